Background: an optimization exercise with open tools, aiming at small area, a short achievable clock period and few clock cycles. Do not read the settings as production practice. Only simulation tests tie the RTL to the original design; equivalence was not proved. The runs stand in the order in which they began. Some may have run side by side, so a run need not build on the results above it, and the first need not be the original design. Some runs may be left out. An edit can pass the tests and still lose a function that they never use. Power figures rest on the tool's default switching activity, not on a simulated workload.

[design/flow/config.mk]
export PLATFORM = sky130hd
export DESIGN_NAME = kalman_tilt_angle_filter_unit
export DESIGN_NICKNAME = kalman_tilt_angle_filter_unit
export VERILOG_FILES = /design/flow/design.v
export SDC_FILE = /design/flow/constraint.sdc
export NUM_CORES = 4
export LEC_CHECK = 0
export CAP_MARGIN = 20
export CORE_MARGIN = 2
export CORE_UTILIZATION = 35
export PLACE_DENSITY = 0.5
export SLEW_MARGIN = 20
[design/flow/constraint.sdc]
create_clock -name core_clock -period 22.0 [get_ports {clk_i}]
set_input_delay 4.4000 -clock core_clock [delete_from_list [all_inputs] [get_ports {clk_i}]]
set_output_delay 4.4000 -clock core_clock [all_outputs]
set_load 0.01 [all_outputs]
[design/flow/design.v]
`default_nettype none
package ktaf_pkg;
  localparam int DataWidthDef = 32;
  localparam int FracBitsDef  = 16;
  localparam int CfgBits      = 24;
  localparam int IdxBits      = 2;
  localparam logic [IdxBits-1:0] RegQAngle = 2'd0;
  localparam logic [IdxBits-1:0] RegQBias  = 2'd1;
  localparam logic [IdxBits-1:0] RegR      = 2'd2;
  localparam logic [IdxBits-1:0] RegDt     = 2'd3;
  localparam logic [CfgBits-1:0] QAngleRst = 24'd16777;
  localparam logic [CfgBits-1:0] QBiasRst  = 24'd50332;
  localparam logic [CfgBits-1:0] RRst      = 24'd8388608;
  localparam logic [CfgBits-1:0] DtRst     = 24'd335544;
  typedef enum logic [4:0] {
    ST_IDLE,
    ST_PRED_A, ST_PRED_P00A, ST_PRED_P00B, ST_PRED_P01, ST_PRED_P11,
    ST_PRED_FIN,
    ST_DIV_P00, ST_DIV_P01, ST_DIV_P10, ST_DIV_P11, ST_DIV_ANG, ST_DIV_BIAS,
    ST_FIN,
    ST_OUT
  } ktaf_state_e;
  typedef enum logic [3:0] {
    OP_NONE,
    OP_PRED_A, OP_PRED_P00A, OP_PRED_P00B, OP_PRED_P01, OP_PRED_P11,
    OP_PRED_FIN,
    OP_DIV_P00, OP_DIV_P01, OP_DIV_P10, OP_DIV_P11, OP_DIV_ANG, OP_DIV_BIAS,
    OP_FIN
  } ktaf_op_e;
  typedef struct packed {
    logic     start;
    ktaf_op_e op;
  } ktaf_cmd_t;
  typedef struct packed {
    logic busy;
    logic e_pos;
  } ktaf_sts_t;
endpackage
`default_nettype wire
`default_nettype none
import ktaf_pkg::*;
module ktaf_ctrl
(
  input  logic      clk_i,
  input  logic      rst_ni,
  input  logic      in_fire_i,
  input  logic      out_free_i,
  input  ktaf_pkg::ktaf_sts_t sts_i,
  output ktaf_pkg::ktaf_cmd_t cmd_o,
  output logic      idle_o,
  output logic      out_load_o
);
  ktaf_pkg::ktaf_state_e state_q, state_d;
  logic        issued_q, issued_d;
  always_comb begin
    state_d  = state_q;
    issued_d = issued_q;
    case (state_q)
      ST_IDLE: begin
        if (in_fire_i) begin
          state_d  = ST_PRED_A;
          issued_d = 1'b0;
        end
      end
      ST_OUT: begin
        if (out_free_i) state_d = ST_IDLE;
      end
      default: begin
        if (!issued_q) begin
          issued_d = 1'b1;
        end else if (!sts_i.busy) begin
          issued_d = 1'b0;
          case (state_q)
            ST_PRED_A:    state_d = ST_PRED_P00A;
            ST_PRED_P00A: state_d = ST_PRED_P00B;
            ST_PRED_P00B: state_d = ST_PRED_P01;
            ST_PRED_P01:  state_d = ST_PRED_P11;
            ST_PRED_P11:  state_d = ST_PRED_FIN;
            ST_PRED_FIN:  state_d = sts_i.e_pos ? ST_DIV_P00 : ST_FIN;
            ST_DIV_P00:   state_d = ST_DIV_P01;
            ST_DIV_P01:   state_d = ST_DIV_P10;
            ST_DIV_P10:   state_d = ST_DIV_P11;
            ST_DIV_P11:   state_d = ST_DIV_ANG;
            ST_DIV_ANG:   state_d = ST_DIV_BIAS;
            ST_DIV_BIAS:  state_d = ST_FIN;
            default:      state_d = ST_OUT;
          endcase
        end
      end
    endcase
  end
  always_comb begin
    cmd_o.start = 1'b0;
    cmd_o.op    = OP_NONE;
    case (state_q)
      ST_PRED_A:    cmd_o.op = OP_PRED_A;
      ST_PRED_P00A: cmd_o.op = OP_PRED_P00A;
      ST_PRED_P00B: cmd_o.op = OP_PRED_P00B;
      ST_PRED_P01:  cmd_o.op = OP_PRED_P01;
      ST_PRED_P11:  cmd_o.op = OP_PRED_P11;
      ST_PRED_FIN:  cmd_o.op = OP_PRED_FIN;
      ST_DIV_P00:   cmd_o.op = OP_DIV_P00;
      ST_DIV_P01:   cmd_o.op = OP_DIV_P01;
      ST_DIV_P10:   cmd_o.op = OP_DIV_P10;
      ST_DIV_P11:   cmd_o.op = OP_DIV_P11;
      ST_DIV_ANG:   cmd_o.op = OP_DIV_ANG;
      ST_DIV_BIAS:  cmd_o.op = OP_DIV_BIAS;
      ST_FIN:       cmd_o.op = OP_FIN;
      default:      cmd_o.op = OP_NONE;
    endcase
    if (cmd_o.op != OP_NONE) cmd_o.start = !issued_q;
    idle_o     = (state_q == ST_IDLE);
    out_load_o = (state_q == ST_OUT) && out_free_i;
  end
  always_ff @(posedge clk_i or negedge rst_ni) begin
    if (!rst_ni) begin
      state_q  <= ST_IDLE;
      issued_q <= 1'b0;
    end else begin
      state_q  <= state_d;
      issued_q <= issued_d;
    end
  end
endmodule
`default_nettype wire
`default_nettype none
import ktaf_pkg::*;
module ktaf_dp
#(
  parameter int DATA_WIDTH = DataWidthDef,
  parameter int FRAC_BITS  = FracBitsDef
) (
  input  logic                         clk_i,
  input  logic                         rst_ni,
  input  logic                         in_load_i,
  input  logic signed [DATA_WIDTH-1:0] meas_i,
  input  logic signed [DATA_WIDTH-1:0] gyro_i,
  input  logic        [CfgBits-1:0]    q_angle_i,
  input  logic        [CfgBits-1:0]    q_bias_i,
  input  logic        [CfgBits-1:0]    r_i,
  input  logic        [CfgBits-1:0]    dt_i,
  input  ktaf_pkg::ktaf_cmd_t                    cmd_i,
  output ktaf_pkg::ktaf_sts_t                    sts_o,
  output logic signed [DATA_WIDTH-1:0] angle_o,
  output logic signed [DATA_WIDTH-1:0] rate_o
);
  localparam int W   = 64;
  localparam int PW  = 128;
  localparam int CntW = 8;
  localparam logic [W-1:0] Cap = {2'b01, {(W-2){1'b0}}};
  localparam logic signed [W-1:0] SatHi = (W)'((64'sd1 <<< (DATA_WIDTH-1)) - 1);
  localparam logic signed [W-1:0] SatLo = -SatHi - 1;
  localparam int QShift = 2*CfgBits - FRAC_BITS;
  localparam int RShift = CfgBits - FRAC_BITS;
  function automatic logic signed [W-1:0] sat_f(input logic signed [W-1:0] v);
    if (v > SatHi) sat_f = SatHi;
    else if (v < SatLo) sat_f = SatLo;
    else sat_f = v;
  endfunction
  function automatic logic [W-1:0] mag_f(input logic signed [W-1:0] v);
    mag_f = v[W-1] ? W'(-v) : v;
  endfunction
  function automatic logic signed [W-1:0] cap_f(input logic [PW-1:0] m, input logic neg);
    logic [W-1:0] c;
    c = (m > PW'(Cap)) ? Cap : m[W-1:0];
    cap_f = neg ? W'(-c) : c;
  endfunction
  function automatic logic [PW-1:0] rsh_f(input logic [PW-1:0] m, input int s);
    logic [PW:0] t;
    if (s == 0) begin
      rsh_f = m;
    end else begin
      t = {1'b0, m} + ((PW+1)'(1) << (s-1));
      rsh_f = PW'(t >> s);
    end
  endfunction
  logic signed [W-1:0] ang_q, bias_q, p00_q, p01_q, p10_q, p11_q;
  logic signed [W-1:0] a_q, n00_q, n01_q, n10_q, n11_q, e_q, err_q, meas_q, gyro_q;
  logic signed [W-1:0] t_q;
  logic                epos_q;
  logic [W-1:0]  ma_q, mb_q;
  logic [PW-1:0] prod_q, num_q;
  logic [W:0]    rem_q;
  logic [W-1:0]  quo_q;
  logic          over_q, neg_q;
  logic [CntW-1:0] cnt_q;
  typedef enum logic [1:0] {U_IDLE, U_MUL, U_DIV, U_DONE} ktaf_unit_e;
  ktaf_unit_e  unit_q;
  ktaf_pkg::ktaf_op_e    op_q;
  logic        div_q;
  logic [6:0]  sh_q;
  logic signed [W-1:0] opa, opb;
  logic                use_div;
  logic [6:0]          sh;
  logic signed [W-1:0] res;
  logic [W:0]          rem_sh;
  logic [W-1:0]        divisor;
  logic [PW-1:0]       prod_nxt;
  always_comb begin
    opa = '0; opb = '0; use_div = 1'b0; sh = 7'd0;
    case (cmd_i.op)
      OP_PRED_A:    begin opa = W'(gyro_q) - bias_q; opb = W'(dt_i); sh = 7'(CfgBits); end
      OP_PRED_P00A: begin opa = W'(q_angle_i); opb = W'(dt_i); sh = 7'(QShift); end
      OP_PRED_P00B: begin opa = -(p01_q + p10_q); opb = W'(dt_i); sh = 7'(CfgBits); end
      OP_PRED_P01:  begin opa = -p11_q; opb = W'(dt_i); sh = 7'(CfgBits); end
      OP_PRED_P11:  begin opa = W'(q_bias_i); opb = W'(dt_i); sh = 7'(QShift); end
      OP_DIV_P00:   begin opa = n00_q; opb = n00_q; use_div = 1'b1; end
      OP_DIV_P01:   begin opa = n00_q; opb = n01_q; use_div = 1'b1; end
      OP_DIV_P10:   begin opa = n10_q; opb = n00_q; use_div = 1'b1; end
      OP_DIV_P11:   begin opa = n10_q; opb = n01_q; use_div = 1'b1; end
      OP_DIV_ANG:   begin opa = n00_q; opb = err_q; use_div = 1'b1; end
      OP_DIV_BIAS:  begin opa = n10_q; opb = err_q; use_div = 1'b1; end
      default:      ;
    endcase
  end
  assign divisor = e_q;
  assign rem_sh  = {rem_q[W-1:0], num_q[PW-1]};
  assign prod_nxt = prod_q + (PW'(mb_q[0] ? ma_q : '0) << cnt_q)
                           + (PW'(mb_q[1] ? ma_q : '0) << (cnt_q + 1));
  always_comb begin
    if (div_q) begin
      if (over_q) res = cap_f({{(PW-1){1'b0}}, 1'b1} << W, neg_q);
      else res = cap_f(PW'(quo_q) + PW'((rem_q >= ((W+1)'(divisor) - rem_q)) ? 1 : 0),
                       neg_q);
    end else begin
      res = cap_f(rsh_f(prod_q, int'(sh_q)), neg_q);
    end
  end
  assign sts_o.busy  = (unit_q != U_IDLE) || cmd_i.start;
  assign sts_o.e_pos = epos_q;
  always_ff @(posedge clk_i or negedge rst_ni) begin
    if (!rst_ni) begin
      unit_q <= U_IDLE;
      ang_q  <= '0;
      bias_q <= '0;
      p00_q  <= W'(64'sd1 <<< FRAC_BITS);
      p01_q  <= '0;
      p10_q  <= '0;
      p11_q  <= W'(64'sd1 <<< FRAC_BITS);
      a_q    <= '0;
      n00_q  <= '0;
      n01_q  <= '0;
      n10_q  <= '0;
      n11_q  <= '0;
      e_q    <= '0;
      err_q  <= '0;
      meas_q <= '0;
      gyro_q <= '0;
      t_q    <= '0;
      epos_q <= 1'b0;
      ma_q   <= '0;
      mb_q   <= '0;
      prod_q <= '0;
      num_q  <= '0;
      rem_q  <= '0;
      quo_q  <= '0;
      over_q <= 1'b0;
      neg_q  <= 1'b0;
      cnt_q  <= '0;
      op_q   <= OP_NONE;
      div_q  <= 1'b0;
      sh_q   <= '0;
    end else begin
      if (in_load_i) begin
        meas_q <= W'(meas_i);
        gyro_q <= W'(gyro_i);
      end
      case (unit_q)
        U_IDLE: begin
          if (cmd_i.start) begin
            op_q  <= cmd_i.op;
            sh_q  <= sh;
            div_q <= use_div;
            neg_q <= opa[W-1] ^ opb[W-1];
            ma_q  <= mag_f(opa);
            mb_q  <= mag_f(opb);
            prod_q <= '0;
            cnt_q <= '0;
            if (cmd_i.op == OP_PRED_FIN || cmd_i.op == OP_FIN) unit_q <= U_DONE;
            else unit_q <= U_MUL;
          end
        end
        U_MUL: begin
          prod_q <= prod_nxt;
          mb_q   <= mb_q >> 2;
          if (cnt_q == CntW'(W-2)) begin
            if (div_q) begin
              unit_q <= U_DIV;
              cnt_q  <= '0;
              rem_q  <= '0;
              quo_q  <= '0;
              over_q <= 1'b0;
              num_q  <= prod_nxt;
            end else begin
              unit_q <= U_DONE;
            end
          end else begin
            cnt_q <= cnt_q + CntW'(2);
          end
        end
        U_DIV: begin
          num_q <= num_q << 1;
          cnt_q <= cnt_q + CntW'(1);
          if (rem_sh >= (W+1)'(divisor)) begin
            rem_q <= rem_sh - (W+1)'(divisor);
            if (cnt_q < CntW'(W)) over_q <= 1'b1;
            else quo_q <= {quo_q[W-2:0], 1'b1};
          end else begin
            rem_q <= rem_sh;
            if (cnt_q >= CntW'(W)) quo_q <= {quo_q[W-2:0], 1'b0};
          end
          if (cnt_q == CntW'(PW-1)) unit_q <= U_DONE;
        end
        default: begin
          unit_q <= U_IDLE;
          case (op_q)
            OP_PRED_A:    a_q <= sat_f(ang_q + res);
            OP_PRED_P00A: t_q <= p00_q + res;
            OP_PRED_P00B: n00_q <= sat_f(t_q + res);
            OP_PRED_P01: begin
              n01_q <= sat_f(p01_q + res);
              n10_q <= sat_f(p10_q + res);
            end
            OP_PRED_P11:  n11_q <= sat_f(p11_q + res);
            OP_PRED_FIN: begin
              e_q    <= W'(cap_f(rsh_f(PW'(r_i), RShift), 1'b0)) + n00_q;
              epos_q <= !((W'(cap_f(rsh_f(PW'(r_i), RShift), 1'b0)) + n00_q) <= 0);
              err_q  <= meas_q - a_q;
              p00_q <= n00_q; p01_q <= n01_q; p10_q <= n10_q; p11_q <= n11_q;
              ang_q <= a_q;
            end
            OP_DIV_P00:  p00_q  <= sat_f(n00_q - res);
            OP_DIV_P01:  p01_q  <= sat_f(n01_q - res);
            OP_DIV_P10:  p10_q  <= sat_f(n10_q - res);
            OP_DIV_P11:  p11_q  <= sat_f(n11_q - res);
            OP_DIV_ANG:  ang_q  <= sat_f(a_q - 0 + res);
            OP_DIV_BIAS: bias_q <= sat_f(bias_q + res);
            default: ;
          endcase
        end
      endcase
    end
  end
  assign angle_o = DATA_WIDTH'(ang_q);
  assign rate_o  = DATA_WIDTH'(sat_f(gyro_q - bias_q));
endmodule
`default_nettype wire
`default_nettype none
import ktaf_pkg::*;
module kalman_tilt_angle_filter_unit
#(
  parameter int DATA_WIDTH = DataWidthDef,
  parameter int FRAC_BITS  = FracBitsDef
) (
  input  logic                    clk_i,
  input  logic                    rst_ni,
  input  logic                    s_axis_tvalid,
  output logic                    s_axis_tready,
  input  logic [2*DATA_WIDTH-1:0] s_axis_tdata,
  output logic                    m_axis_tvalid,
  input  logic                    m_axis_tready,
  output logic [2*DATA_WIDTH-1:0] m_axis_tdata,
  input  logic                    cfg_we_i,
  input  logic [IdxBits-1:0]      cfg_idx_i,
  input  logic [CfgBits-1:0]      cfg_data_i
);
  logic [CfgBits-1:0] q_angle_q, q_bias_q, r_q, dt_q;
  ktaf_pkg::ktaf_cmd_t cmd;
  ktaf_pkg::ktaf_sts_t sts;
  logic idle, out_load, in_fire, out_free;
  logic signed [DATA_WIDTH-1:0] ang, rate;
  logic [2*DATA_WIDTH-1:0] out_q;
  logic out_vld_q;
  assign s_axis_tready = idle && !out_vld_q;
  assign in_fire  = s_axis_tvalid && s_axis_tready;
  assign out_free = !out_vld_q || m_axis_tready;
  always_ff @(posedge clk_i or negedge rst_ni) begin
    if (!rst_ni) begin
      q_angle_q <= QAngleRst;
      q_bias_q  <= QBiasRst;
      r_q       <= RRst;
      dt_q      <= DtRst;
    end else if (cfg_we_i) begin
      case (cfg_idx_i)
        RegQAngle: q_angle_q <= cfg_data_i;
        RegQBias:  q_bias_q  <= cfg_data_i;
        RegR:      r_q       <= cfg_data_i;
        RegDt:     dt_q      <= cfg_data_i;
        default:   ;
      endcase
    end
  end
  ktaf_ctrl u_ctrl (
    .clk_i, .rst_ni, .in_fire_i(in_fire), .out_free_i(out_free),
    .sts_i(sts), .cmd_o(cmd), .idle_o(idle), .out_load_o(out_load)
  );
  ktaf_dp #(.DATA_WIDTH(DATA_WIDTH), .FRAC_BITS(FRAC_BITS)) u_dp (
    .clk_i, .rst_ni, .in_load_i(in_fire),
    .meas_i(s_axis_tdata[DATA_WIDTH-1:0]),
    .gyro_i(s_axis_tdata[2*DATA_WIDTH-1:DATA_WIDTH]),
    .q_angle_i(q_angle_q), .q_bias_i(q_bias_q), .r_i(r_q), .dt_i(dt_q),
    .cmd_i(cmd), .sts_o(sts), .angle_o(ang), .rate_o(rate)
  );
  always_ff @(posedge clk_i or negedge rst_ni) begin
    if (!rst_ni) begin
      out_vld_q <= 1'b0;
    end else begin
      if (out_load) out_vld_q <= 1'b1;
      else if (m_axis_tready) out_vld_q <= 1'b0;
    end
  end
  always_ff @(posedge clk_i) begin
    if (out_load) out_q <= {rate, ang};
  end
  assign m_axis_tvalid = out_vld_q;
  assign m_axis_tdata  = out_q;
endmodule
`default_nettype wire
[design/flow/run.sh]
#!/bin/bash
# synth_recipe.tcl (not shown) runs the flow's synth.tcl, then flattens the netlist and writes it again
# the make line also repeats each setting of config.mk as NAME=value (left out here)
make -C /OpenROAD-flow-scripts/flow DESIGN_CONFIG=/design/flow/config.mk WORK_HOME=/design/flow/orfs CLKGATE_MAP_FILE= SYNTH_SCRIPT=/design/flow/synth_recipe.tcl finish
==> results of run 1 <==
-- worst paths after layout --
check / endpoint / start / depth (start not counted) / slack, ps
max: u_dp.p10_q[12] / u_dp.e_q[0] / 68 / 1110
min: u_dp.num_q[121] / u_dp.num_q[121] / 2 / 480
max reg2reg: u_dp.p10_q[12] / u_dp.e_q[0] / 68 / 1110
min reg2reg: u_dp.num_q[121] / u_dp.num_q[121] / 2 / 480
max in group asynchronous: u_dp.a_q[59] / rst_ni / 5 / 15020
min in group asynchronous: u_dp.num_q[113] / rst_ni / 1 / 3340
-- layout make-up --
| type | count | share of cell area |
|---|---|---|
| antenna | 42 | 0.000527 |
| timing repair buffer | 769 | 0.0317 |
| inverter | 1243 | 0.0234 |
| clock buffer | 308 | 0.0326 |
| clock inverter | 120 | 0.00860 |
| multi-input combinational | 19114 | 0.651 |
| tap | 6757 | 0.0424 |
| sequential | 1652 | 0.209 |
-- power by group through the flow --
stage	clock network, W	logic [W]	registers [W]
after detailed placement	0	0.0230	0.00534
after CTS	0.00426	0.0232	0.00530
after global placement	0	0.0231	0.00535
after global routing	0.00436	0.0254	0.00541
final	0.00420	0.0238	0.00536
after floorplan	0	0.0152	0.00461
-- layout by cell type, fill, tap and decap left out, types with 260 or more instances in the layout --
cell / synthesis / final
nand2_1: 2401 / 2390
a21oi_1: 1990 / 1981
o21ai_0: 1983 / 1970
nor2_1: 1737 / 1721
dfrtp_1: 1563 / 1551
ha_1: 1384 / 1374
inv_1: 1231 / 1231
xnor2_1: 905 / 889
a21o_1: 780 / 780
nand3_1: 678 / 674
buf_4: 8 / 597
xor2_1: 558 / 549
nor3_1: 487 / 481
nand4_1: 350 / 350
and3_1: 319 / 318
nand2b_1: 303 / 301
o22ai_1: 329 / 281
mux2i_1: 282 / 279
a31oi_1: 262 / 260
-- worst max-delay path, delay by kind of cell (launching register included) --
kind,cells,cell delay (ps)
compound gates,28,8400
simple gates,19,5630
fa+ha+maj,7,2610
buf+inv,10,2290
xor+xnor,3,690
mux,1,480
flops,1,400
-- what timing repair did --
item	in CTS	in global routing
endpoints found under the setup margin	0	125
gates resized for setup	0	4
setup buffers	0	0
-- routing by layer --
| layer | track usage | vias up | routed length (um) |
|---|---|---|---|
| li1 | - | 85109 | - |
| met1 | 0.437 | 92614 | 386000 |
| met2 | 0.588 | 8457 | 447000 |
| met3 | 0.0673 | 2174 | 71700 |
| met4 | 0.300 | 44 | 98300 |
| met5 | 0 | - | 696 |
-- metrics by stage --
step / setup slack [ps] / instance area (um^2) / hold WS, ps
final: 1110 / 199000 / 477
after global routing: 55.4 / 199000 / 499
after CTS: 1340 / 199000 / 479
after detailed placement: 1480 / 191000 / 465
after global placement: 1490 / 191000 / 461
after floorplan: 6390 / 180000 / 440
-- kinds of logic (layout without fill, tap and decap cells) --
group                      after synthesis  count (layout)
DFF                                   1652            1652
adders and majority gates             1530            1530
buffers and inverters                 2604            2440
and+or+nand+nor                       7711            7711
other                                    1              46
muxes                                  583             583
xor gates and xnor gates              1470            1470
AOI/OAI and AO/OA                     7816            7816
==> results.toml, run 1 <==
[placement]
port_buffers = 160
dp.cells = 29532
dp_hpwl_um = 814000
place.gp.congestion = 1.08

[detailed_routing]
firstDrtPassIters = 9
drt-total-wl_um = 1000000
ant_nets = 0
drc = 0
num_vias = 188398
drt_iter0_drc = 20417
viasPerCell = 6.28
routedWlPerCell_um = 33.4

[yosys]
ys_top_cells_by_count = "nand2_1 (2401), a21oi_1 (1990), o21ai_0 (1983)"
synth_cells = 23367
synthAdderAreaFrac = 0.112
synth_xor_area_frac = 0.0720
synth-main-ff-cell = "dfrtp_1"
seq_area_frac_synth = 0.231
yosysTopAreaCell = "dfrtp_1"
synth.area.mux_share = 0.0413
ys_ff_latch = 1652
synth_cell_type_count = 127
avgSynthCellArea_um2 = 7.71
synth_compound_area_frac = 0.280
synthTopCellsByArea = "dfrtp_1 (22%), ha_1 (9.6%), a21oi_1 (5.5%)"
yosys_warnings = 3
async_flop_share = 0.961
syn-cell-area_um2 = 180000
yosysTopAreaCellShare = 0.217
synth_comb_area_leader = "compound AO/OA/AOI/OAI gates"
synth_edf_count = 64
yosys.area_share.simple = 0.209
synth.most_common_cell = "nand2_1"

[finish]
final_core_util = 0.389
ff_latch_area_um2 = 41700
multi_input_area_um2 = 130000
nFillCells = 53571
syn_to_final_growth_pct = 10.6
final_cells = 30005
final_nets = 24634
drive_gt1_frac = 0.0786
top_regs = "u_dp.num_q (128), u_dp.prod_q (128), u_dp.rem_q (65)"

[clock_tree]
cts-root-buf = "clkbuf_16"
ctsLongestPathBuffers = 4
clkTransAtPathRegs_ps = 60
clk_latency_ps = 1070
numCtsBuffers = 229
clkSinkCount = 1652
cts_tree = "done"
cts_max_level = 4
holdBufCountCts = 0

[critical_path]
max_stage_delay_ps = 720
worst_setup_path_start_kind = "flip-flop"
path_class = "flip-flop to flip-flop"
critPathSlowestCell = "nor4b_1"
crit_path_end_kind = "flip-flop"
arrival_ps = 21760
critPathRequiredTime_ps = 22860
path_max_fanout = 35

[global_route]
grt_pass1_wl_um = 1390000
grt_max_degree = 163
grt_pass1_vias = 178465
grt_overflow = 0
antenna_found_initial = 89
track_usage = 0.370

[sta]
worst_pin_slew_ps = 1320
setup_violations = 0
period_share = 0.950
final_max_slew_viol_count = 0
relSlewSlack = 0.117
skew_ps = 132
finalHoldViolations = 0
fin_crit_ps = 20890
tns_ps = 0
rsz0062_at_grt = "false"
fmax_ghz = 0.0479

[floorplan]
rows = 263
dieArea_um2 = 521000
initial_utilization = 0.351
core_area_um2 = 513000
die_y_um = 722
io_pins = 161
fp.dieW_um = 722

[power]
peakVddDrop_mv = 0.187
switchingPower_w = 0.0189
power.total_w = 0.0334
power_leakage_nw = 87.9
p_int_w = 0.0145
p_seq_frac = 0.161
comb_power_share = 0.713
swShare = 0.566
clockPowerShare = 0.126
p_per_area_nw_per_um2 = 167

[job]
maxCapViolCount = 0

[hold_path]
hold_path_class = "flip-flop to flip-flop"

[outcome]
outcome = "timing/DRC/antenna clean"
Testbench counts, summed over its fixed seeds: cycles 446,208.
==> inputs of run 2 (changes only) <==
==> design/flow/design.v (replaced) <==
`default_nettype none
package ktaf_pkg;
  localparam int DataWidthDef = 32;
  localparam int FracBitsDef  = 16;
  localparam int CfgBits      = 24;
  localparam int IdxBits      = 2;
  localparam logic [IdxBits-1:0] RegQAngle = 2'd0;
  localparam logic [IdxBits-1:0] RegQBias  = 2'd1;
  localparam logic [IdxBits-1:0] RegR      = 2'd2;
  localparam logic [IdxBits-1:0] RegDt     = 2'd3;
  localparam logic [CfgBits-1:0] QAngleRst = 24'd16777;
  localparam logic [CfgBits-1:0] QBiasRst  = 24'd50332;
  localparam logic [CfgBits-1:0] RRst      = 24'd8388608;
  localparam logic [CfgBits-1:0] DtRst     = 24'd335544;
endpackage
`default_nettype wire
`default_nettype none
import ktaf_pkg::*;
module kalman_tilt_angle_filter_unit
#(
  parameter int DATA_WIDTH = DataWidthDef,
  parameter int FRAC_BITS  = FracBitsDef
) (
  input  logic                    clk_i,
  input  logic                    rst_ni,
  input  logic                    s_axis_tvalid,
  output logic                    s_axis_tready,
  input  logic [2*DATA_WIDTH-1:0] s_axis_tdata,
  output logic                    m_axis_tvalid,
  input  logic                    m_axis_tready,
  output logic [2*DATA_WIDTH-1:0] m_axis_tdata,
  input  logic                    cfg_we_i,
  input  logic [IdxBits-1:0]      cfg_idx_i,
  input  logic [CfgBits-1:0]      cfg_data_i
);
  localparam logic [3:0] OP_M1 = 4'd0;   
  localparam logic [3:0] OP_M2 = 4'd1;   
  localparam logic [3:0] OP_M3 = 4'd2;   
  localparam logic [3:0] OP_M4 = 4'd3;   
  localparam logic [3:0] OP_M5 = 4'd4;   
  localparam logic [3:0] OP_D1 = 4'd5;   
  localparam logic [3:0] OP_D2 = 4'd6;   
  localparam logic [3:0] OP_D3 = 4'd7;   
  localparam logic [3:0] OP_D4 = 4'd8;   
  localparam logic [3:0] OP_D5 = 4'd9;   
  localparam logic [2:0] PH_IDLE = 3'd0;
  localparam logic [2:0] PH_MUL  = 3'd1;
  localparam logic [2:0] PH_DIV  = 3'd2;
  localparam logic [2:0] PH_WB   = 3'd3;
  localparam logic [2:0] PH_OUT  = 3'd4;
  localparam logic signed [34:0] SatHi = 35'sd2147483647;
  localparam logic signed [34:0] SatLo = -35'sd2147483648;
  logic [23:0] qa_q, qb_q, dt_q;
  logic [16:0] rr_q;   
  logic signed [32:0] p00_q;
  logic signed [31:0] p01_q, p11_q, ang_q, bias_q;
  logic signed [31:0] gyr_q;
  logic signed [32:0] mes_q;
  logic signed [32:0] e_q;
  logic [65:0] acc_q;
  logic [31:0] ma_q, mb_q;
  logic [5:0]  cnt_q;
  logic        neg_q, started_q, ovf_q, first_q, errp_q;
  logic [3:0]  op_q;
  logic [2:0]  ph_q;
  logic        rdy_q, vld_q;
  assign s_axis_tready = rdy_q;
  assign m_axis_tvalid = vld_q;
  assign m_axis_tdata  = {gyr_q, ang_q};
  always_ff @(posedge clk_i or negedge rst_ni) begin
    if (!rst_ni) begin
      qa_q <= QAngleRst;
      qb_q <= QBiasRst;
      rr_q <= RRst[23:7];
      dt_q <= DtRst;
    end else if (cfg_we_i) begin
      case (cfg_idx_i)
        RegQAngle: qa_q <= cfg_data_i;
        RegQBias:  qb_q <= cfg_data_i;
        RegR:      rr_q <= cfg_data_i[23:7];
        default:   dt_q <= cfg_data_i;
      endcase
    end
  end
  logic signed [32:0] g;         
  logic signed [31:0] g_sat;
  assign g = 33'(gyr_q) - 33'(bias_q);
  assign g_sat = (g > 33'sd2147483647) ? 32'sh7fffffff :
                 (g < -33'sd2147483648) ? 32'sh80000000 : g[31:0];
  logic [3:0]         op_n;
  logic signed [32:0] sa, sb;
  logic [5:0]         cnt_n;
  logic               inv_n;
  always_comb begin
    sa = 33'(dt_q); sb = 33'({qa_q, 8'd0}); cnt_n = 6'd24; inv_n = 1'b0;
    case (op_n)
      OP_M1: begin sa = 33'(dt_q); sb = 33'({qa_q, 8'd0}); cnt_n = 6'd24; end
      OP_M2: begin sa = 33'(dt_q); sb = 33'(p01_q); cnt_n = 6'd32; inv_n = 1'b1; end
      OP_M3: begin sa = 33'(dt_q); sb = 33'(p11_q); cnt_n = 6'd32; inv_n = 1'b1; end
      OP_M4: begin sa = 33'(dt_q); sb = 33'({qb_q, 8'd0}); cnt_n = 6'd24; end
      OP_M5: begin sa = g;         sb = 33'({dt_q, 8'd0}); cnt_n = 6'd24; end
      OP_D1: begin sa = 33'(p01_q); sb = 33'(p01_q); cnt_n = 6'd32; inv_n = 1'b1; end
      OP_D2: begin sa = mes_q;     sb = p00_q; cnt_n = 6'd32; end
      OP_D3: begin sa = mes_q;     sb = 33'(p01_q); cnt_n = 6'd32; end
      OP_D4: begin sa = p00_q;     sb = 33'(p01_q); cnt_n = 6'd32; inv_n = 1'b1; end
      default: begin sa = p00_q;   sb = p00_q; cnt_n = 6'd32; inv_n = 1'b1; end
    endcase
  end
  logic [32:0] sa_mag, sb_mag;
  assign sa_mag = sa[32] ? 33'(-sa) : sa;
  assign sb_mag = sb[32] ? 33'(-sb) : sb;
  logic [65:0] mul_nxt, mul_t1;
  logic [34:0] lo1, lo2;
  always_comb begin
    lo1 = {1'b0, acc_q[32:0], 1'b0} + {1'b0, (mb_q[31] ? ma_q : 32'd0), 2'b00};
    mul_t1 = {acc_q[64:33] + 32'(lo1[34]), lo1[33:0]};
    lo2 = {1'b0, mul_t1[32:0], 1'b0} + {1'b0, (mb_q[30] ? ma_q : 32'd0), 2'b00};
    mul_nxt = {mul_t1[64:33] + 32'(lo2[34]), lo2[33:0]};
  end
  logic [65:0] div_nxt;
  logic [31:0] rem1, rem2;
  logic [33:0] dd1, dd2;
  logic [33:0] df1, df2;
  logic        dovf;
  always_comb begin
    df1  = {1'b0, acc_q[65:34], acc_q[33]} - {2'b00, e_q[31:0]};
    rem1 = df1[33] ? {acc_q[64:34], acc_q[33]} : df1[31:0];
    dd1  = {acc_q[32:0], ~df1[33]};
    df2  = {1'b0, rem1, dd1[33]} - {2'b00, e_q[31:0]};
    rem2 = df2[33] ? {rem1[30:0], dd1[33]} : df2[31:0];
    dd2  = {dd1[32:0], ~df2[33]};
    div_nxt = {rem2, dd2};
    dovf = acc_q[65:34] >= e_q[31:0];
  end
  logic signed [34:0] wx;
  logic [31:0]        wy;
  logic               wr;
  logic signed [34:0] wsum;
  logic signed [31:0] wsat;
  always_comb begin
    case (op_q)
      OP_M1, OP_M2:   wx = 35'(p00_q);
      OP_M3, OP_D4:   wx = 35'(p01_q);
      OP_M4, OP_D1:   wx = 35'(p11_q);
      OP_M5, OP_D2:   wx = 35'(ang_q);
      OP_D3:          wx = 35'(bias_q);
      default:        wx = 35'(p00_q);
    endcase
    case (op_q)
      OP_M1, OP_M4:        begin wy = acc_q[65:34]; wr = acc_q[33]; end
      OP_M2:               begin wy = acc_q[56:25]; wr = acc_q[24]; end
      OP_M3, OP_M5:        begin wy = acc_q[57:26]; wr = acc_q[25]; end
      default:             begin wy = acc_q[33:2];  wr = acc_q[1];  end
    endcase
    wsum = wx + (neg_q ? ~(35'(wy)) : 35'(wy)) + 35'(neg_q ^ wr);
    if (ovf_q)             wsat = neg_q ? 32'sh80000000 : 32'sh7fffffff;
    else if (wsum > SatHi) wsat = 32'sh7fffffff;
    else if (wsum < SatLo) wsat = 32'sh80000000;
    else                   wsat = wsum[31:0];
  end
  logic skip8, skip4;
  assign skip8 = !started_q && (mb_q[31:24] == 8'd0) && (cnt_q >= 6'd8);
  assign skip4 = !started_q && (mb_q[31:28] == 4'd0);
  always_comb begin
    op_n = op_q + 4'd1;
    if (ph_q == PH_IDLE || ph_q == PH_OUT) op_n = OP_M1;
  end
  logic signed [32:0] e_n;
  assign e_n = {p00_q[31], p00_q[31:0]} + 33'(rr_q[16:1]) + 33'(rr_q[0]);
  always_ff @(posedge clk_i or negedge rst_ni) begin
    if (!rst_ni) begin
      ph_q   <= PH_IDLE;
      rdy_q  <= 1'b1;
      vld_q  <= 1'b0;
      ang_q  <= '0;
      bias_q <= '0;
      p00_q  <= 33'sd65536;
      p01_q  <= '0;
      p11_q  <= 32'sd65536;
    end else begin
      case (ph_q)
        PH_IDLE: begin
          if (s_axis_tvalid) begin
            ph_q  <= PH_MUL;
            rdy_q <= 1'b0;
          end
        end
        PH_MUL: begin
          if (errp_q && e_q <= 0) begin
            ph_q  <= PH_OUT;
            vld_q <= 1'b1;
          end else if (cnt_q <= 6'd2 && !skip8 && !skip4 || cnt_q == 6'd4 && skip4 || cnt_q == 6'd8 && skip8) begin
            ph_q <= (op_q >= OP_D1) ? PH_DIV : PH_WB;
          end
        end
        PH_DIV: begin
          if (first_q && dovf) ph_q <= PH_WB;
          else if (cnt_q == 6'd2) ph_q <= PH_WB;
        end
        PH_WB: begin
          case (op_q)
            OP_M1:        p00_q <= wsum[32:0];
            OP_M2, OP_D5: p00_q <= 33'(wsat);
            OP_M3, OP_D4: p01_q <= wsat;
            OP_M4, OP_D1: p11_q <= wsat;
            OP_M5, OP_D2: ang_q <= wsat;
            OP_D3:        bias_q <= wsat;
            default: ;
          endcase
          if (op_q == OP_D5) begin
            ph_q  <= PH_OUT;
            vld_q <= 1'b1;
          end else begin
            ph_q <= PH_MUL;
          end
        end
        default: begin   
          if (m_axis_tready) begin
            vld_q <= 1'b0;
            rdy_q <= 1'b1;
            ph_q  <= PH_IDLE;
          end
        end
      endcase
    end
  end
  always_ff @(posedge clk_i) begin
    if (rdy_q) begin
      gyr_q <= s_axis_tdata[63:32];
      mes_q <= {s_axis_tdata[31], s_axis_tdata[31:0]};
    end
    case (ph_q)
      PH_MUL: begin
        if (errp_q) begin
          errp_q <= 1'b0;
          mes_q  <= mes_q - 33'(ang_q);
          if (e_q <= 0) gyr_q <= g_sat;
        end
        if (skip8) begin
          mb_q  <= {mb_q[23:0], 8'd0};
          cnt_q <= cnt_q - 6'd8;
        end else if (skip4) begin
          mb_q  <= {mb_q[27:0], 4'd0};
          cnt_q <= cnt_q - 6'd4;
        end else begin
          started_q <= 1'b1;
          mb_q  <= {mb_q[29:0], 2'd0};
          acc_q <= mul_nxt;
          cnt_q <= cnt_q - 6'd2;
        end
        if (cnt_q <= 6'd2 && !skip8 && !skip4 || cnt_q == 6'd4 && skip4 || cnt_q == 6'd8 && skip8) begin
          cnt_q   <= 6'd34;
          first_q <= 1'b1;
        end
      end
      PH_DIV: begin
        first_q <= 1'b0;
        acc_q   <= div_nxt;
        cnt_q   <= cnt_q - 6'd2;
        if (first_q && dovf) ovf_q <= 1'b1;
      end
      default: begin
        ma_q      <= sa_mag[31:0];
        mb_q      <= sb_mag[31:0];
        neg_q     <= sa[32] ^ sb[32] ^ inv_n;
        cnt_q     <= cnt_n;
        acc_q     <= '0;
        started_q <= 1'b0;
        ovf_q     <= 1'b0;
        if (ph_q == PH_WB && op_q == OP_M5) begin
          errp_q <= 1'b1;
          e_q    <= e_n;
        end else begin
          errp_q <= 1'b0;
        end
        if (ph_q == PH_WB && op_q == OP_D5) gyr_q <= g_sat;
        if (ph_q == PH_WB) op_q <= op_n;
        else op_q <= OP_M1;
      end
    endcase
  end
endmodule
`default_nettype wire
==> results.toml, run 2 <==
[outcome]
outcome = "timing/DRC/antenna clean"

[yosys]
yosys.area_share.simple = 0.159
synth.area.mux_share = 0.0780
synth_edf_count = 174
synth_comb_area_leader = "compound AO/OA/AOI/OAI gates"
async_flop_share = 0.513
yosysTopAreaCell = "dfrtp_1"
synth_cell_type_count = 109
syn-cell-area_um2 = 42300
synth_xor_area_frac = 0.0736
synthTopCellsByArea = "dfrtp_1 (14%), edfxtp_1 (12%), ha_1 (8.5%)"
ys_top_cells_by_count = "nand2_1 (499), o21ai_0 (370), a21oi_1 (327)"
synth_compound_area_frac = 0.240
ys_ff_latch = 497
synthAdderAreaFrac = 0.0943
synth_cells = 4875
synth.most_common_cell = "nand2_1"
avgSynthCellArea_um2 = 8.68
yosys_warnings = 1
seq_area_frac_synth = 0.307
synth-main-ff-cell = "dfrtp_1"
yosysTopAreaCellShare = 0.135

[critical_path]
crit_path_end_kind = "flip-flop"
critPathRequiredTime_ps = 22420
worst_setup_path_start_kind = "flip-flop"
crit_start = "mb_q[31]"
r2r-start = "mb_q[31]"
arrival_ps = 8740
r2r-end = "acc_q[65]"
worstSetupEndpoint = "acc_q[65]"
max_stage_delay_ps = 650
r2r_cells = 32
path_max_fanout = 32
path_class = "flip-flop to flip-flop"
critPathSlowestCell = "nor4b_1"
regToRegSetupSlack_ps = 13680

[finish]
regMostFlops = "acc_q"
final_cell_mix = "nand2_1 (498), o21ai_0 (368), a21oi_1 (324)"
nFillCells = 12220
drive_gt1_frac = 0.0942
final_nets = 5275
largest_reg_flops = 66
syn_to_final_growth_pct = 12.3
final_common_cell = "nand2_1"

[sta]
holdWs_ps = 504
rsz0062_at_grt = "false"
relSlewSlack = 0.178
fmax_ghz = 0.120
setup_slack_ps = 13680
skew_ps = 67.1
worst_pin_slew_ps = 1220
final_max_slew_viol_count = 0
tns_ps = 0
setup_violations = 0
finalHoldViolations = 0
fin_crit_ps = 8320
period_share = 0.378

[floorplan]
core_area_um2 = 120000
dieArea_um2 = 124000
io_pins = 161
die_y_um = 352
fp.dieW_um = 352
initial_utilization = 0.353
rows = 127

[placement]
port_buffers = 160
place.gp.congestion = 1.02
pre_cts_ws_ps = 13720
dp_hpwl_um = 139000

[detailed_routing]
num_vias = 39065
firstDrtPassIters = 13
ant_nets = 0
viasPerCell = 5.97
routedWlPerCell_um = 27.2
drt-total-wl_um = 178000
drc = 0
drt_iter0_drc = 4127

[clock_tree]
post_cts_resized = 0
cts_max_level = 2
cts-root-buf = "clkbuf_16"
holdBufCountCts = 0
cts_tree = "done"
clkTransAtPathRegs_ps = 60
clkSinkCount = 497
numCtsBuffers = 61
post_cts_buffers = 0
ctsLongestPathBuffers = 3
clk_latency_ps = 730

[global_route]
antenna_found_initial = 6
grt_overflow = 0
grt_pass1_wl_um = 257000
grt_max_degree = 105
track_usage = 0.282
grt_pass1_vias = 36939

[hold_path]
hold_path_class = "flip-flop to flip-flop"

[job]
maxCapViolCount = 0
==> run 2: cell types whose count changed after synthesis, moves of 962 or more <==
| cell | previous run | this run |
|---|---|---|
| nand2_1 | 2401 | 499 |
| nor2_1 | 1737 | 315 |
| o21ai_0 | 1983 | 370 |
| clkbuf_1 | 1182 | 220 |
| inv_1 | 1231 | 217 |
| ha_1 | 1384 | 287 |
| a21oi_1 | 1990 | 327 |
| dfrtp_1 | 1563 | 229 |
==> run 2: logic make-up after synthesis <==
| family | count (synthesis) |
|---|---|
| muxes | 307 |
| and+or+nand+nor | 1390 |
| AOI/OAI and AO/OA | 1509 |
| buffers and inverters | 501 |
| DFF | 497 |
| adders and majority gates | 317 |
| xor gates and xnor gates | 354 |
==> run 2: layout make-up <==
type	instances	area [um^2]	share of cell area
Tap cell	1612	2020	0.0424
Inverter	219	822	0.0173
Antenna cell	1	2.50	0.0000527
Sequential cell	497	13000	0.274
Clock inverter	31	387	0.00814
Multi-Input combinational cell	3877	27400	0.577
Clock buffer	85	1750	0.0368
Timing Repair Buffer	227	2120	0.0446
==> run 2: critical path, delay by kind of cell, from the launching register on <==
kind,cells,cell delay [ps]
compound gates,13,3600
xor+xnor,2,230
fa+ha+maj,3,790
buf+inv,1,240
flops,1,400
simple gates,13,2790
==> run 2: worst min-delay path by stage <==
stage | startpoint | endpoint | slack, ps | cells past startpoint
finish | qb_q[19] | qb_q[19] | 500 | 1
global route | qb_q[19] | qb_q[19] | 510 | 1
CTS | qb_q[19] | qb_q[19] | 510 | 1
detailed placement | qb_q[19] | qb_q[19] | 490 | 1
global placement | p11_q[6] | p11_q[6] | 490 | 2
floorplan | bias_q[12] | bias_q[12] | 470 | 2
==> run 2: per-stage QoR <==
stage          cells  cell area [um^2]   util
2_1_floorplan   4875             42300      -
3_3_place_gp    6431             45400  0.378
3_5_place_dp    6432             45400  0.378
4_1_cts         6548             47500  0.396
5_1_grt         6548             47500  0.396
6_report        6549             47500  0.396
==> run 2: routing by layer <==
layer | wire length, um | GRT usage
met1 | 75700 | 0.373
met2 | 79000 | 0.444
met4 | 10700 | 0.147
met5 | 31 | 0
met3 | 12600 | 0.0435
Testbench counts for the RTL of run 2, summed over its fixed seeds: cycles 74,329.
Power of run 2 is not shown: default switching activity piles up to over one toggle a cycle in this logic, so the estimate is an artifact.
==> inputs of run 3 (changes only) <==
==> design/flow/design.v (replaced) <==
`default_nettype none
package ktaf_pkg;
  localparam int DataWidthDef = 32;
  localparam int FracBitsDef  = 16;
  localparam int CfgBits      = 24;
  localparam int IdxBits      = 2;
  localparam logic [IdxBits-1:0] RegQAngle = 2'd0;
  localparam logic [IdxBits-1:0] RegQBias  = 2'd1;
  localparam logic [IdxBits-1:0] RegR      = 2'd2;
  localparam logic [IdxBits-1:0] RegDt     = 2'd3;
  localparam logic [CfgBits-1:0] QAngleRst = 24'd16777;
  localparam logic [CfgBits-1:0] QBiasRst  = 24'd50332;
  localparam logic [CfgBits-1:0] RRst      = 24'd8388608;
  localparam logic [CfgBits-1:0] DtRst     = 24'd335544;
endpackage
`default_nettype wire
`default_nettype none
import ktaf_pkg::*;
module kalman_tilt_angle_filter_unit
#(
  parameter int DATA_WIDTH = DataWidthDef,
  parameter int FRAC_BITS  = FracBitsDef
) (
  input  logic                    clk_i,
  input  logic                    rst_ni,
  input  logic                    s_axis_tvalid,
  output logic                    s_axis_tready,
  input  logic [2*DATA_WIDTH-1:0] s_axis_tdata,
  output logic                    m_axis_tvalid,
  input  logic                    m_axis_tready,
  output logic [2*DATA_WIDTH-1:0] m_axis_tdata,
  input  logic                    cfg_we_i,
  input  logic [IdxBits-1:0]      cfg_idx_i,
  input  logic [CfgBits-1:0]      cfg_data_i
);
  localparam logic [3:0] OP_RST = 4'd0;    
  localparam logic [3:0] OP_C1  = 4'd1;    
  localparam logic [3:0] OP_C4  = 4'd2;    
  localparam logic [3:0] OP_A1  = 4'd3;    
  localparam logic [3:0] OP_M2  = 4'd4;    
  localparam logic [3:0] OP_M3  = 4'd5;    
  localparam logic [3:0] OP_P1  = 4'd6;    
  localparam logic [3:0] OP_A4  = 4'd7;    
  localparam logic [3:0] OP_P4  = 4'd8;    
  localparam logic [3:0] OP_M5  = 4'd9;    
  localparam logic [3:0] OP_ERR = 4'd10;   
  localparam logic [3:0] OP_P5  = 4'd11;   
  localparam logic [3:0] OP_P3  = 4'd12;   
  localparam logic [3:0] OP_P2  = 4'd13;   
  localparam logic [3:0] OP_CP  = 4'd14;   
  localparam logic signed [34:0] SatHi = 35'sd2147483647;
  localparam logic signed [34:0] SatLo = -35'sd2147483648;
  logic [23:0] qa_q, qb_q, dt_q;
  logic [16:0] rr_q;   
  logic [16:0] c1_q, c4_q;
  logic        cval_q;
  logic signed [31:0] p00_q, p01_q, p11_q, ang_q, bias_q;
  logic signed [32:0] n00_q;
  logic signed [31:0] n01_q;
  logic signed [31:0] gyr_q;
  logic signed [32:0] mes_q;
  logic        rdy_q, vld_q, smp_q, epos_q;
  logic [3:0]  mop_q;
  logic        mrun_q;
  logic [1:0]  mcnt_q;
  logic [31:0] ma_q, mb_q, ms_q, mc_q;
  logic        mneg_q;
  logic [1:0]  dph_q;
  logic [3:0]  dcnt_q;
  logic [31:0] dr_q, ed_q;
  logic [35:0] dd_q;
  logic        dneg_q, dovf_q, dfirst_q;
  logic [3:0]  dtgt_q;
  localparam logic [1:0] D_IDLE = 2'd0;
  localparam logic [1:0] D_RUN  = 2'd1;
  localparam logic [1:0] D_WB   = 2'd2;
  assign s_axis_tready = rdy_q;
  assign m_axis_tvalid = vld_q;
  assign m_axis_tdata  = {gyr_q, ang_q};
  always_ff @(posedge clk_i or negedge rst_ni) begin
    if (!rst_ni) begin
      qa_q <= QAngleRst;
      qb_q <= QBiasRst;
      rr_q <= RRst[23:7];
      dt_q <= DtRst;
    end else if (cfg_we_i) begin
      case (cfg_idx_i)
        RegQAngle: qa_q <= cfg_data_i;
        RegQBias:  qb_q <= cfg_data_i;
        RegR:      rr_q <= cfg_data_i[23:7];
        default:   dt_q <= cfg_data_i;
      endcase
    end
  end
  logic signed [32:0] g;         
  logic signed [31:0] g_sat;
  assign g = 33'(gyr_q) - 33'(bias_q);
  assign g_sat = (g > 33'sd2147483647) ? 32'sh7fffffff :
                 (g < -33'sd2147483648) ? 32'sh80000000 : g[31:0];
  logic signed [32:0] e_n;       
  assign e_n = {n00_q[31], n00_q[31:0]} + 33'(rr_q[16:1]) + 33'(rr_q[0]);
  logic e_pos;
  assign e_pos = !e_n[32] && (e_n != '0);
  logic dfree;
  assign dfree = (dph_q == D_IDLE) || (dph_q == D_WB);
  logic is_p, m_go, m_mul_n, m_xfer;
  logic [3:0] mop_n;
  always_comb begin
    is_p = (mop_q == OP_P1) || (mop_q == OP_P4) || (mop_q == OP_P5) ||
           (mop_q == OP_P3) || (mop_q == OP_P2);
    case (mop_q)
      OP_P1:                       m_go = smp_q && (!e_pos || dfree);
      OP_P4, OP_P5, OP_P3, OP_P2:  m_go = dfree;
      default:                     m_go = 1'b1;
    endcase
    m_go   = m_go && !mrun_q;
    m_xfer = m_go && is_p && (mop_q != OP_P1 || e_pos);
    case (mop_q)
      OP_RST:  mop_n = cval_q ? OP_A1 : OP_C1;
      OP_C1:   mop_n = OP_C4;
      OP_C4:   mop_n = OP_A1;
      OP_A1:   mop_n = OP_M3;
      OP_M3:   mop_n = OP_M2;
      OP_M2:   mop_n = OP_P1;
      OP_P1:   mop_n = e_pos ? OP_A4 : OP_CP;
      OP_CP:   mop_n = OP_A4;
      OP_A4:   mop_n = epos_q ? OP_P4 : OP_M5;
      OP_P4:   mop_n = OP_M5;
      OP_M5:   mop_n = epos_q ? OP_ERR : OP_RST;
      OP_ERR:  mop_n = OP_P5;
      OP_P5:   mop_n = OP_P3;
      OP_P3:   mop_n = OP_P2;
      default: mop_n = OP_RST;
    endcase
    case (mop_n)
      OP_RST, OP_A1, OP_A4, OP_ERR, OP_CP: m_mul_n = 1'b0;
      default:                             m_mul_n = 1'b1;
    endcase
  end
  logic signed [32:0] sa, sb;
  logic               inv_n;
  always_comb begin
    sa = 33'(dt_q); sb = 33'(qa_q); inv_n = 1'b0;
    case (mop_n)
      OP_C4:   begin sb = 33'(qb_q); end
      OP_M2:   begin sb = 33'(p01_q); inv_n = 1'b1; end
      OP_M3:   begin sb = 33'(p11_q); inv_n = 1'b1; end
      OP_P1:   begin sa = 33'(n01_q); sb = 33'(n01_q); inv_n = 1'b1; end
      OP_P4:   begin sa = n00_q;      sb = 33'(n01_q); inv_n = 1'b1; end
      OP_M5:   begin sb = g; end
      OP_P5:   begin sa = n00_q;      sb = n00_q; inv_n = 1'b1; end
      OP_P3:   begin sa = mes_q;      sb = 33'(n01_q); end
      OP_P2:   begin sa = mes_q;      sb = n00_q; end
      default: ;
    endcase
  end
  logic [32:0] sa_mag, sb_mag;
  assign sa_mag = sa[32] ? 33'(-sa) : sa;
  assign sb_mag = sb[32] ? 33'(-sb) : sb;
  logic [31:0] cs_s, cs_c, pp, ts, tc;
  logic [7:0]  cs_out;
  always_comb begin
    cs_s = ms_q;
    cs_c = mc_q;
    for (int j = 0; j < 8; j++) begin
      pp = mb_q[j] ? ma_q : 32'd0;
      ts = cs_s ^ cs_c ^ pp;
      tc = (cs_s & cs_c) | (cs_s & pp) | (cs_c & pp);
      cs_out[j] = ts[0];
      cs_s = {1'b0, ts[31:1]};
      cs_c = tc;
    end
  end
  logic [31:0] mv;   
  assign mv = ms_q + mc_q;
  logic signed [34:0] mx, myx, msum;
  logic               mr, mnw;
  logic signed [31:0] msat;
  always_comb begin
    mnw = mneg_q;
    mx  = '0;
    myx = 35'(mv);
    mr  = mb_q[31];
    case (mop_q)
      OP_A1:  begin mx = 35'(p00_q); myx = 35'(c1_q); mr = 1'b0; mnw = 1'b0; end
      OP_M2:  begin mx = 35'(n00_q); myx = 35'({mv[22:0], mb_q[31:23]}); mr = mb_q[22]; end
      OP_M3:  begin mx = 35'(p01_q); myx = 35'({mv[23:0], mb_q[31:24]}); mr = mb_q[23]; end
      OP_A4:  begin mx = 35'(p11_q); myx = 35'(c4_q); mr = 1'b0; mnw = 1'b0; end
      OP_M5:  begin mx = 35'(ang_q); myx = 35'({mv[23:0], mb_q[31:24]}); mr = mb_q[23]; end
      OP_ERR: begin mx = 35'(mes_q); myx = 35'(ang_q); mr = 1'b0; mnw = 1'b1; end
      default: ;
    endcase
    msum = mx + (mnw ? ~myx : myx) + 35'(mnw ^ mr);
    if (msum > SatHi)      msat = 32'sh7fffffff;
    else if (msum < SatLo) msat = 32'sh80000000;
    else                   msat = msum[31:0];
  end
  logic [31:0] dv_r;
  logic [35:0] dv_d;
  logic [33:0] df;
  logic        dovf_c, dskip;
  always_comb begin
    dv_r = dr_q;
    dv_d = dd_q;
    for (int j = 0; j < 4; j++) begin
      df   = {1'b0, dv_r, dv_d[35]} - {2'b00, ed_q};
      dv_r = df[33] ? {dv_r[30:0], dv_d[35]} : df[31:0];
      dv_d = {dv_d[34:0], ~df[33]};
    end
    dovf_c = dr_q >= ed_q;
    dskip  = (dr_q[31:24] == 8'd0) && ({dr_q[23:0], dd_q[35:28]} < ed_q) && (dcnt_q <= 4'd7);
  end
  logic signed [34:0] dx, dsum;
  logic signed [31:0] dsat;
  always_comb begin
    case (dtgt_q)
      OP_P1:   dx = 35'(p11_q);
      OP_P3:   dx = 35'(bias_q);
      OP_P2:   dx = 35'(ang_q);
      OP_P4:   dx = 35'(n01_q);
      default: dx = 35'(n00_q);
    endcase
    dsum = dx + (dneg_q ? ~(35'(dd_q[35:4])) : 35'(dd_q[35:4])) + 35'(dneg_q ^ dd_q[3]);
    if (dovf_q)            dsat = dneg_q ? 32'sh80000000 : 32'sh7fffffff;
    else if (dsum > SatHi) dsat = 32'sh7fffffff;
    else if (dsum < SatLo) dsat = 32'sh80000000;
    else                   dsat = dsum[31:0];
  end
  logic [3:0] dcnt_n;
  assign dcnt_n = dcnt_q + (dskip ? 4'd2 : 4'd1);
  always_ff @(posedge clk_i or negedge rst_ni) begin
    if (!rst_ni) begin
      rdy_q  <= 1'b1;
      vld_q  <= 1'b0;
      smp_q  <= 1'b0;
      cval_q <= 1'b0;
      mop_q  <= OP_RST;
      mrun_q <= 1'b0;
      dph_q  <= D_IDLE;
      ang_q  <= '0;
      bias_q <= '0;
      p00_q  <= 32'sd65536;
      p01_q  <= '0;
      p11_q  <= 32'sd65536;
    end else begin
      if (s_axis_tvalid && rdy_q) begin
        rdy_q <= 1'b0;
        smp_q <= 1'b1;
      end
      if (vld_q && m_axis_tready) begin
        vld_q <= 1'b0;
        rdy_q <= 1'b1;
      end
      if (mrun_q) begin
        if (mcnt_q == 2'd3) mrun_q <= 1'b0;
      end else if (m_go) begin
        mop_q  <= mop_n;
        mrun_q <= m_mul_n;
        if (mop_q == OP_P1) smp_q <= 1'b0;
        if (mop_q == OP_C4) cval_q <= 1'b1;
        case (mop_q)
          OP_A4: p11_q <= msat;
          OP_M5: ang_q <= msat;
          OP_CP: begin
            p00_q <= n00_q[31:0];
            p01_q <= n01_q;
          end
          default: ;
        endcase
        if (mop_q == OP_M5 && !epos_q) vld_q <= 1'b1;
      end
      if (cfg_we_i) begin
        cval_q <= 1'b0;
        mop_q  <= OP_RST;
        mrun_q <= 1'b0;
      end
      case (dph_q)
        D_RUN: begin
          if (dfirst_q && dovf_c) dph_q <= D_WB;
          else if (dcnt_n == 4'd9) dph_q <= D_WB;
        end
        D_WB: begin
          dph_q <= D_IDLE;
          case (dtgt_q)
            OP_P1:   p11_q  <= dsat;
            OP_P3:   bias_q <= dsat;
            OP_P2:   ang_q  <= dsat;
            OP_P4:   p01_q  <= dsat;
            default: p00_q  <= dsat;
          endcase
          if (dtgt_q == OP_P2) vld_q <= 1'b1;
        end
        default: ;
      endcase
      if (m_xfer) dph_q <= D_RUN;
    end
  end
  always_ff @(posedge clk_i) begin
    if (rdy_q) begin
      gyr_q <= s_axis_tdata[63:32];
      mes_q <= {s_axis_tdata[31], s_axis_tdata[31:0]};
    end
    if (mrun_q) begin
      ms_q   <= cs_s;
      mc_q   <= cs_c;
      mb_q   <= {cs_out, mb_q[31:8]};
      mcnt_q <= mcnt_q + 2'd1;
    end else if (m_go) begin
      case (mop_q)
        OP_C1:  c1_q <= msum[16:0];
        OP_C4:  c4_q <= msum[16:0];
        OP_A1:  n00_q <= msum[32:0];
        OP_M2:  n00_q <= 33'(msat);
        OP_M3:  n01_q <= msat;
        OP_ERR: mes_q <= msum[32:0];
        default: ;
      endcase
      if (mop_q == OP_P1) epos_q <= e_pos;
      if (mop_q == OP_M5 && !epos_q) gyr_q <= g_sat;
      ma_q   <= sa_mag[31:0];
      mb_q   <= sb_mag[31:0];
      mneg_q <= sa[32] ^ sb[32] ^ inv_n;
      ms_q   <= '0;
      mc_q   <= '0;
      mcnt_q <= '0;
    end
    if (dph_q == D_RUN) begin
      dfirst_q <= 1'b0;
      dcnt_q   <= dcnt_n;
      if (dskip) begin
        dr_q <= {dr_q[23:0], dd_q[35:28]};
        dd_q <= {dd_q[27:0], 8'd0};
      end else begin
        dr_q <= dv_r;
        dd_q <= dv_d;
      end
      if (dfirst_q && dovf_c) dovf_q <= 1'b1;
    end
    if (dph_q == D_WB && dtgt_q == OP_P2) gyr_q <= g_sat;
    if (m_xfer) begin
      dr_q     <= mv;
      dd_q     <= {mb_q, 4'd0};
      dneg_q   <= mneg_q;
      dtgt_q   <= mop_q;
      dcnt_q   <= '0;
      dfirst_q <= 1'b1;
      dovf_q   <= 1'b0;
      if (mop_q == OP_P1) ed_q <= e_n[31:0];
    end
  end
endmodule
`default_nettype wire
==> results.toml, run 3 <==
[global_route]
top_usage_layer = "met2"
use_met2 = 0.471
met1_usage = 0.407
use_met3 = 0.0633
track_usage = 0.305
grt_max_degree = 133
grt_pass1_vias = 51582
grt_pass1_wl_um = 377000
grt_overflow = 0
antenna_found_initial = 24

[critical_path]
r2r-start = "ed_q[1]"
max_stage_delay_ps = 880
r2r-end = "dr_q[30]"
critPathSlowestCell = "o311ai_0"
critPathRequiredTime_ps = 22550
worstSetupEndpoint = "dr_q[30]"
r2r_cells = 56
arrival_ps = 16400
worst_setup_path_start_kind = "flip-flop"
regToRegSetupSlack_ps = 6150
path_max_fanout = 53
crit_start = "ed_q[1]"
crit_path_end_kind = "flip-flop"
path_class = "flip-flop to flip-flop"
path_common_cell = "a21oi_1"

[floorplan]
dieArea_um2 = 170000
die_y_um = 412
core_area_um2 = 165000
io_pins = 161
rows = 149
initial_utilization = 0.353
fp.dieW_um = 412

[clock_tree]
clkSinkCount = 666
clkTransAtPathRegs_ps = 60
cts_max_level = 3
numCtsBuffers = 88
clk_latency_ps = 730
post_cts_buffers = 0
cts_tree = "done"
post_cts_resized = 0
cts-root-buf = "clkbuf_16"
holdBufCountCts = 0
ctsLongestPathBuffers = 3

[yosys]
syn-cell-area_um2 = 58200
synth_edf_count = 331
avgSynthCellArea_um2 = 9.09
yosys_warnings = 1
yosysTopAreaCell = "edfxtp_1"
yosysTopAreaCellShare = 0.171
seq_area_frac_synth = 0.309
async_flop_share = 0.390
synth_cells = 6406
ys_top_cells_by_count = "nand2_1 (757), a21oi_1 (383), nor2_1 (369)"
synth_cell_type_count = 126
synthTopCellsByArea = "edfxtp_1 (17%), dfrtp_1 (10%), fa_1 (9.0%)"
ys_ff_latch = 666
synth-main-ff-cell = "edfxtp_1"
synth.most_common_cell = "nand2_1"

[finish]
final_common_cell = "nand2_1"
nFillCells = 16684
syn_to_final_growth_pct = 12.7
final_nets = 7147
top_regs = "dd_q (36), mes_q (33), n00_q (33)"
final_cell_mix = "nand2_1 (755), a21oi_1 (379), nor2_1 (361)"
regMostFlops = "dd_q"
largest_reg_flops = 36
postLayoutCellArea_um2 = 65700
drive_gt1_frac = 0.0945
final_cells = 8721

[job]
maxCapViolCount = 0

[placement]
place_area_um2 = 62600
dp_hpwl_um = 198000
dp.cells = 8544
place.gp.congestion = 0.979
port_buffers = 160
pre_cts_ws_ps = 6370

[detailed_routing]
ant_nets = 0
drt_iter0_drc = 5984
drc = 0
drt-total-wl_um = 265000
num_vias = 53423
firstDrtPassIters = 7
viasPerCell = 6.13
routedWlPerCell_um = 30.4

[sta]
tns_ps = 0
fin_crit_ps = 15850
finalHoldViolations = 0
setup_violations = 0
final_max_slew_viol_count = 0
fmax_ghz = 0.0631
worst_pin_slew_ps = 1230
skew_ps = 45.5
setup_slack_ps = 6150
relSlewSlack = 0.175
rsz0062_at_grt = "false"
period_share = 0.721

[hold_path]
hold_path_class = "flip-flop to flip-flop"

[outcome]
outcome = "timing/DRC/antenna clean"
==> run 3: through the flow <==
step / hold WS, ps / utilization
3_5_place_dp: 442 / 0.379
2_1_floorplan: 420 / -
4_1_cts: 454 / 0.397
6_report: 456 / 0.398
3_3_place_gp: 432 / 0.379
5_1_grt: 475 / 0.397
==> run 3: layout make-up <==
type	count	area [um^2]	share of cell area
diodes	11	27.5	0.000419
inverters	334	1250	0.0191
flip-flops and latches	666	18000	0.274
repair buffers	303	2710	0.0412
clock inverters	47	544	0.00829
multi-input cells	5052	37900	0.578
clock buffers	119	2480	0.0378
well taps	2189	2740	0.0417
==> run 3: kinds of logic (layout without fill, tap and decap cells) <==
group	after synthesis	after routing	synth area share
XOR/XNOR	361	361	0.0543
adder cells (fa/ha/maj)	618	618	0.166
AND/OR/NAND/NOR	1927	1927	0.158
multiplexers	247	247	0.0456
AO/OA/AOI/OAI	1899	1899	0.222
flip-flops	666	666	0.309
buffers and inverters	688	803	0.0457
other	0	11	0
==> run 3: worst max-delay path, delay by kind of cell (launching register included) <==
kind                     cells  cell delay, ps
AND/OR/NAND/NOR              8            1800
buffers and inverters        8            2160
AO/OA/AOI/OAI               34            9150
multiplexers                 2             860
adder cells (fa/ha/maj)      4             980
flip-flops                   1             540
==> run 3: per-layer routing <==
| metal | wire length, um | vias up |
|---|---|---|
| met4 | 13700 | 20 |
| met1 | 110000 | 26566 |
| li1 | - | 23491 |
| met5 | 134 | - |
| met2 | 117000 | 2701 |
| met3 | 23600 | 645 |
==> run 3: worst min path at each step <==
stage          startpoint  depth (start not counted)  slack [ps]   endpoint
5_1_grt          dfirst_q                          2         480   dfirst_q
4_1_cts          dfirst_q                          2         450   dfirst_q
2_1_floorplan    mop_q[2]                          0         420  dtgt_q[2]
3_3_place_gp     dfirst_q                          2         430   dfirst_q
6_report         dfirst_q                          2         460   dfirst_q
3_5_place_dp     dfirst_q                          2         440   dfirst_q
Testbench counts for the RTL of run 3, summed over its fixed seeds: cycles 19,998.
Power of run 3 is left out for the same reason.
==> inputs of run 4 (changes only) <==
--- a/design/flow/design.v
+++ b/design/flow/design.v
@@ -69,4 +69,5 @@
   logic [3:0]  dcnt_q;
   logic [31:0] dr_q, ed_q;
+  logic [33:0] e3_q;        
   logic [35:0] dd_q;
   logic        dneg_q, dovf_q, dfirst_q;
@@ -110,10 +111,10 @@
            (mop_q == OP_P3) || (mop_q == OP_P2);
     case (mop_q)
-      OP_P1:                       m_go = smp_q && (!e_pos || dfree);
+      OP_P1:                       m_go = smp_q && (!epos_q || dfree);
       OP_P4, OP_P5, OP_P3, OP_P2:  m_go = dfree;
       default:                     m_go = 1'b1;
     endcase
     m_go   = m_go && !mrun_q;
-    m_xfer = m_go && is_p && (mop_q != OP_P1 || e_pos);
+    m_xfer = m_go && is_p && (mop_q != OP_P1 || epos_q);
     case (mop_q)
       OP_RST:  mop_n = cval_q ? OP_A1 : OP_C1;
@@ -123,5 +124,5 @@
       OP_M3:   mop_n = OP_M2;
       OP_M2:   mop_n = OP_P1;
-      OP_P1:   mop_n = e_pos ? OP_A4 : OP_CP;
+      OP_P1:   mop_n = epos_q ? OP_A4 : OP_CP;
       OP_CP:   mop_n = OP_A4;
       OP_A4:   mop_n = epos_q ? OP_P4 : OP_M5;
@@ -198,13 +199,19 @@
   logic [31:0] dv_r;
   logic [35:0] dv_d;
-  logic [33:0] df;
+  logic [33:0] dx4;
+  logic [34:0] df1, df2, df3;
   logic        dovf_c, dskip;
   always_comb begin
     dv_r = dr_q;
     dv_d = dd_q;
-    for (int j = 0; j < 4; j++) begin
-      df   = {1'b0, dv_r, dv_d[35]} - {2'b00, ed_q};
-      dv_r = df[33] ? {dv_r[30:0], dv_d[35]} : df[31:0];
-      dv_d = {dv_d[34:0], ~df[33]};
+    for (int j = 0; j < 2; j++) begin
+      dx4  = {dv_r, dv_d[35:34]};
+      df1  = {1'b0, dx4} - {3'b000, ed_q};
+      df2  = {1'b0, dx4} - {2'b00, ed_q, 1'b0};
+      df3  = {1'b0, dx4} - {1'b0, e3_q};
+      if (!df3[34])      begin dv_r = df3[31:0]; dv_d = {dv_d[33:0], 2'd3}; end
+      else if (!df2[34]) begin dv_r = df2[31:0]; dv_d = {dv_d[33:0], 2'd2}; end
+      else if (!df1[34]) begin dv_r = df1[31:0]; dv_d = {dv_d[33:0], 2'd1}; end
+      else               begin dv_r = dx4[31:0]; dv_d = {dv_d[33:0], 2'd0}; end
     end
     dovf_c = dr_q >= ed_q;
@@ -302,4 +309,5 @@
     end
     if (mrun_q) begin
+      if (mop_q == OP_P1) epos_q <= e_pos;   
       ms_q   <= cs_s;
       mc_q   <= cs_c;
@@ -316,5 +324,4 @@
         default: ;
       endcase
-      if (mop_q == OP_P1) epos_q <= e_pos;
       if (mop_q == OP_M5 && !epos_q) gyr_q <= g_sat;
       ma_q   <= sa_mag[31:0];
@@ -346,5 +353,8 @@
       dfirst_q <= 1'b1;
       dovf_q   <= 1'b0;
-      if (mop_q == OP_P1) ed_q <= e_n[31:0];
+      if (mop_q == OP_P1) begin
+        ed_q <= e_n[31:0];
+        e3_q <= 34'(e_n[31:0]) + {1'b0, e_n[31:0], 1'b0};
+      end
     end
   end
==> results.toml, run 4 <==
[outcome]
outcome = "timing/DRC/antenna clean"

[hold_path]
hold_start = "dcnt_q[0]"
hold_path_class = "flip-flop to flip-flop"

[floorplan]
rows = 157
core_area_um2 = 183000
initial_utilization = 0.353
dieArea_um2 = 188000
fp.dieW_um = 434
die_y_um = 434
io_pins = 161

[yosys]
synth_edf_count = 364
synth.most_common_cell = "nand2_1"
synth_cell_type_count = 112
seq_area_frac_synth = 0.293
async_flop_share = 0.372
synth-main-ff-cell = "edfxtp_1"
syn-cell-area_um2 = 64800
yosys_warnings = 1
synthTopCellsByArea = "edfxtp_1 (17%), dfrtp_1 (9.0%), ha_1 (8.9%)"
yosysTopAreaCellShare = 0.169
ys_ff_latch = 699
synth_cells = 7200
avgSynthCellArea_um2 = 8.99
ys_top_cells_by_count = "nand2_1 (767), o21ai_0 (515), a21oi_1 (501)"
yosysTopAreaCell = "edfxtp_1"

[critical_path]
path_cells = "inv_1 > fa_1 > nand2b_1 > a21o_1 > a2111oi_2 > nor3_1 > nor2_2 > a31o_2 > a21oi_1 > o31ai_1 > ha_1 > a21o_1 > a21o_1 > a21oi_1 > o21a_1 > o21ai_0 > a22o_1 > a21oi_1 > nor3b_1 > a31oi_4 > buf_4 > nand2b_1 > nor2_1 > a221oi_1"
arrival_ps = 9310
path_class = "flip-flop to flip-flop"
max_stage_delay_ps = 900
path_max_fanout = 44
crit_path_end_kind = "flip-flop"
crit_start = "dd_q[35]"
r2r-start = "dd_q[35]"
critPathRequiredTime_ps = 22390
worst_setup_path_start_kind = "flip-flop"
critPathSlowestCell = "o31ai_1"

[power]
peakVddDrop_mv = 0.0959
power_leakage_nw = 28.9
p_per_area_nw_per_um2 = 118

[sta]
worst_pin_slew_ps = 1290
fmax_ghz = 0.112
finalHoldViolations = 0
period_share = 0.406
rsz0062_at_grt = "false"
skew_ps = 48.6
setup_violations = 0
relSlewSlack = 0.142
fin_crit_ps = 8920
final_max_slew_viol_count = 0
tns_ps = 0

[detailed_routing]
drt_iter0_drc = 7117
firstDrtPassIters = 6
drc = 0
ant_nets = 0
routedWlPerCell_um = 31.0
viasPerCell = 6.09
drt-total-wl_um = 303000
num_vias = 59508

[finish]
largest_reg_flops = 36
final_common_cell = "nand2_1"
final_cell_mix = "nand2_1 (766), o21ai_0 (513), a21oi_1 (497)"
final_nets = 8040
drive_gt1_frac = 0.0886
nFillCells = 18512
syn_to_final_growth_pct = 11.8
multi_input_area_um2 = 43100
final_cells = 9765
ff_latch_area_um2 = 19000
regMostFlops = "dd_q"

[clock_tree]
post_cts_buffers = 0
clkTransAtPathRegs_ps = 60
clk_latency_ps = 720
clkSinkCount = 699
holdBufCountCts = 0
cts-root-buf = "clkbuf_16"
post_cts_resized = 0
ctsLongestPathBuffers = 3
numCtsBuffers = 87
cts_max_level = 3
cts_tree = "done"

[placement]
place.gp.congestion = 0.975
dp.cells = 9594
dp_hpwl_um = 235000
port_buffers = 160

[global_route]
grt_pass1_wl_um = 426000
track_usage = 0.314
antenna_found_initial = 17
grt_overflow = 0
grt_max_degree = 151
grt_pass1_vias = 57288

[job]
maxCapViolCount = 0
==> run 4: final cells by class <==
cell class	instances	area share
clock buffer	117	0.0336
antenna	9	0.000311
multi-input combinational	5720	0.596
timing repair buffer	300	0.0369
inverter	412	0.0214
tap	2464	0.0426
clock inverter	44	0.00680
sequential	699	0.262
==> run 4: final timing paths <==
check                              to  cells past startpoint  slack (ps)
max reg2reg                  dr_q[28]                     24       13080
min in group asynchronous  bias_q[12]                      1        3610
max in group asynchronous   ang_q[27]                      2       16990
min reg2reg                 dcnt_q[0]                      2         470
max                          dr_q[28]                     24       13080
min                         dcnt_q[0]                      2         470
==> run 4: cells by family after synthesis <==
group | after synthesis | share of synthesized area
multiplexers | 285 | 0.0474
AND/OR/NAND/NOR | 1981 | 0.146
buffers and inverters | 781 | 0.0468
XOR/XNOR | 438 | 0.0592
AO/OA/AOI/OAI | 2282 | 0.236
adder cells (fa/ha/maj) | 734 | 0.172
flip-flops | 699 | 0.293
==> run 4: layer usage <==
layer  routed length [um]  track usage  vias up  part of all wire
met5                   13            0        -          0.000043
li1                     -            -    26433                 -
met4                23100        0.209        2             0.076
met3                24800       0.0599      631             0.082
met1               125000        0.412    29486              0.41
met2               130000        0.470     2956              0.43
==> run 4: power breakdown <==
group          internal, W  switching (W)  leakage (nW)
registers          0.00178       0.000270          7.57
logic              0.00198        0.00296          19.9
clock network     0.000885       0.000644          1.42
==> run 4: worst max-delay path, delay by kind of cell, from the launching register on <==
family | cells | cell delay (ps)
DFF | 1 | 680
buffers and inverters | 2 | 520
adders and majority gates | 2 | 950
and+or+nand+nor | 6 | 2160
AOI/OAI and AO/OA | 14 | 4290
==> run 4: through the flow <==
stage / hold slack [ps] / setup slack, ps / total power (W) / cell area, um^2 / util
3_5_place_dp: 459 / 13230 / 0.00701 / 69400 / 0.378
3_3_place_gp: 453 / 13380 / 0.00698 / 69400 / 0.378
4_1_cts: 467 / 13180 / 0.00859 / 72300 / 0.394
5_1_grt: 519 / 12720 / 0.00925 / 72300 / 0.394
6_report: 474 / 13080 / 0.00852 / 72400 / 0.394
2_1_floorplan: 420 / 15230 / 0.00526 / 64800 / -
Testbench counts for the RTL of run 4, summed over its fixed seeds: cycles 19,998.
==> inputs of run 5 (changes only) <==
==> design/flow/design.v (replaced) <==
`default_nettype none
package ktaf_pkg;
  localparam int DataWidthDef = 32;
  localparam int FracBitsDef  = 16;
  localparam int CfgBits      = 24;
  localparam int IdxBits      = 2;
  localparam logic [IdxBits-1:0] RegQAngle = 2'd0;
  localparam logic [IdxBits-1:0] RegQBias  = 2'd1;
  localparam logic [IdxBits-1:0] RegR      = 2'd2;
  localparam logic [IdxBits-1:0] RegDt     = 2'd3;
  localparam logic [CfgBits-1:0] QAngleRst = 24'd16777;
  localparam logic [CfgBits-1:0] QBiasRst  = 24'd50332;
  localparam logic [CfgBits-1:0] RRst      = 24'd8388608;
  localparam logic [CfgBits-1:0] DtRst     = 24'd335544;
endpackage
`default_nettype wire
`default_nettype none
import ktaf_pkg::*;
module kalman_tilt_angle_filter_unit
#(
  parameter int DATA_WIDTH = DataWidthDef,
  parameter int FRAC_BITS  = FracBitsDef
) (
  input  logic                    clk_i,
  input  logic                    rst_ni,
  input  logic                    s_axis_tvalid,
  output logic                    s_axis_tready,
  input  logic [2*DATA_WIDTH-1:0] s_axis_tdata,
  output logic                    m_axis_tvalid,
  input  logic                    m_axis_tready,
  output logic [2*DATA_WIDTH-1:0] m_axis_tdata,
  input  logic                    cfg_we_i,
  input  logic [IdxBits-1:0]      cfg_idx_i,
  input  logic [CfgBits-1:0]      cfg_data_i
);
  localparam logic [3:0] OP_C1 = 4'd0;    
  localparam logic [3:0] OP_C4 = 4'd1;    
  localparam logic [3:0] OP_M3 = 4'd2;    
  localparam logic [3:0] OP_M2 = 4'd3;    
  localparam logic [3:0] OP_P1 = 4'd4;    
  localparam logic [3:0] OP_P4 = 4'd5;    
  localparam logic [3:0] OP_M5 = 4'd6;    
  localparam logic [3:0] OP_P5 = 4'd7;    
  localparam logic [3:0] OP_P3 = 4'd8;    
  localparam logic [3:0] OP_P2 = 4'd9;    
  localparam logic signed [34:0] SatHi = 35'sd2147483647;
  localparam logic signed [34:0] SatLo = -35'sd2147483648;
  logic [23:0] qa_q, qb_q, dt_q;
  logic [16:0] rr_q;   
  logic [16:0] c1_q, c4_q;
  logic        cval_q;
  logic signed [31:0] p00_q, p01_q, p11_q, ang_q, bias_q;
  logic signed [32:0] n00_q;
  logic signed [31:0] n01_q;
  logic signed [31:0] gyr_q;
  logic signed [32:0] mes_q;
  logic        rdy_q, vld_q, smp_q;
  logic        epos_q;     
  logic        eps_q;      
  logic        erdy_q;     
  logic        m2wb_q;     
  logic        dec_q;      
  logic        a1p_q;      
  logic        np2_q;      
  logic        nd5_q;      
  logic        errp_q;     
  logic        errd_q;     
  logic [3:0]  mpc_q;      
  logic [3:0]  mop_q;      
  logic        mrun_q;
  logic [1:0]  mcnt_q;
  logic [31:0] ma_q, mb_q, ms_q, mc_q;
  logic        mneg_q;
  logic        pbv_q, pbneg_q;
  logic [3:0]  pbop_q;
  logic [31:0] pbh_q, pbl_q;
  logic        drun_q, dfirst_q, dneg_q;
  logic [3:0]  dcnt_q;
  logic [3:0]  dtgt_q;
  logic [31:0] dr_q, ed_q;
  logic [33:0] e3_q;       
  logic [35:0] dd_q;
  logic        qv_q, qneg_q, qovf_q;
  logic [3:0]  qtgt_q;
  logic [32:0] qq_q;       
  assign s_axis_tready = rdy_q;
  assign m_axis_tvalid = vld_q;
  assign m_axis_tdata  = {gyr_q, ang_q};
  always_ff @(posedge clk_i or negedge rst_ni) begin
    if (!rst_ni) begin
      qa_q <= QAngleRst;
      qb_q <= QBiasRst;
      rr_q <= RRst[23:7];
      dt_q <= DtRst;
    end else if (cfg_we_i) begin
      case (cfg_idx_i)
        RegQAngle: qa_q <= cfg_data_i;
        RegQBias:  qb_q <= cfg_data_i;
        RegR:      rr_q <= cfg_data_i[23:7];
        default:   dt_q <= cfg_data_i;
      endcase
    end
  end
  logic signed [32:0] g;         
  logic signed [31:0] g_sat;
  assign g = 33'(gyr_q) - 33'(bias_q);
  assign g_sat = (g > 33'sd2147483647) ? 32'sh7fffffff :
                 (g < -33'sd2147483648) ? 32'sh80000000 : g[31:0];
  logic signed [32:0] e_n;       
  assign e_n = {n00_q[31], n00_q[31:0]} + 33'(rr_q[16:1]) + 33'(rr_q[0]);
  logic e_pos;
  assign e_pos = !e_n[32] && (e_n != '0);
  logic signed [32:0] a1_sum, err_sum, a4_sum;
  logic signed [31:0] a4_sat;
  assign a1_sum  = 33'(p00_q) + 33'(c1_q);
  assign err_sum = mes_q - 33'(ang_q);
  assign a4_sum  = 33'(p11_q) + 33'(c4_q);
  assign a4_sat  = (a4_sum > 33'sd2147483647) ? 32'sh7fffffff : a4_sum[31:0];
  logic dlast, dacc;
  logic d_ovf, dskip16, dskip8;
  logic [3:0] dcnt_n;
  logic [31:0] dv_r;
  logic [35:0] dv_d;
  logic [33:0] dx4;
  logic [34:0] df1, df2, df3;
  always_comb begin
    dv_r = dr_q;
    dv_d = dd_q;
    for (int j = 0; j < 2; j++) begin
      dx4  = {dv_r, dv_d[35:34]};
      df1  = {1'b0, dx4} - {3'b000, ed_q};
      df2  = {1'b0, dx4} - {2'b00, ed_q, 1'b0};
      df3  = {1'b0, dx4} - {1'b0, e3_q};
      if (!df3[34])      begin dv_r = df3[31:0]; dv_d = {dv_d[33:0], 2'd3}; end
      else if (!df2[34]) begin dv_r = df2[31:0]; dv_d = {dv_d[33:0], 2'd2}; end
      else if (!df1[34]) begin dv_r = df1[31:0]; dv_d = {dv_d[33:0], 2'd1}; end
      else               begin dv_r = dx4[31:0]; dv_d = {dv_d[33:0], 2'd0}; end
    end
    d_ovf   = dfirst_q && (dr_q >= ed_q);
    dskip16 = (dr_q[31:16] == 16'd0) && ({dr_q[15:0], dd_q[35:20]} < ed_q) && (dcnt_q <= 4'd5);
    dskip8  = (dr_q[31:24] == 8'd0) && ({dr_q[23:0], dd_q[35:28]} < ed_q) && (dcnt_q <= 4'd7);
    if (dskip16) begin
      dv_r   = {dr_q[15:0], dd_q[35:20]};
      dv_d   = {dd_q[19:0], 16'd0};
      dcnt_n = dcnt_q + 4'd4;
    end else if (dskip8) begin
      dv_r   = {dr_q[23:0], dd_q[35:28]};
      dv_d   = {dd_q[27:0], 8'd0};
      dcnt_n = dcnt_q + 4'd2;
    end else begin
      dcnt_n = dcnt_q + 4'd1;
    end
    dlast = drun_q && (d_ovf || dcnt_n == 4'd9);
    dacc  = !drun_q || dlast;    
  end
  logic pb_m, pb_p, mwb, xfer, dec, pb_free;
  always_comb begin
    pb_m = pbv_q && (pbop_q == OP_C1 || pbop_q == OP_C4 || pbop_q == OP_M3 ||
                     pbop_q == OP_M2 || pbop_q == OP_M5);
    pb_p = pbv_q && !pb_m;
    mwb  = pb_m && (pbop_q != OP_M2 || !a1p_q);
    dec  = pb_p && (pbop_q == OP_P1) && smp_q && erdy_q && !dec_q;
    xfer = pb_p && dacc && ((pbop_q == OP_P1) ? (dec && epos_q) : 1'b1);
    pb_free = !pbv_q || mwb || xfer || (dec && !epos_q);
  end
  logic [3:0] mst;         
  logic       mlong, mfin, mstart, mcond;
  logic [3:0] mpc_n;
  always_comb begin
    mst = mpc_q;
    if (mpc_q == OP_P4 && !eps_q) mst = OP_M5;
    case (mpc_q)
      OP_P4:   mcond = dec_q;
      OP_M5:   mcond = dec_q;
      OP_P3:   mcond = errd_q;
      default: mcond = 1'b1;
    endcase
    mlong  = (mop_q == OP_P1) || (mop_q == OP_P4) || (mop_q == OP_P5) ||
             (mop_q == OP_P3) || (mop_q == OP_P2);
    mfin   = mrun_q && (mcnt_q == (mlong ? 2'd3 : 2'd2)) && pb_free;
    mstart = (!mrun_q || mfin) && mcond && !(mpc_q == OP_P4 && !dec_q);
    case (mst)
      OP_C1:   mpc_n = OP_C4;
      OP_C4:   mpc_n = OP_M3;
      OP_M3:   mpc_n = OP_M2;
      OP_M2:   mpc_n = OP_P1;
      OP_P1:   mpc_n = OP_P4;
      OP_P4:   mpc_n = OP_M5;
      OP_M5:   mpc_n = eps_q ? OP_P5 : OP_M3;
      OP_P5:   mpc_n = OP_P3;
      OP_P3:   mpc_n = OP_P2;
      default: mpc_n = OP_M3;
    endcase
  end
  logic signed [32:0] sa, sb;
  logic               inv_n;
  always_comb begin
    sa = 33'(qa_q); sb = 33'(dt_q); inv_n = 1'b0;
    case (mst)
      OP_C4:   begin sa = 33'(qb_q); end
      OP_M3:   begin sa = 33'(p11_q); inv_n = 1'b1; end
      OP_M2:   begin sa = 33'(p01_q); inv_n = 1'b1; end
      OP_M5:   begin sa = g; end
      OP_P1:   begin sa = 33'(n01_q); sb = 33'(n01_q); inv_n = 1'b1; end
      OP_P4:   begin sa = 33'(n01_q); sb = n00_q; inv_n = 1'b1; end
      OP_P5:   begin sa = n00_q;      sb = n00_q; inv_n = 1'b1; end
      OP_P3:   begin sa = mes_q;      sb = 33'(n01_q); end
      OP_P2:   begin sa = mes_q;      sb = n00_q; end
      default: ;
    endcase
  end
  logic [32:0] sa_mag, sb_mag;
  assign sa_mag = sa[32] ? 33'(-sa) : sa;
  assign sb_mag = sb[32] ? 33'(-sb) : sb;
  logic [31:0] cs_s, cs_c, pp, ts, tc;
  logic [7:0]  cs_out;
  always_comb begin
    cs_s = ms_q;
    cs_c = mc_q;
    for (int j = 0; j < 8; j++) begin
      pp = mb_q[j] ? ma_q : 32'd0;
      ts = cs_s ^ cs_c ^ pp;
      tc = (cs_s & cs_c) | (cs_s & pp) | (cs_c & pp);
      cs_out[j] = ts[0];
      cs_s = {1'b0, ts[31:1]};
      cs_c = tc;
    end
  end
  logic signed [34:0] mx, myx, msum;
  logic               mr;
  logic signed [31:0] msat;
  always_comb begin
    mx  = '0;
    myx = 35'(pbh_q[31:8]);
    mr  = pbh_q[7];
    case (pbop_q)
      OP_M3:   begin mx = 35'(p01_q); myx = 35'(pbh_q); mr = pbl_q[31]; end
      OP_M2:   begin mx = 35'(n00_q); myx = 35'({pbh_q[30:0], pbl_q[31]}); mr = pbl_q[30]; end
      OP_M5:   begin mx = 35'(ang_q); myx = 35'(pbh_q); mr = pbl_q[31]; end
      default: ;
    endcase
    msum = mx + (pbneg_q ? ~myx : myx) + 35'(pbneg_q ^ mr);
    if (msum > SatHi)      msat = 32'sh7fffffff;
    else if (msum < SatLo) msat = 32'sh80000000;
    else                   msat = msum[31:0];
  end
  logic signed [34:0] dx, dsum;
  logic signed [31:0] dsat;
  always_comb begin
    case (qtgt_q)
      OP_P1:   dx = 35'(p11_q);
      OP_P3:   dx = 35'(bias_q);
      OP_P2:   dx = 35'(ang_q);
      OP_P4:   dx = 35'(n01_q);
      default: dx = 35'(n00_q);
    endcase
    dsum = dx + (qneg_q ? ~(35'(qq_q[32:1])) : 35'(qq_q[32:1])) + 35'(qneg_q ^ qq_q[0]);
    if (qovf_q)            dsat = qneg_q ? 32'sh80000000 : 32'sh7fffffff;
    else if (dsum > SatHi) dsat = 32'sh7fffffff;
    else if (dsum < SatLo) dsat = 32'sh80000000;
    else                   dsat = dsum[31:0];
  end
  logic a1_go;
  assign a1_go = a1p_q && !np2_q && !nd5_q && cval_q;
  always_ff @(posedge clk_i or negedge rst_ni) begin
    if (!rst_ni) begin
      rdy_q  <= 1'b1;
      vld_q  <= 1'b0;
      smp_q  <= 1'b0;
      cval_q <= 1'b0;
      mpc_q  <= OP_C1;
      mrun_q <= 1'b0;
      pbv_q  <= 1'b0;
      drun_q <= 1'b0;
      qv_q   <= 1'b0;
      erdy_q <= 1'b0;
      m2wb_q <= 1'b0;
      dec_q  <= 1'b0;
      a1p_q  <= 1'b1;
      np2_q  <= 1'b0;
      nd5_q  <= 1'b0;
      errp_q <= 1'b0;
      errd_q <= 1'b0;
      ang_q  <= '0;
      bias_q <= '0;
      p00_q  <= 32'sd65536;
      p01_q  <= '0;
      p11_q  <= 32'sd65536;
    end else begin
      if (s_axis_tvalid && rdy_q) begin
        rdy_q <= 1'b0;
        smp_q <= 1'b1;
      end
      if (vld_q && m_axis_tready) begin
        vld_q <= 1'b0;
        rdy_q <= 1'b1;
      end
      if (mstart) begin
        mrun_q <= 1'b1;
        mpc_q  <= mpc_n;
        if (mst == OP_P2) np2_q <= 1'b0;
      end else if (mfin) begin
        mrun_q <= 1'b0;
      end
      if (mfin)         pbv_q <= 1'b1;
      else if (pb_free) pbv_q <= 1'b0;
      errp_q <= 1'b0;
      m2wb_q <= mwb && (pbop_q == OP_M2);
      erdy_q <= erdy_q || m2wb_q;
      if (mwb) begin
        case (pbop_q)
          OP_C4: cval_q <= 1'b1;
          OP_M5: begin
            ang_q <= msat;
            if (!eps_q) vld_q <= 1'b1;
            else errp_q <= 1'b1;
          end
          default: ;
        endcase
      end
      if (dec) begin
        dec_q  <= 1'b1;
        smp_q  <= 1'b0;
        erdy_q <= 1'b0;
        a1p_q  <= 1'b1;
        np2_q  <= epos_q;
        nd5_q  <= epos_q;
        p11_q  <= a4_sat;                  
        if (!epos_q) begin                 
          p00_q <= n00_q[31:0];
          p01_q <= n01_q;
        end
      end
      if (mstart && mst == OP_M3) dec_q <= 1'b0;
      if (a1_go) a1p_q <= 1'b0;
      if (errp_q) errd_q <= 1'b1;
      if (mstart && mst == OP_P2) errd_q <= 1'b0;
      if (xfer)       drun_q <= 1'b1;
      else if (dlast) drun_q <= 1'b0;
      qv_q <= dlast;
      if (qv_q) begin
        case (qtgt_q)
          OP_P1:   p11_q  <= dsat;
          OP_P3:   bias_q <= dsat;
          OP_P2:   ang_q  <= dsat;
          OP_P4:   p01_q  <= dsat;
          default: begin
            p00_q <= dsat;
            nd5_q <= 1'b0;
          end
        endcase
        if (qtgt_q == OP_P2) vld_q <= 1'b1;
      end
      if (cfg_we_i) begin
        cval_q <= 1'b0;
        mpc_q  <= OP_C1;
        mrun_q <= 1'b0;
        pbv_q  <= 1'b0;
        erdy_q <= 1'b0;
        m2wb_q <= 1'b0;
        a1p_q  <= 1'b1;
        dec_q  <= 1'b0;
      end
    end
  end
  always_ff @(posedge clk_i) begin
    if (rdy_q) begin
      gyr_q <= s_axis_tdata[63:32];
      mes_q <= {s_axis_tdata[31], s_axis_tdata[31:0]};
    end
    epos_q <= e_pos;
    if (dec) eps_q <= epos_q;
    if (a1_go) n00_q <= a1_sum;
    if (errp_q) mes_q <= err_sum;
    if (mstart) begin
      mop_q  <= mst;
      ma_q   <= sa_mag[31:0];
      mb_q   <= sb_mag[31:0];
      mneg_q <= sa[32] ^ sb[32] ^ inv_n;
      ms_q   <= '0;
      mc_q   <= '0;
      mcnt_q <= '0;
    end else if (mrun_q && !(mcnt_q == (mlong ? 2'd3 : 2'd2))) begin
      ms_q   <= cs_s;
      mc_q   <= cs_c;
      mb_q   <= {cs_out, mb_q[31:8]};
      mcnt_q <= mcnt_q + 2'd1;
    end
    if (mfin) begin
      pbop_q  <= mop_q;
      pbneg_q <= mneg_q;
      pbh_q   <= cs_s + cs_c;
      pbl_q   <= {cs_out, mb_q[31:8]};
    end
    if (mwb) begin
      case (pbop_q)
        OP_C1: c1_q <= msum[16:0];
        OP_C4: c4_q <= msum[16:0];
        OP_M3: n01_q <= msat;
        OP_M2: n00_q <= 33'(msat);
        OP_M5: if (!eps_q) gyr_q <= g_sat;
        default: ;
      endcase
    end
    if (xfer) begin
      dr_q     <= pbh_q;
      dd_q     <= {pbl_q, 4'd0};
      dneg_q   <= pbneg_q;
      dtgt_q   <= pbop_q;
      dcnt_q   <= '0;
      dfirst_q <= 1'b1;
      if (pbop_q == OP_P1) begin
        ed_q <= e_n[31:0];
        e3_q <= 34'(e_n[31:0]) + {1'b0, e_n[31:0], 1'b0};
      end
    end else if (drun_q) begin
      dfirst_q <= 1'b0;
      dcnt_q   <= dcnt_n;
      dr_q     <= dv_r;
      dd_q     <= dv_d;
    end
    if (dlast) begin
      qq_q   <= dv_d[35:3];
      qneg_q <= dneg_q;
      qovf_q <= d_ovf;
      qtgt_q <= dtgt_q;
    end
    if (qv_q && qtgt_q == OP_P2) gyr_q <= g_sat;
  end
endmodule
`default_nettype wire
==> results.toml, run 5 <==
[finish]
drive_gt1_frac = 0.0797
final_common_cell = "nand2_1"
final_core_util = 0.394
final_nets = 8898
syn_to_final_growth_pct = 11.8
largest_reg_flops = 36
final_cells = 10747
final_cell_mix = "nand2_1 (926), ha_1 (560), a21oi_1 (535)"
regMostFlops = "dd_q"

[critical_path]
regToRegSetupSlack_ps = 12620
path_max_fanout = 24
r2r-start = "dd_q[34]"
crit_path_end_kind = "flip-flop"
worst_setup_path_start_kind = "flip-flop"
crit_start = "dd_q[34]"
arrival_ps = 9890
path_common_cell = "a21oi_1"
max_stage_delay_ps = 640
critPathRequiredTime_ps = 22500
path_class = "flip-flop to flip-flop"
critPathSlowestCell = "mux2i_1"

[sta]
fin_crit_ps = 9380
period_share = 0.427
skew_ps = 99.0
tns_ps = 0
setup_violations = 0
setup_slack_ps = 12620
relSlewSlack = 0.154
final_max_slew_viol_count = 0
worst_pin_slew_ps = 1270
finalHoldViolations = 0
rsz0062_at_grt = "false"
fmax_ghz = 0.107

[clock_tree]
holdBufCountCts = 0
numCtsBuffers = 101
post_cts_buffers = 0
post_cts_resized = 0
cts_tree = "done"
ctsLongestPathBuffers = 3
clkSinkCount = 820
clkTransAtPathRegs_ps = 70
cts-root-buf = "clkbuf_16"
clk_latency_ps = 800
cts_max_level = 3

[yosys]
seq_area_frac_synth = 0.306
yosys_warnings = 1
synth-main-ff-cell = "edfxtp_1"
async_flop_share = 0.328
avgSynthCellArea_um2 = 9.02
ys_ff_latch = 820
yosysTopAreaCellShare = 0.173
synth_edf_count = 411
syn-cell-area_um2 = 71500
synth_cell_type_count = 112
synth_cells = 7934
synth.most_common_cell = "nand2_1"
yosysTopAreaCell = "edfxtp_1"
ys_top_cells_by_count = "nand2_1 (929), ha_1 (560), a21oi_1 (537)"
synthTopCellsByArea = "edfxtp_1 (17%), ha_1 (9.8%), dfrtp_1 (8.5%)"

[global_route]
grt_pass1_vias = 62204
use_met2 = 0.454
track_usage = 0.297
antenna_found_initial = 21
met1_usage = 0.390
grt_pass1_wl_um = 452000
grt_overflow = 0
use_met3 = 0.0616
grt_max_degree = 139
top_usage_layer = "met2"

[placement]
port_buffers = 160
pre_cts_ws_ps = 12840
dp.cells = 10543
place.gp.congestion = 0.998
dp_hpwl_um = 246000

[floorplan]
dieArea_um2 = 208000
rows = 165
die_y_um = 456
initial_utilization = 0.353
core_area_um2 = 203000
fp.dieW_um = 456
io_pins = 161

[detailed_routing]
drt_iter0_drc = 7690
firstDrtPassIters = 11
num_vias = 64661
routedWlPerCell_um = 29.6
drt-total-wl_um = 318000
viasPerCell = 6.02
drc = 0
ant_nets = 0

[outcome]
outcome = "timing/DRC/antenna clean"

[hold_path]
hold_path_class = "flip-flop to flip-flop"
hold_start = "dtgt_q[0]"

[job]
maxCapViolCount = 0
## run 5: cell count changes after synthesis, moves of 47 or more
cell      previous run  this run
ha_1               461       560
inv_1              411       505
nor2_1             376       488
a32oi_1              2        82
dfxtp_1             75       140
a22oi_1            209       111
xnor2_1            240       317
edfxtp_1           364       411
nand2_1            767       929
## run 5: path summary, 6_finish.rpt
check	depth (start not counted)	to
max in group asynchronous	3	rr_q[6]
min	0	qtgt_q[0]
max reg2reg	28	dr_q[0]
max	28	dr_q[0]
min reg2reg	0	qtgt_q[0]
min in group asynchronous	1	bias_q[15]
## run 5: final cells by class
cell class	instances	area, um^2
fill	20328	123000
multi-input combinational	6240	46400
sequential	820	21900
tap	2672	3340
clock buffer	123	2730
timing repair buffer	307	2720
inverter	507	1910
clock inverter	69	885
antenna	9	22.5
## run 5: through the flow
stage	area, um^2	hold slack [ps]
after detailed placement	76300	406
after CTS	79900	421
after global placement	76300	405
after floorplan	71500	400
final	80000	421
after global routing	79900	423
## run 5: cells by family after synthesis
| group | share of synthesized area |
|---|---|
| AOI/OAI and AO/OA | 0.217 |
| xor gates and xnor gates | 0.0632 |
| adders and majority gates | 0.174 |
| buffers and inverters | 0.0477 |
| DFF | 0.306 |
| muxes | 0.0433 |
| and+or+nand+nor | 0.148 |
## run 5: worst max-delay path, delay by kind of cell, from the launching register on
| family | cells | cell delay [ps] |
|---|---|---|
| AOI/OAI and AO/OA | 14 | 4600 |
| and+or+nand+nor | 7 | 1830 |
| DFF | 1 | 450 |
| muxes | 1 | 640 |
| buffers and inverters | 3 | 540 |
| adders and majority gates | 3 | 1060 |
## run 5: metal layers
metal,share of wire,vias to the layer above
met4,0.063,4
met1,0.41,31865
li1,-,28815
met3,0.094,627
met5,0.000072,-
met2,0.43,3350
Testbench counts for the RTL of run 5, summed over its fixed seeds: cycles 13,888.
Power of run 5 is not shown: the default activity estimate is doubtful for this run.
==> inputs of run 6 (changes only) <==
--- a/design/flow/design.v
+++ b/design/flow/design.v
@@ -56,4 +56,10 @@
   logic signed [32:0] mes_q;
   logic        rdy_q, vld_q, smp_q;
+  logic [63:0] o_q;        
+  logic        relp2_q;    
+  logic        ratep_q;    
+  logic        relrt_q;    
+  logic        angp_q;     
+  logic        d2p_q;      
   logic        epos_q;     
   logic        eps_q;      
@@ -74,5 +80,6 @@
   logic        pbv_q, pbneg_q;
   logic [3:0]  pbop_q;
-  logic [31:0] pbh_q, pbl_q;
+  logic [31:0] pbs_q, pbc_q, pbl_q;   
+  logic [31:0] pbh;
   logic        drun_q, dfirst_q, dneg_q;
   logic [3:0]  dcnt_q;
@@ -86,5 +93,5 @@
   assign s_axis_tready = rdy_q;
   assign m_axis_tvalid = vld_q;
-  assign m_axis_tdata  = {gyr_q, ang_q};
+  assign m_axis_tdata  = o_q;
   always_ff @(posedge clk_i or negedge rst_ni) begin
     if (!rst_ni) begin
@@ -118,5 +125,5 @@
   assign a4_sat  = (a4_sum > 33'sd2147483647) ? 32'sh7fffffff : a4_sum[31:0];
   logic dlast, dacc;
-  logic d_ovf, dskip16, dskip8;
+  logic d_ovf, dskip20, dskip16, dskip12;
   logic [3:0] dcnt_n;
   logic [31:0] dv_r;
@@ -138,14 +145,19 @@
     end
     d_ovf   = dfirst_q && (dr_q >= ed_q);
+    dskip20 = (dr_q[31:12] == 20'd0) && ({dr_q[11:0], dd_q[35:16]} < ed_q) && (dcnt_q <= 4'd4);
     dskip16 = (dr_q[31:16] == 16'd0) && ({dr_q[15:0], dd_q[35:20]} < ed_q) && (dcnt_q <= 4'd5);
-    dskip8  = (dr_q[31:24] == 8'd0) && ({dr_q[23:0], dd_q[35:28]} < ed_q) && (dcnt_q <= 4'd7);
-    if (dskip16) begin
+    dskip12 = (dr_q[31:20] == 12'd0) && ({dr_q[19:0], dd_q[35:24]} < ed_q) && (dcnt_q <= 4'd6);
+    if (dskip20) begin
+      dv_r   = {dr_q[11:0], dd_q[35:16]};
+      dv_d   = {dd_q[15:0], 20'd0};
+      dcnt_n = dcnt_q + 4'd5;
+    end else if (dskip16) begin
       dv_r   = {dr_q[15:0], dd_q[35:20]};
       dv_d   = {dd_q[19:0], 16'd0};
       dcnt_n = dcnt_q + 4'd4;
-    end else if (dskip8) begin
-      dv_r   = {dr_q[23:0], dd_q[35:28]};
-      dv_d   = {dd_q[27:0], 8'd0};
-      dcnt_n = dcnt_q + 4'd2;
+    end else if (dskip12) begin
+      dv_r   = {dr_q[19:0], dd_q[35:24]};
+      dv_d   = {dd_q[23:0], 12'd0};
+      dcnt_n = dcnt_q + 4'd3;
     end else begin
       dcnt_n = dcnt_q + 4'd1;
@@ -159,6 +171,7 @@
                      pbop_q == OP_M2 || pbop_q == OP_M5);
     pb_p = pbv_q && !pb_m;
-    mwb  = pb_m && (pbop_q != OP_M2 || !a1p_q);
-    dec  = pb_p && (pbop_q == OP_P1) && smp_q && erdy_q && !dec_q;
+    mwb  = pb_m && (pbop_q != OP_M2 || !a1p_q) && (pbop_q != OP_M5 || eps_q || !vld_q);
+    dec  = pb_p && (pbop_q == OP_P1) && smp_q && erdy_q && !dec_q &&
+           (epos_q ? dacc : (!d2p_q || (qv_q && qtgt_q == OP_P2)));
     xfer = pb_p && dacc && ((pbop_q == OP_P1) ? (dec && epos_q) : 1'b1);
     pb_free = !pbv_q || mwb || xfer || (dec && !epos_q);
@@ -227,4 +240,5 @@
     end
   end
+  assign pbh = pbs_q + pbc_q;
   logic signed [34:0] mx, myx, msum;
   logic               mr;
@@ -232,10 +246,10 @@
   always_comb begin
     mx  = '0;
-    myx = 35'(pbh_q[31:8]);
-    mr  = pbh_q[7];
+    myx = 35'(pbh[31:8]);
+    mr  = pbh[7];
     case (pbop_q)
-      OP_M3:   begin mx = 35'(p01_q); myx = 35'(pbh_q); mr = pbl_q[31]; end
-      OP_M2:   begin mx = 35'(n00_q); myx = 35'({pbh_q[30:0], pbl_q[31]}); mr = pbl_q[30]; end
-      OP_M5:   begin mx = 35'(ang_q); myx = 35'(pbh_q); mr = pbl_q[31]; end
+      OP_M3:   begin mx = 35'(p01_q); myx = 35'(pbh); mr = pbl_q[31]; end
+      OP_M2:   begin mx = 35'(n00_q); myx = 35'({pbh[30:0], pbl_q[31]}); mr = pbl_q[30]; end
+      OP_M5:   begin mx = 35'(ang_q); myx = 35'(pbh); mr = pbl_q[31]; end
       default: ;
     endcase
@@ -267,4 +281,9 @@
       rdy_q  <= 1'b1;
       vld_q  <= 1'b0;
+      relp2_q <= 1'b0;
+      ratep_q <= 1'b0;
+      relrt_q <= 1'b0;
+      angp_q  <= 1'b0;
+      d2p_q   <= 1'b0;
       smp_q  <= 1'b0;
       cval_q <= 1'b0;
@@ -292,12 +311,25 @@
         smp_q <= 1'b1;
       end
-      if (vld_q && m_axis_tready) begin
-        vld_q <= 1'b0;
-        rdy_q <= 1'b1;
+      if (vld_q && m_axis_tready) vld_q <= 1'b0;
+      if (ratep_q && !vld_q) begin
+        ratep_q <= 1'b0;
+        relrt_q <= 1'b1;
+      end
+      if (relp2_q && relrt_q) begin
+        relp2_q <= 1'b0;
+        rdy_q   <= 1'b1;
+      end
+      if (angp_q && relrt_q) begin
+        angp_q  <= 1'b0;
+        relrt_q <= 1'b0;
+        vld_q   <= 1'b1;
       end
       if (mstart) begin
         mrun_q <= 1'b1;
         mpc_q  <= mpc_n;
-        if (mst == OP_P2) np2_q <= 1'b0;
+        if (mst == OP_P2) begin
+          np2_q   <= 1'b0;
+          relp2_q <= 1'b1;
+        end
       end else if (mfin) begin
         mrun_q <= 1'b0;
@@ -313,6 +345,8 @@
           OP_M5: begin
             ang_q <= msat;
-            if (!eps_q) vld_q <= 1'b1;
-            else errp_q <= 1'b1;
+            if (!eps_q) begin
+              vld_q <= 1'b1;
+              rdy_q <= 1'b1;
+            end else errp_q <= 1'b1;
           end
           default: ;
@@ -326,4 +360,5 @@
         np2_q  <= epos_q;
         nd5_q  <= epos_q;
+        d2p_q  <= epos_q;
         p11_q  <= a4_sat;                  
         if (!epos_q) begin                 
@@ -342,6 +377,13 @@
         case (qtgt_q)
           OP_P1:   p11_q  <= dsat;
-          OP_P3:   bias_q <= dsat;
-          OP_P2:   ang_q  <= dsat;
+          OP_P3: begin
+            bias_q  <= dsat;
+            ratep_q <= 1'b1;
+          end
+          OP_P2: begin
+            ang_q  <= dsat;
+            angp_q <= 1'b1;
+            d2p_q  <= 1'b0;
+          end
           OP_P4:   p01_q  <= dsat;
           default: begin
@@ -350,5 +392,4 @@
           end
         endcase
-        if (qtgt_q == OP_P2) vld_q <= 1'b1;
       end
       if (cfg_we_i) begin
@@ -390,5 +431,6 @@
       pbop_q  <= mop_q;
       pbneg_q <= mneg_q;
-      pbh_q   <= cs_s + cs_c;
+      pbs_q   <= cs_s;
+      pbc_q   <= cs_c;
       pbl_q   <= {cs_out, mb_q[31:8]};
     end
@@ -399,10 +441,10 @@
         OP_M3: n01_q <= msat;
         OP_M2: n00_q <= 33'(msat);
-        OP_M5: if (!eps_q) gyr_q <= g_sat;
+        OP_M5: if (!eps_q) o_q <= {g_sat, msat};
         default: ;
       endcase
     end
     if (xfer) begin
-      dr_q     <= pbh_q;
+      dr_q     <= pbh;
       dd_q     <= {pbl_q, 4'd0};
       dneg_q   <= pbneg_q;
@@ -426,5 +468,6 @@
       qtgt_q <= dtgt_q;
     end
-    if (qv_q && qtgt_q == OP_P2) gyr_q <= g_sat;
+    if (ratep_q && !vld_q) o_q[63:32] <= g_sat;
+    if (angp_q && relrt_q) o_q[31:0] <= ang_q;
   end
 endmodule
==> results.toml, run 6 <==
[finish]
nFillCells = 21536
syn_to_final_growth_pct = 12.8
final_cell_mix = "nand2_1 (922), a21oi_1 (693), ha_1 (592)"
final_nets = 9179
regMostFlops = "o_q"
largest_reg_flops = 64
drive_gt1_frac = 0.0908
final_common_cell = "nand2_1"
top_regs = "o_q (64), dd_q (36)"

[detailed_routing]
viasPerCell = 5.93
num_vias = 66210
ant_nets = 0
routedWlPerCell_um = 30.5
drt_iter0_drc = 7823
drt-total-wl_um = 340000
drc = 0
firstDrtPassIters = 9

[critical_path]
r2r-end = "dr_q[14]"
critPathRequiredTime_ps = 22600
worst_setup_path_start_kind = "flip-flop"
path_common_cell = "a21o_1"
critPathSlowestCell = "nand3_1"
arrival_ps = 10180
crit_start = "dd_q[34]"
r2r_cells = 27
crit_cells = 27
path_class = "flip-flop to flip-flop"
crit_family = "compound AO/OA/AOI/OAI gates"
regToRegSetupSlack_ps = 12420
crit_path_end_kind = "flip-flop"
crit_buf_inv = 3
path_max_fanout = 35
max_stage_delay_ps = 790
r2r-start = "dd_q[34]"
worstSetupEndpoint = "dr_q[14]"

[clock_tree]
cts-root-buf = "clkbuf_16"
clk_latency_ps = 840
cts_max_level = 3
clkSinkCount = 920
post_cts_resized = 0
cts_tree = "done"
numCtsBuffers = 112
ctsLongestPathBuffers = 3
post_cts_buffers = 0
holdBufCountCts = 0
clkTransAtPathRegs_ps = 80

[floorplan]
fp.dieW_um = 468
initial_utilization = 0.351
core_area_um2 = 214000
rows = 170
die_y_um = 468
io_pins = 161
dieArea_um2 = 219000

[sta]
relSlewSlack = 0.0910
final_max_slew_viol_count = 0
fmax_ghz = 0.104
fin_crit_ps = 9580
finalHoldViolations = 0
skew_ps = 99.0
rsz0062_at_grt = "false"
setup_violations = 0
worst_pin_slew_ps = 1360
holdWs_ps = 389
tns_ps = 0
period_share = 0.435

[global_route]
track_usage = 0.303
antenna_found_initial = 19
grt_max_degree = 83
grt_pass1_vias = 63480
top_usage_layer = "met2"
use_met2 = 0.460
grt_pass1_wl_um = 476000
grt_overflow = 0
use_met3 = 0.0515
met1_usage = 0.402

[yosys]
yosysTopAreaCell = "edfxtp_1"
yosys.area_share.simple = 0.140
ys_top_cells_by_count = "nand2_1 (927), a21oi_1 (697), ha_1 (592)"
ys_ff_latch = 920
synth.most_common_cell = "nand2_1"
synth_xor_area_frac = 0.0621
synthTopCellsByArea = "edfxtp_1 (21%), ha_1 (9.8%), dfrtp_1 (8.2%)"
seq_area_frac_synth = 0.335
avgSynthCellArea_um2 = 9.30
synthAdderAreaFrac = 0.170
async_flop_share = 0.298
synth_edf_count = 538
synth_cells = 8102
synth_compound_area_frac = 0.207
syn-cell-area_um2 = 75400
yosys_warnings = 1
synth-main-ff-cell = "edfxtp_1"
yosysTopAreaCellShare = 0.214
synth_comb_area_leader = "compound AO/OA/AOI/OAI gates"
synth_cell_type_count = 116
synth.area.mux_share = 0.0425

[job]
maxCapViolCount = 0

[hold_path]
hold_path_class = "flip-flop to flip-flop"

[outcome]
outcome = "timing/DRC/antenna clean"

[placement]
port_buffers = 160
place.gp.congestion = 1.00
dp_hpwl_um = 265000
-- run 6: cell count changes after synthesis, sizes merged, moves of 36 or more --
cell | before | now
a32oi | 82 | 2
mux2i | 142 | 106
edfxtp | 411 | 538
a21oi | 560 | 701
nor2 | 490 | 444
and3 | 61 | 105
mux2 | 149 | 190
-- run 6: per-layer routing --
layer,part of all wire,vias to the layer above
met1,0.42,32747
li1,-,29738
met5,0.00016,-
met3,0.076,714
met4,0.072,8
met2,0.43,3003
-- run 6: final cells by class --
class,instances,area [um^2],share of cell area
Clock inverter,73,962,0.0113
Sequential cell,920,25200,0.296
Multi-Input combinational cell,6332,47200,0.555
Clock buffer,140,3020,0.0355
Timing Repair Buffer,374,3250,0.0382
Inverter,485,1820,0.0214
Antenna cell,2,5.00,0.0000589
Tap cell,2838,3550,0.0418
-- run 6: per-stage QoR --
step	instances	utilization	worst slack, ps	cell area (um^2)
3_5_place_dp	10945	0.378	12900	81000
4_1_cts	11158	0.396	12840	84900
5_1_grt	11162	0.397	12140	85000
6_report	11164	0.397	12420	85000
3_3_place_gp	10941	0.377	12860	80900
2_1_floorplan	8102	-	13050	75400
-- run 6: logic make-up after synthesis --
group	count (synthesis)
fa+ha+maj	868
buf+inv	850
compound gates	2383
xor+xnor	534
flops	920
mux	296
simple gates	2251
-- run 6: worst min-delay path by stage --
| stage | slack, ps | start | depth (start not counted) | end |
|---|---|---|---|---|
| after detailed placement | 400 | dtgt_q[3] | 0 | qtgt_q[3] |
| after global routing | 380 | mneg_q | 0 | pbneg_q |
| after CTS | 380 | mneg_q | 0 | pbneg_q |
| after floorplan | 400 | mneg_q | 0 | pbneg_q |
| final | 390 | mneg_q | 0 | pbneg_q |
| after global placement | 400 | dneg_q | 0 | qneg_q |
-- run 6: worst reg2reg max path: cells and delay by family (launching register included) --
kind | cells | cell delay, ps
compound gates | 15 | 4960
buf+inv | 3 | 600
fa+ha+maj | 3 | 1010
simple gates | 6 | 2200
flops | 1 | 580
Testbench counts for the RTL of run 6, summed over its fixed seeds: cycles 12,583.
Power of run 6 is not shown: the default activity estimate is doubtful for this run.
==> inputs of run 7 (changes only) <==
--- a/design/flow/design.v
+++ b/design/flow/design.v
@@ -61,5 +61,5 @@
   logic        relrt_q;    
   logic        angp_q;     
-  logic        d2p_q;      
+  logic [1:0]  d2c_q;      
   logic        epos_q;     
   logic        eps_q;      
@@ -80,7 +80,8 @@
   logic        pbv_q, pbneg_q;
   logic [3:0]  pbop_q;
-  logic [31:0] pbs_q, pbc_q, pbl_q;   
-  logic [31:0] pbh;
-  logic        drun_q, dfirst_q, dneg_q;
+  logic [1:0]  pbk_q;     
+  logic [31:0] pbh_q, pbl_q;   
+  logic        drun_q, dfirst_q, dneg_q, dovf_q;
+  logic signed [32:0] en_q;   
   logic [3:0]  dcnt_q;
   logic [3:0]  dtgt_q;
@@ -125,5 +126,5 @@
   assign a4_sat  = (a4_sum > 33'sd2147483647) ? 32'sh7fffffff : a4_sum[31:0];
   logic dlast, dacc;
-  logic d_ovf, dskip20, dskip16, dskip12;
+  logic d_ovf;
   logic [3:0] dcnt_n;
   logic [31:0] dv_r;
@@ -131,4 +132,25 @@
   logic [33:0] dx4;
   logic [34:0] df1, df2, df3;
+  logic [31:0] ex;         
+  logic [7:0]  zok;        
+  logic [67:0] rdx;        
+  logic [67:0] rds;
+  logic [3:0]  g0;
+  always_comb begin
+    ex  = (pbop_q == OP_P1) ? en_q[31:0] : ed_q;
+    case (pbk_q)
+      2'd0:    rdx = {27'd0, pbh_q, pbl_q[31:24], 1'b0};
+      2'd1:    rdx = {19'd0, pbh_q, pbl_q[31:16], 1'b0};
+      2'd2:    rdx = {11'd0, pbh_q, pbl_q[31:8], 1'b0};
+      default: rdx = {3'd0, pbh_q, pbl_q, 1'b0};
+    endcase
+    for (int k = 0; k < 8; k++)
+      zok[k] = (rdx[67 -: 32] >> (32 - 4 * k)) == 32'd0 && 32'(rdx >> (36 - 4 * k)) < ex;
+    zok[0] = rdx[64:33] < ex;      
+    g0 = 4'd0;
+    for (int k = 1; k < 8; k++)
+      if (zok[k]) g0 = 4'(k);
+    rds = rdx << (4 * g0);
+  end
   always_comb begin
     dv_r = dr_q;
@@ -144,23 +166,6 @@
       else               begin dv_r = dx4[31:0]; dv_d = {dv_d[33:0], 2'd0}; end
     end
-    d_ovf   = dfirst_q && (dr_q >= ed_q);
-    dskip20 = (dr_q[31:12] == 20'd0) && ({dr_q[11:0], dd_q[35:16]} < ed_q) && (dcnt_q <= 4'd4);
-    dskip16 = (dr_q[31:16] == 16'd0) && ({dr_q[15:0], dd_q[35:20]} < ed_q) && (dcnt_q <= 4'd5);
-    dskip12 = (dr_q[31:20] == 12'd0) && ({dr_q[19:0], dd_q[35:24]} < ed_q) && (dcnt_q <= 4'd6);
-    if (dskip20) begin
-      dv_r   = {dr_q[11:0], dd_q[35:16]};
-      dv_d   = {dd_q[15:0], 20'd0};
-      dcnt_n = dcnt_q + 4'd5;
-    end else if (dskip16) begin
-      dv_r   = {dr_q[15:0], dd_q[35:20]};
-      dv_d   = {dd_q[19:0], 16'd0};
-      dcnt_n = dcnt_q + 4'd4;
-    end else if (dskip12) begin
-      dv_r   = {dr_q[19:0], dd_q[35:24]};
-      dv_d   = {dd_q[23:0], 12'd0};
-      dcnt_n = dcnt_q + 4'd3;
-    end else begin
-      dcnt_n = dcnt_q + 4'd1;
-    end
+    d_ovf  = dfirst_q && dovf_q;
+    dcnt_n = dcnt_q + 4'd1;
     dlast = drun_q && (d_ovf || dcnt_n == 4'd9);
     dacc  = !drun_q || dlast;    
@@ -173,10 +178,10 @@
     mwb  = pb_m && (pbop_q != OP_M2 || !a1p_q) && (pbop_q != OP_M5 || eps_q || !vld_q);
     dec  = pb_p && (pbop_q == OP_P1) && smp_q && erdy_q && !dec_q &&
-           (epos_q ? dacc : (!d2p_q || (qv_q && qtgt_q == OP_P2)));
+           (epos_q ? dacc : (d2c_q == 2'd0 || (d2c_q == 2'd1 && qv_q && qtgt_q == OP_P2)));
     xfer = pb_p && dacc && ((pbop_q == OP_P1) ? (dec && epos_q) : 1'b1);
     pb_free = !pbv_q || mwb || xfer || (dec && !epos_q);
   end
   logic [3:0] mst;         
-  logic       mlong, mfin, mstart, mcond;
+  logic       mlong, mlast, mfin, mstart, mcond;
   logic [3:0] mpc_n;
   always_comb begin
@@ -191,5 +196,14 @@
     mlong  = (mop_q == OP_P1) || (mop_q == OP_P4) || (mop_q == OP_P5) ||
              (mop_q == OP_P3) || (mop_q == OP_P2);
-    mfin   = mrun_q && (mcnt_q == (mlong ? 2'd3 : 2'd2)) && pb_free;
+    if (mlong)
+      case (mcnt_q)
+        2'd0:    mlast = mb_q[31:8] == 24'd0;
+        2'd1:    mlast = mb_q[23:8] == 16'd0;
+        2'd2:    mlast = mb_q[15:8] == 8'd0;
+        default: mlast = 1'b1;
+      endcase
+    else
+      mlast = mcnt_q == 2'd2;
+    mfin   = mrun_q && mlast && pb_free;
     mstart = (!mrun_q || mfin) && mcond && !(mpc_q == OP_P4 && !dec_q);
     case (mst)
@@ -216,5 +230,5 @@
       OP_M5:   begin sa = g; end
       OP_P1:   begin sa = 33'(n01_q); sb = 33'(n01_q); inv_n = 1'b1; end
-      OP_P4:   begin sa = 33'(n01_q); sb = n00_q; inv_n = 1'b1; end
+      OP_P4:   begin sa = n00_q; sb = 33'(n01_q); inv_n = 1'b1; end
       OP_P5:   begin sa = n00_q;      sb = n00_q; inv_n = 1'b1; end
       OP_P3:   begin sa = mes_q;      sb = 33'(n01_q); end
@@ -240,5 +254,4 @@
     end
   end
-  assign pbh = pbs_q + pbc_q;
   logic signed [34:0] mx, myx, msum;
   logic               mr;
@@ -246,10 +259,10 @@
   always_comb begin
     mx  = '0;
-    myx = 35'(pbh[31:8]);
-    mr  = pbh[7];
+    myx = 35'(pbh_q[31:8]);
+    mr  = pbh_q[7];
     case (pbop_q)
-      OP_M3:   begin mx = 35'(p01_q); myx = 35'(pbh); mr = pbl_q[31]; end
-      OP_M2:   begin mx = 35'(n00_q); myx = 35'({pbh[30:0], pbl_q[31]}); mr = pbl_q[30]; end
-      OP_M5:   begin mx = 35'(ang_q); myx = 35'(pbh); mr = pbl_q[31]; end
+      OP_M3:   begin mx = 35'(p01_q); myx = 35'(pbh_q); mr = pbl_q[31]; end
+      OP_M2:   begin mx = 35'(n00_q); myx = 35'({pbh_q[30:0], pbl_q[31]}); mr = pbl_q[30]; end
+      OP_M5:   begin mx = 35'(ang_q); myx = 35'(pbh_q); mr = pbl_q[31]; end
       default: ;
     endcase
@@ -285,5 +298,5 @@
       relrt_q <= 1'b0;
       angp_q  <= 1'b0;
-      d2p_q   <= 1'b0;
+      d2c_q   <= 2'd0;
       smp_q  <= 1'b0;
       cval_q <= 1'b0;
@@ -360,5 +373,4 @@
         np2_q  <= epos_q;
         nd5_q  <= epos_q;
-        d2p_q  <= epos_q;
         p11_q  <= a4_sat;                  
         if (!epos_q) begin                 
@@ -374,4 +386,5 @@
       else if (dlast) drun_q <= 1'b0;
       qv_q <= dlast;
+      d2c_q <= d2c_q + 2'(dec && epos_q) - 2'(qv_q && qtgt_q == OP_P2);
       if (qv_q) begin
         case (qtgt_q)
@@ -384,5 +397,4 @@
             ang_q  <= dsat;
             angp_q <= 1'b1;
-            d2p_q  <= 1'b0;
           end
           OP_P4:   p01_q  <= dsat;
@@ -411,4 +423,5 @@
     end
     epos_q <= e_pos;
+    en_q   <= e_n;
     if (dec) eps_q <= epos_q;
     if (a1_go) n00_q <= a1_sum;
@@ -422,5 +435,5 @@
       mc_q   <= '0;
       mcnt_q <= '0;
-    end else if (mrun_q && !(mcnt_q == (mlong ? 2'd3 : 2'd2))) begin
+    end else if (mrun_q && !mlast) begin
       ms_q   <= cs_s;
       mc_q   <= cs_c;
@@ -431,6 +444,6 @@
       pbop_q  <= mop_q;
       pbneg_q <= mneg_q;
-      pbs_q   <= cs_s;
-      pbc_q   <= cs_c;
+      pbh_q   <= cs_s + cs_c;
+      pbk_q   <= mcnt_q;
       pbl_q   <= {cs_out, mb_q[31:8]};
     end
@@ -446,13 +459,14 @@
     end
     if (xfer) begin
-      dr_q     <= pbh;
-      dd_q     <= {pbl_q, 4'd0};
+      dr_q     <= rds[67:36];
+      dd_q     <= rds[35:0];
       dneg_q   <= pbneg_q;
       dtgt_q   <= pbop_q;
-      dcnt_q   <= '0;
+      dcnt_q   <= g0;
       dfirst_q <= 1'b1;
+      dovf_q   <= !zok[0];
       if (pbop_q == OP_P1) begin
-        ed_q <= e_n[31:0];
-        e3_q <= 34'(e_n[31:0]) + {1'b0, e_n[31:0], 1'b0};
+        ed_q <= en_q[31:0];
+        e3_q <= 34'(en_q[31:0]) + {1'b0, en_q[31:0], 1'b0};
       end
     end else if (drun_q) begin
@@ -463,5 +477,5 @@
     end
     if (dlast) begin
-      qq_q   <= dv_d[35:3];
+      qq_q   <= dv_d[32:0];       
       qneg_q <= dneg_q;
       qovf_q <= d_ovf;
==> results.toml, run 7 <==
[critical_path]
r2r-end = "dr_q[0]"
regToRegSetupSlack_ps = 12280
path_common_cell = "o21ai_0"
worstSetupEndpoint = "dr_q[0]"
crit_family = "compound AO/OA/AOI/OAI gates"
max_stage_delay_ps = 880
path_class = "flip-flop to flip-flop"
crit_path_end_kind = "flip-flop"
arrival_ps = 10240
crit_buf_inv = 2
r2r-start = "ed_q[1]"
critPathSlowestCell = "nor2_1"
crit_cells = 27
r2r_cells = 27
worst_setup_path_start_kind = "flip-flop"
crit_start = "ed_q[1]"
path_max_fanout = 46
critPathRequiredTime_ps = 22510

[sta]
worst_pin_slew_ps = 1320
holdWs_ps = 423
rsz0062_at_grt = "false"
fin_crit_ps = 9720
period_share = 0.442
final_max_slew_viol_count = 0
finalHoldViolations = 0
skew_ps = 92.2
setup_violations = 0
tns_ps = 0
fmax_ghz = 0.103
relSlewSlack = 0.113

[yosys]
synth_cell_type_count = 109
synth-main-ff-cell = "edfxtp_1"
async_flop_share = 0.297
yosysTopAreaCellShare = 0.195
synth_cells = 8736
ys_ff_latch = 926
synth_comb_area_leader = "compound AO/OA/AOI/OAI gates"
synth_compound_area_frac = 0.203
yosys_warnings = 1
yosysTopAreaCell = "edfxtp_1"
synthAdderAreaFrac = 0.179
avgSynthCellArea_um2 = 9.13
ys_top_cells_by_count = "nand2_1 (987), ha_1 (703), a21oi_1 (663)"
synth_xor_area_frac = 0.0577
synth_edf_count = 519
synth.most_common_cell = "nand2_1"
yosys.area_share.simple = 0.143
syn-cell-area_um2 = 79700
synthTopCellsByArea = "edfxtp_1 (20%), ha_1 (11%), dfrtp_1 (7.8%)"
synth.area.mux_share = 0.0587
seq_area_frac_synth = 0.315

[finish]
top_regs = "o_q (64), dd_q (36), e3_q (34)"
ff_latch_area_um2 = 25100
multi_input_area_um2 = 51300
final_nets = 9906
regMostFlops = "o_q"
final_common_cell = "nand2_1"
final_core_util = 0.394
drive_gt1_frac = 0.0808
final_cell_mix = "nand2_1 (984), ha_1 (703), a21oi_1 (654)"
syn_to_final_growth_pct = 12.0
nFillCells = 22911
largest_reg_flops = 64

[floorplan]
initial_utilization = 0.351
rows = 175
core_area_um2 = 227000
dieArea_um2 = 232000
die_y_um = 481
io_pins = 161
fp.dieW_um = 481

[global_route]
antenna_found_initial = 38
grt_pass1_vias = 68935
grt_max_degree = 87
grt_pass1_wl_um = 501000
track_usage = 0.299
grt_overflow = 0

[clock_tree]
clkSinkCount = 926
clk_latency_ps = 840
post_cts_resized = 0
cts_tree = "done"
clkTransAtPathRegs_ps = 60
cts_max_level = 3
cts-root-buf = "clkbuf_16"
holdBufCountCts = 0
ctsLongestPathBuffers = 3
post_cts_buffers = 0
numCtsBuffers = 113

[job]
maxCapViolCount = 0

[placement]
place.gp.congestion = 1.00
port_buffers = 160
dp_hpwl_um = 279000

[hold_path]
hold_path_class = "flip-flop to flip-flop"

[detailed_routing]
num_vias = 70732
drt-total-wl_um = 355000
drc = 0
viasPerCell = 5.91
routedWlPerCell_um = 29.7
drt_iter0_drc = 7464
firstDrtPassIters = 6
ant_nets = 0

[power]
swShare = 0.472
p_seq_frac = 0.208
comb_power_share = 0.640
p_int_w = 0.00690
power_leakage_nw = 37.1
p_per_area_nw_per_um2 = 146
power.total_w = 0.0131
peakVddDrop_mv = 0.345
switchingPower_w = 0.00616
clockPowerShare = 0.151

[outcome]
outcome = "timing/DRC/antenna clean"
## run 7: area by class of cell
type	instances	share of cell area
clock inverters	62	0.00758
well taps	3009	0.0422
repair buffers	376	0.0363
flip-flops and latches	926	0.282
multi-input cells	6900	0.575
inverters	525	0.0221
diodes	12	0.000336
clock buffers	154	0.0352
## run 7: worst min path at each step
| stage | startpoint | endpoint | cells after the start |
|---|---|---|---|
| finish | dtgt_q[1] | qtgt_q[1] | 0 |
| global route | mb_q[31] | pbl_q[23] | 0 |
| global placement | mneg_q | pbneg_q | 0 |
| CTS | dtgt_q[1] | qtgt_q[1] | 0 |
| floorplan | mneg_q | pbneg_q | 0 |
| detailed placement | dtgt_q[1] | qtgt_q[1] | 0 |
## run 7: kinds of logic after synthesis
family / Yosys count
xor gates and xnor gates: 525
buffers and inverters: 910
adders and majority gates: 982
muxes: 433
and+or+nand+nor: 2468
DFF: 926
AOI/OAI and AO/OA: 2492
## run 7: power groups by stage
| stage | Combinational, W | Clock (W) | Sequential [W] |
|---|---|---|---|
| final | 0.00836 | 0.00198 | 0.00272 |
| after global routing | 0.00929 | 0.00207 | 0.00274 |
| after CTS | 0.00836 | 0.00201 | 0.00271 |
| after detailed placement | 0.00831 | 0 | 0.00275 |
| after global placement | 0.00825 | 0 | 0.00274 |
| after floorplan | 0.00576 | 0 | 0.00258 |
## run 7: per-layer routing
metal,GRT usage,routed length (um),vias up
li1,-,-,31901
met1,0.386,146000,34949
met2,0.456,154000,3166
met3,0.0606,29300,698
met4,0.192,26500,18
met5,0,113,-
## run 7: worst reg2reg max path: cells and delay by family, from the launching register on
kind	cells	cell delay, ps
flops	1	490
compound gates	19	5590
buf+inv	2	740
mux	1	310
fa+ha+maj	2	730
simple gates	3	1610
## run 7: per-stage QoR
| step | instance area [um^2] | std cells | setup WS (ps) |
|---|---|---|---|
| after detailed placement | 85400 | 11735 | 12360 |
| after global placement | 85400 | 11734 | 12270 |
| final | 89300 | 11964 | 12280 |
| after floorplan | 79700 | 8736 | 14600 |
| after global routing | 89300 | 11956 | 11750 |
| after CTS | 89300 | 11951 | 12340 |
Testbench counts for the RTL of run 7, summed over its fixed seeds: cycles 8,866.
==> inputs of run 8 (changes only) <==
--- a/design/flow/config.mk
+++ b/design/flow/config.mk
@@ -8,5 +8,5 @@
 export CAP_MARGIN = 20
 export CORE_MARGIN = 2
-export CORE_UTILIZATION = 35
-export PLACE_DENSITY = 0.5
+export CORE_UTILIZATION = 60
+export PLACE_DENSITY = 0.75
 export SLEW_MARGIN = 20
==> results.toml, run 8 <==
[outcome]
outcome = "timing/DRC/antenna clean"

[sta]
final_max_slew_viol_count = 0
tns_ps = 0
finalHoldViolations = 0
fin_crit_ps = 9980
setup_violations = 0
relSlewSlack = 0.0637
rsz0062_at_grt = "false"
worst_pin_slew_ps = 1370
fmax_ghz = 0.100
holdWs_ps = 426
period_share = 0.454
skew_ps = 61.5

[clock_tree]
clkTransAtPathRegs_ps = 60
ctsLongestPathBuffers = 3
clkSinkCount = 926
numCtsBuffers = 105
cts-root-buf = "clkbuf_16"
post_cts_resized = 0
holdBufCountCts = 0
cts_tree = "done"
post_cts_buffers = 0
cts_max_level = 3
clk_latency_ps = 780

[global_route]
grt_overflow = 0
track_usage = 0.465
use_met2 = 0.699
antenna_found_initial = 15
grt_max_degree = 169
met1_usage = 0.553
use_met3 = 0.141
grt_pass1_vias = 70353
grt_pass1_wl_um = 465000
top_usage_layer = "met2"

[job]
maxCapViolCount = 0

[yosys]
synthTopCellsByArea = "edfxtp_1 (20%), ha_1 (11%), dfrtp_1 (7.8%)"
yosys_warnings = 1
yosysTopAreaCell = "edfxtp_1"
synth_edf_count = 519
syn-cell-area_um2 = 79700
seq_area_frac_synth = 0.315
synth-main-ff-cell = "edfxtp_1"
ys_top_cells_by_count = "nand2_1 (987), ha_1 (703), a21oi_1 (663)"
ys_ff_latch = 926
avgSynthCellArea_um2 = 9.13
synth_cells = 8736
async_flop_share = 0.297
synth_cell_type_count = 109
yosysTopAreaCellShare = 0.195
synth.most_common_cell = "nand2_1"

[finish]
final_common_cell = "nand2_1"
drive_gt1_frac = 0.0784
regMostFlops = "o_q"
largest_reg_flops = 64
final_nets = 9857
top_regs = "o_q (64), dd_q (36), e3_q (34)"
final_cell_mix = "nand2_1 (984), ha_1 (703), a21oi_1 (656)"
syn_to_final_growth_pct = 9.65

[critical_path]
worst_setup_path_start_kind = "flip-flop"
critPathRequiredTime_ps = 22510
path_class = "flip-flop to flip-flop"
arrival_ps = 10490
crit_path_end_kind = "flip-flop"
path_max_fanout = 31
r2r_cells = 27

[power]
power_leakage_nw = 36.9
peakVddDrop_mv = 0.402
p_per_area_nw_per_um2 = 147
power.total_w = 0.0129

[floorplan]
initial_utilization = 0.606
io_pins = 161
fp.dieW_um = 369
dieArea_um2 = 136000
die_y_um = 369
core_area_um2 = 132000
rows = 133

[detailed_routing]
drt_iter0_drc = 9862
routedWlPerCell_um = 30.3
viasPerCell = 6.87
num_vias = 73124
drt-total-wl_um = 322000
firstDrtPassIters = 11
drc = 0
ant_nets = 0

[placement]
port_buffers = 160
dp_hpwl_um = 248000
place.gp.congestion = 1.15

[hold_path]
hold_path_class = "flip-flop to flip-flop"
min_delay_path_depth = 0
-- run 8: cell counts after synthesis --
No cell type changed its count.
-- run 8: worst max-delay path, cell delays in order, from the launching register on --
cell	delay, ps
edfxtp_1	360
inv_1	110
ha_1	180
inv_1	60
fa_1	420
a211oi_1	330
o211ai_1	220
a31oi_1	270
o21bai_1	210
a221oi_1	810
o31ai_1	270
a21o_1	400
buf_4	270
o21ai_0	580
ha_1	400
o211ai_1	190
a21oi_1	60
a211oi_1	720
o22ai_1	300
o31ai_1	690
o21bai_1	300
o211a_1	310
o21ai_0	220
a31oi_1	160
or2_2	330
nor2_4	870
o21ai_0	380
and2_1	250
-- run 8: final timing paths --
| check | start | to | slack (ps) |
|---|---|---|---|
| worst max-delay path | dd_q[34] | dd_q[0] | 12020 |
| worst min-delay path | dtgt_q[0] | qtgt_q[0] | 430 |
| worst max register to register | dd_q[34] | dd_q[0] | 12020 |
| worst min register to register | dtgt_q[0] | qtgt_q[0] | 430 |
| max in group asynchronous | rst_ni | bias_q[10] | 16730 |
| min in group asynchronous | rst_ni | vld_q | 3690 |
-- run 8: per-layer routing --
layer | wire (um) | vias to the layer above
met5 | 59 | -
li1 | - | 31814
met2 | 138000 | 5029
met3 | 40500 | 1254
met1 | 112000 | 35019
met4 | 31900 | 8
-- run 8: where the power goes --
group,switching [W],internal (W),leakage (nW)
logic,0.00484,0.00337,25.7
registers,0.000334,0.00242,9.42
clock network,0.000826,0.00107,1.81
total,0.00600,0.00686,36.9
-- run 8: layout make-up --
cell class                      count  area (um^2)
Sequential cell                   926        25100
Inverter                          525         1970
Clock inverter                     59          658
Tap cell                         1755         2200
Clock buffer                      141         3040
Timing Repair Buffer              335         2970
Multi-Input combinational cell   6900        51400
Antenna cell                        6         15.0
Fill cell                       10557        44200
-- run 8: cells by family (layout without fill, tap and decap cells) --
family | Yosys count | in the layout | synth area share
compound gates | 2492 | 2492 | 0.203
simple gates | 2468 | 2468 | 0.143
fa+ha+maj | 982 | 982 | 0.179
flops | 926 | 926 | 0.315
buf+inv | 910 | 1060 | 0.0443
xor+xnor | 525 | 525 | 0.0577
mux | 433 | 433 | 0.0587
other cells | 0 | 6 | 0
-- run 8: metrics by stage --
step	utilization	setup slack [ps]	area, um^2	cells
final	0.664	12020	87400	10647
after global routing	0.664	11670	87400	10642
after CTS	0.663	12290	87300	10636
after detailed placement	0.635	12300	83600	10436
after global placement	0.635	12400	83600	10435
after floorplan	-	14600	79700	8736
==> inputs of run 9 (changes only) <==
--- a/design/flow/design.v
+++ b/design/flow/design.v
@@ -78,8 +78,12 @@
   logic [31:0] ma_q, mb_q, ms_q, mc_q;
   logic        mneg_q;
-  logic        pbv_q, pbneg_q;
-  logic [3:0]  pbop_q;
-  logic [1:0]  pbk_q;     
-  logic [31:0] pbh_q, pbl_q;   
+  logic        pmv_q, pmneg_q;
+  logic [3:0]  pmop_q;
+  logic [31:0] pmh_q;     
+  logic [1:0]  pml_q;     
+  logic        ppv_q, ppneg_q;
+  logic [3:0]  ppop_q;
+  logic [1:0]  ppk_q;     
+  logic [31:0] pph_q, ppl_q;   
   logic        drun_q, dfirst_q, dneg_q, dovf_q;
   logic signed [32:0] en_q;   
@@ -138,16 +142,17 @@
   logic [3:0]  g0;
   always_comb begin
-    ex  = (pbop_q == OP_P1) ? en_q[31:0] : ed_q;
-    case (pbk_q)
-      2'd0:    rdx = {27'd0, pbh_q, pbl_q[31:24], 1'b0};
-      2'd1:    rdx = {19'd0, pbh_q, pbl_q[31:16], 1'b0};
-      2'd2:    rdx = {11'd0, pbh_q, pbl_q[31:8], 1'b0};
-      default: rdx = {3'd0, pbh_q, pbl_q, 1'b0};
+    ex  = (ppop_q == OP_P1) ? en_q[31:0] : ed_q;
+    case (ppk_q)
+      2'd0:    rdx = {27'd0, pph_q, ppl_q[31:24], 1'b0};
+      2'd1:    rdx = {19'd0, pph_q, ppl_q[31:16], 1'b0};
+      2'd2:    rdx = {11'd0, pph_q, ppl_q[31:8], 1'b0};
+      default: rdx = {3'd0, pph_q, ppl_q, 1'b0};
     endcase
-    for (int k = 0; k < 8; k++)
+    zok = '0;
+    for (int k = 4; k < 8; k++)
       zok[k] = (rdx[67 -: 32] >> (32 - 4 * k)) == 32'd0 && 32'(rdx >> (36 - 4 * k)) < ex;
     zok[0] = rdx[64:33] < ex;      
     g0 = 4'd0;
-    for (int k = 1; k < 8; k++)
+    for (int k = 4; k < 8; k++)
       if (zok[k]) g0 = 4'(k);
     rds = rdx << (4 * g0);
@@ -171,14 +176,12 @@
     dacc  = !drun_q || dlast;    
   end
-  logic pb_m, pb_p, mwb, xfer, dec, pb_free;
+  logic mwb, xfer, dec, pm_free, pp_free;
   always_comb begin
-    pb_m = pbv_q && (pbop_q == OP_C1 || pbop_q == OP_C4 || pbop_q == OP_M3 ||
-                     pbop_q == OP_M2 || pbop_q == OP_M5);
-    pb_p = pbv_q && !pb_m;
-    mwb  = pb_m && (pbop_q != OP_M2 || !a1p_q) && (pbop_q != OP_M5 || eps_q || !vld_q);
-    dec  = pb_p && (pbop_q == OP_P1) && smp_q && erdy_q && !dec_q &&
+    mwb  = pmv_q && (pmop_q != OP_M2 || !a1p_q) && (pmop_q != OP_M5 || eps_q || !vld_q);
+    dec  = ppv_q && (ppop_q == OP_P1) && smp_q && erdy_q && !dec_q &&
            (epos_q ? dacc : (d2c_q == 2'd0 || (d2c_q == 2'd1 && qv_q && qtgt_q == OP_P2)));
-    xfer = pb_p && dacc && ((pbop_q == OP_P1) ? (dec && epos_q) : 1'b1);
-    pb_free = !pbv_q || mwb || xfer || (dec && !epos_q);
+    xfer = ppv_q && dacc && ((ppop_q == OP_P1) ? (dec && epos_q) : 1'b1);
+    pm_free = !pmv_q || mwb;
+    pp_free = !ppv_q || xfer || (dec && !epos_q);
   end
   logic [3:0] mst;         
@@ -205,5 +208,5 @@
     else
       mlast = mcnt_q == 2'd2;
-    mfin   = mrun_q && mlast && pb_free;
+    mfin   = mrun_q && mlast && (mlong ? pp_free : pm_free);
     mstart = (!mrun_q || mfin) && mcond && !(mpc_q == OP_P4 && !dec_q);
     case (mst)
@@ -259,13 +262,13 @@
   always_comb begin
     mx  = '0;
-    myx = 35'(pbh_q[31:8]);
-    mr  = pbh_q[7];
-    case (pbop_q)
-      OP_M3:   begin mx = 35'(p01_q); myx = 35'(pbh_q); mr = pbl_q[31]; end
-      OP_M2:   begin mx = 35'(n00_q); myx = 35'({pbh_q[30:0], pbl_q[31]}); mr = pbl_q[30]; end
-      OP_M5:   begin mx = 35'(ang_q); myx = 35'(pbh_q); mr = pbl_q[31]; end
+    myx = 35'(pmh_q[31:8]);
+    mr  = pmh_q[7];
+    case (pmop_q)
+      OP_M3:   begin mx = 35'(p01_q); myx = 35'(pmh_q); mr = pml_q[1]; end
+      OP_M2:   begin mx = 35'(n00_q); myx = 35'({pmh_q[30:0], pml_q[1]}); mr = pml_q[0]; end
+      OP_M5:   begin mx = 35'(ang_q); myx = 35'(pmh_q); mr = pml_q[1]; end
       default: ;
     endcase
-    msum = mx + (pbneg_q ? ~myx : myx) + 35'(pbneg_q ^ mr);
+    msum = mx + (pmneg_q ? ~myx : myx) + 35'(pmneg_q ^ mr);
     if (msum > SatHi)      msat = 32'sh7fffffff;
     else if (msum < SatLo) msat = 32'sh80000000;
@@ -303,5 +306,6 @@
       mpc_q  <= OP_C1;
       mrun_q <= 1'b0;
-      pbv_q  <= 1'b0;
+      pmv_q  <= 1'b0;
+      ppv_q  <= 1'b0;
       drun_q <= 1'b0;
       qv_q   <= 1'b0;
@@ -348,11 +352,13 @@
         mrun_q <= 1'b0;
       end
-      if (mfin)         pbv_q <= 1'b1;
-      else if (pb_free) pbv_q <= 1'b0;
+      if (mfin && !mlong) pmv_q <= 1'b1;
+      else if (mwb)       pmv_q <= 1'b0;
+      if (mfin && mlong)  ppv_q <= 1'b1;
+      else if (pp_free)   ppv_q <= 1'b0;
       errp_q <= 1'b0;
-      m2wb_q <= mwb && (pbop_q == OP_M2);
+      m2wb_q <= mwb && (pmop_q == OP_M2);
       erdy_q <= erdy_q || m2wb_q;
       if (mwb) begin
-        case (pbop_q)
+        case (pmop_q)
           OP_C4: cval_q <= 1'b1;
           OP_M5: begin
@@ -409,5 +415,6 @@
         mpc_q  <= OP_C1;
         mrun_q <= 1'b0;
-        pbv_q  <= 1'b0;
+        pmv_q  <= 1'b0;
+      ppv_q  <= 1'b0;
         erdy_q <= 1'b0;
         m2wb_q <= 1'b0;
@@ -442,12 +449,19 @@
     end
     if (mfin) begin
-      pbop_q  <= mop_q;
-      pbneg_q <= mneg_q;
-      pbh_q   <= cs_s + cs_c;
-      pbk_q   <= mcnt_q;
-      pbl_q   <= {cs_out, mb_q[31:8]};
+      if (mlong) begin
+        ppop_q  <= mop_q;
+        ppneg_q <= mneg_q;
+        pph_q   <= cs_s + cs_c;
+        ppk_q   <= mcnt_q;
+        ppl_q   <= {cs_out, mb_q[31:8]};
+      end else begin
+        pmop_q  <= mop_q;
+        pmneg_q <= mneg_q;
+        pmh_q   <= cs_s + cs_c;
+        pml_q   <= cs_out[7:6];
+      end
     end
     if (mwb) begin
-      case (pbop_q)
+      case (pmop_q)
         OP_C1: c1_q <= msum[16:0];
         OP_C4: c4_q <= msum[16:0];
@@ -461,10 +475,10 @@
       dr_q     <= rds[67:36];
       dd_q     <= rds[35:0];
-      dneg_q   <= pbneg_q;
-      dtgt_q   <= pbop_q;
+      dneg_q   <= ppneg_q;
+      dtgt_q   <= ppop_q;
       dcnt_q   <= g0;
       dfirst_q <= 1'b1;
       dovf_q   <= !zok[0];
-      if (pbop_q == OP_P1) begin
+      if (ppop_q == OP_P1) begin
         ed_q <= en_q[31:0];
         e3_q <= 34'(en_q[31:0]) + {1'b0, en_q[31:0], 1'b0};
--- a/design/flow/config.mk
+++ b/design/flow/config.mk
@@ -8,5 +8,5 @@
 export CAP_MARGIN = 20
 export CORE_MARGIN = 2
-export CORE_UTILIZATION = 60
-export PLACE_DENSITY = 0.75
+export CORE_UTILIZATION = 35
+export PLACE_DENSITY = 0.5
 export SLEW_MARGIN = 20
==> results.toml, run 9 <==
[outcome]
outcome = "timing/DRC/antenna clean"

[yosys]
yosys_warnings = 1
synth.most_common_cell = "nand2_1"
synthTopCellsByArea = "edfxtp_1 (21%), ha_1 (9.7%), dfrtp_1 (7.9%)"
async_flop_share = 0.286
yosysTopAreaCell = "edfxtp_1"
synth-main-ff-cell = "edfxtp_1"
ys_ff_latch = 966
synth_cells = 8454
synth_cell_type_count = 115
syn-cell-area_um2 = 78500
synth_edf_count = 558
yosysTopAreaCellShare = 0.213
ys_top_cells_by_count = "nand2_1 (863), a21oi_1 (667), ha_1 (610)"
seq_area_frac_synth = 0.335
avgSynthCellArea_um2 = 9.29

[sta]
rsz0062_at_grt = "false"
fmax_ghz = 0.107
finalHoldViolations = 0
relSlewSlack = 0.103
skew_ps = 43.3
fin_crit_ps = 9370
period_share = 0.426
worst_pin_slew_ps = 1350
tns_ps = 0
final_max_slew_viol_count = 0
setup_violations = 0

[floorplan]
dieArea_um2 = 228000
fp.dieW_um = 478
core_area_um2 = 223000
io_pins = 161
die_y_um = 478
rows = 173
initial_utilization = 0.353

[global_route]
grt_pass1_vias = 66849
antenna_found_initial = 23
grt_pass1_wl_um = 485000
grt_max_degree = 118
grt_overflow = 0
track_usage = 0.292

[clock_tree]
clk_latency_ps = 800
ctsLongestPathBuffers = 3
numCtsBuffers = 118
holdBufCountCts = 0
post_cts_buffers = 0
clkTransAtPathRegs_ps = 60
cts_tree = "done"
cts-root-buf = "clkbuf_16"
post_cts_resized = 0
cts_max_level = 3
clkSinkCount = 966

[finish]
drive_gt1_frac = 0.0881
syn_to_final_growth_pct = 12.0
regMostFlops = "o_q"
top_regs = "o_q (64), dd_q (36), e3_q (34)"
final_cell_mix = "nand2_1 (860), a21oi_1 (659), ha_1 (610)"
final_cells = 11613
final_common_cell = "nand2_1"
final_nets = 9493
nFillCells = 22054
largest_reg_flops = 64
final_core_util = 0.395
postLayoutCellArea_um2 = 88000

[critical_path]
crit_path_end_kind = "flip-flop"
path_class = "flip-flop to flip-flop"
path_max_fanout = 17
arrival_ps = 9870
max_stage_delay_ps = 810
crit_family = "adder cells"
worst_setup_path_start_kind = "flip-flop"
critPathSlowestCell = "o311ai_0"
path_common_cell = "fa_1"
critPathRequiredTime_ps = 22510
crit_buf_inv = 3

[detailed_routing]
ant_nets = 0
firstDrtPassIters = 9
drc = 0
routedWlPerCell_um = 29.6
drt-total-wl_um = 344000
viasPerCell = 5.90
num_vias = 68547
drt_iter0_drc = 8195

[placement]
place_area_um2 = 84000
dp_hpwl_um = 271000
port_buffers = 160
place.gp.congestion = 0.993
dp.cells = 11375

[hold_path]
hold_path_class = "flip-flop to flip-flop"

[job]
maxCapViolCount = 0
==> run 9: cell count changes after synthesis, moves of 32 or more <==
cell	delta
nand2_1	-124
o21ai_0	+64
and2_1	-38
mux2_2	+41
mux2i_1	-87
nand3_1	-32
edfxtp_1	+39
a222oi_1	+36
nor2_1	-40
ha_1	-93
==> run 9: per-stage QoR <==
step	hold WS [ps]	setup WS (ps)
2_1_floorplan	400	14270
3_3_place_gp	406	12740
3_5_place_dp	405	12660
4_1_cts	419	12620
5_1_grt	430	12110
6_report	418	12630
==> run 9: final cells by class <==
class / instances / area [um^2] / area share
clock inverters: 59 / 512 / 0.00582
diodes: 11 / 27.5 / 0.000313
well taps: 2975 / 3720 / 0.0423
flip-flops and latches: 966 / 26300 / 0.299
clock buffers: 166 / 3450 / 0.0392
repair buffers: 357 / 3120 / 0.0355
inverters: 533 / 2000 / 0.0228
multi-input cells: 6546 / 48800 / 0.555
==> run 9: cell families after synthesis <==
kind of cell	synth area share
buffers and inverters	0.0467
AO/OA/AOI/OAI	0.210
flip-flops	0.335
adder cells (fa/ha/maj)	0.165
XOR/XNOR	0.0581
multiplexers	0.0525
AND/OR/NAND/NOR	0.132
==> run 9: final timing paths <==
kind	start	endpoint	slack, ps	cells after the start
max	mb_q[0]	pmh_q[31]	12630	26
min	dtgt_q[1]	qtgt_q[1]	420	0
max reg2reg	mb_q[0]	pmh_q[31]	12630	26
min reg2reg	dtgt_q[1]	qtgt_q[1]	420	0
max in group asynchronous	rst_ni	ang_q[4]	16210	3
min in group asynchronous	rst_ni	p01_q[6]	3630	1
==> run 9: layer usage <==
layer,share of wire,vias to the layer above,global-route usage
met5,0.00023,-,0
met4,0.053,12,0.139
met3,0.089,525,0.0650
met2,0.44,3044,0.447
met1,0.42,34083,0.389
li1,-,30883,-
Testbench counts for the RTL of run 9, summed over its fixed seeds: cycles 8,612.
Power of run 9 is not shown: the default activity estimate is doubtful for this run.
==> inputs of run 10 (changes only) <==
--- a/design/flow/config.mk
+++ b/design/flow/config.mk
@@ -6,4 +6,5 @@
 export NUM_CORES = 4
 export LEC_CHECK = 0
+export ABC_AREA = 1
 export CAP_MARGIN = 20
 export CORE_MARGIN = 2
==> results.toml, run 10 <==
[floorplan]
rows = 179
dieArea_um2 = 244000
fp.dieW_um = 494
die_y_um = 494
initial_utilization = 0.353
core_area_um2 = 238000
io_pins = 161

[outcome]
outcome = "timing/DRC/antenna clean"

[clock_tree]
cts_tree = "done"
holdBufCountCts = 0
post_cts_resized = 0
cts-root-buf = "clkbuf_16"
numCtsBuffers = 119
clkTransAtPathRegs_ps = 60
clk_latency_ps = 820
clkSinkCount = 966
post_cts_buffers = 0
cts_max_level = 3
ctsLongestPathBuffers = 3

[yosys]
syn-cell-area_um2 = 84000
yosysTopAreaCellShare = 0.199
synth_cells = 11347
yosysTopAreaCell = "edfxtp_1"
synth_cell_type_count = 77
synthTopCellsByArea = "edfxtp_1 (20%), nand2_1 (14%), ha_1 (9.1%)"
seq_area_frac_synth = 0.313
avgSynthCellArea_um2 = 7.40
synth.most_common_cell = "nand2_1"
synth-main-ff-cell = "edfxtp_1"
yosys_warnings = 1
ys_top_cells_by_count = "nand2_1 (3215), inv_1 (1370), a21oi_1 (794)"
synth_edf_count = 558
async_flop_share = 0.286
ys_ff_latch = 966

[critical_path]
worst_setup_path_start_kind = "flip-flop"
critPathRequiredTime_ps = 22650
regToRegSetupSlack_ps = 13550
path_common_cell = "nand2_1"
max_stage_delay_ps = 1060
crit_path_end_kind = "flip-flop"
path_max_fanout = 20
arrival_ps = 9090
path_class = "flip-flop to flip-flop"
critPathSlowestCell = "o21ai_0"

[sta]
fin_crit_ps = 8450
skew_ps = 59.9
finalHoldViolations = 0
worst_pin_slew_ps = 1340
relSlewSlack = 0.0967
period_share = 0.384
setup_violations = 0
tns_ps = 0
final_max_slew_viol_count = 0
rsz0062_at_grt = "false"
fmax_ghz = 0.118

[global_route]
grt_pass1_wl_um = 596000
grt_pass1_vias = 80210
grt_max_degree = 125
track_usage = 0.342
grt_overflow = 0
antenna_found_initial = 20

[detailed_routing]
drt-total-wl_um = 429000
viasPerCell = 5.66
met2WireLength_um = 194000
dr_wl_met3_um = 32500
ant_nets = 0
routed.top_layer = "met5"
drc = 0
firstDrtPassIters = 9
wl_met1_um = 165000
drt_iter0_drc = 9135
num_vias = 82912
routedWlPerCell_um = 29.2

[finish]
top_regs = "o_q (64), dd_q (36), e3_q (34)"
final_cell_mix = "nand2_1 (3208), inv_1 (1365), a21oi_1 (792)"
drive_gt1_frac = 0.0510
final_nets = 12347
final_core_util = 0.392
largest_reg_flops = 64
syn_to_final_growth_pct = 11.1
regMostFlops = "o_q"
multi_input_area_um2 = 50800
final_cells = 14657
final_common_cell = "nand2_1"
ff_latch_area_um2 = 26300
nFillCells = 25168

[placement]
dp_hpwl_um = 346000
dp.cells = 14422
place.gp.congestion = 1.07
port_buffers = 160

[job]
maxCapViolCount = 0

[hold_path]
hold_path_class = "flip-flop to flip-flop"
-- run 10: cell count changes in the layout (fill, tap and decap cells not counted), sizes merged, moves of 157 or more --
| cell | before | now |
|---|---|---|
| nand2 | 863 | 3246 |
| inv | 541 | 1401 |
| nand3 | 124 | 729 |
| o21ai | 608 | 821 |
| mux2 | 205 | 0 |
| a21o | 225 | 50 |
| mux2i | 170 | 0 |
| xnor2 | 322 | 157 |
| nor2 | 552 | 709 |
-- run 10: per-stage QoR --
step	hold slack, ps	cell area [um^2]	worst slack (ps)
after floorplan	400	84000	14810
after global placement	410	89000	14020
final	427	93300	13550
after detailed placement	419	89000	13920
after CTS	432	93300	13930
after global routing	439	93300	13410
-- run 10: path summary, 6_finish.rpt --
| check | endpoint | cells past startpoint | startpoint |
|---|---|---|---|
| worst max-delay path | dr_q[0] | 28 | ed_q[0] |
| worst min-delay path | qtgt_q[1] | 0 | dtgt_q[1] |
| worst max register to register | dr_q[0] | 28 | ed_q[0] |
| worst min register to register | qtgt_q[1] | 0 | dtgt_q[1] |
| max in group asynchronous | mrun_q | 3 | rst_ni |
| min in group asynchronous | bias_q[1] | 1 | rst_ni |
-- run 10: cell families after synthesis --
kind of cell | count (synthesis) | share of synthesized area
xor+xnor | 458 | 0.0477
buf+inv | 1793 | 0.0840
fa+ha+maj | 876 | 0.154
simple gates | 5043 | 0.251
compound gates | 2211 | 0.150
flops | 966 | 0.313
-- run 10: metal layers --
metal,up-vias,track usage
met5,-,0
li1,37861,-
met4,16,0.243
met2,3956,0.552
met1,40133,0.410
met3,946,0.0619
-- run 10: layout make-up --
class,count,area share
tap,3167,0.0425
antenna,8,0.000215
clock buffer,154,0.0368
clock inverter,73,0.00912
timing repair buffer,299,0.0285
sequential,966,0.282
multi-input combinational,8588,0.544
inverter,1402,0.0564
-- run 10: worst max-delay path: cells and delay by family, from the launching register on --
family	cells	cell delay, ps
AO/OA/AOI/OAI	10	3600
adder cells (fa/ha/maj)	3	1400
buffers and inverters	4	790
flip-flops	1	600
AND/OR/NAND/NOR	11	1890
Power of run 10 is not shown: the default activity estimate is doubtful for this run.
==> inputs of run 11 (changes only) <==
--- a/design/flow/design.v
+++ b/design/flow/design.v
@@ -67,4 +67,5 @@
   logic        m2wb_q;     
   logic        dec_q;      
+  logic        m5ok_q;     
   logic        a1p_q;      
   logic        np2_q;      
@@ -178,5 +179,6 @@
   logic mwb, xfer, dec, pm_free, pp_free;
   always_comb begin
-    mwb  = pmv_q && (pmop_q != OP_M2 || !a1p_q) && (pmop_q != OP_M5 || eps_q || !vld_q);
+    mwb  = pmv_q && (pmop_q != OP_M2 || !a1p_q) &&
+           (pmop_q != OP_M5 || (m5ok_q && d2c_q == {1'b0, eps_q} && (eps_q || (!vld_q && !angp_q))));
     dec  = ppv_q && (ppop_q == OP_P1) && smp_q && erdy_q && !dec_q &&
            (epos_q ? dacc : (d2c_q == 2'd0 || (d2c_q == 2'd1 && qv_q && qtgt_q == OP_P2)));
@@ -190,8 +192,8 @@
   always_comb begin
     mst = mpc_q;
-    if (mpc_q == OP_P4 && !eps_q) mst = OP_M5;
+    if (mpc_q == OP_P4 && !eps_q) mst = OP_M3;    
     case (mpc_q)
       OP_P4:   mcond = dec_q;
-      OP_M5:   mcond = dec_q;
+      OP_M5:   mcond = smp_q || dec_q;
       OP_P3:   mcond = errd_q;
       default: mcond = 1'b1;
@@ -209,5 +211,5 @@
       mlast = mcnt_q == 2'd2;
     mfin   = mrun_q && mlast && (mlong ? pp_free : pm_free);
-    mstart = (!mrun_q || mfin) && mcond && !(mpc_q == OP_P4 && !dec_q);
+    mstart = (!mrun_q || mfin) && mcond;
     case (mst)
       OP_C1:   mpc_n = OP_C4;
@@ -215,7 +217,7 @@
       OP_M3:   mpc_n = OP_M2;
       OP_M2:   mpc_n = OP_P1;
-      OP_P1:   mpc_n = OP_P4;
-      OP_P4:   mpc_n = OP_M5;
-      OP_M5:   mpc_n = eps_q ? OP_P5 : OP_M3;
+      OP_P1:   mpc_n = OP_M5;
+      OP_M5:   mpc_n = OP_P4;
+      OP_P4:   mpc_n = OP_P5;
       OP_P5:   mpc_n = OP_P3;
       OP_P3:   mpc_n = OP_P2;
@@ -313,4 +315,5 @@
       m2wb_q <= 1'b0;
       dec_q  <= 1'b0;
+      m5ok_q <= 1'b0;
       a1p_q  <= 1'b1;
       np2_q  <= 1'b0;
@@ -372,6 +375,8 @@
         endcase
       end
+      if (mwb && pmop_q == OP_M5) m5ok_q <= 1'b0;
       if (dec) begin
         dec_q  <= 1'b1;
+        m5ok_q <= 1'b1;
         smp_q  <= 1'b0;
         erdy_q <= 1'b0;
@@ -421,4 +426,5 @@
         a1p_q  <= 1'b1;
         dec_q  <= 1'b0;
+        m5ok_q <= 1'b0;
       end
     end
==> results.toml, run 11 <==
[sta]
setup_violations = 0
rsz0062_at_grt = "false"
skew_ps = 87.3
fin_crit_ps = 8790
holdWs_ps = 418
period_share = 0.399
fmax_ghz = 0.114
worst_pin_slew_ps = 1230
relSlewSlack = 0.175
final_max_slew_viol_count = 0
tns_ps = 0
finalHoldViolations = 0

[critical_path]
path_class = "flip-flop to flip-flop"
critPathSlowestCell = "o21ai_0"
crit_buf_inv = 7
max_stage_delay_ps = 700
critPathRequiredTime_ps = 22470
regToRegSetupSlack_ps = 13210
path_max_fanout = 32
crit_family = "compound AO/OA/AOI/OAI gates"
worst_setup_path_start_kind = "flip-flop"
arrival_ps = 9250
crit_path_end_kind = "flip-flop"

[global_route]
grt_pass1_vias = 78818
grt_pass1_wl_um = 565000
grt_overflow = 0
grt_max_degree = 77
antenna_found_initial = 24
track_usage = 0.323

[clock_tree]
numCtsBuffers = 118
post_cts_resized = 0
ctsLongestPathBuffers = 3
clk_latency_ps = 830
holdBufCountCts = 0
cts-root-buf = "clkbuf_16"
cts_tree = "done"
clkTransAtPathRegs_ps = 60
clkSinkCount = 967
cts_max_level = 3
post_cts_buffers = 0

[yosys]
synth_xor_area_frac = 0.0484
ys_top_cells_by_count = "nand2_1 (3071), inv_1 (1334), o21ai_0 (903)"
synth_edf_count = 558
async_flop_share = 0.286
synthTopCellsByArea = "edfxtp_1 (20%), nand2_1 (14%), ha_1 (9.2%)"
synth_cell_type_count = 65
seq_area_frac_synth = 0.318
synthAdderAreaFrac = 0.157
syn-cell-area_um2 = 82900
yosysTopAreaCell = "edfxtp_1"
yosysTopAreaCellShare = 0.202
synth.most_common_cell = "nand2_1"
synth_comb_area_leader = "simple AND/OR/NAND/NOR gates"
synth_compound_area_frac = 0.158
synth_cells = 11179
avgSynthCellArea_um2 = 7.41
ys_ff_latch = 967
synth-main-ff-cell = "edfxtp_1"
synth.area.mux_share = 0
yosys.area_share.simple = 0.238
yosys_warnings = 1

[detailed_routing]
viasPerCell = 5.60
drt_iter0_drc = 8453
drt-total-wl_um = 401000
num_vias = 81200
routedWlPerCell_um = 27.7
ant_nets = 0
firstDrtPassIters = 6
drc = 0

[placement]
port_buffers = 160
place.gp.congestion = 1.06
dp.cells = 14268
dp_hpwl_um = 325000

[floorplan]
rows = 178
dieArea_um2 = 241000
initial_utilization = 0.352
io_pins = 161
fp.dieW_um = 491
core_area_um2 = 235000
die_y_um = 491

[finish]
nFillCells = 24902
drive_gt1_frac = 0.0480
regMostFlops = "o_q"
final_cells = 14499
final_nets = 12212
top_regs = "o_q (64), dd_q (36), e3_q (34)"
syn_to_final_growth_pct = 11.5
largest_reg_flops = 64
final_common_cell = "nand2_1"
final_core_util = 0.392
final_cell_mix = "nand2_1 (3066), inv_1 (1333), o21ai_0 (896)"

[outcome]
outcome = "timing/DRC/antenna clean"

[hold_path]
hold_path_class = "flip-flop to flip-flop"

[job]
maxCapViolCount = 0
run 11: changes by cell type in the layout (fill, tap and decap cells not counted), moves of 26 or more:
cell / change
buf_4: +26
a21oi_1: +39
nand3_1: -39
nand4_1: -47
o21ai_0: +138
inv_1: -32
nand2_1: -142
run 11: final timing paths:
| check | start | endpoint | depth (start not counted) |
|---|---|---|---|
| worst min-delay path | ppneg_q | dneg_q | 0 |
| worst max-delay path | dr_q[28] | dr_q[5] | 26 |
| min in group asynchronous | rst_ni | bias_q[8] | 1 |
| worst max register to register | dr_q[28] | dr_q[5] | 26 |
| worst min register to register | ppneg_q | dneg_q | 0 |
| max in group asynchronous | rst_ni | mrun_q | 3 |
run 11: worst reg2reg max path: cells and delay by family (launching register included):
kind | cells | cell delay [ps]
AOI/OAI and AO/OA | 6 | 2720
buffers and inverters | 7 | 1990
DFF | 1 | 670
adders and majority gates | 2 | 880
and+or+nand+nor | 11 | 2200
run 11: cells by family (layout without fill, tap and decap cells):
logic type / Yosys count / after routing
adders and majority gates: 878 / 878
DFF: 967 / 967
AOI/OAI and AO/OA: 2335 / 2335
and+or+nand+nor: 4783 / 4783
other: 0 / 5
buffers and inverters: 1758 / 1923
xor gates and xnor gates: 458 / 458
run 11: per-layer routing:
metal,wire [um],GRT usage,share of wire,vias up
met5,64,0,0.00016,-
met4,31800,0.217,0.079,10
met3,28000,0.0500,0.070,938
met2,186000,0.531,0.46,3561
met1,156000,0.389,0.39,39256
li1,-,-,-,37435
run 11: final cells by class:
class                           instances  area [um^2]  area share
Tap cell                             3150         3940      0.0427
Multi-Input combinational cell       8454        50000       0.541
Inverter                             1372         5150      0.0558
Clock inverter                         77          870     0.00941
Timing Repair Buffer                  326         2870      0.0311
Sequential cell                       967        26400       0.285
Clock buffer                          148         3230      0.0349
Antenna cell                            5         12.5    0.000135
run 11: per-stage QoR:
| stage | setup slack (ps) | cell area, um^2 |
|---|---|---|
| finish | 13210 | 92400 |
| global route | 13010 | 92400 |
| CTS | 13460 | 92400 |
| detailed placement | 13560 | 88300 |
| global placement | 13370 | 88200 |
| floorplan | 14860 | 82900 |
Testbench counts for the RTL of run 11, summed over its fixed seeds: cycles 8,386.
Power of run 11 is not shown: the default activity estimate is doubtful for this run.
==> inputs of run 12 (changes only) <==
--- a/design/flow/design.v
+++ b/design/flow/design.v
@@ -336,5 +336,5 @@
         relrt_q <= 1'b1;
       end
-      if (relp2_q && relrt_q) begin
+      if (relp2_q && (relrt_q || (ratep_q && !vld_q) || (qv_q && qtgt_q == OP_P3 && !vld_q && !angp_q))) begin
         relp2_q <= 1'b0;
         rdy_q   <= 1'b1;
==> results.toml, run 12 <==
[clock_tree]
clk_latency_ps = 840
post_cts_resized = 0
ctsLongestPathBuffers = 3
clkTransAtPathRegs_ps = 60
clkSinkCount = 967
post_cts_buffers = 0
holdBufCountCts = 0
numCtsBuffers = 117
cts_tree = "done"
cts-root-buf = "clkbuf_16"
cts_max_level = 3

[yosys]
avgSynthCellArea_um2 = 7.35
ys_ff_latch = 967
yosysTopAreaCell = "edfxtp_1"
synth_cell_type_count = 75
seq_area_frac_synth = 0.313
syn-cell-area_um2 = 84300
synth_edf_count = 558
yosysTopAreaCellShare = 0.199
synth-main-ff-cell = "edfxtp_1"
async_flop_share = 0.286
yosys_warnings = 1
synth.most_common_cell = "nand2_1"
synth_cells = 11479
ys_top_cells_by_count = "nand2_1 (3215), inv_1 (1434), o21ai_0 (852)"
synthTopCellsByArea = "edfxtp_1 (20%), nand2_1 (14%), ha_1 (9.1%)"

[critical_path]
crit_family = "adder cells"
arrival_ps = 8550
critPathRequiredTime_ps = 22530
path_common_cell = "fa_1"
path_max_fanout = 30
critPathSlowestCell = "fa_1"
crit_buf_inv = 6
path_class = "flip-flop to flip-flop"
worst_setup_path_start_kind = "flip-flop"
max_stage_delay_ps = 510
crit_path_end_kind = "flip-flop"

[global_route]
grt_pass1_vias = 81222
track_usage = 0.339
grt_pass1_wl_um = 595000
use_met3 = 0.0658
grt_max_degree = 145
antenna_found_initial = 29
met1_usage = 0.422
use_met2 = 0.536
top_usage_layer = "met2"
grt_overflow = 0

[finish]
nFillCells = 25437
final_nets = 12498
final_core_util = 0.391
final_common_cell = "nand2_1"
top_regs = "o_q (64), dd_q (36), e3_q (34)"
final_cell_mix = "nand2_1 (3209), inv_1 (1432), o21ai_0 (832)"
final_cells = 14827
regMostFlops = "o_q"
largest_reg_flops = 64
syn_to_final_growth_pct = 11.2
drive_gt1_frac = 0.0472

[sta]
rsz0062_at_grt = "false"
fin_crit_ps = 8020
setup_violations = 0
relSlewSlack = 0.142
period_share = 0.365
tns_ps = 0
fmax_ghz = 0.125
worst_pin_slew_ps = 1270
setup_slack_ps = 13980
final_max_slew_viol_count = 0
finalHoldViolations = 0
skew_ps = 70.6

[placement]
pre_cts_ws_ps = 13990
dp_hpwl_um = 343000
dp.cells = 14590
port_buffers = 160
place.gp.congestion = 1.06

[hold_path]
hold_path_class = "flip-flop to flip-flop"

[floorplan]
dieArea_um2 = 245000
io_pins = 161
rows = 180
core_area_um2 = 240000
initial_utilization = 0.351
fp.dieW_um = 495
die_y_um = 495

[detailed_routing]
routedWlPerCell_um = 28.7
num_vias = 83754
drt_iter0_drc = 9513
drt-total-wl_um = 425000
drc = 0
ant_nets = 0
viasPerCell = 5.65
firstDrtPassIters = 7

[outcome]
outcome = "timing/DRC/antenna clean"

[job]
maxCapViolCount = 0
-- run 12: cells by family after synthesis --
| kind of cell | share of synthesized area |
|---|---|
| fa+ha+maj | 0.154 |
| compound gates | 0.154 |
| flops | 0.313 |
| mux | 0.000119 |
| xor+xnor | 0.0479 |
| simple gates | 0.246 |
| buf+inv | 0.0854 |
-- run 12: final cells by class --
class                      count  area [um^2]  share of cell area
sequential                   967        26400               0.281
inverter                    1464         5500              0.0587
multi-input combinational   8648        51000               0.543
clock inverter                51          633             0.00675
timing repair buffer         327         2880              0.0307
clock buffer                 172         3430              0.0366
tap                         3185         3990              0.0425
antenna                       13         32.5            0.000347
-- run 12: worst paths after layout --
check,depth (start not counted),end,startpoint,slack (ps)
setup / recovery,32,pph_q[26],mb_q[0],13980
hold / removal,0,dneg_q,ppneg_q,420
setup reg to reg,32,pph_q[26],mb_q[0],13980
hold reg to reg,0,dneg_q,ppneg_q,420
max in group asynchronous,2,mrun_q,rst_ni,16900
min in group asynchronous,1,bias_q[17],rst_ni,3620
-- run 12: worst register-to-register path: cells and delay by family, from the launching register on --
family                     cells  cell delay, ps
buffers and inverters          6             710
adders and majority gates     10            4340
AOI/OAI and AO/OA              5            1400
and+or+nand+nor               10             770
xor gates and xnor gates       1             160
DFF                            1             360
-- run 12: through the flow --
stage / hold slack [ps] / instance area [um^2]
2_1_floorplan: 400 / 84300
3_5_place_dp: 408 / 89700
5_1_grt: 439 / 93800
3_3_place_gp: 410 / 89600
6_report: 422 / 93800
4_1_cts: 423 / 93700
-- run 12: routing by layer --
metal	part of all wire	up-vias
met3	0.085	944
li1	-	38264
met5	0.00022	-
met2	0.44	4148
met4	0.077	14
met1	0.39	40384
Testbench counts for the RTL of run 12, summed over its fixed seeds: cycles 7,803.
Power of run 12 is not shown: the default activity estimate is doubtful for this run.
==> inputs of run 13 (changes only) <==
--- a/design/flow/config.mk
+++ b/design/flow/config.mk
@@ -9,5 +9,5 @@
 export CAP_MARGIN = 20
 export CORE_MARGIN = 2
-export CORE_UTILIZATION = 35
-export PLACE_DENSITY = 0.5
+export CORE_UTILIZATION = 45
+export PLACE_DENSITY = 0.6
 export SLEW_MARGIN = 20
==> results.toml, run 13 <==
[outcome]
outcome = "timing/DRC/antenna clean"

[global_route]
use_met2 = 0.627
top_usage_layer = "met2"
grt_overflow = 0
grt_pass1_vias = 81751
grt_pass1_wl_um = 595000
grt_max_degree = 149
met1_usage = 0.545
antenna_found_initial = 48
use_met3 = 0.171
track_usage = 0.434

[yosys]
avgSynthCellArea_um2 = 7.35
synth-main-ff-cell = "edfxtp_1"
synth_cells = 11479
seq_area_frac_synth = 0.313
yosys_warnings = 1
synth_edf_count = 558
synth_cell_type_count = 75
yosysTopAreaCell = "edfxtp_1"
synthTopCellsByArea = "edfxtp_1 (20%), nand2_1 (14%), ha_1 (9.1%)"
async_flop_share = 0.286
yosysTopAreaCellShare = 0.199
ys_ff_latch = 967
synth.most_common_cell = "nand2_1"
syn-cell-area_um2 = 84300
ys_top_cells_by_count = "nand2_1 (3215), inv_1 (1434), o21ai_0 (852)"

[critical_path]
path_class = "flip-flop to flip-flop"
crit_family = "simple AND/OR/NAND/NOR gates"
crit_buf_inv = 5
critPathSlowestCell = "nor2_4"
critPathRequiredTime_ps = 22520
path_max_fanout = 43
max_stage_delay_ps = 700
arrival_ps = 8740
path_common_cell = "nand2_1"
worst_setup_path_start_kind = "flip-flop"
crit_path_end_kind = "flip-flop"

[placement]
port_buffers = 160
place_area_um2 = 88700
place.gp.congestion = 1.13
dp_hpwl_um = 343000

[detailed_routing]
viasPerCell = 6.15
drc = 0
firstDrtPassIters = 9
drt-total-wl_um = 428000
routedWlPerCell_um = 30.3
drt_iter0_drc = 12421
num_vias = 86895
ant_nets = 0

[finish]
final_common_cell = "nand2_1"
drive_gt1_frac = 0.0469
postLayoutCellArea_um2 = 92900
final_nets = 12492
final_cell_mix = "nand2_1 (3210), inv_1 (1431), o21ai_0 (843)"
top_regs = "o_q (64), dd_q (36), e3_q (34)"
regMostFlops = "o_q"
syn_to_final_growth_pct = 10.1
largest_reg_flops = 64

[sta]
fmax_ghz = 0.122
setup_violations = 0
fin_crit_ps = 8220
holdWs_ps = 439
final_max_slew_viol_count = 0
period_share = 0.374
rsz0062_at_grt = "false"
finalHoldViolations = 0
skew_ps = 85.5
tns_ps = 0
worst_pin_slew_ps = 1370
relSlewSlack = 0.0774

[clock_tree]
ctsLongestPathBuffers = 3
cts_tree = "done"
numCtsBuffers = 116
post_cts_resized = 0
clk_latency_ps = 820
clkTransAtPathRegs_ps = 70
holdBufCountCts = 0
clkSinkCount = 967
cts_max_level = 3
post_cts_buffers = 0
cts-root-buf = "clkbuf_16"

[floorplan]
initial_utilization = 0.454
io_pins = 161
dieArea_um2 = 191000
rows = 158
core_area_um2 = 186000
fp.dieW_um = 437
die_y_um = 437

[job]
maxCapViolCount = 0

[hold_path]
hold_path_class = "flip-flop to flip-flop"
[run 13: worst paths after layout]
check,from,endpoint,slack [ps],cells after the start
worst max-delay path,ed_q[13],dr_q[0],13780,32
min in group asynchronous,rst_ni,bias_q[21],3600,1
worst min register to register,dtgt_q[0],qtgt_q[0],440,0
worst max register to register,ed_q[13],dr_q[0],13780,32
max in group asynchronous,rst_ni,p00_q[17],16900,2
worst min-delay path,dtgt_q[0],qtgt_q[0],440,0
[run 13: cells by family (layout without fill, tap and decap cells)]
logic type                 after synthesis  in the layout  synth area share
AOI/OAI and AO/OA                     2294           2294             0.154
xor gates and xnor gates               461            461            0.0479
adders and majority gates              878            878             0.154
buffers and inverters                 1864           2007            0.0854
DFF                                    967            967             0.313
muxes                                    1              1          0.000119
other                                    0             27                 0
and+or+nand+nor                       5014           5014             0.246
[run 13: layout make-up]
type	count	area, um^2
inverters	1464	5500
multi-input cells	8648	51000
diodes	27	67.6
clock inverters	71	857
flip-flops and latches	967	26400
fillers	18574	92900
well taps	2480	3100
clock buffers	150	3190
repair buffers	322	2850
[run 13: metal layers]
metal / part of all wire / wire length, um / vias to the layer above
met2: 0.41 / 175000 / 5727
met1: 0.38 / 163000 / 41548
met4: 0.072 / 30600 / 47
met3: 0.14 / 58000 / 1309
li1: - / - / 38264
met5: 0.00085 / 363 / -
[run 13: per-stage QoR]
| step | cells | util | worst slack, ps |
|---|---|---|---|
| after floorplan | 11479 | - | 14780 |
| after global placement | 13876 | 0.477 | 13980 |
| after detailed placement | 13878 | 0.478 | 14040 |
| after CTS | 14099 | 0.499 | 14010 |
| after global routing | 14106 | 0.500 | 13580 |
| final | 14129 | 0.500 | 13780 |
[run 13: worst reg2reg max path: cells and delay by family, from the launching register on]
family / cells / cell delay (ps)
compound gates: 7 / 1760
fa+ha+maj: 2 / 800
buf+inv: 5 / 1730
flops: 1 / 350
simple gates: 18 / 3350
Power of run 13 is not shown: the default activity estimate is doubtful for this run.

what the ideal ports hide:
The results above use ideal ports. As a check the final layouts listed here were re-extracted and re-timed, cells and wires unchanged.
Step 1 assumes that a clkbuf_16 drives the clock port and a buf_2 every other input.
Step 2 times the ports against the registers' clock, not the clock port: input delays grow and output delays shrink by t, the midpoint of the rising clock arrivals with the driver on.
Slacks: ideal ports / drivers / drivers and shift; pairs: ideal ports / drivers.
run	t (ns)	setup WS [ns]	pins driven straight from the clock port
run 1	1.122	1.105 / 1.105 / 1.105	1
run 2	0.766	13.678 / 13.678 / 13.678	1
run 3	0.794	6.148 / 6.148 / 6.148	1
run 4	0.782	13.078 / 13.078 / 13.078	1
run 5	0.832	12.617 / 12.617 / 12.617	1
run 6	0.879	12.420 / 12.420 / 12.420	1
run 7	0.876	12.276 / 12.276 / 12.276	1
run 8	0.836	12.017 / 12.017 / 12.017	1
run 9	0.869	12.632 / 12.632 / 12.632	1
run 10	0.883	13.553 / 13.553 / 13.553	1
run 11	0.870	13.213 / 13.213 / 13.213	1
run 12	0.907	13.981 / 13.981 / 13.981	1
run 13	0.883	13.783 / 13.783 / 13.783	1
After both steps setup and hold are still met in every run listed.
